Background: an optimization exercise with open tools, aiming at small area, a short achievable clock period and few clock cycles per item. Do not read the settings as production practice. Where RTL was checked, it was by simulation tests only, not by an equivalence proof against the original. Runs are listed by start time; runs that overlapped did not see each other's results, and the first one shown may already differ from the original design. Some runs may be left out. An edit can pass the tests and still lose a function that they never use. Only the layout flow was run in runs 3 and 14; the RTL was not checked for function there.

$ cat design/flow/design.v
module aes_inv_cipher_ctrl (
  input  logic         clk,
  input  logic         rst,
  input  logic         in_valid,
  output logic         in_ready,
  input  logic [127:0] in_block,
  output logic [3:0]   rk_idx,
  input  logic [127:0] rk_data,
  output logic         out_valid,
  input  logic         out_ready,
  output logic [127:0] out_block,
  output logic         busy
);
  function automatic logic [3:0] g4_mul(input logic [3:0] a, input logic [3:0] b);
    logic [3:0] p;
    logic [6:0] t;
    t = ({3'b0,a} & {7{b[0]}}) ^ ({2'b0,a,1'b0} & {7{b[1]}}) ^ ({1'b0,a,2'b0} & {7{b[2]}}) ^ ({a,3'b0} & {7{b[3]}});
    p = {t[3] ^ t[6], t[2] ^ t[5] ^ t[6], t[1] ^ t[4] ^ t[5], t[0] ^ t[4]};
    g4_mul = p;
  endfunction
  function automatic logic [3:0] g4_inv(input logic [3:0] a);
    case (a)
      4'd0: g4_inv = 4'd0;
      4'd1: g4_inv = 4'd1;
      4'd2: g4_inv = 4'd9;
      4'd3: g4_inv = 4'd14;
      4'd4: g4_inv = 4'd13;
      4'd5: g4_inv = 4'd11;
      4'd6: g4_inv = 4'd7;
      4'd7: g4_inv = 4'd6;
      4'd8: g4_inv = 4'd15;
      4'd9: g4_inv = 4'd2;
      4'd10: g4_inv = 4'd12;
      4'd11: g4_inv = 4'd5;
      4'd12: g4_inv = 4'd10;
      4'd13: g4_inv = 4'd4;
      4'd14: g4_inv = 4'd3;
      4'd15: g4_inv = 4'd8;
      default: g4_inv = 4'd0;
    endcase
  endfunction
  function automatic logic [11:0] sb_a(input logic [7:0] x);
    logic [7:0] t;
    logic [3:0] h, l, d;
    t = {x[1] ^ x[2] ^ x[6] ^ x[7], x[1] ^ x[2] ^ x[3] ^ x[4] ^ x[5] ^ x[7], ~(x[0] ^ x[4] ^ x[5] ^ x[6]), ~(x[1] ^ x[2] ^ x[7]), x[0] ^ x[1] ^ x[2] ^ x[4], x[1] ^ x[4] ^ x[5], ~(x[0] ^ x[1] ^ x[5]), ~(x[4] ^ x[5])};
    h = t[7:4]; l = t[3:0];
    d = {h[0] ^ h[1] ^ h[2], h[1] ^ h[2], h[0] ^ h[1], h[2] ^ h[3]} ^ g4_mul(h, l) ^ {l[3], l[1] ^ l[3], l[2], l[0] ^ l[2]};
    sb_a = {h, h ^ l, g4_inv(d)};
  endfunction
  function automatic logic [7:0] sb_b(input logic [11:0] u);
    logic [7:0] o;
    o = {g4_mul(u[11:8], u[3:0]), g4_mul(u[7:4], u[3:0])};
    sb_b = {o[1] ^ o[5], o[1] ^ o[2] ^ o[4] ^ o[6], o[1] ^ o[5] ^ o[7], o[2] ^ o[6] ^ o[7], o[2] ^ o[3], o[2] ^ o[3] ^ o[5] ^ o[7], o[4] ^ o[5] ^ o[6], o[0] ^ o[1] ^ o[5] ^ o[7]};
  endfunction
  function automatic logic [7:0] xtime(input logic [7:0] b);
    xtime = {b[6:0], 1'b0} ^ (b[7] ? 8'h1b : 8'h00);
  endfunction
  function automatic logic [31:0] inv_mix_column(input logic [31:0] a);
    logic [7:0] u, v, b0, b1, b2, b3, t;
    u  = xtime(xtime(a[7:0] ^ a[23:16]));
    v  = xtime(xtime(a[15:8] ^ a[31:24]));
    b0 = a[7:0] ^ u;
    b1 = a[15:8] ^ v;
    b2 = a[23:16] ^ u;
    b3 = a[31:24] ^ v;
    t  = b0 ^ b1 ^ b2 ^ b3;
    inv_mix_column = {b3 ^ t ^ xtime(b3 ^ b0), b2 ^ t ^ xtime(b2 ^ b3),
                      b1 ^ t ^ xtime(b1 ^ b2), b0 ^ t ^ xtime(b0 ^ b1)};
  endfunction
  function automatic logic [127:0] inv_shift_rows(input logic [127:0] s);
    logic [127:0] o;
    for (int c = 0; c < 4; c++)
      for (int r = 0; r < 4; r++)
        o[8*(r + 4*c) +: 8] = s[8*(r + 4*((c - r + 4) % 4)) +: 8];
    inv_shift_rows = o;
  endfunction
  logic [127:0] s_q, t_q;
  logic [191:0] u_q;
  logic         s_v, u_v, t_v;
  logic [3:0]   s_k, u_k, t_k;
  logic         t_w;         
  logic [3:0]   rk_q;
  logic         t_fin, stall, enter, young;
  logic [127:0] sr, t_src, t_d, s_d, imc;
  assign t_fin = t_v && (t_k == 4'd0);
  assign stall = t_fin && !out_ready;
  assign young = (s_v && s_k == 4'd10) || t_w;
  assign in_ready = !u_v && !t_fin && !young;
  assign enter = in_valid && in_ready;
  assign sr = inv_shift_rows(s_q);
  logic [191:0] u_n;
  always_comb begin
    for (int i = 0; i < 16; i++) begin
      u_n[12*i +: 12] = sb_a(sr[8*i +: 8]);
      t_src[8*i +: 8] = sb_b(u_q[12*i +: 12]);
    end
    for (int c = 0; c < 4; c++) imc[32*c +: 32] = inv_mix_column(t_q[32*c +: 32]);
  end
  assign t_d = (enter ? in_block : t_src) ^ rk_data;
  assign s_d = t_w ? t_q : imc;
  always_ff @(posedge clk) begin
    if (!stall) begin
      s_q <= s_d;
      u_q <= u_n;
      t_q <= t_d;
    end
  end
  always_ff @(posedge clk or posedge rst) begin
    if (rst) begin
      s_v  <= 1'b0;
      u_v  <= 1'b0;
      t_v  <= 1'b0;
      s_k  <= '0;
      u_k  <= '0;
      t_k  <= '0;
      t_w  <= 1'b0;
      rk_q <= 4'd10;
    end else if (!stall) begin
      s_v  <= t_v && !t_fin;
      s_k  <= t_k;
      u_v  <= s_v;
      u_k  <= s_k;
      t_v  <= u_v || enter;
      t_k  <= enter ? 4'd10 : u_k - 4'd1;
      t_w  <= enter;
      rk_q <= s_v ? s_k - 4'd1 : 4'd10;
    end
  end
  assign rk_idx    = rk_q;
  assign out_valid = t_fin;
  assign out_block = t_q;
  assign busy      = s_v || u_v || t_v;
endmodule
$ cat design/flow/run.sh
#!/bin/bash
# synth_recipe.tcl (not shown) runs the flow's synth.tcl, then flattens the netlist and writes it again
# the make line also repeats each setting of config.mk as NAME=value (left out here)
make -C /OpenROAD-flow-scripts/flow DESIGN_CONFIG=/design/flow/config.mk WORK_HOME=/design/flow/orfs CLKGATE_MAP_FILE= SYNTH_SCRIPT=/design/flow/synth_recipe.tcl finish
$ cat design/flow/config.mk
export PLATFORM = sky130hd
export DESIGN_NAME = aes_inv_cipher_ctrl
export DESIGN_NICKNAME = aes_inv_cipher_ctrl
export VERILOG_FILES = /design/flow/design.v
export SDC_FILE = /design/flow/constraint.sdc
export NUM_CORES = 4
export LEC_CHECK = 0
export CAP_MARGIN = 20
export CORE_MARGIN = 2
export CORE_UTILIZATION = 40
export SLEW_MARGIN = 20
$ cat design/flow/constraint.sdc
create_clock -name core_clock -period 9.0 [get_ports {clk}]
set_input_delay 1.8000 -clock core_clock [delete_from_list [all_inputs] [get_ports {clk}]]
set_output_delay 1.8000 -clock core_clock [all_outputs]
set_load 0.01 [all_outputs]
==> metrics.md, run 1 <==
| Metric | Value |
|---|---|
| Status | `timing/DRC/antenna clean` |
| Worst Tran Pin Value | `1.19 ns` |
| DPL Wire Length | `93000 um` |
| YS warnings | `1` |
| Register area share after synthesis | `0.301` |
| CTS root buf | `clkbuf_16` |
| Inst Count DP | `6670` |
| DRT iter0 DRCs | `1989` |
| Startpoint Class | `flop` |
| Worst Hold Launch | `t_k[1]` |
| Fin cells | `6770` |
| Yosys cell types | `93` |
| Total Routing Usage GR | `0.200` |
| Synth Cell Area | `46300 um^2` |
| Clock Sinks | `468` |
| Max-slew violation count | `0` |
| Largest area contributor in the netlist | `edfxtp_1` |
| Clock Latency Late Sink | `0.65 ns` |
| H-tree depth | `2` |
| Reg2reg end | `u_q[104]` |
| CP Capture Type | `output pin` |
| Remaining DRCs | `0` |
| Share of cells above drive strength 1 | `0.0472` |
| Clock-pin slew on the worst setup and hold paths | `0.06 ns` |
| Hold buffer count at CTS | `0` |
| Syn avg cell area | `9.26 um^2` |
| Critical path type | `reg -> out` |
| Starting Density | `0.404` |
| First-pass GRT wire length | `186000 um` |
| Unrepaired setup endpoints after global routing | `no` |
| Clock skew | `0.0216 ns` |
| Die ar. | `119000 um^2` |
| Total CTS buffers | `56` |
| Mean routed wirelength per cell | `17.9 um` |
| Die Y | `344 um` |
| Worst reg-to-reg path cell count | `6` |
| Routed WL | `121000 um` |
| Port bufs | `394` |
| Count leader, synth | `xnor2_1` |
| Reg2reg setup slack | `4.67 ns` |
| Cells after Synth | `5004` |
| R2R Path Start | `t_k[1]` |
| Hold Path Class | `reg -> reg` |
| Initial antenna violation count | `13` |
| CP max FO | `63` |
| EDFF count, synth | `448` |
| Yosys reg bits | `468` |
| Synth top area share | `0.290` |
| MaxCap Viol Count | `0` |
| Min Tclk post-route | `4.96 ns` |
| Worst Path Arrival | `3.16 ns` |
| Std-Cell Rows | `124` |
| Fin Setup TNS | `0 ns` |
| Number of global-route vias before repair | `32700` |
| Layout Nets | `5623` |
| Setup violators final | `0` |
| Fraction of registers with async set/reset | `0.0427` |
| Worst EP required | `7.20 ns` |
| WHS Path Cells | `1` |
| Synth top area cells | `edfxtp_1 29%, xnor2_1 24%, xor2_1 12%, nand2_1 6.6%, ha_1 4.0%` |
| Core footprint | `115000 um^2` |
| Commonest cells in the netlist | `1294 x xnor2_1, 819 x nand2_1, 641 x xor2_1` |
| Critical Path Source | `t_w` |
| Clk buf depth | `3` |
| Part of the cycle the worst path needs | `0.551` |
| Pin count of the biggest net entering global routing | `189` |
| GRT overflow | `0` |
| DR pass1 iterations | `7` |
| Die Wd | `344 um` |
| Setup bufs post-CTS | `0` |
| Fill cell count | `10900` |
| CTS tree | `done` |
| Post-cts gate resize count | `0` |
| WHS Endpoint | `s_k[1]` |
| Fin. Hold Viols | `0` |
| Top Ports | `395` |
| Vias | `33600` |
| Top_reg_cell synth | `edfxtp_1` |
| Vias/cell | `4.96` |
| Antenna viol nets, final | `0` |
| Synthesis-to-finish area growth | `14.8%` |
| RePlAce Congestion | `0.885` |
| Syn_nets | `5411` |
| Fmax achieved | `202 MHz` |
| Slew headroom | `0.199` |
==> layout make-up <==
class                      instances  area (um^2)  share of cell area
tap                             1512         1890              0.0356
multi-input combinational       4159        30900               0.581
timing repair buffer             404         4030              0.0758
clock buffer                      66         1540              0.0290
antenna                            1         2.50           0.0000471
clock inverter                    33          388             0.00729
inverter                         127          493             0.00927
sequential                       468        14000               0.262
==> logic make-up (layout without fill, tap and decap cells) <==
| logic type | Yosys count | after routing | synth area share |
|---|---|---|---|
| other | 0 | 1 | 0 |
| AO/OA/AOI/OAI | 597 | 597 | 0.0761 |
| adder cells (fa/ha/maj) | 151 | 151 | 0.0406 |
| buffers and inverters | 377 | 630 | 0.0326 |
| XOR/XNOR | 2016 | 2016 | 0.399 |
| flip-flops | 468 | 468 | 0.301 |
| AND/OR/NAND/NOR | 1276 | 1276 | 0.117 |
| multiplexers | 119 | 119 | 0.0324 |
==> worst max path at each step <==
stage | end | cells past startpoint | slack, ns
5_1_grt | u_q[104] | 5 | 3.92
6_report | in_ready | 2 | 4.04
4_1_cts | in_ready | 2 | 4.03
3_5_place_dp | u_q[105] | 5 | 3.53
3_3_place_gp | t_q[67] | 5 | 3.54
2_1_floorplan | s_q[0] | 2 | 1.09
==> sequential cells by signal, summed over array words and instances, names as in the netlist <==
name / cells
t_w: 1
s_k: 4
t_k: 4
s_q: 128
t_q: 128
t_v: 1
u_k: 4
s_v: 1
u_q: 192
rk_q: 4
u_v: 1
==> worst max-delay path: stages (launching register included) <==
cell             delay [ns]
dfrtp_4                0.71
nor4_1                 1.08
clkdlybuf4s50_1        0.71
==> layer usage <==
layer | vias up | GRT usage | wire length, um | share of wire
met5 | - | 0 | 117 | 0.00097
met4 | 18 | 0.0617 | 3650 | 0.030
met3 | 171 | 0.0378 | 6520 | 0.054
met2 | 669 | 0.327 | 56000 | 0.46
met1 | 15800 | 0.267 | 54900 | 0.45
li1 | 16900 | - | - | -
==> metrics by stage <==
step | area, um^2 | worst slack, ns | util | hold WS, ns
floorplan | 46300 | 1.09 | - | 0.428
global placement | 51200 | 3.54 | 0.447 | 0.438
detailed placement | 51200 | 3.53 | 0.447 | 0.439
CTS | 53200 | 4.03 | 0.464 | 0.453
global route | 53200 | 3.92 | 0.464 | 0.480
finish | 53200 | 4.04 | 0.464 | 0.449
==> cells in the final DEF (no fill, tap or decap), types with 16 or more instances in the layout <==
cell / instances
and3_1: 17
a21oi_1: 148
mux2i_1: 64
clkdlybuf4s50_1: 394
clkbuf_16: 60
nor2_1: 183
nand3_1: 34
o211ai_1: 17
xnor3_1: 18
nand3b_1: 16
nand2_1: 818
xor2_1: 641
ha_1: 147
mux4_2: 21
o21ai_0: 272
nand2b_1: 43
edfxtp_1: 448
mux2_2: 32
inv_1: 122
a211oi_1: 20
a31oi_1: 19
xnor2_1: 1292
nor3_1: 51
nor2b_1: 38
xnor2_2: 39
dfrtp_1: 17
Testbench counts, summed over its fixed seeds: cycles 8,504, items 768.
Power of run 1 is not shown: default switching activity piles up to over one toggle a cycle in this logic, so the estimate is an artifact.
==> run 2: changes to the inputs <==
--- a/design/flow/config.mk
+++ b/design/flow/config.mk
@@ -7,5 +7,6 @@
 export LEC_CHECK = 0
 export CAP_MARGIN = 20
 export CORE_MARGIN = 2
-export CORE_UTILIZATION = 40
+export CORE_UTILIZATION = 60
+export SETUP_SLACK_MARGIN = 5
 export SLEW_MARGIN = 20
==> run 2 against run 1 <==
Effect of this change: still clean on timing, DRC and antenna; global-route usage up 7.9 points; synthesized cell count unchanged; design area down 0.24%; critical path type is now in -> reg; largest cell class unchanged.
==> metrics.md, run 2 <==
| Metric | Value |
|---|---|
| Status | `timing/DRC/antenna clean` |
| EDFF count, synth | `448 (unchanged)` |
| Total Routing Usage GR | `0.279 (+0.0791)` |
| Inst Count DP | `6186 (-7.3%)` |
| Slowest cell on crit path | `buf_12` |
| Synth top area cells | `edfxtp_1 29%, xnor2_1 24%, xor2_1 12%, nand2_1 6.6%, ha_1 4.0%` |
| Clk buf depth | `3 (unchanged)` |
| Largest area contributor in the netlist | `edfxtp_1` |
| Most frequent CP cell | `buf_12` |
| Synthesis-to-finish area growth | `14.6%` |
| Mean routed wirelength per cell | `18.0 um (+0.48%)` |
| Met2 usage | `0.476 (+0.149)` |
| Std-Cell Rows | `101 (-19%)` |
| Worst reg-to-reg path cell count | `11 (+5)` |
| Routed WL | `114000 um (-6.3%)` |
| Top_reg_cell synth | `edfxtp_1` |
| Count leader, synth | `xnor2_1` |
| Biggest regs | `u_q x192, s_q x128, t_q x128` |
| Reg2reg end | `u_q[168]` |
| Part of the cycle the worst path needs | `0.442 (-0.108)` |
| Core footprint | `76200 um^2 (-34%)` |
| Number of global-route vias before repair | `32300 (-1.2%)` |
| Die ar. | `79400 um^2 (-33%)` |
| Setup violators final | `0 (unchanged)` |
| Syn avg cell area | `9.26 um^2 (unchanged)` |
| CTS tree | `done` |
| DR pass1 iterations | `6 (-1)` |
| CTS root buf | `clkbuf_16` |
| Reg2reg setup slack | `5.22 ns (+0.55 ns)` |
| Fraction of registers with async set/reset | `0.0427 (unchanged)` |
| Starting Density | `0.608 (+0.204)` |
| Min Tclk post-route | `3.98 ns (-0.976 ns)` |
| Port bufs | `394 (unchanged)` |
| Share of cells above drive strength 1 | `0.0568 (+0.00958)` |
| H-tree depth | `2 (unchanged)` |
| Worst Path Arrival | `4.34 ns (+1.18 ns)` |
| Worst Path Buf+Inv | `5 (+4)` |
| Final WS setup | `5.02 ns (+0.976 ns)` |
| Die Y | `282 um (-18%)` |
| Clock skew | `0.0240 ns (+0.00236 ns)` |
| Pin count of the biggest net entering global routing | `244 (+29%)` |
| Synth top area share | `0.290 (unchanged)` |
| Top Family by Delay on Critical Path | `buffers and inverters` |
| Max reg flops | `192 (unchanged)` |
| Max-slew violation count | `0 (unchanged)` |
| Syn_nets | `5411 (unchanged)` |
| Fin Setup TNS | `0 ns (unchanged)` |
| Synth Cell Area | `46300 um^2 (unchanged)` |
| CP Capture Type | `flop` |
| Initial antenna violation count | `1 (-12)` |
| Register area share after synthesis | `0.301 (unchanged)` |
| Die Wd | `282 um (-18%)` |
| R2R Path Start | `s_q[55]` |
| Hold Path Class | `reg -> reg` |
| Vias/cell | `5.44 (+9.5%)` |
| Clock Sinks | `468 (unchanged)` |
| M1 GR Usage | `0.377 (+0.110)` |
| Layout Nets | `5647 (+0.43%)` |
| Antenna viol nets, final | `0 (unchanged)` |
| Clock Latency Late Sink | `0.63 ns (-0.02 ns)` |
| Yosys cell types | `93 (unchanged)` |
| Total CTS buffers | `57 (+1.8%)` |
| CP cell instances | `clkdlybuf4s50_1, nor2b_2, buf_4, clkinv_16, buf_12, buf_12` |
| Post-route cell area | `53100 um^2 (-0.24%)` |
| CP max FO | `243 (+290%)` |
| Commonest non-fill, non-tap cell in the layout | `xnor2_1` |
| Fmax achieved | `251 MHz (+25%)` |
| Slew headroom | `0.168 (-0.0307)` |
| Commonest cells after routing, fill and taps aside | `1274 x xnor2_1, 818 x nand2_1, 633 x xor2_1, 448 x edfxtp_1, 392 x clkdlybuf4s50_1` |
| MaxCap Viol Count | `0 (unchanged)` |
| Top Ports | `395 (unchanged)` |
| Clock-pin slew on the worst setup and hold paths | `0.06 ns (about the same)` |
| Commonest cells in the netlist | `1294 x xnor2_1, 819 x nand2_1, 641 x xor2_1` |
| Antenna diodes | `0 (-1)` |
| Met3 Use GR | `0.0274 (-0.0103)` |
| Worst Hold Launch | `rk_q[2]` |
| Delay of the slowest critical-path stage | `0.55 ns (-0.53 ns)` |
| Vias | `34300 (+2.2%)` |
| DPL Wire Length | `85900 um (-7.6%)` |
| WHS Endpoint | `rk_q[2]` |
| Unrepaired setup endpoints after global routing | `no` |
| Yosys reg bits | `468 (unchanged)` |
| Global route hottest layer | `met2` |
| First-pass GRT wire length | `176000 um (-5.4%)` |
| Worst Tran Pin Value | `1.25 ns (+0.0570 ns)` |
| Fin cells | `6316 (-6.7%)` |
| YS warnings | `1 (unchanged)` |
| Critical Path Source | `out_ready` |
| DRT iter0 DRCs | `2278 (+15%)` |
| RePlAce Congestion | `0.936 (+5.8%)` |
| WP depth | `6 (+4)` |
| Pre-CTS WS | `4.45 ns (+0.929 ns)` |
| Fin. Hold Viols | `0 (unchanged)` |
| Placed inst area | `50600 um^2 (-1.2%)` |
| Startpoint Class | `input port` |
| Cells after Synth | `5004 (unchanged)` |
| Most flops, register | `u_q` |
| Critical path type | `in -> reg` |
| GRT overflow | `0 (unchanged)` |
| WHS Path Cells | `2 (+1)` |
| Remaining DRCs | `0 (unchanged)` |
| Worst EP required | `9.36 ns (+2.16 ns)` |
## run 2: cell types whose count changed in the layout (fill, tap and decap cells not counted), moves of 7 or more
cell and change:
xnor2_1 -18, buf_4 +17, xnor2_2 +16, xor2_1 -8, clkbuf_1 +7
## run 2: layer usage
metal	routed length, um	vias to the layer above
li1	-	17000
met3	5580	182
met4	3070	2
met2	55000	868
met1	49900	16300
met5	16	-
## run 2: worst min-delay path, stage by stage, from the launching register on
cell and delay (ns):
dfrtp_1 0.36, nand2_1 0.06, nand2_1 0.05
## run 2: cell type report
cell class / instances / area, um^2
inverter: 127 / 503
timing repair buffer: 427 / 4230
tap: 1030 / 1290
multi-input combinational: 4159 / 31200
clock inverter: 31 / 320
fill: 6086 / 23100
sequential: 468 / 14000
clock buffer: 74 / 1580
## run 2: through the flow
step | utilization | hold slack [ns]
6_report | 0.696 | 0.504
5_1_grt | 0.696 | 0.510
4_1_cts | 0.691 | 0.501
3_5_place_dp | 0.664 | 0.447
3_3_place_gp | 0.664 | 0.435
2_1_floorplan | - | 0.428
## run 2: worst max path at each step
| stage | to | slack (ns) |
|---|---|---|
| after CTS | u_q[120] | 5.01 |
| after detailed placement | t_q[114] | 4.45 |
| final | u_q[147] | 5.02 |
| after floorplan | s_q[0] | 5.06 |
| after global routing | u_q[36] | 4.99 |
| after global placement | t_q[114] | 4.45 |
## run 2: cell families (layout without fill, tap and decap cells)
family,Yosys count,in the layout,share of synthesized area
AOI/OAI and AO/OA,597,597,0.0761
xor gates and xnor gates,2016,2016,0.399
adders and majority gates,151,151,0.0406
buffers and inverters,377,659,0.0326
DFF,468,468,0.301
muxes,119,119,0.0324
and+or+nand+nor,1276,1276,0.117
## run 2: timing repair
item	CTS	global route
setup endpoints to repair	12	205
setup buffers	5	19
hold buffers	0	0
pin swaps	1	2
gates resized for setup	12	35
Power of run 2 is left out for the same reason.
==> run 3: changes to the inputs <==
--- a/design/flow/design.v
+++ b/design/flow/design.v
@@ -80,13 +80,13 @@
   logic [3:0]   s_k, u_k, t_k;
   logic         t_w;         
   logic [3:0]   rk_q;
-  logic         t_fin, stall, enter, young;
+  logic         fin_q;       
+  logic         rdy_q;       
+  logic         busy_q;
+  logic         stall, enter;
   logic [127:0] sr, t_src, t_d, s_d, imc;
-  assign t_fin = t_v && (t_k == 4'd0);
-  assign stall = t_fin && !out_ready;
-  assign young = (s_v && s_k == 4'd10) || t_w;
-  assign in_ready = !u_v && !t_fin && !young;
-  assign enter = in_valid && in_ready;
+  assign stall = fin_q && !out_ready;
+  assign enter = in_valid && rdy_q;
   assign sr = inv_shift_rows(s_q);
   logic [191:0] u_n;
   always_comb begin
@@ -105,29 +105,48 @@
       t_q <= t_d;
     end
   end
+  logic       s_v_n, u_v_n, t_v_n, t_w_n;
+  logic [3:0] s_k_n, u_k_n, t_k_n;
+  always_comb begin
+    s_v_n = t_v && !fin_q;
+    s_k_n = t_k;
+    u_v_n = s_v;
+    u_k_n = s_k;
+    t_v_n = u_v || enter;
+    t_k_n = enter ? 4'd10 : u_k - 4'd1;
+    t_w_n = enter;
+  end
   always_ff @(posedge clk or posedge rst) begin
     if (rst) begin
-      s_v  <= 1'b0;
-      u_v  <= 1'b0;
-      t_v  <= 1'b0;
-      s_k  <= '0;
-      u_k  <= '0;
-      t_k  <= '0;
-      t_w  <= 1'b0;
-      rk_q <= 4'd10;
+      s_v    <= 1'b0;
+      u_v    <= 1'b0;
+      t_v    <= 1'b0;
+      s_k    <= '0;
+      u_k    <= '0;
+      t_k    <= '0;
+      t_w    <= 1'b0;
+      rk_q   <= 4'd10;
+      fin_q  <= 1'b0;
+      rdy_q  <= 1'b1;
+      busy_q <= 1'b0;
     end else if (!stall) begin
-      s_v  <= t_v && !t_fin;
-      s_k  <= t_k;
-      u_v  <= s_v;
-      u_k  <= s_k;
-      t_v  <= u_v || enter;
-      t_k  <= enter ? 4'd10 : u_k - 4'd1;
-      t_w  <= enter;
-      rk_q <= s_v ? s_k - 4'd1 : 4'd10;
+      s_v    <= s_v_n;
+      s_k    <= s_k_n;
+      u_v    <= u_v_n;
+      u_k    <= u_k_n;
+      t_v    <= t_v_n;
+      t_k    <= t_k_n;
+      t_w    <= t_w_n;
+      rk_q   <= s_v ? s_k - 4'd1 : 4'd10;
+      fin_q  <= u_v && u_k == 4'd1;
+      rdy_q  <= !u_v_n && !(u_v && u_k == 4'd1) &&
+                !((s_v_n && s_k_n == 4'd10) || t_w_n);
+      busy_q <= s_v_n || u_v_n || t_v_n;
     end
   end
   assign rk_idx    = rk_q;
-  assign out_valid = t_fin;
+  assign in_ready  = rdy_q;
+  assign out_valid = fin_q;
   assign out_block = t_q;
-  assign busy      = s_v || u_v || t_v;
+  assign busy      = busy_q;
 endmodule
==> design/flow/flow/run.sh (new file) <==
#!/bin/bash
set -euo pipefail
MARGIN=${MARGIN:-6.0}
bash standard.sh SETUP_SLACK_MARGIN=$MARGIN CORE_UTILIZATION=60 finish > flow_make.log 2>&1
==> design/flow/standard.sh (new file) <==
#!/bin/bash
# synth_recipe.tcl (not shown) runs the flow's synth.tcl, then flattens the netlist and writes it again
# the make line also repeats each setting of config.mk as NAME=value (left out here)
make -C /OpenROAD-flow-scripts/flow DESIGN_CONFIG=/design/flow/config.mk WORK_HOME=/design/flow/orfs CLKGATE_MAP_FILE= SYNTH_SCRIPT=/design/flow/synth_recipe.tcl "${@:-finish}"
--- a/design/flow/config.mk
+++ b/design/flow/config.mk
@@ -7,6 +7,5 @@
 export LEC_CHECK = 0
 export CAP_MARGIN = 20
 export CORE_MARGIN = 2
-export CORE_UTILIZATION = 60
-export SETUP_SLACK_MARGIN = 5
+export CORE_UTILIZATION = 40
 export SLEW_MARGIN = 20
removed: design/flow/run.sh
==> run 3 against run 2 <==
Effect of this change: first-iteration DRC count increased by 32%; worst setup slack improved by 0.62 ns; synthesized area increased by 1.4%; register-to-register slack improved by 0.42 ns; cell count increased by 13%; critical path type is now reg -> reg; critical endpoint is now u_q[181]; largest cell class unchanged.
==> metrics.md, run 3 <==
| Metric | Value |
|---|---|
| Status | `timing/DRC/antenna clean` |
| Clock Latency Late Sink | `0.64 ns (about the same)` |
| Commonest non-fill, non-tap cell in the layout | `xnor2_1` |
| Fmax achieved | `297 MHz (+18%)` |
| Fin. Hold Viols | `0 (unchanged)` |
| CP max FO | `5 (-98%)` |
| DPL Wire Length | `84100 um (-2.2%)` |
| Vias | `40100 (+17%)` |
| Hold buffer count at CTS | `0 (unchanged)` |
| Fin Setup TNS | `0 ns (unchanged)` |
| Critical path type | `reg -> reg` |
| H-tree depth | `2 (unchanged)` |
| Min Tclk post-route | `3.36 ns (-0.619 ns)` |
| CTS root buf | `clkbuf_16` |
| Clock-pin slew on the worst setup and hold paths | `0.06 ns (about the same)` |
| Total CTS buffers | `57 (unchanged)` |
| Antenna viol nets, final | `0 (unchanged)` |
| Worst reg-to-reg path cell count | `12 (+1)` |
| Layout Nets | `6461 (+14%)` |
| Yosys cell types | `85 (-8.6%)` |
| YS warnings | `1 (unchanged)` |
| Top_reg_cell synth | `edfxtp_1` |
| Syn_nets | `5568 (+2.9%)` |
| Clk buf depth | `3 (unchanged)` |
| Fraction of registers with async set/reset | `0.0488 (+0.00610)` |
| Antenna diodes | `0 (unchanged)` |
| Die Wd | `284 um (+0.71%)` |
| Fin cells | `7143 (+13%)` |
| Clock skew | `0.0255 ns (+0.00152 ns)` |
| Setup violators final | `0 (unchanged)` |
| Die ar. | `80600 um^2 (+1.4%)` |
| Fill cell count | `4739 (-22%)` |
| Vias/cell | `5.61 (+3.2%)` |
| Cells after Synth | `5161 (+3.1%)` |
| Reg2reg end | `u_q[181]` |
| CTS tree | `done` |
| Core footprint | `77500 um^2 (+1.7%)` |
| Synth top area cells | `edfxtp_1 29%, xnor2_1 23%, xor2_1 12%, nand2_1 6.5%, ha_1 3.9%` |
| Yosys reg bits | `471 (+0.64%)` |
| Commonest cells in the netlist | `1236 x xnor2_1, 819 x nand2_1, 661 x xor2_1` |
| Mean routed wirelength per cell | `19.6 um (+9.2%)` |
| Total Routing Usage GR | `0.313 (+0.0342)` |
| Crit path to | `u_q[181]` |
| Top Ports | `395 (unchanged)` |
| CP cell instances | `buf_4, xnor2_2, xnor2_2, buf_4, ha_4, xnor2_2, xnor2_1, xnor2_1, xnor2_1, xnor2_1, xnor2_2, mux4_2` |
| DRT iter0 DRCs | `2997 (+32%)` |
| First-pass GRT wire length | `205000 um (+17%)` |
| Max reg flops | `192 (unchanged)` |
| Syn avg cell area | `9.10 um^2 (-1.6%)` |
| Largest area contributor in the netlist | `edfxtp_1` |
| EDFF count, synth | `448 (unchanged)` |
| Delay of the slowest critical-path stage | `0.51 ns (-0.04 ns)` |
| Worst Hold Launch | `rk_q[0]` |
| Reg2reg setup slack | `5.64 ns (+0.42 ns)` |
| Die Y | `284 um (+0.71%)` |
| Count leader, synth | `xnor2_1` |
| Synth top area share | `0.286 (-0.00412)` |
| MaxCap Viol Count | `0 (unchanged)` |
| Worst Tran Pin Value | `1.12 ns (-0.127 ns)` |
| Hold Path Class | `reg -> reg` |
| Critical Path Source | `s_q[26]` |
| Synth Cell Area | `47000 um^2 (+1.4%)` |
| Slowest cell on crit path | `mux4_2` |
| Number of global-route vias before repair | `38100 (+18%)` |
| GRT overflow | `0 (unchanged)` |
| Synthesis-to-finish area growth | `34.8%` |
| Worst EP required | `9.36 ns (about the same)` |
| Worst Path Arrival | `3.73 ns (-0.61 ns)` |
| Biggest regs | `u_q x192, s_q x128, t_q x128` |
| Inst Count DP | `6350 (+2.7%)` |
| Part of the cycle the worst path needs | `0.374 (-0.0687)` |
| Max-slew violation count | `0 (unchanged)` |
| Pin count of the biggest net entering global routing | `141 (-42%)` |
| Routed WL | `140000 um (+23%)` |
| DR pass1 iterations | `5 (-1)` |
| Unrepaired setup endpoints after global routing | `yes` |
| Slew headroom | `0.253 (+0.0848)` |
| RePlAce Congestion | `0.899 (-3.9%)` |
| Commonest cells after routing, fill and taps aside | `1008 x xnor2_1, 811 x nand2_1, 591 x buf_4, 565 x xor2_1, 448 x edfxtp_1` |
| Startpoint Class | `flop` |
| Share of cells above drive strength 1 | `0.262 (+0.205)` |
| CP Capture Type | `flop` |
| Std-Cell Rows | `102 (+0.99%)` |
| Initial antenna violation count | `1 (unchanged)` |
| Most flops, register | `u_q` |
| Port bufs | `394 (unchanged)` |
| Starting Density | `0.606 (-0.00132)` |
| Hold Slack | `0.506 ns (+0.00217 ns)` |
| Register area share after synthesis | `0.299 (-0.00265)` |
| Remaining DRCs | `0 (unchanged)` |
| Clock Sinks | `471 (+0.64%)` |
| R2R Path Start | `s_q[26]` |
run 3: repair_timing:
item / CTS / global route
pin swaps: 196 / 191
endpoints found under the hold margin: 0 / 0
setup endpoints to repair: 786 / 391
cloned: 10 / 7
setup buffers: 487 / 181
resized for setup: 870 / 394
run 3: stage by stage:
step                      utilization  cell area, um^2  worst slack, ns
final                           0.818            63300             5.64
after global routing            0.818            63300             5.54
after CTS                       0.767            59400             5.75
after detailed placement        0.671            52000             4.08
after global placement          0.671            52000             4.14
after floorplan                     -            47800             5.53
run 3: area by class of cell:
class / instances / area (um^2) / share of cell area
multi-input cells: 4290 / 36200 / 0.571
flip-flops and latches: 471 / 14000 / 0.222
repair buffers: 1078 / 9230 / 0.146
clock buffers: 73 / 1560 / 0.0246
well taps: 1040 / 1300 / 0.0205
inverters: 152 / 633 / 0.00999
clock inverters: 35 / 320 / 0.00506
repair inverters: 4 / 82.6 / 0.00130
run 3: critical path, delay by kind of cell, from the launching register on:
kind                     cells  cell delay, ns
XOR/XNOR                     8            1.51
adder cells (fa/ha/maj)      1            0.17
flip-flops                   1            0.50
multiplexers                 1            0.51
buffers and inverters        2            0.39
run 3: metal layers:
metal	vias to the layer above	share of wire	wire, um	global-route usage
met4	0	0.036	5020	0.0952
met2	1495	0.50	70300	0.543
met1	19400	0.40	56300	0.410
li1	18800	-	-	-
met5	-	0	0	0
met3	326	0.061	8570	0.0366
run 3: how the worst min path moves through the flow:
| stage | cells after the start | to |
|---|---|---|
| 6_report | 2 | rk_q[0] |
| 5_1_grt | 2 | rk_q[0] |
| 3_5_place_dp | 2 | s_k[2] |
| 3_3_place_gp | 2 | rk_q[0] |
| 4_1_cts | 2 | s_k[2] |
| 2_1_floorplan | 2 | s_k[3] |
run 3: logic make-up (layout without fill, tap and decap cells):
kind of cell | count (synthesis) | count (layout) | synth area share
DFF | 471 | 471 | 0.299
adders and majority gates | 149 | 149 | 0.0396
muxes | 119 | 119 | 0.0295
and+or+nand+nor | 1332 | 1336 | 0.121
buffers and inverters | 408 | 1342 | 0.0347
xor gates and xnor gates | 1989 | 1993 | 0.391
AOI/OAI and AO/OA | 693 | 693 | 0.0862
Power of run 3 is left out for the same reason.
==> run 4: changes to the inputs <==
--- a/design/flow/design.v
+++ b/design/flow/design.v
@@ -39,18 +39,19 @@
       default: g4_inv = 4'd0;
     endcase
   endfunction
-  function automatic logic [11:0] sb_a(input logic [7:0] x);
-    logic [7:0] t;
-    logic [3:0] h, l, d;
-    t = {x[1] ^ x[2] ^ x[6] ^ x[7], x[1] ^ x[2] ^ x[3] ^ x[4] ^ x[5] ^ x[7], ~(x[0] ^ x[4] ^ x[5] ^ x[6]), ~(x[1] ^ x[2] ^ x[7]), x[0] ^ x[1] ^ x[2] ^ x[4], x[1] ^ x[4] ^ x[5], ~(x[0] ^ x[1] ^ x[5]), ~(x[4] ^ x[5])};
-    h = t[7:4]; l = t[3:0];
-    d = {h[0] ^ h[1] ^ h[2], h[1] ^ h[2], h[0] ^ h[1], h[2] ^ h[3]} ^ g4_mul(h, l) ^ {l[3], l[1] ^ l[3], l[2], l[0] ^ l[2]};
-    sb_a = {h, h ^ l, g4_inv(d)};
-  endfunction
   function automatic logic [7:0] sb_b(input logic [11:0] u);
     logic [7:0] o;
     o = {g4_mul(u[11:8], u[3:0]), g4_mul(u[7:4], u[3:0])};
     sb_b = {o[1] ^ o[5], o[1] ^ o[2] ^ o[4] ^ o[6], o[1] ^ o[5] ^ o[7], o[2] ^ o[6] ^ o[7], o[2] ^ o[3], o[2] ^ o[3] ^ o[5] ^ o[7], o[4] ^ o[5] ^ o[6], o[0] ^ o[1] ^ o[5] ^ o[7]};
+  endfunction
+  function automatic logic [7:0] to_tower(input logic [7:0] x);
+    to_tower = {x[1] ^ x[2] ^ x[6] ^ x[7], x[1] ^ x[2] ^ x[3] ^ x[4] ^ x[5] ^ x[7], ~(x[0] ^ x[4] ^ x[5] ^ x[6]), ~(x[1] ^ x[2] ^ x[7]), x[0] ^ x[1] ^ x[2] ^ x[4], x[1] ^ x[4] ^ x[5], ~(x[0] ^ x[1] ^ x[5]), ~(x[4] ^ x[5])};
+  endfunction
+  function automatic logic [11:0] sb_a2(input logic [7:0] t);
+    logic [3:0] h, l, d;
+    h = t[7:4]; l = t[3:0];
+    d = {h[0] ^ h[1] ^ h[2], h[1] ^ h[2], h[0] ^ h[1], h[2] ^ h[3]} ^ g4_mul(h, l) ^ {l[3], l[1] ^ l[3], l[2], l[0] ^ l[2]};
+    sb_a2 = {h, h ^ l, g4_inv(d)};
   endfunction
   function automatic logic [7:0] xtime(input logic [7:0] b);
     xtime = {b[6:0], 1'b0} ^ (b[7] ? 8'h1b : 8'h00);
@@ -91,13 +92,15 @@
   logic [191:0] u_n;
   always_comb begin
     for (int i = 0; i < 16; i++) begin
-      u_n[12*i +: 12] = sb_a(sr[8*i +: 8]);
+      u_n[12*i +: 12] = sb_a2(sr[8*i +: 8]);
       t_src[8*i +: 8] = sb_b(u_q[12*i +: 12]);
     end
     for (int c = 0; c < 4; c++) imc[32*c +: 32] = inv_mix_column(t_q[32*c +: 32]);
   end
   assign t_d = (enter ? in_block : t_src) ^ rk_data;
-  assign s_d = t_w ? t_q : imc;
+  always_comb begin
+    for (int i = 0; i < 16; i++) s_d[8*i +: 8] = to_tower(t_w ? t_q[8*i +: 8] : imc[8*i +: 8]);
+  end
   always_ff @(posedge clk) begin
     if (!stall) begin
       s_q <= s_d;
==> run 4 against run 3 <==
Effect of this change: the layout now fails its checks (antenna rules); critical path depth shrank 1; sequential share of layout area grew 2.4 points; synthesized area shrank 2.3%; routed wire length shrank 11%; first-iteration DRC count shrank 18%; clock-buffer cell count shrank 1; fmax grew 5.7%; critical path type unchanged.
==> metrics.md, run 4 <==
| Metric | Value |
|---|---|
| Status | `failed layout checks` |
| SO Viols | `antenna rules` |
| Die Wd | `281 um (-1.2%)` |
| Layout Nets | `5543 (-14%)` |
| GRT overflow | `0 (unchanged)` |
| Synthesis-to-finish area growth | `24.5%` |
| Synth top area cells | `edfxtp_1 29%, xnor2_1 23%, xor2_1 10%, xnor3_1 9.7%, nand2_1 6.3%` |
| Fin. Hold Viols | `0 (unchanged)` |
| Clock skew | `0.0229 ns (-0.00255 ns)` |
| Biggest regs | `u_q x192, s_q x128, t_q x128` |
| Slew headroom | `0.329 (+0.0765)` |
| Share of cells above drive strength 1 | `0.180 (-0.0814)` |
| Worst EP required | `9.35 ns (about the same)` |
| Top Ports | `395 (unchanged)` |
| DPL Wire Length | `85000 um (+1.1%)` |
| Min Tclk post-route | `3.18 ns (-0.182 ns)` |
| Total Routing Usage GR | `0.305 (-0.00880)` |
| Yosys reg bits | `471 (unchanged)` |
| Clock Sinks | `471 (unchanged)` |
| Pin count of the biggest net entering global routing | `88 (-38%)` |
| DRT iter0 DRCs | `2466 (-18%)` |
| Syn avg cell area | `10.2 um^2 (+12%)` |
| Max-slew violation count | `0 (unchanged)` |
| Total CTS buffers | `55 (-3.5%)` |
| Antenna viol nets, final | `1 (+1)` |
| CTS root buf | `clkbuf_16` |
| Syn_nets | `4930 (-11%)` |
| Die ar. | `78700 um^2 (-2.3%)` |
| YS warnings | `1 (unchanged)` |
| Utilization after layout | `0.754 (-0.0642)` |
| Mean routed wirelength per cell | `20.3 um (+3.7%)` |
| Unrepaired setup endpoints after global routing | `yes` |
| Top_reg_cell synth | `edfxtp_1` |
| Commonest cells after routing, fill and taps aside | `1054 x xnor2_1, 774 x nand2_1, 506 x xor2_1, 448 x edfxtp_1, 280 x buf_4` |
| CTS tree | `done` |
| Hold Path Class | `reg -> reg` |
| RePlAce Congestion | `0.883 (-1.8%)` |
| Most flops, register | `u_q` |
| Commonest non-fill, non-tap cell in the layout | `xnor2_1` |
| Vias/cell | `5.45 (-2.9%)` |
| Cells after Synth | `4492 (-13%)` |
| Vias | `33400 (-17%)` |
| Core footprint | `75800 um^2 (-2.1%)` |
| Worst Tran Pin Value | `0.999 ns (-0.122 ns)` |
| Hold Slack | `0.484 ns (-0.0224 ns)` |
| EDFF count, synth | `448 (unchanged)` |
| Pre-CTS WS | `4.41 ns (+0.328 ns)` |
| Setup violators final | `0 (unchanged)` |
| Commonest cells in the netlist | `1199 x xnor2_1, 775 x nand2_1, 546 x xor2_1` |
| Worst Path Arrival | `3.53 ns (-0.20 ns)` |
| Delay of the slowest critical-path stage | `0.52 ns (about the same)` |
| First-pass GRT wire length | `184000 um (-10%)` |
| CP Capture Type | `flop` |
| Hold buffer count at CTS | `0 (unchanged)` |
| Number of global-route vias before repair | `31900 (-16%)` |
| Fraction of registers with async set/reset | `0.0488 (unchanged)` |
| Largest area contributor in the netlist | `edfxtp_1` |
| Max reg flops | `192 (unchanged)` |
| Starting Density | `0.605 (-0.00122)` |
| Slowest cell on crit path | `xnor3_2` |
| Clk buf depth | `3 (unchanged)` |
| Top Family by Delay on Critical Path | `XOR/XNOR gates` |
| Yosys cell types | `58 (-32%)` |
| Startpoint Class | `flop` |
| CP cell instances | `buf_12, xnor3_1, xnor3_2, buf_6, xnor3_2, buf_6, xor2_1, xnor2_1, nor2_1, a21oi_2, xnor2_1` |
| Std-Cell Rows | `101 (-0.98%)` |
| Part of the cycle the worst path needs | `0.353 (-0.0203)` |
| Synth Cell Area | `45900 um^2 (-2.3%)` |
| Count leader, synth | `xnor2_1` |
| Routed WL | `125000 um (-11%)` |
| Fmax achieved | `314 MHz (+5.7%)` |
| Clock Latency Late Sink | `0.62 ns (-0.02 ns)` |
| DR pass1 iterations | `6 (+1)` |
| Clock-pin slew on the worst setup and hold paths | `0.06 ns (about the same)` |
| H-tree depth | `2 (unchanged)` |
| Port bufs | `394 (unchanged)` |
| Remaining DRCs | `0 (unchanged)` |
| Worst Path Buf+Inv | `3 (+1)` |
| Initial antenna violation count | `5 (+4)` |
| Register area share after synthesis | `0.306 (+0.00709)` |
| Synth top area share | `0.293 (+0.00680)` |
| MaxCap Viol Count | `0 (unchanged)` |
| Die Y | `281 um (-1.2%)` |
| Critical path type | `reg -> reg` |
| Fin Setup TNS | `0 ns (unchanged)` |
| CP max FO | `7 (+2)` |
| Final WS setup | `5.82 ns (+0.182 ns)` |
## run 4: changes by cell type in the layout (fill, tap and decap cells not counted), moves of 59 or more
cell and change:
buf_4 -311, ha_1 +73, o21ai_0 -137, xnor2_2 -81, xnor3_1 +134, xor2_1 -59
## run 4: cell type report
class	instances	area (um^2)
repair inverters	3	70.1
well taps	978	1220
diodes	6	15.0
multi-input cells	3749	33000
fillers	5276	18700
inverters	68	282
clock inverters	27	249
repair buffers	757	6740
clock buffers	72	1490
flip-flops and latches	471	14000
## run 4: routing by layer
layer,up-vias,part of all wire,global-route usage
li1,15900,-,-
met3,187,0.070,0.0520
met2,1104,0.47,0.493
met5,-,0.00042,0
met1,16200,0.43,0.415
met4,8,0.032,0.104
## run 4: cell families (layout without fill, tap and decap cells)
| logic type | count (synthesis) | after routing | synth area share |
|---|---|---|---|
| XOR/XNOR | 2005 | 2005 | 0.460 |
| AND/OR/NAND/NOR | 1094 | 1097 | 0.0960 |
| flip-flops | 471 | 471 | 0.306 |
| AO/OA/AOI/OAI | 401 | 401 | 0.0486 |
| buffers and inverters | 275 | 927 | 0.0240 |
| adder cells (fa/ha/maj) | 178 | 178 | 0.0485 |
| multiplexers | 68 | 68 | 0.0173 |
| other | 0 | 6 | 0 |
## run 4: worst paths after layout
kind	slack (ns)	startpoint	endpoint	depth (start not counted)
setup reg to reg	5.82	t_q[111]	s_q[123]	11
hold / removal	0.48	rk_q[0]	rk_q[0]	2
setup / recovery	5.82	t_q[111]	s_q[123]	11
max in group asynchronous	6.60	rst	t_w	2
min in group asynchronous	1.76	rst	t_v	2
hold reg to reg	0.48	rk_q[0]	rk_q[0]	2
## run 4: per-stage QoR
| step | std cells | instance area (um^2) |
|---|---|---|
| 2_1_floorplan | 4492 | 46000 |
| 3_3_place_gp | 5666 | 50400 |
| 3_5_place_dp | 5666 | 50400 |
| 4_1_cts | 6004 | 54700 |
| 5_1_grt | 6125 | 57100 |
| 6_report | 6131 | 57100 |
## run 4: what timing repair did
action,CTS,global route
pin swaps,76,124
endpoints found under the setup margin,832,396
gates cloned,7,0
setup buffers,232,121
gates resized for setup,747,241
## run 4: tightest hold or removal path, cell delays in order, from the launching register on
cell	delay [ns]
dfrtp_1	0.35
nand2_1	0.05
nand2_1	0.05
Testbench counts for the RTL of run 4, summed over its fixed seeds: cycles 8,504, items 768.
Power of run 4 is left out for the same reason.
==> run 5: changes to the inputs <==
--- a/design/flow/design.v
+++ b/design/flow/design.v
@@ -53,20 +53,41 @@
     d = {h[0] ^ h[1] ^ h[2], h[1] ^ h[2], h[0] ^ h[1], h[2] ^ h[3]} ^ g4_mul(h, l) ^ {l[3], l[1] ^ l[3], l[2], l[0] ^ l[2]};
     sb_a2 = {h, h ^ l, g4_inv(d)};
   endfunction
-  function automatic logic [7:0] xtime(input logic [7:0] b);
-    xtime = {b[6:0], 1'b0} ^ (b[7] ? 8'h1b : 8'h00);
-  endfunction
-  function automatic logic [31:0] inv_mix_column(input logic [31:0] a);
-    logic [7:0] u, v, b0, b1, b2, b3, t;
-    u  = xtime(xtime(a[7:0] ^ a[23:16]));
-    v  = xtime(xtime(a[15:8] ^ a[31:24]));
-    b0 = a[7:0] ^ u;
-    b1 = a[15:8] ^ v;
-    b2 = a[23:16] ^ u;
-    b3 = a[31:24] ^ v;
-    t  = b0 ^ b1 ^ b2 ^ b3;
-    inv_mix_column = {b3 ^ t ^ xtime(b3 ^ b0), b2 ^ t ^ xtime(b2 ^ b3),
-                      b1 ^ t ^ xtime(b1 ^ b2), b0 ^ t ^ xtime(b0 ^ b1)};
+  function automatic logic [31:0] imc_to_tower(input logic [31:0] a);
+    logic [31:0] o;
+    o[0] = ~(a[1] ^ a[4] ^ a[5] ^ a[6] ^ a[9] ^ a[10] ^ a[11] ^ a[17] ^ a[19] ^ a[20] ^ a[22] ^ a[23] ^ a[25] ^ a[26] ^ a[28] ^ a[31]);
+    o[1] = ~(a[0] ^ a[2] ^ a[3] ^ a[4] ^ a[7] ^ a[9] ^ a[10] ^ a[12] ^ a[13] ^ a[15] ^ a[16] ^ a[17] ^ a[18] ^ a[19] ^ a[21] ^ a[23] ^ a[24] ^ a[25] ^ a[26] ^ a[29] ^ a[31]);
+    o[2] = a[0] ^ a[1] ^ a[4] ^ a[6] ^ a[8] ^ a[10] ^ a[11] ^ a[13] ^ a[14] ^ a[15] ^ a[19] ^ a[20] ^ a[21] ^ a[22] ^ a[26] ^ a[28] ^ a[29] ^ a[30] ^ a[31];
+    o[3] = a[2] ^ a[3] ^ a[5] ^ a[7] ^ a[9] ^ a[10] ^ a[11] ^ a[12] ^ a[13] ^ a[14] ^ a[20] ^ a[21] ^ a[24] ^ a[26] ^ a[28] ^ a[29] ^ a[30] ^ a[31];
+    o[4] = ~(a[1] ^ a[4] ^ a[8] ^ a[10] ^ a[12] ^ a[13] ^ a[14] ^ a[15] ^ a[16] ^ a[17] ^ a[18] ^ a[20] ^ a[22] ^ a[25] ^ a[26] ^ a[28] ^ a[29]);
+    o[5] = ~(a[1] ^ a[3] ^ a[5] ^ a[8] ^ a[9] ^ a[10] ^ a[14] ^ a[16] ^ a[17] ^ a[21] ^ a[22] ^ a[24] ^ a[25] ^ a[26] ^ a[27] ^ a[28] ^ a[29] ^ a[30]);
+    o[6] = a[0] ^ a[1] ^ a[2] ^ a[9] ^ a[10] ^ a[12] ^ a[14] ^ a[15] ^ a[17] ^ a[18] ^ a[21] ^ a[22] ^ a[24] ^ a[27];
+    o[7] = a[1] ^ a[3] ^ a[5] ^ a[7] ^ a[8] ^ a[10] ^ a[11] ^ a[12] ^ a[16] ^ a[17] ^ a[18] ^ a[19] ^ a[23] ^ a[25] ^ a[26] ^ a[27] ^ a[28] ^ a[29] ^ a[30] ^ a[31];
+    o[8] = ~(a[1] ^ a[2] ^ a[4] ^ a[7] ^ a[9] ^ a[12] ^ a[13] ^ a[14] ^ a[17] ^ a[18] ^ a[19] ^ a[25] ^ a[27] ^ a[28] ^ a[30] ^ a[31]);
+    o[9] = ~(a[0] ^ a[1] ^ a[2] ^ a[5] ^ a[7] ^ a[8] ^ a[10] ^ a[11] ^ a[12] ^ a[15] ^ a[17] ^ a[18] ^ a[20] ^ a[21] ^ a[23] ^ a[24] ^ a[25] ^ a[26] ^ a[27] ^ a[29] ^ a[31]);
+    o[10] = a[2] ^ a[4] ^ a[5] ^ a[6] ^ a[7] ^ a[8] ^ a[9] ^ a[12] ^ a[14] ^ a[16] ^ a[18] ^ a[19] ^ a[21] ^ a[22] ^ a[23] ^ a[27] ^ a[28] ^ a[29] ^ a[30];
+    o[11] = a[0] ^ a[2] ^ a[4] ^ a[5] ^ a[6] ^ a[7] ^ a[10] ^ a[11] ^ a[13] ^ a[15] ^ a[17] ^ a[18] ^ a[19] ^ a[20] ^ a[21] ^ a[22] ^ a[28] ^ a[29];
+    o[12] = ~(a[1] ^ a[2] ^ a[4] ^ a[5] ^ a[9] ^ a[12] ^ a[16] ^ a[18] ^ a[20] ^ a[21] ^ a[22] ^ a[23] ^ a[24] ^ a[25] ^ a[26] ^ a[28] ^ a[30]);
+    o[13] = ~(a[0] ^ a[1] ^ a[2] ^ a[3] ^ a[4] ^ a[5] ^ a[6] ^ a[9] ^ a[11] ^ a[13] ^ a[16] ^ a[17] ^ a[18] ^ a[22] ^ a[24] ^ a[25] ^ a[29] ^ a[30]);
+    o[14] = a[0] ^ a[3] ^ a[8] ^ a[9] ^ a[10] ^ a[17] ^ a[18] ^ a[20] ^ a[22] ^ a[23] ^ a[25] ^ a[26] ^ a[29] ^ a[30];
+    o[15] = a[1] ^ a[2] ^ a[3] ^ a[4] ^ a[5] ^ a[6] ^ a[7] ^ a[9] ^ a[11] ^ a[13] ^ a[15] ^ a[16] ^ a[18] ^ a[19] ^ a[20] ^ a[24] ^ a[25] ^ a[26] ^ a[27] ^ a[31];
+    o[16] = ~(a[1] ^ a[3] ^ a[4] ^ a[6] ^ a[7] ^ a[9] ^ a[10] ^ a[12] ^ a[15] ^ a[17] ^ a[20] ^ a[21] ^ a[22] ^ a[25] ^ a[26] ^ a[27]);
+    o[17] = ~(a[0] ^ a[1] ^ a[2] ^ a[3] ^ a[5] ^ a[7] ^ a[8] ^ a[9] ^ a[10] ^ a[13] ^ a[15] ^ a[16] ^ a[18] ^ a[19] ^ a[20] ^ a[23] ^ a[25] ^ a[26] ^ a[28] ^ a[29] ^ a[31]);
+    o[18] = a[3] ^ a[4] ^ a[5] ^ a[6] ^ a[10] ^ a[12] ^ a[13] ^ a[14] ^ a[15] ^ a[16] ^ a[17] ^ a[20] ^ a[22] ^ a[24] ^ a[26] ^ a[27] ^ a[29] ^ a[30] ^ a[31];
+    o[19] = a[4] ^ a[5] ^ a[8] ^ a[10] ^ a[12] ^ a[13] ^ a[14] ^ a[15] ^ a[18] ^ a[19] ^ a[21] ^ a[23] ^ a[25] ^ a[26] ^ a[27] ^ a[28] ^ a[29] ^ a[30];
+    o[20] = ~(a[0] ^ a[1] ^ a[2] ^ a[4] ^ a[6] ^ a[9] ^ a[10] ^ a[12] ^ a[13] ^ a[17] ^ a[20] ^ a[24] ^ a[26] ^ a[28] ^ a[29] ^ a[30] ^ a[31]);
+    o[21] = ~(a[0] ^ a[1] ^ a[5] ^ a[6] ^ a[8] ^ a[9] ^ a[10] ^ a[11] ^ a[12] ^ a[13] ^ a[14] ^ a[17] ^ a[19] ^ a[21] ^ a[24] ^ a[25] ^ a[26] ^ a[30]);
+    o[22] = a[1] ^ a[2] ^ a[5] ^ a[6] ^ a[8] ^ a[11] ^ a[16] ^ a[17] ^ a[18] ^ a[25] ^ a[26] ^ a[28] ^ a[30] ^ a[31];
+    o[23] = a[0] ^ a[1] ^ a[2] ^ a[3] ^ a[7] ^ a[9] ^ a[10] ^ a[11] ^ a[12] ^ a[13] ^ a[14] ^ a[15] ^ a[17] ^ a[19] ^ a[21] ^ a[23] ^ a[24] ^ a[26] ^ a[27] ^ a[28];
+    o[24] = ~(a[1] ^ a[2] ^ a[3] ^ a[9] ^ a[11] ^ a[12] ^ a[14] ^ a[15] ^ a[17] ^ a[18] ^ a[20] ^ a[23] ^ a[25] ^ a[28] ^ a[29] ^ a[30]);
+    o[25] = ~(a[1] ^ a[2] ^ a[4] ^ a[5] ^ a[7] ^ a[8] ^ a[9] ^ a[10] ^ a[11] ^ a[13] ^ a[15] ^ a[16] ^ a[17] ^ a[18] ^ a[21] ^ a[23] ^ a[24] ^ a[26] ^ a[27] ^ a[28] ^ a[31]);
+    o[26] = a[0] ^ a[2] ^ a[3] ^ a[5] ^ a[6] ^ a[7] ^ a[11] ^ a[12] ^ a[13] ^ a[14] ^ a[18] ^ a[20] ^ a[21] ^ a[22] ^ a[23] ^ a[24] ^ a[25] ^ a[28] ^ a[30];
+    o[27] = a[1] ^ a[2] ^ a[3] ^ a[4] ^ a[5] ^ a[6] ^ a[12] ^ a[13] ^ a[16] ^ a[18] ^ a[20] ^ a[21] ^ a[22] ^ a[23] ^ a[26] ^ a[27] ^ a[29] ^ a[31];
+    o[28] = ~(a[0] ^ a[2] ^ a[4] ^ a[5] ^ a[6] ^ a[7] ^ a[8] ^ a[9] ^ a[10] ^ a[12] ^ a[14] ^ a[17] ^ a[18] ^ a[20] ^ a[21] ^ a[25] ^ a[28]);
+    o[29] = ~(a[0] ^ a[1] ^ a[2] ^ a[6] ^ a[8] ^ a[9] ^ a[13] ^ a[14] ^ a[16] ^ a[17] ^ a[18] ^ a[19] ^ a[20] ^ a[21] ^ a[22] ^ a[25] ^ a[27] ^ a[29]);
+    o[30] = a[1] ^ a[2] ^ a[4] ^ a[6] ^ a[7] ^ a[9] ^ a[10] ^ a[13] ^ a[14] ^ a[16] ^ a[19] ^ a[24] ^ a[25] ^ a[26];
+    o[31] = a[0] ^ a[2] ^ a[3] ^ a[4] ^ a[8] ^ a[9] ^ a[10] ^ a[11] ^ a[15] ^ a[17] ^ a[18] ^ a[19] ^ a[20] ^ a[21] ^ a[22] ^ a[23] ^ a[25] ^ a[27] ^ a[29] ^ a[31];
+    imc_to_tower = o;
   endfunction
   function automatic logic [127:0] inv_shift_rows(input logic [127:0] s);
     logic [127:0] o;
@@ -85,7 +106,7 @@
   logic         rdy_q;       
   logic         busy_q;
   logic         stall, enter;
-  logic [127:0] sr, t_src, t_d, s_d, imc;
+  logic [127:0] sr, t_src, t_d, s_d, imc_tt, t_tt;
   assign stall = fin_q && !out_ready;
   assign enter = in_valid && rdy_q;
   assign sr = inv_shift_rows(s_q);
@@ -95,12 +116,13 @@
       u_n[12*i +: 12] = sb_a2(sr[8*i +: 8]);
       t_src[8*i +: 8] = sb_b(u_q[12*i +: 12]);
     end
-    for (int c = 0; c < 4; c++) imc[32*c +: 32] = inv_mix_column(t_q[32*c +: 32]);
   end
   assign t_d = (enter ? in_block : t_src) ^ rk_data;
   always_comb begin
-    for (int i = 0; i < 16; i++) s_d[8*i +: 8] = to_tower(t_w ? t_q[8*i +: 8] : imc[8*i +: 8]);
+    for (int c = 0; c < 4; c++) imc_tt[32*c +: 32] = imc_to_tower(t_q[32*c +: 32]);
+    for (int i = 0; i < 16; i++) t_tt[8*i +: 8] = to_tower(t_q[8*i +: 8]);
   end
+  assign s_d = t_w ? t_tt : imc_tt;
   always_ff @(posedge clk) begin
     if (!stall) begin
       s_q <= s_d;
==> design/flow/flow/run.sh (replaced) <==
#!/bin/bash
# The standard ORFS layout (standard.sh) with these changes to how the
# layout is made; the constraints (constraint.sdc) are the standard flow's, unchanged:
#  - ports are buffered with buf_4 cells instead of the default buffer;
#  - if the detailed router leaves an antenna violation, the layout is made
#    again at a slightly lower utilisation in orfs_b/ and that one is used.
# Every tool's output goes to the logs under orfs*/logs and to flow_make*.log.
set -euo pipefail
W=$(pwd)
MARGIN=${MARGIN:-5.8}
KNOBS=(SETUP_SLACK_MARGIN=$MARGIN "BUFFER_PORTS_ARGS=-buffer_cell sky130_fd_sc_hd__buf_4")
BASE=results/$FLOW_PLATFORM/aes_inv_cipher_ctrl/base
ANT=reports/$FLOW_PLATFORM/aes_inv_cipher_ctrl/base/drt_antennas.log
bash standard.sh "${KNOBS[@]}" finish > flow_make.log 2>&1
if grep -q VIOLATED "orfs/$ANT"; then
  bash standard.sh WORK_HOME="$W/orfs_b" "${KNOBS[@]}" CORE_UTILIZATION=55 finish > flow_make_b.log 2>&1
  if ! grep -q VIOLATED "orfs_b/$ANT"; then
    : # left out here: write the final layout as DEF
  fi
fi
--- a/design/flow/config.mk
+++ b/design/flow/config.mk
@@ -7,5 +7,6 @@
 export LEC_CHECK = 0
 export CAP_MARGIN = 20
 export CORE_MARGIN = 2
-export CORE_UTILIZATION = 40
+export CORE_UTILIZATION = 60
 export SLEW_MARGIN = 20
+export TNS_END_PERCENT = 0
==> run 5 against run 4 <==
Effect of this change: now clean on timing, DRC and antenna; worst hold slack worse by 0.0057 ns; utilization is 7.7 points lower; cell count barely moved; synthesized area up 0.71%; non-clock buffer count shrank 348; die area up 0.70%; routed wire length shrank 5.0%.
==> metrics.md, run 5 <==
| Metric | Value |
|---|---|
| Remaining DRCs | `0 (unchanged)` |
| Clock Sinks | `471 (unchanged)` |
| Starting Density | `0.608 (+0.00228)` |
| Cells after Synth | `4841 (+7.8%)` |
| Reg2reg setup slack | `5.68 ns (-0.14 ns)` |
| Mean routed wirelength per cell | `19.4 um (-4.9%)` |
| Part of the cycle the worst path needs | `0.395 (+0.0416)` |
| Fmax achieved | `281 MHz (-11%)` |
| Top_reg_cell synth | `edfxtp_1` |
| Post-route cell area | `51500 um^2 (-9.9%)` |
| Max-slew violation count | `0 (unchanged)` |
| Worst Path Buf+Inv | `1 (-2)` |
| Total CTS buffers | `55 (unchanged)` |
| Slew headroom | `0.284 (-0.0447)` |
| Unrepaired setup endpoints after global routing | `yes` |
| Die ar. | `79300 um^2 (+0.70%)` |
| Slowest cell on crit path | `edfxtp_1` |
| Top Family by Delay on Critical Path | `flip-flops` |
| Commonest cells in the netlist | `1614 x xnor2_1, 753 x nand2_1, 605 x xor2_1` |
| Inst Count DP | `6018 (+6.2%)` |
| Count leader, synth | `xnor2_1` |
| Biggest regs | `u_q x192, s_q x128, t_q x128` |
| Status | `timing/DRC/antenna clean` |
| Worst Path Arrival | `1.76 ns (-1.77 ns)` |
| DRT iter0 DRCs | `2575 (+4.4%)` |
| Met1 wire length | `52100 um (-1.7%)` |
| Placed inst area | `49500 um^2 (-1.9%)` |
| Pin count of the biggest net entering global routing | `105 (+19%)` |
| Clk buf depth | `3 (unchanged)` |
| Synth top area cells | `xnor2_1 31%, edfxtp_1 29%, xor2_1 11%, nand2_1 6.1%, ha_1 4.8%` |
| Antenna viol nets, final | `0 (-1)` |
| Critical path type | `reg -> out` |
| DPL Wire Length | `89300 um (+5.0%)` |
| WHS Endpoint | `rk_q[0]` |
| CP cell instances | `buf_4` |
| Routed WL | `119000 um (-5.0%)` |
| Clock Latency Late Sink | `0.62 ns (about the same)` |
| Die Y | `282 um (+0.35%)` |
| Fraction of registers with async set/reset | `0.0488 (unchanged)` |
| Fin. Hold Viols | `0 (unchanged)` |
| Port bufs | `394 (unchanged)` |
| GRT overflow | `0 (unchanged)` |
| CTS tree | `done` |
| Core footprint | `76100 um^2 (+0.33%)` |
| Die Wd | `282 um (+0.35%)` |
| Vias/cell | `5.38 (-1.2%)` |
| Vias | `33000 (-1.2%)` |
| DR pass1 iterations | `5 (-1)` |
| Initial antenna violation count | `1 (-4)` |
| Synth Cell Area | `46200 um^2 (+0.71%)` |
| Synthesis-to-finish area growth | `11.4%` |
| Min Tclk post-route | `3.56 ns (+0.375 ns)` |
| Clock-pin slew on the worst setup and hold paths | `0.07 ns (about the same)` |
| Synth top area share | `0.306 (+0.0127)` |
| Total Routing Usage GR | `0.295 (-0.00944)` |
| Clock skew | `0.0297 ns (+0.00679 ns)` |
| Share of cells above drive strength 1 | `0.110 (-0.0706)` |
| Register area share after synthesis | `0.304 (-0.00216)` |
| Fill cell count | `6374 (+21%)` |
| First-pass GRT wire length | `183000 um (-0.91%)` |
| Syn_nets | `5280 (+7.1%)` |
| CTS root buf | `clkbuf_16` |
| Number of global-route vias before repair | `31700 (-0.66%)` |
| YS warnings | `1 (unchanged)` |
| CP max FO | `9 (+2)` |
| Met3 routed wirelength | `6390 um (-27%)` |
| Fin cells | `6127 (-0.065%)` |
| Worst reg-to-reg path cell count | `4 (-7)` |
| Layout Nets | `5489 (-0.97%)` |
| Syn avg cell area | `9.55 um^2 (-6.5%)` |
| Std-Cell Rows | `101 (unchanged)` |
| Hold Path Class | `reg -> reg` |
| Yosys reg bits | `471 (unchanged)` |
| Max layer used | `met5` |
| Largest area contributor in the netlist | `xnor2_1` |
| MaxCap Viol Count | `0 (unchanged)` |
| Hold buffer count at CTS | `0 (unchanged)` |
| Startpoint Class | `flop` |
| WHS Path Cells | `2 (unchanged)` |
| Commonest cells after routing, fill and taps aside | `1614 x xnor2_1, 752 x nand2_1, 604 x xor2_1, 448 x edfxtp_1, 405 x buf_4` |
| Reg2reg end | `s_q[27]` |
| EDFF count, synth | `448 (unchanged)` |
| Max reg flops | `192 (unchanged)` |
| Delay of the slowest critical-path stage | `0.86 ns (+0.34 ns)` |
| H-tree depth | `2 (unchanged)` |
| Setup violators final | `0 (unchanged)` |
| Fin Setup TNS | `0 ns (unchanged)` |
| Worst Hold Launch | `rk_q[0]` |
| Commonest non-fill, non-tap cell in the layout | `xnor2_1` |
| Top Ports | `395 (unchanged)` |
| R2R Path Start | `t_w` |
| Metal2 WL | `56500 um (-4.0%)` |
| Most flops, register | `u_q` |
| Worst Tran Pin Value | `1.07 ns (+0.0666 ns)` |
| Worst EP required | `7.20 ns (-2.15 ns)` |
| CP Capture Type | `output pin` |
| Yosys cell types | `55 (-5.2%)` |
| RePlAce Congestion | `0.964 (+9.2%)` |
run 5: worst max-delay path by stage:
| stage | slack [ns] | start | endpoint | cells past startpoint |
|---|---|---|---|---|
| 2_1_floorplan | 5.53 | out_ready | s_q[0] | 3 |
| 3_3_place_gp | 4.31 | out_ready | t_q[70] | 5 |
| 3_5_place_dp | 4.27 | out_ready | t_q[86] | 5 |
| 4_1_cts | 5.41 | t_q[49] | out_block[49] | 1 |
| 5_1_grt | 5.45 | t_q[46] | out_block[46] | 1 |
| 6_report | 5.44 | t_q[46] | out_block[46] | 1 |
run 5: routing by layer:
layer  GRT usage  vias to the layer above
li1            -                    16000
met1       0.401                    15900
met2       0.496                      933
met3      0.0338                      202
met4      0.0867                        2
met5           0                        -
run 5: timing repair:
item / CTS / global route
setup buffers: 3 / 1
setup endpoints to repair: 457 / 325
pin swaps: 1 / 0
gates cloned: 1 / 0
gates resized for setup: 2 / 2
run 5: cell families after synthesis:
kind of cell,Yosys count,share of synthesized area
buf+inv,308,0.0285
mux,53,0.0124
xor+xnor,2303,0.460
simple gates,1110,0.0978
flops,471,0.304
compound gates,417,0.0493
fa+ha+maj,179,0.0485
run 5: stage by stage:
| stage | utilization | worst slack, ns | hold slack [ns] |
|---|---|---|---|
| finish | 0.677 | 5.44 | 0.478 |
| global route | 0.677 | 5.45 | 0.526 |
| CTS | 0.677 | 5.41 | 0.488 |
| detailed placement | 0.650 | 4.27 | 0.468 |
| global placement | 0.650 | 4.31 | 0.465 |
| floorplan | - | 5.53 | 0.461 |
run 5: final cells by class:
class,count,area (um^2),share of cell area
Antenna cell,2,5.00,0.0000972
Clock buffer,62,1420,0.0277
Clock inverter,40,512,0.00994
Inverter,50,214,0.00416
Multi-Input combinational cell,4062,30900,0.600
Sequential cell,471,14000,0.273
Tap cell,1030,1290,0.0250
Timing Repair Buffer,409,3100,0.0602
Timing Repair inverter,1,16.3,0.000316
Testbench counts for the RTL of run 5, summed over its fixed seeds: cycles 8,504, items 768.
Power of run 5 is left out for the same reason.
==> run 6: changes to the inputs <==
==> design/flow/design.v: back to that of run 4 <==
==> design/flow/flow/run.sh (replaced) <==
#!/bin/bash
set -euo pipefail
MARGIN=${MARGIN:-5.8}
bash standard.sh SETUP_SLACK_MARGIN=$MARGIN finish > flow_make.log 2>&1
--- a/design/flow/config.mk
+++ b/design/flow/config.mk
@@ -8,5 +8,7 @@
 export CAP_MARGIN = 20
 export CORE_MARGIN = 2
 export CORE_UTILIZATION = 60
+export CTS_CLUSTER_DIAMETER = 100
+export CTS_CLUSTER_SIZE = 30
 export SLEW_MARGIN = 20
 export TNS_END_PERCENT = 0
==> run 6 against run 5 <==
Effect of this change: sequential share of layout area is 0.72 points lower; register-to-register slack worse by 0.02 ns; worst hold slack better by 0.022 ns; utilization is 2.1 points higher; clock-buffer cell count is 32 lower; global-route usage is 1.1 points lower; first-iteration DRC count is 16% lower; critical path depth stayed put; design area is 2.7% higher; cell count is 4.0% lower; highest routed layer unchanged.
==> metrics.md, run 6 <==
| Metric | Value |
|---|---|
| Fill cell count | `5896 (-7.5%)` |
| Worst EP required | `7.20 ns (about the same)` |
| Delay of the slowest critical-path stage | `0.56 ns (-0.30 ns)` |
| Fmax achieved | `295 MHz (+4.8%)` |
| Slowest cell on crit path | `clkdlybuf4s50_1` |
| DPL Wire Length | `84900 um (-4.9%)` |
| Layout Nets | `5321 (-3.1%)` |
| Worst Path Buf+Inv | `1 (unchanged)` |
| Worst reg-to-reg path cell count | `9 (+5)` |
| DRT iter0 DRCs | `2152 (-16%)` |
| Clock skew | `0.0325 ns (+0.00272 ns)` |
| Synth top area share | `0.293 (-0.0127)` |
| Most flops, register | `u_q` |
| Mean routed wirelength per cell | `19.2 um (-0.62%)` |
| Setup violators final | `0 (unchanged)` |
| Largest area contributor in the netlist | `edfxtp_1` |
| Unrepaired setup endpoints after global routing | `yes` |
| Antenna viol nets, final | `0 (unchanged)` |
| Fraction of registers with async set/reset | `0.0488 (unchanged)` |
| CTS tree | `done` |
| Reg2reg end | `s_q[110]` |
| R2R Path Start | `t_q[110]` |
| Top_reg_cell synth | `edfxtp_1` |
| EDFF count, synth | `448 (unchanged)` |
| Core footprint | `75800 um^2 (-0.33%)` |
| Yosys cell types | `58 (+5.5%)` |
| Cells after Synth | `4492 (-7.2%)` |
| Total CTS buffers | `27 (-51%)` |
| Syn_nets | `4930 (-6.6%)` |
| MaxCap Viol Count | `0 (unchanged)` |
| Commonest cells in the netlist | `1199 x xnor2_1, 775 x nand2_1, 546 x xor2_1` |
| Port bufs | `394 (unchanged)` |
| Total Routing Usage GR | `0.284 (-0.0106)` |
| Startpoint Class | `flop` |
| Worst Hold Launch | `rk_q[0]` |
| GRT overflow | `0 (unchanged)` |
| Top Ports | `395 (unchanged)` |
| Pin count of the biggest net entering global routing | `139 (+32%)` |
| Die Y | `281 um (-0.35%)` |
| Clock Latency Late Sink | `0.62 ns (about the same)` |
| Placed inst area | `50300 um^2 (+1.8%)` |
| YS warnings | `1 (unchanged)` |
| Max-slew violation count | `0 (unchanged)` |
| Vias | `31600 (-4.2%)` |
| Clock Sinks | `471 (unchanged)` |
| Std-Cell Rows | `101 (unchanged)` |
| Fin. Hold Viols | `0 (unchanged)` |
| First-pass GRT wire length | `175000 um (-4.0%)` |
| Remaining DRCs | `0 (unchanged)` |
| CP Capture Type | `output pin` |
| Post-route cell area | `52900 um^2 (+2.7%)` |
| Vias/cell | `5.38 (-0.17%)` |
| CP max FO | `2 (-7)` |
| Top Family by Delay on Critical Path | `buffers and inverters` |
| Synth top area cells | `edfxtp_1 29%, xnor2_1 23%, xor2_1 10%, xnor3_1 9.7%, nand2_1 6.3%` |
| Synth Cell Area | `45900 um^2 (-0.71%)` |
| Count leader, synth | `xnor2_1` |
| Syn avg cell area | `10.2 um^2 (+7.0%)` |
| RePlAce Congestion | `0.902 (-6.5%)` |
| Part of the cycle the worst path needs | `0.377 (-0.0181)` |
| Initial antenna violation count | `5 (+4)` |
| Reg2reg setup slack | `5.66 ns (-0.02 ns)` |
| Status | `timing/DRC/antenna clean` |
| Slew headroom | `0.336 (+0.0518)` |
| Register area share after synthesis | `0.306 (+0.00216)` |
| Min Tclk post-route | `3.39 ns (-0.163 ns)` |
| Critical path type | `reg -> out` |
| Commonest non-fill, non-tap cell in the layout | `xnor2_1` |
| Clock-pin slew on the worst setup and hold paths | `0.12 ns (+0.05 ns)` |
| Biggest regs | `u_q x192, s_q x128, t_q x128` |
| Final WS setup | `5.61 ns (+0.163 ns)` |
| Starting Density | `0.605 (-0.00228)` |
| Synthesis-to-finish area growth | `15.2%` |
| CTS root buf | `clkbuf_16` |
| Fin Setup TNS | `0 ns (unchanged)` |
| Pre-CTS WS | `4.38 ns (+0.117 ns)` |
| Max reg flops | `192 (unchanged)` |
| Yosys reg bits | `471 (unchanged)` |
| Routed WL | `113000 um (-4.6%)` |
| Clk buf depth | `3 (unchanged)` |
| WHS Endpoint | `rk_q[0]` |
| Hold Path Class | `reg -> reg` |
| CP cell instances | `clkdlybuf4s50_1` |
| Die Wd | `281 um (-0.35%)` |
| Number of global-route vias before repair | `30600 (-3.4%)` |
| WHS Path Cells | `2 (unchanged)` |
| H-tree depth | `1 (-1)` |
| Worst Path Arrival | `1.59 ns (-0.17 ns)` |
| Share of cells above drive strength 1 | `0.0661 (-0.0434)` |
| Worst Tran Pin Value | `0.988 ns (-0.0772 ns)` |
| DR pass1 iterations | `5 (unchanged)` |
| Die ar. | `78700 um^2 (-0.70%)` |
| Commonest cells after routing, fill and taps aside | `1184 x xnor2_1, 774 x nand2_1, 542 x xor2_1, 448 x edfxtp_1, 359 x clkdlybuf4s50_1` |
-- run 6: changes by cell type after synthesis, sizes merged, moves of 19 or more --
cell / change
o21ai: +23
xor3: +26
xor2: -59
xnor2: -403
xnor3: +138
mux2i: +26
nand2: +19
a21oi: -34
buf: -68
-- run 6: kinds of logic after synthesis --
logic type / count (synthesis) / synth area share
AND/OR/NAND/NOR: 1094 / 0.0960
multiplexers: 68 / 0.0173
XOR/XNOR: 2005 / 0.460
buffers and inverters: 275 / 0.0240
flip-flops: 471 / 0.306
AO/OA/AOI/OAI: 401 / 0.0486
adder cells (fa/ha/maj): 178 / 0.0485
-- run 6: worst reg2reg max path, stage by stage (launching register included) --
cell and delay (ns):
edfxtp_1 0.44, buf_4 0.21, xor2_1 0.42, xnor2_1 0.30, xnor3_1 0.42, xnor2_1 0.44
xnor3_1 0.45, xnor2_1 0.17, o21ai_1 0.09, xor2_1 0.16
-- run 6: how the worst max path moves through the flow --
| stage | from | slack (ns) | cells after the start | end |
|---|---|---|---|---|
| after floorplan | out_ready | 5.52 | 3 | s_q[0] |
| after global placement | out_ready | 4.44 | 4 | u_q[11] |
| after detailed placement | out_ready | 4.38 | 4 | u_q[11] |
| after CTS | t_q[92] | 5.58 | 1 | out_block[92] |
| after global routing | t_q[39] | 5.56 | 1 | out_block[39] |
| final | t_q[115] | 5.61 | 1 | out_block[115] |
-- run 6: routing by layer --
| metal | track usage | routed length [um] | vias up |
|---|---|---|---|
| li1 | - | - | 15400 |
| met3 | 0.0241 | 5640 | 99 |
| met5 | 0 | 8 | - |
| met4 | 0.0532 | 2090 | 2 |
| met2 | 0.476 | 53700 | 815 |
| met1 | 0.407 | 51600 | 15300 |
-- run 6: through the flow --
stage          utilization  std cells  hold WS, ns
6_report             0.697       5882        0.500
5_1_grt              0.697       5882        0.535
4_1_cts              0.694       5870        0.493
3_5_place_dp         0.664       5668        0.461
3_3_place_gp         0.664       5668        0.466
2_1_floorplan            -       4492        0.461
-- run 6: area by class of cell --
class / instances / area [um^2] / area share
Tap cell: 978 / 1220 / 0.0231
Timing Repair inverter: 2 / 32.5 / 0.000615
Inverter: 68 / 282 / 0.00532
Timing Repair Buffer: 567 / 5260 / 0.0995
Sequential cell: 471 / 14000 / 0.265
Clock buffer: 30 / 709 / 0.0134
Multi-Input combinational cell: 3746 / 31100 / 0.587
Clock inverter: 19 / 264 / 0.00499
Antenna cell: 1 / 2.50 / 0.0000473
-- run 6: repair_timing --
item / 4_1_cts / 5_1_grt
pin swaps: 4 / 5
cloned: 2 / 0
setup buffers: 151 / 11
endpoints found under the setup margin: 781 / 541
hold buffers: 0 / 0
resized for setup: 55 / 30
Testbench counts for the RTL of run 6, summed over its fixed seeds: cycles 8,504, items 768.
Power of run 6 is left out for the same reason.
==> run 7: changes to the inputs <==
==> design/flow/design.v: back to that of run 5 <==
==> design/flow/flow/run.sh (replaced) <==
#!/bin/bash
# The standard ORFS layout (standard.sh) with these changes to how the
# layout is made; the constraints (constraint.sdc) are the standard flow's, unchanged:
#  - synthesis is synth_recipe.tcl unchanged except that ABC maps the logic
#    with flow/abc.script (delay-aware mapping with area recovery) instead of
#    ORFS's abc_speed.script; ABC does not touch the registers;
#  - ports are buffered with buf_4 cells instead of the default buffer;
#  - if the detailed router leaves an antenna violation, the layout is made
#    again at a slightly lower utilisation in orfs_b/ and that one is used.
# Every tool's output goes to the logs under orfs*/logs and to flow_make*.log.
set -euo pipefail
W=$(pwd)
MARGIN=${MARGIN:-5.9}
sed "s|^source \$::env(SCRIPTS_DIR)/synth_preamble.tcl\$|&\nlset abc_args 1 $W/flow/abc.script|" \
  "$FLOW_HOME/scripts/synth.tcl" > "$W/synth_body.tcl"
grep -q "lset abc_args 1" "$W/synth_body.tcl"
sed "s|^source \$::env(SCRIPTS_DIR)/synth.tcl\$|source $W/synth_body.tcl|" synth_recipe.tcl > "$W/own_synth.tcl"
grep -q "synth_body.tcl" "$W/own_synth.tcl"
KNOBS=(SYNTH_SCRIPT="$W/own_synth.tcl" SETUP_SLACK_MARGIN=$MARGIN "BUFFER_PORTS_ARGS=-buffer_cell sky130_fd_sc_hd__buf_4")
BASE=results/$FLOW_PLATFORM/aes_inv_cipher_ctrl/base
ANT=reports/$FLOW_PLATFORM/aes_inv_cipher_ctrl/base/drt_antennas.log
bash standard.sh "${KNOBS[@]}" finish > flow_make.log 2>&1
if grep -q VIOLATED "orfs/$ANT"; then
  bash standard.sh WORK_HOME="$W/orfs_b" "${KNOBS[@]}" CORE_UTILIZATION=55 finish > flow_make_b.log 2>&1
  if ! grep -q VIOLATED "orfs_b/$ANT"; then
    : # left out here: write the final layout as DEF
  fi
fi
==> design/flow/flow/abc.script (new file) <==
&get -n
&st
&dch
&nf -R 1000
&put
topo
--- a/design/flow/config.mk
+++ b/design/flow/config.mk
@@ -8,7 +8,4 @@
 export CAP_MARGIN = 20
 export CORE_MARGIN = 2
 export CORE_UTILIZATION = 60
-export CTS_CLUSTER_DIAMETER = 100
-export CTS_CLUSTER_SIZE = 30
 export SLEW_MARGIN = 20
-export TNS_END_PERCENT = 0
==> run 7 against run 6 <==
Effect of this change: still clean; critical path depth stayed put; via count is 14% higher; design area is 5.0% higher; register-to-register slack better by 0.27 ns; global-route usage is 2.3 points higher.
==> metrics.md, run 7 <==
| Metric | Value |
|---|---|
| Status | `timing/DRC/antenna clean` |
| Remaining DRCs | `0 (unchanged)` |
| Worst EP required | `7.20 ns (about the same)` |
| Antenna diodes | `0 (-1)` |
| Synth top area share | `0.345 (+0.0518)` |
| MaxCap Viol Count | `0 (unchanged)` |
| Synth Cell Area | `47200 um^2 (+2.9%)` |
| Die ar. | `81000 um^2 (+2.9%)` |
| YS warnings | `1 (unchanged)` |
| H-tree depth | `2 (+1)` |
| Cells after Synth | `5012 (+12%)` |
| Worst Path Buf+Inv | `1 (unchanged)` |
| Slew headroom | `0.286 (-0.0507)` |
| Top Family by Delay on Critical Path | `flip-flops` |
| Share of cells above drive strength 1 | `0.126 (+0.0604)` |
| Delay of the slowest critical-path stage | `0.53 ns (-0.03 ns)` |
| Part of the cycle the worst path needs | `0.350 (-0.0267)` |
| Met2 usage | `0.526 (+0.0503)` |
| Layout Nets | `6109 (+15%)` |
| First-pass GRT wire length | `199000 um (+14%)` |
| Clk buf depth | `3 (unchanged)` |
| Mean routed wirelength per cell | `18.8 um (-2.4%)` |
| Hold Path Class | `reg -> reg` |
| Clock-pin slew on the worst setup and hold paths | `0.06 ns (-0.06 ns)` |
| Top_reg_cell synth | `edfxtp_1` |
| Reg2reg setup slack | `5.93 ns (+0.27 ns)` |
| Utilization after layout | `0.715 (+0.0172)` |
| Total CTS buffers | `56 (+110%)` |
| Starting Density | `0.608 (+0.00240)` |
| DRT iter0 DRCs | `2453 (+14%)` |
| CP cell instances | `buf_6` |
| Core footprint | `77700 um^2 (+2.5%)` |
| Number of global-route vias before repair | `35400 (+15%)` |
| Max-slew violation count | `0 (unchanged)` |
| Total Routing Usage GR | `0.307 (+0.0226)` |
| Yosys reg bits | `471 (unchanged)` |
| CTS root buf | `clkbuf_16` |
| Startpoint Class | `flop` |
| Global route hottest layer | `met2` |
| Register area share after synthesis | `0.297 (-0.00865)` |
| Hold buffer count at CTS | `0 (unchanged)` |
| CP Capture Type | `output pin` |
| Die Y | `285 um (+1.4%)` |
| Worst Tran Pin Value | `1.07 ns (+0.0795 ns)` |
| CP max FO | `2 (unchanged)` |
| DR pass1 iterations | `6 (+1)` |
| Vias/cell | `5.33 (-0.88%)` |
| CTS tree | `done` |
| EDFF count, synth | `448 (unchanged)` |
| RePlAce Congestion | `0.942 (+4.4%)` |
| Most flops, register | `u_q` |
| Fmax achieved | `317 MHz (+7.6%)` |
| Max reg flops | `192 (unchanged)` |
| Clock Latency Late Sink | `0.63 ns (about the same)` |
| Unrepaired setup endpoints after global routing | `yes` |
| Slowest cell on crit path | `edfxtp_1` |
| Critical path type | `reg -> out` |
| Syn_nets | `5451 (+11%)` |
| Largest area contributor in the netlist | `xnor2_1` |
| Top Ports | `395 (unchanged)` |
| Initial antenna violation count | `0 (-5)` |
| Routed WL | `127000 um (+12%)` |
| M1 GR Usage | `0.402 (-0.00554)` |
| Antenna viol nets, final | `0 (unchanged)` |
| Fin. Hold Viols | `0 (unchanged)` |
| Clock Sinks | `471 (unchanged)` |
| Clock skew | `0.0320 ns (-0.000496 ns)` |
| Commonest cells after routing, fill and taps aside | `1840 x xnor2_1, 863 x nand2_1, 799 x xor2_1, 543 x buf_4, 448 x edfxtp_1` |
| Min Tclk post-route | `3.15 ns (-0.240 ns)` |
| Worst Path Arrival | `1.35 ns (-0.24 ns)` |
| Syn avg cell area | `9.42 um^2 (-7.8%)` |
| Vias | `36000 (+14%)` |
| Met3 Use GR | `0.0361 (+0.0120)` |
| Fraction of registers with async set/reset | `0.0488 (unchanged)` |
| Biggest regs | `u_q x192, s_q x128, t_q x128` |
| Count leader, synth | `xnor2_1` |
| Commonest non-fill, non-tap cell in the layout | `xnor2_1` |
| Die Wd | `285 um (+1.4%)` |
| DPL Wire Length | `89300 um (+5.2%)` |
| Synthesis-to-finish area growth | `17.6%` |
| GRT overflow | `0 (unchanged)` |
| Port bufs | `394 (unchanged)` |
| Setup violators final | `0 (unchanged)` |
| Commonest cells in the netlist | `1860 x xnor2_1, 865 x nand2_1, 813 x xor2_1` |
| Fin Setup TNS | `0 ns (unchanged)` |
| Yosys cell types | `33 (-43%)` |
| Synth top area cells | `xnor2_1 34%, edfxtp_1 28%, xor2_1 15%, nand2_1 6.9%, ha_1 4.7%` |
| Pin count of the biggest net entering global routing | `133 (-4.3%)` |
| Std-Cell Rows | `102 (+0.99%)` |
## run 7: layout make-up
type	instances	area, um^2
clock buffer	79	1600
clock inverter	25	231
fill	6139	22200
inverter	45	195
multi-input combinational	4496	33300
sequential	471	14000
tap	1040	1300
timing repair buffer	598	4810
timing repair inverter	2	32.5
## run 7: worst paths after layout
| check | startpoint | to | cells past startpoint |
|---|---|---|---|
| min reg2reg | rk_q[1] | rk_q[1] | 2 |
| min in group asynchronous | rst | u_v | 2 |
| max in group asynchronous | rst | t_w | 2 |
| max | t_q[56] | out_block[56] | 1 |
| max reg2reg | t_q[66] | s_q[84] | 7 |
| min | rk_q[1] | rk_q[1] | 2 |
## run 7: logic make-up after synthesis
group                      count (synthesis)  synth area share
AOI/OAI and AO/OA                        504            0.0583
xor gates and xnor gates                2680             0.499
adders and majority gates                179            0.0474
buffers and inverters                     45           0.00358
DFF                                      471             0.297
muxes                                     23           0.00495
and+or+nand+nor                         1110            0.0896
## run 7: per-layer routing
layer	wire [um]	part of all wire
met1	54600	0.43
met2	61300	0.48
met3	6530	0.052
met4	4370	0.034
met5	0	0
## run 7: timing repair
action                     CTS  global route
setup endpoints to repair  359           171
gates cloned                 2             0
setup buffers              151            16
resized for setup           80            31
pin swaps                    0             4
## run 7: stage by stage
stage | worst slack, ns | instance area, um^2 | std cells | hold WS, ns
6_report | 5.85 | 55500 | 6756 | 0.510
3_5_place_dp | 4.18 | 51800 | 6483 | 0.496
4_1_cts | 5.82 | 55200 | 6740 | 0.510
3_3_place_gp | 4.23 | 51800 | 6483 | 0.489
2_1_floorplan | 5.32 | 47300 | 5012 | 0.459
5_1_grt | 5.82 | 55500 | 6756 | 0.543
Testbench counts for the RTL of run 7, summed over its fixed seeds: cycles 8,504, items 768.
Power of run 7 is left out for the same reason.
==> run 8: changes to the inputs <==
==> design/flow/flow/run.sh (replaced) <==
#!/bin/bash
# The standard ORFS layout (standard.sh) with these changes to how the
# layout is made; the constraints (constraint.sdc) are the standard flow's, unchanged:
#  - ports are buffered with buf_4 cells instead of the default buffer;
#  - if the detailed router leaves an antenna violation, the layout is made
#    again at a slightly lower utilisation in orfs_b/ and that one is used.
# Every tool's output goes to the logs under orfs*/logs and to flow_make*.log.
set -euo pipefail
W=$(pwd)
MARGIN=${MARGIN:-5.9}
KNOBS=(SETUP_SLACK_MARGIN=$MARGIN "BUFFER_PORTS_ARGS=-buffer_cell sky130_fd_sc_hd__buf_4")
BASE=results/$FLOW_PLATFORM/aes_inv_cipher_ctrl/base
ANT=reports/$FLOW_PLATFORM/aes_inv_cipher_ctrl/base/drt_antennas.log
bash standard.sh "${KNOBS[@]}" finish > flow_make.log 2>&1
if grep -q VIOLATED "orfs/$ANT"; then
  bash standard.sh WORK_HOME="$W/orfs_b" "${KNOBS[@]}" CORE_UTILIZATION=55 finish > flow_make_b.log 2>&1
  if ! grep -q VIOLATED "orfs_b/$ANT"; then
    : # left out here: write the final layout as DEF
  fi
fi
removed: design/flow/flow/abc.script
==> run 8 against run 7 <==
Effect of this change: still clean; synthesized area shrank 2.1%; register-to-register slack barely moved; critical path depth up 5; via count is 7.7% lower; design area decreased by 5.2%; flip-flop and latch count stayed put; sequential share of layout area up 1.4 points; non-clock buffer count is 62 lower; fmax grew 0.67%; global-route usage shrank 1.2 points.
==> metrics.md, run 8 <==
| Metric | Value |
|---|---|
| Max reg flops | `192 (unchanged)` |
| Most frequent CP cell | `buf_12` |
| XOR/XNOR share of the synthesized area | `0.460 (-0.0391)` |
| Top Family by Delay on Critical Path | `buffers and inverters` |
| Multi-input logic area | `31000 um^2 (-6.9%)` |
| Port bufs | `394 (unchanged)` |
| Largest area contributor in the netlist | `xnor2_1` |
| Worst reg-to-reg path cell count | `8 (+1)` |
| Fin. Hold Viols | `0 (unchanged)` |
| Slowest cell on crit path | `buf_12` |
| Startpoint Class | `input port` |
| Commonest cells in the netlist | `1614 x xnor2_1, 753 x nand2_1, 605 x xor2_1` |
| Commonest non-fill, non-tap cell in the layout | `xnor2_1` |
| Clock Latency Late Sink | `0.62 ns (about the same)` |
| Starting Density | `0.608 (about the same)` |
| Fin Setup TNS | `0 ns (unchanged)` |
| Setup violators final | `0 (unchanged)` |
| CP max FO | `136 (+134)` |
| R2R Path Start | `u_q[183]` |
| Synth Cell Area | `46200 um^2 (-2.1%)` |
| Die Y | `282 um (-1.1%)` |
| Largest family of logic cells by synthesized area | `XOR/XNOR gates` |
| DR pass1 iterations | `5 (-1)` |
| Total CTS buffers | `57 (+1.8%)` |
| EDFF count, synth | `448 (unchanged)` |
| Biggest regs | `u_q x192, s_q x128, t_q x128` |
| Reg2reg end | `t_q[126]` |
| Antenna viol nets, final | `0 (unchanged)` |
| Hold buffer count at CTS | `0 (unchanged)` |
| Clock Sinks | `471 (unchanged)` |
| Syn_nets | `5280 (-3.1%)` |
| Fraction of registers with async set/reset | `0.0488 (unchanged)` |
| Worst Tran Pin Value | `1.16 ns (+0.0896 ns)` |
| Number of global-route vias before repair | `32400 (-8.3%)` |
| Synth top area cells | `xnor2_1 31%, edfxtp_1 29%, xor2_1 11%, nand2_1 6.1%, ha_1 4.8%` |
| Share of cells above drive strength 1 | `0.136 (+0.00918)` |
| H-tree depth | `2 (unchanged)` |
| CTS tree | `done` |
| Vias/cell | `5.31 (-0.36%)` |
| Register area share after synthesis | `0.304 (+0.00649)` |
| Worst Path Arrival | `3.45 ns (+2.10 ns)` |
| YS warnings | `1 (unchanged)` |
| Seq. cell area | `14000 um^2 (unchanged)` |
| Min Tclk post-route | `3.13 ns (-0.0210 ns)` |
| Fmax achieved | `319 MHz (+0.67%)` |
| Unrepaired setup endpoints after global routing | `yes` |
| Count leader, synth | `xnor2_1` |
| Delay of the slowest critical-path stage | `0.46 ns (-0.07 ns)` |
| Worst Hold Launch | `rk_q[0]` |
| Clock skew | `0.0157 ns (-0.0163 ns)` |
| Die Wd | `282 um (-1.1%)` |
| Mean routed wirelength per cell | `19.0 um (+1.5%)` |
| Worst EP required | `9.32 ns (+2.12 ns)` |
| Pin count of the biggest net entering global routing | `137 (+3.0%)` |
| Total Routing Usage GR | `0.295 (-0.0121)` |
| Hold Path Class | `reg -> reg` |
| Std-Cell Rows | `101 (-0.98%)` |
| Max-slew violation count | `0 (unchanged)` |
| Clk buf depth | `3 (unchanged)` |
| Simple-Gate Fraction of Synth Area | `0.0978 (+0.00821)` |
| Part of the cycle the worst path needs | `0.348 (-0.00233)` |
| Adder-Cell Fraction of Synth Area | `0.0485 (+0.00104)` |
| Fill cell count | `6184 (+0.73%)` |
| Compound-cell area share of the yosys netlist | `0.0493 (-0.00901)` |
| Yosys reg bits | `471 (unchanged)` |
| MaxCap Viol Count | `0 (unchanged)` |
| Vias | `33200 (-7.7%)` |
| WHS Endpoint | `rk_q[0]` |
| Top Ports | `395 (unchanged)` |
| CP Capture Type | `flop` |
| CTS root buf | `clkbuf_16` |
| CP cell instances | `buf_4, nor2_4, buf_12, clkinv_16, buf_12, buf_12` |
| WHS Path Cells | `2 (unchanged)` |
| Worst Path Buf+Inv | `5 (+4)` |
| Yosys cell types | `55 (+67%)` |
| Clock-pin slew on the worst setup and hold paths | `0.06 ns (about the same)` |
| Proportion of synthesized area in mux cells | `0.0124 (+0.00744)` |
| Most flops, register | `u_q` |
| Critical path type | `in -> reg` |
| Slew headroom | `0.226 (-0.0599)` |
| RePlAce Congestion | `0.942 (about the same)` |
| Syn avg cell area | `9.55 um^2 (+1.3%)` |
| DPL Wire Length | `88400 um (-1.1%)` |
| Core footprint | `76100 um^2 (-2.1%)` |
| Antenna diodes | `0 (unchanged)` |
| Routed WL | `119000 um (-6.0%)` |
| Reg2reg setup slack | `5.94 ns (about the same)` |
| First-pass GRT wire length | `183000 um (-8.0%)` |
| Commonest cells after routing, fill and taps aside | `1597 x xnor2_1, 752 x nand2_1, 604 x xor2_1, 523 x buf_4, 448 x edfxtp_1` |
| Initial antenna violation count | `3 (+3)` |
| Synthesis-to-finish area growth | `13.9%` |
| Cells after Synth | `4841 (-3.4%)` |
| Synth top area share | `0.306 (-0.0391)` |
| Layout Nets | `5619 (-8.0%)` |
| Remaining DRCs | `0 (unchanged)` |
| Status | `timing/DRC/antenna clean` |
| Top_reg_cell synth | `edfxtp_1` |
| GRT overflow | `0 (unchanged)` |
| Die ar. | `79300 um^2 (-2.1%)` |
| DRT iter0 DRCs | `2447 (-0.24%)` |
==> run 8: changes by cell type after synthesis, moves of 18 or more <==
cell / delta
buf_2: +103
nand2_1: -112
clkinv_1: -44
xnor3_1: +49
xnor2_1: -246
o21a_1: -19
mux2_2: +24
nand2b_1: +24
clkbuf_1: +141
a21o_1: -18
xor2_1: -208
o21ai_0: -87
nor2b_1: +65
inv_1: +49
==> run 8: worst reg2reg max path, delay by kind of cell (launching register included) <==
| kind | cells | cell delay (ns) |
|---|---|---|
| DFF | 1 | 0.61 |
| and+or+nand+nor | 1 | 0.13 |
| muxes | 1 | 0.20 |
| xor gates and xnor gates | 6 | 1.89 |
==> run 8: worst max-delay path by stage <==
stage                     depth (start not counted)            end       from  slack, ns
after CTS                                         1  out_block[36]    t_q[36]       5.86
final                                             6        u_q[98]  out_ready       5.87
after floorplan                                   3         s_q[0]  out_ready       5.53
after global placement                            5       u_q[104]  out_ready       4.23
after global routing                              8       t_q[126]   u_q[183]       5.80
after detailed placement                          5        t_q[67]  out_ready       4.19
==> run 8: layer usage <==
| layer | up-vias | part of all wire | GRT usage |
|---|---|---|---|
| met5 | - | 0 | 0 |
| met2 | 950 | 0.48 | 0.497 |
| met1 | 15800 | 0.43 | 0.396 |
| li1 | 16200 | - | - |
| met3 | 202 | 0.057 | 0.0359 |
| met4 | 0 | 0.033 | 0.0951 |
==> run 8: final cells by class <==
type,count,share of cell area
Tap cell,1030,0.0245
Timing Repair inverter,1,0.000309
Multi-Input combinational cell,4063,0.590
Timing Repair Buffer,536,0.0780
Sequential cell,471,0.267
Clock inverter,39,0.00823
Inverter,50,0.00407
Clock buffer,66,0.0286
==> run 8: per-stage QoR <==
stage / area [um^2] / hold WS (ns) / worst slack [ns] / std cells / utilization
finish: 52600 / 0.470 / 5.87 / 6256 / 0.692
global placement: 49400 / 0.467 / 4.23 / 6016 / 0.650
CTS: 52500 / 0.475 / 5.86 / 6254 / 0.690
global route: 52600 / 0.498 / 5.80 / 6256 / 0.692
detailed placement: 49400 / 0.461 / 4.19 / 6016 / 0.650
floorplan: 46300 / 0.457 / 5.53 / 4841 / -
==> run 8: cells by family (layout without fill, tap and decap cells) <==
family / after synthesis / after routing
DFF: 471 / 471
xor gates and xnor gates: 2303 / 2303
buffers and inverters: 308 / 692
and+or+nand+nor: 1110 / 1111
AOI/OAI and AO/OA: 417 / 417
adders and majority gates: 179 / 179
muxes: 53 / 53
==> run 8: timing repair <==
| item | 4_1_cts | 5_1_grt |
|---|---|---|
| gates resized for setup | 16 | 22 |
| pin swaps | 1 | 0 |
| gates cloned | 1 | 1 |
| setup endpoints to repair | 408 | 181 |
| setup buffers | 132 | 1 |
Power of run 8 is left out for the same reason.
==> run 9: changes to the inputs <==
==> design/flow/flow/run.sh (replaced) <==
#!/bin/bash
# The standard ORFS layout (standard.sh) with these changes to how the
# layout is made; the constraints (constraint.sdc) are the standard flow's, unchanged:
#  - ports are buffered with buf_2 cells instead of the default buffer;
#  - if the detailed router leaves an antenna violation, the layout is made
#    again at a slightly lower utilisation in orfs_b/ and that one is used.
# Every tool's output goes to the logs under orfs*/logs and to flow_make*.log.
set -euo pipefail
W=$(pwd)
MARGIN=${MARGIN:-5.75}
KNOBS=(SETUP_SLACK_MARGIN=$MARGIN "BUFFER_PORTS_ARGS=-buffer_cell sky130_fd_sc_hd__buf_2")
BASE=results/$FLOW_PLATFORM/aes_inv_cipher_ctrl/base
ANT=reports/$FLOW_PLATFORM/aes_inv_cipher_ctrl/base/drt_antennas.log
bash standard.sh "${KNOBS[@]}" finish > flow_make.log 2>&1
if grep -q VIOLATED "orfs/$ANT"; then
  bash standard.sh WORK_HOME="$W/orfs_b" "${KNOBS[@]}" CORE_UTILIZATION=55 finish > flow_make_b.log 2>&1
  if ! grep -q VIOLATED "orfs_b/$ANT"; then
    : # left out here: write the final layout as DEF
  fi
fi
--- a/design/flow/config.mk
+++ b/design/flow/config.mk
@@ -7,5 +7,5 @@
 export LEC_CHECK = 0
 export CAP_MARGIN = 20
 export CORE_MARGIN = 2
-export CORE_UTILIZATION = 60
+export CORE_UTILIZATION = 70
 export SLEW_MARGIN = 20
==> run 9 against run 8 <==
Effect of this change: fmax down 2.9%; global-route usage is 4.2 points higher; sequential share of layout area is 0.83 points higher; synthesized cell count unchanged; critical endpoint is now out_block[58].
==> metrics.md, run 9 <==
| Metric | Value |
|---|---|
| Status | `timing/DRC/antenna clean` |
| Vias | `33800 (+1.8%)` |
| Routed WL | `117000 um (-1.8%)` |
| Antenna viol nets, final | `0 (unchanged)` |
| WHS Endpoint | `rk_q[0]` |
| Critical path type | `reg -> out` |
| Hold Path Class | `reg -> reg` |
| Worst Path Buf+Inv | `1 (-4)` |
| Worst Tran Pin Value | `1.04 ns (-0.114 ns)` |
| Syn avg cell area | `9.55 um^2 (unchanged)` |
| Core footprint | `65500 um^2 (-14%)` |
| Commonest cells in the netlist | `1614 x xnor2_1, 753 x nand2_1, 605 x xor2_1` |
| Synth top area cells | `xnor2_1 31%, edfxtp_1 29%, xor2_1 11%, nand2_1 6.1%, ha_1 4.8%` |
| Slowest cell on crit path | `edfxtp_1` |
| Synth top area share | `0.306 (unchanged)` |
| Reg2reg setup slack | `5.82 ns (-0.12 ns)` |
| Number of global-route vias before repair | `32500 (+0.32%)` |
| MaxCap Viol Count | `0 (unchanged)` |
| Top_reg_cell synth | `edfxtp_1` |
| Clk buf depth | `3 (unchanged)` |
| Delay of the slowest critical-path stage | `0.62 ns (+0.16 ns)` |
| CP cell instances | `buf_2` |
| Most flops, register | `u_q` |
| Starting Density | `0.706 (+0.0980)` |
| CP Capture Type | `output pin` |
| First-pass GRT wire length | `179000 um (-2.2%)` |
| Die Wd | `261 um (-7.3%)` |
| Fill cell count | `4653 (-25%)` |
| Fin Setup TNS | `0 ns (unchanged)` |
| CP max FO | `6 (-96%)` |
| Top Ports | `395 (unchanged)` |
| Worst reg-to-reg path cell count | `8 (unchanged)` |
| Largest area contributor in the netlist | `xnor2_1` |
| Fraction of registers with async set/reset | `0.0488 (unchanged)` |
| Layout Nets | `5592 (-0.48%)` |
| WHS Path Cells | `2 (unchanged)` |
| Syn_nets | `5280 (unchanged)` |
| Die ar. | `68100 um^2 (-14%)` |
| Slew headroom | `0.299 (+0.0735)` |
| Part of the cycle the worst path needs | `0.358 (+0.0104)` |
| Std-Cell Rows | `94 (-6.9%)` |
| Synth Cell Area | `46200 um^2 (unchanged)` |
| Seq. cell area | `14000 um^2 (unchanged)` |
| Clock Latency Late Sink | `0.61 ns (about the same)` |
| Pin count of the biggest net entering global routing | `125 (-8.8%)` |
| R2R Path Start | `u_q[62]` |
| DR pass1 iterations | `6 (+1)` |
| Min Tclk post-route | `3.23 ns (+0.0939 ns)` |
| Hold buffer count at CTS | `0 (unchanged)` |
| Mean routed wirelength per cell | `19.3 um (+1.4%)` |
| YS warnings | `1 (unchanged)` |
| DRT iter0 DRCs | `2941 (+20%)` |
| EDFF count, synth | `448 (unchanged)` |
| Yosys cell types | `55 (unchanged)` |
| Max reg flops | `192 (unchanged)` |
| Worst EP required | `7.20 ns (-2.12 ns)` |
| Hold Slack | `0.483 ns (+0.0132 ns)` |
| Die Y | `261 um (-7.3%)` |
| Synthesis-to-finish area growth | `10.4%` |
| Unrepaired setup endpoints after global routing | `no` |
| Startpoint Class | `flop` |
| Cells after Synth | `4841 (unchanged)` |
| Total CTS buffers | `53 (-7.0%)` |
| Commonest non-fill, non-tap cell in the layout | `xnor2_1` |
| Top Family by Delay on Critical Path | `flip-flops` |
| Yosys reg bits | `471 (unchanged)` |
| Multi-input logic area | `30900 um^2 (-0.35%)` |
| Remaining DRCs | `0 (unchanged)` |
| Initial antenna violation count | `4 (+1)` |
| Count leader, synth | `xnor2_1` |
| GRT overflow | `0 (unchanged)` |
| Port bufs | `394 (unchanged)` |
| Clock skew | `0.0187 ns (+0.00303 ns)` |
| Worst Hold Launch | `rk_q[0]` |
| Commonest cells after routing, fill and taps aside | `1611 x xnor2_1, 752 x nand2_1, 603 x xor2_1, 448 x edfxtp_1, 394 x buf_2` |
| Share of cells above drive strength 1 | `0.127 (-0.00819)` |
| Fin. Hold Viols | `0 (unchanged)` |
| Total Routing Usage GR | `0.337 (+0.0418)` |
| RePlAce Congestion | `0.972 (+3.2%)` |
| DPL Wire Length | `86000 um (-2.7%)` |
| Clock-pin slew on the worst setup and hold paths | `0.06 ns (about the same)` |
| Fmax achieved | `310 MHz (-2.9%)` |
| Clock Sinks | `471 (unchanged)` |
| Biggest regs | `u_q x192, s_q x128, t_q x128` |
| Reg2reg end | `t_q[40]` |
| CTS root buf | `clkbuf_16` |
| Vias/cell | `5.58 (+5.2%)` |
| Register area share after synthesis | `0.304 (unchanged)` |
| CTS tree | `done` |
| Setup violators final | `0 (unchanged)` |
| Max-slew violation count | `0 (unchanged)` |
| H-tree depth | `2 (unchanged)` |
| Worst Path Arrival | `1.43 ns (-2.02 ns)` |
==> run 9: cell counts after synthesis <==
No cell type changed its count.
==> run 9: worst register-to-register path, cell delays in order, from the launching register on <==
cell and delay, ns:
edfxtp_1 0.58, nand2_1 0.14, xnor2_1 0.33, xnor2_1 0.14
xnor2_1 0.29, xor3_1 0.69, xnor2_1 0.45, a21oi_1 0.14
xor2_1 0.17
==> run 9: routing by layer <==
layer,routed length [um],vias up,track usage
met4,4880,2,0.138
met2,55700,1218,0.565
met5,13,-,0
li1,-,16200,-
met1,48200,16200,0.446
met3,8220,265,0.0378
==> run 9: cell type report <==
class	count	area share
Multi-Input combinational cell	4062	0.606
Timing Repair Buffer	514	0.0569
Clock buffer	60	0.0265
Inverter	50	0.00419
Sequential cell	471	0.275
Tap cell	864	0.0212
Timing Repair inverter	1	0.000319
Clock inverter	35	0.00988
Antenna cell	2	0.0000980
==> run 9: cell families (layout without fill, tap and decap cells) <==
| family | count (synthesis) | after routing | synth area share |
|---|---|---|---|
| AOI/OAI and AO/OA | 417 | 417 | 0.0493 |
| adders and majority gates | 179 | 179 | 0.0485 |
| and+or+nand+nor | 1110 | 1110 | 0.0978 |
| muxes | 53 | 53 | 0.0124 |
| other | 0 | 2 | 0 |
| buffers and inverters | 308 | 660 | 0.0285 |
| DFF | 471 | 471 | 0.304 |
| xor gates and xnor gates | 2303 | 2303 | 0.460 |
==> run 9: timing repair <==
item                                    CTS  global route
pin swaps                                 1             0
setup buffers                           103             5
resized for setup                         4             6
gates cloned                              1             0
endpoints found under the setup margin  371            17
==> run 9: worst max path at each step <==
stage | from | endpoint | slack [ns] | depth (start not counted)
after floorplan | out_ready | s_q[0] | 5.53 | 3
after global placement | out_ready | u_q[40] | 4.81 | 4
after detailed placement | out_ready | t_q[80] | 4.73 | 4
after CTS | t_q[74] | out_block[74] | 5.75 | 1
after global routing | out_ready | t_q[27] | 5.74 | 5
final | t_q[58] | out_block[58] | 5.77 | 1
==> run 9: per-stage QoR <==
stage	cells	utilization	setup WS [ns]	area (um^2)
2_1_floorplan	4841	-	5.53	46300
3_3_place_gp	5853	0.737	4.81	48300
3_5_place_dp	5853	0.737	4.73	48300
4_1_cts	6052	0.778	5.75	51000
5_1_grt	6058	0.779	5.74	51000
6_report	6059	0.779	5.77	51000
Power of run 9 is left out for the same reason.
==> run 10: changes to the inputs <==
--- a/design/flow/flow/run.sh
+++ b/design/flow/flow/run.sh
@@ -7,7 +7,7 @@
 # Every tool's output goes to the logs under orfs*/logs and to flow_make*.log.
 set -euo pipefail
 W=$(pwd)
-MARGIN=${MARGIN:-5.75}
+MARGIN=${MARGIN:-5.9}
 KNOBS=(SETUP_SLACK_MARGIN=$MARGIN "BUFFER_PORTS_ARGS=-buffer_cell sky130_fd_sc_hd__buf_2")
 BASE=results/$FLOW_PLATFORM/aes_inv_cipher_ctrl/base
 ANT=reports/$FLOW_PLATFORM/aes_inv_cipher_ctrl/base/drt_antennas.log
--- a/design/flow/config.mk
+++ b/design/flow/config.mk
@@ -7,5 +7,5 @@
 export LEC_CHECK = 0
 export CAP_MARGIN = 20
 export CORE_MARGIN = 2
-export CORE_UTILIZATION = 70
+export CORE_UTILIZATION = 78
 export SLEW_MARGIN = 20
==> run 10 against run 9 <==
Effect of this change: still clean; utilization rose by 9.4 points; routed wire length rose by 10%; die area fell by 10%; flip-flop and latch count unchanged; worst setup slack improved by 0.084 ns; register-to-register slack better by 0.13 ns; cell count decreased by 0.89%; largest cell class unchanged.
==> metrics.md, run 10 <==
| Metric | Value |
|---|---|
| Max layer used | `met4` |
| Total CTS buffers | `54 (+1.9%)` |
| Synth top area cells | `xnor2_1 31%, edfxtp_1 29%, xor2_1 11%, nand2_1 6.1%, ha_1 4.8%` |
| Yosys cell types | `55 (unchanged)` |
| Port bufs | `394 (unchanged)` |
| CP cell instances | `buf_2, nand2_8, buf_8, nor2_1, a21oi_1, xor2_1` |
| Biggest regs | `u_q x192, s_q x128, t_q x128` |
| Slowest cell on crit path | `buf_8` |
| Std-Cell Rows | `89 (-5.3%)` |
| Commonest cells in the netlist | `1614 x xnor2_1, 753 x nand2_1, 605 x xor2_1` |
| Vias/cell | `5.98 (+7.1%)` |
| Cells after Synth | `4841 (unchanged)` |
| Slew headroom | `0.305 (+0.00550)` |
| Starting Density | `0.786 (+0.0806)` |
| Fin Setup TNS | `0 ns (unchanged)` |
| Core footprint | `58800 um^2 (-10%)` |
| Clock skew | `0.0247 ns (+0.00596 ns)` |
| Delay of the slowest critical-path stage | `0.42 ns (-0.20 ns)` |
| Die ar. | `61200 um^2 (-10%)` |
| Clk buf depth | `3 (unchanged)` |
| Critical Path Source | `in_valid` |
| Critical path type | `in -> reg` |
| Fmax achieved | `318 MHz (+2.7%)` |
| R2R Path Start | `t_q[3]` |
| Met3 routed wirelength | `13500 um (+64%)` |
| Fraction of registers with async set/reset | `0.0488 (unchanged)` |
| Min Tclk post-route | `3.14 ns (-0.0844 ns)` |
| Routed WL | `129000 um (+10%)` |
| Worst Hold Launch | `rk_q[0]` |
| EDFF count, synth | `448 (unchanged)` |
| YS warnings | `1 (unchanged)` |
| DRT iter0 DRCs | `4227 (+44%)` |
| Max-slew violation count | `0 (unchanged)` |
| Synth top area share | `0.306 (unchanged)` |
| Fin. Hold Viols | `0 (unchanged)` |
| Status | `timing/DRC/antenna clean` |
| Register area share after synthesis | `0.304 (unchanged)` |
| Worst EP required | `9.42 ns (+2.22 ns)` |
| MaxCap Viol Count | `0 (unchanged)` |
| Unrepaired setup endpoints after global routing | `yes` |
| Most flops, register | `u_q` |
| Clock-pin slew on the worst setup and hold paths | `0.06 ns (about the same)` |
| DPL Wire Length | `86900 um (+1.0%)` |
| Vias | `35900 (+6.1%)` |
| Share of cells above drive strength 1 | `0.138 (+0.0100)` |
| Top_reg_cell synth | `edfxtp_1` |
| Clock Latency Late Sink | `0.63 ns (+0.02 ns)` |
| Antenna viol nets, final | `0 (unchanged)` |
| Commonest cells after routing, fill and taps aside | `1589 x xnor2_1, 752 x nand2_1, 604 x xor2_1, 448 x edfxtp_1, 389 x buf_2` |
| Top Ports | `395 (unchanged)` |
| Remaining DRCs | `0 (unchanged)` |
| Met1 wire length | `48100 um (-0.18%)` |
| Setup violators final | `0 (unchanged)` |
| DR pass1 iterations | `6 (unchanged)` |
| Top Family by Delay on Critical Path | `buffers and inverters` |
| Hold buffer count at CTS | `0 (unchanged)` |
| CTS tree | `done` |
| Initial antenna violation count | `3 (-1)` |
| Synthesis-to-finish area growth | `11.1%` |
| Worst Tran Pin Value | `1.04 ns (-0.00428 ns)` |
| Syn_nets | `5280 (unchanged)` |
| Pin count of the biggest net entering global routing | `159 (+27%)` |
| Number of global-route vias before repair | `34700 (+6.6%)` |
| Mean routed wirelength per cell | `21.5 um (+11%)` |
| Commonest non-fill, non-tap cell in the layout | `xnor2_1` |
| Die Y | `247 um (-5.2%)` |
| CP max FO | `66 (+60)` |
| Worst Path Arrival | `3.56 ns (+2.13 ns)` |
| Largest area contributor in the netlist | `xnor2_1` |
| First-pass GRT wire length | `192000 um (+7.4%)` |
| Count leader, synth | `xnor2_1` |
| Total Routing Usage GR | `0.403 (+0.0667)` |
| Clock Sinks | `471 (unchanged)` |
| CTS root buf | `clkbuf_16` |
| Part of the cycle the worst path needs | `0.349 (-0.00938)` |
| Die Wd | `247 um (-5.2%)` |
| GRT overflow | `0 (unchanged)` |
| Synth Cell Area | `46200 um^2 (unchanged)` |
| Yosys reg bits | `471 (unchanged)` |
| Hold Path Class | `reg -> reg` |
| Worst Path Buf+Inv | `2 (+1)` |
| Syn avg cell area | `9.55 um^2 (unchanged)` |
| Layout Nets | `5625 (+0.59%)` |
| Startpoint Class | `input port` |
| H-tree depth | `2 (unchanged)` |
| RePlAce Congestion | `0.993 (+2.1%)` |
| CP Capture Type | `flop` |
| Max reg flops | `192 (unchanged)` |
| Metal2 WL | `60800 um (+9.1%)` |
==> run 10: cell counts after synthesis <==
No cell type changed its count.
==> run 10: layer usage <==
| layer | track usage | up-vias |
|---|---|---|
| li1 | - | 16200 |
| met1 | 0.525 | 17100 |
| met2 | 0.663 | 2115 |
| met3 | 0.0662 | 464 |
| met4 | 0.185 | 0 |
| met5 | 0 | - |
==> run 10: repair_timing <==
action,in CTS,in global routing
setup buffers,135,5
gates cloned,2,2
gates resized for setup,6,29
endpoints found under the setup margin,592,60
pin swaps,1,6
==> run 10: tightest hold or removal path: cells and delay by family (launching register included) <==
family | cells | cell delay, ns
AND/OR/NAND/NOR | 2 | 0.09
flip-flops | 1 | 0.35
==> run 10: cell type report <==
type / instances / area [um^2]
repair inverters: 2 / 32.5
flip-flops and latches: 471 / 14000
well taps: 773 / 967
repair buffers: 543 / 3170
fillers: 3149 / 7450
inverters: 50 / 214
multi-input cells: 4064 / 31100
clock buffers: 61 / 1400
clock inverters: 38 / 425
diodes: 3 / 7.51
==> run 10: final timing paths <==
check / endpoint / slack [ns] / cells past startpoint
max: t_q[29] / 5.86 / 6
min: rk_q[0] / 0.48 / 2
max reg2reg: s_q[27] / 5.95 / 8
min reg2reg: rk_q[0] / 0.48 / 2
max in group asynchronous: t_w / 7.06 / 2
min in group asynchronous: busy_q / 1.34 / 2
==> run 10: per-stage QoR <==
stage | worst slack, ns | std cells | hold WS (ns) | area, um^2 | utilization
after detailed placement | 4.68 | 5759 | 0.468 | 48200 | 0.819
final | 5.86 | 6005 | 0.478 | 51400 | 0.873
after floorplan | 5.53 | 4841 | 0.457 | 46300 | -
after CTS | 5.86 | 5995 | 0.478 | 51100 | 0.869
after global routing | 5.83 | 6004 | 0.517 | 51300 | 0.873
after global placement | 4.79 | 5759 | 0.460 | 48200 | 0.819
==> run 10: cells by family after synthesis <==
| group | synth area share |
|---|---|
| buffers and inverters | 0.0285 |
| multiplexers | 0.0124 |
| AO/OA/AOI/OAI | 0.0493 |
| XOR/XNOR | 0.460 |
| adder cells (fa/ha/maj) | 0.0485 |
| AND/OR/NAND/NOR | 0.0978 |
| flip-flops | 0.304 |
Power of run 10 is left out for the same reason.
==> run 11: changes to the inputs <==
--- a/design/flow/config.mk
+++ b/design/flow/config.mk
@@ -7,5 +7,5 @@
 export LEC_CHECK = 0
 export CAP_MARGIN = 20
 export CORE_MARGIN = 2
-export CORE_UTILIZATION = 78
+export CORE_UTILIZATION = 70
 export SLEW_MARGIN = 20
==> run 11 against run 10 <==
Effect of this change: still clean; synthesized area did not move; worst setup slack improved by 0.018 ns; worst hold slack improved by 0.035 ns; die area rose by 11%; register-to-register slack got worse by 0.03 ns; critical path depth fell by 5; non-clock buffer count did not move; utilization fell by 8.9 points; synthesized cell count did not move; flip-flop and latch count did not move; fmax rose by 0.57%; largest cell class unchanged.
==> metrics.md, run 11 <==
| Metric | Value |
|---|---|
| Synth Cell Area | `46200 um^2 (unchanged)` |
| Fin. Hold Viols | `0 (unchanged)` |
| Antenna viol nets, final | `0 (unchanged)` |
| Biggest regs | `u_q x192, s_q x128, t_q x128` |
| Proportion of synthesized area in mux cells | `0.0124 (unchanged)` |
| EDFF count, synth | `448 (unchanged)` |
| R2R Path Start | `t_q[121]` |
| Yosys reg bits | `471 (unchanged)` |
| Total CTS buffers | `54 (unchanged)` |
| Register area share after synthesis | `0.304 (unchanged)` |
| Cells after Synth | `4841 (unchanged)` |
| Compound-cell area share of the yosys netlist | `0.0493 (unchanged)` |
| Worst reg-to-reg path cell count | `7 (-1)` |
| YS warnings | `1 (unchanged)` |
| CP Capture Type | `output pin` |
| Routed WL | `119000 um (-7.4%)` |
| Commonest cells after routing, fill and taps aside | `1599 x xnor2_1, 752 x nand2_1, 603 x xor2_1, 448 x edfxtp_1, 390 x buf_2` |
| Slowest cell on crit path | `edfxtp_1` |
| Syn avg cell area | `9.55 um^2 (unchanged)` |
| Clock Sinks | `471 (unchanged)` |
| Most flops, register | `u_q` |
| Clock Latency Late Sink | `0.64 ns (about the same)` |
| Port bufs | `394 (unchanged)` |
| Largest area contributor in the netlist | `xnor2_1` |
| Delay of the slowest critical-path stage | `0.51 ns (+0.09 ns)` |
| DR pass1 iterations | `8 (+2)` |
| Synth top area share | `0.306 (unchanged)` |
| Clock-pin slew on the worst setup and hold paths | `0.06 ns (about the same)` |
| Die ar. | `68100 um^2 (+11%)` |
| Synthesis-to-finish area growth | `11.1% (about the same)` |
| Status | `timing/DRC/antenna clean` |
| Fin Setup TNS | `0 ns (unchanged)` |
| Die Wd | `261 um (+5.5%)` |
| DRT iter0 DRCs | `2936 (-31%)` |
| Vias | `34300 (-4.5%)` |
| CP max FO | `2 (-97%)` |
| Vias/cell | `5.63 (-5.9%)` |
| Number of global-route vias before repair | `33000 (-4.8%)` |
| Hold buffer count at CTS | `0 (unchanged)` |
| Largest family of logic cells by synthesized area | `XOR/XNOR gates` |
| Remaining DRCs | `0 (unchanged)` |
| Count leader, synth | `xnor2_1` |
| First-pass GRT wire length | `183000 um (-4.9%)` |
| Hold Path Class | `reg -> reg` |
| Commonest non-fill, non-tap cell in the layout | `xnor2_1` |
| Critical path type | `reg -> out` |
| Top Ports | `395 (unchanged)` |
| Unrepaired setup endpoints after global routing | `yes` |
| Top Family by Delay on Critical Path | `flip-flops` |
| H-tree depth | `2 (unchanged)` |
| CP cell instances | `buf_2` |
| Max-slew violation count | `0 (unchanged)` |
| MaxCap Viol Count | `0 (unchanged)` |
| Fraction of registers with async set/reset | `0.0488 (unchanged)` |
| Layout Nets | `5623 (-0.036%)` |
| Worst Path Arrival | `1.32 ns (-2.24 ns)` |
| CTS root buf | `clkbuf_16` |
| Clock skew | `0.0257 ns (+0.00105 ns)` |
| Std-Cell Rows | `94 (+5.6%)` |
| Max reg flops | `192 (unchanged)` |
| Adder-Cell Fraction of Synth Area | `0.0485 (unchanged)` |
| Yosys cell types | `55 (unchanged)` |
| Pin count of the biggest net entering global routing | `174 (+9.4%)` |
| Part of the cycle the worst path needs | `0.347 (-0.00199)` |
| Total Routing Usage GR | `0.342 (-0.0615)` |
| XOR/XNOR share of the synthesized area | `0.460 (unchanged)` |
| WP depth | `1 (-5)` |
| WHS Path Cells | `2 (unchanged)` |
| Critical Path Source | `t_q[46]` |
| Clk buf depth | `3 (unchanged)` |
| Simple-Gate Fraction of Synth Area | `0.0978 (unchanged)` |
| DPL Wire Length | `85800 um (-1.3%)` |
| Starting Density | `0.706 (-0.0806)` |
| Core footprint | `65500 um^2 (+11%)` |
| Top_reg_cell synth | `edfxtp_1` |
| Worst Hold Launch | `rk_q[1]` |
| CTS tree | `done` |
| Synth top area cells | `xnor2_1 31%, edfxtp_1 29%, xor2_1 11%, nand2_1 6.1%, ha_1 4.8%` |
| Mean routed wirelength per cell | `19.6 um (-8.8%)` |
| Syn_nets | `5280 (unchanged)` |
| Share of cells above drive strength 1 | `0.136 (-0.00167)` |
| Worst EP required | `7.20 ns (-2.22 ns)` |
| Setup violators final | `0 (unchanged)` |
| Min Tclk post-route | `3.12 ns (-0.0179 ns)` |
| Fmax achieved | `320 MHz (+0.57%)` |
| GRT overflow | `0 (unchanged)` |
| Startpoint Class | `flop` |
| Die Y | `261 um (+5.5%)` |
| Worst Path Buf+Inv | `1 (-1)` |
| Commonest cells in the netlist | `1614 x xnor2_1, 753 x nand2_1, 605 x xor2_1` |
| RePlAce Congestion | `0.976 (-1.7%)` |
| Slew headroom | `0.232 (-0.0727)` |
| Worst Tran Pin Value | `1.14 ns (+0.104 ns)` |
| Initial antenna violation count | `3 (unchanged)` |
[run 11: cell families (layout without fill, tap and decap cells)]
logic type	count (synthesis)	count (layout)
adders and majority gates	179	179
DFF	471	471
muxes	53	53
buffers and inverters	308	693
AOI/OAI and AO/OA	417	417
and+or+nand+nor	1110	1111
xor gates and xnor gates	2303	2303
other	0	1
[run 11: per-stage QoR]
step / hold WS (ns) / utilization / cell area, um^2 / cells / worst slack [ns]
global placement: 0.480 / 0.737 / 48300 / 5853 / 4.87
finish: 0.513 / 0.784 / 51400 / 6092 / 5.88
CTS: 0.501 / 0.781 / 51200 / 6086 / 5.86
floorplan: 0.457 / - / 46300 / 4841 / 5.53
detailed placement: 0.485 / 0.737 / 48300 / 5853 / 4.82
global route: 0.537 / 0.784 / 51400 / 6091 / 5.85
[run 11: metal layers]
layer / vias up / wire (um) / global-route usage
met1: 16400 / 48300 / 0.451
met4: 6 / 4910 / 0.132
met5: - / 40 / 0
li1: 16200 / - / -
met3: 288 / 9170 / 0.0532
met2: 1300 / 56900 / 0.568
[run 11: area by class of cell]
class	instances	area, um^2
antenna	1	2.50
clock buffer	61	1450
clock inverter	38	357
fill	4533	14200
inverter	50	214
multi-input combinational	4063	31000
sequential	471	14000
tap	864	1080
timing repair buffer	543	3170
timing repair inverter	1	16.3
[run 11: final timing paths]
kind	to	slack (ns)
hold reg to reg	rk_q[1]	0.51
max in group asynchronous	t_w	7.05
setup reg to reg	s_q[117]	5.92
setup / recovery	out_block[46]	5.88
min in group asynchronous	t_w	1.34
hold / removal	rk_q[1]	0.51
[run 11: repair_timing]
action | 4_1_cts | 5_1_grt
resized for setup | 8 | 22
endpoints found under the setup margin | 440 | 141
setup buffers | 133 | 2
cloned | 1 | 1
endpoints found under the hold margin | 0 | 0
pin swaps | 1 | 0
Power of run 11 is left out for the same reason.
==> run 12: changes to the inputs <==
--- a/design/flow/config.mk
+++ b/design/flow/config.mk
@@ -8,4 +8,5 @@
 export CAP_MARGIN = 20
 export CORE_MARGIN = 2
 export CORE_UTILIZATION = 70
+export GPL_TIMING_DRIVEN = 1
 export SLEW_MARGIN = 20
==> run 12 against run 11 <==
Effect of this change: still clean on timing, DRC and antenna; via count stayed put; critical path depth stayed put; global-route usage stayed put; register-to-register slack hardly changed; die area stayed put; worst setup slack stayed put; design area stayed put; sequential share of layout area stayed put; clock skew stayed put; cell count stayed put; utilization stayed put.
==> metrics.md, run 12 <==
| Metric | Value |
|---|---|
| Status | `timing/DRC/antenna clean` |
| Biggest regs | `u_q x192, s_q x128, t_q x128` |
| DR pass1 iterations | `8 (unchanged)` |
| Top Ports | `395 (unchanged)` |
| MaxCap Viol Count | `0 (unchanged)` |
| Commonest non-fill, non-tap cell in the layout | `xnor2_1` |
| Top Family by Delay on Critical Path | `flip-flops` |
| First-pass GRT wire length | `183000 um (unchanged)` |
| Worst Path Arrival | `1.32 ns (about the same)` |
| Hold Slack | `0.513 ns (unchanged)` |
| Register area share after synthesis | `0.304 (unchanged)` |
| Clock Latency Late Sink | `0.64 ns (about the same)` |
| Pin count of the biggest net entering global routing | `174 (unchanged)` |
| Antenna viol nets, final | `0 (unchanged)` |
| H-tree depth | `2 (unchanged)` |
| Top_reg_cell synth | `edfxtp_1` |
| Die Wd | `261 um (unchanged)` |
| Synth top area share | `0.306 (unchanged)` |
| Worst reg-to-reg path cell count | `7 (unchanged)` |
| YS warnings | `1 (unchanged)` |
| Die Y | `261 um (unchanged)` |
| CP cell instances | `buf_2` |
| Delay of the slowest critical-path stage | `0.51 ns (about the same)` |
| Hold Path Class | `reg -> reg` |
| Vias/cell | `5.63 (unchanged)` |
| Initial antenna violation count | `3 (unchanged)` |
| Yosys reg bits | `471 (unchanged)` |
| Worst EP required | `7.20 ns (about the same)` |
| Syn_nets | `5280 (unchanged)` |
| Fmax achieved | `320 MHz (unchanged)` |
| Clock Sinks | `471 (unchanged)` |
| Slowest cell on crit path | `edfxtp_1` |
| Total Routing Usage GR | `0.342 (unchanged)` |
| Total CTS buffers | `54 (unchanged)` |
| Commonest cells after routing, fill and taps aside | `1599 x xnor2_1, 752 x nand2_1, 603 x xor2_1, 448 x edfxtp_1, 390 x buf_2` |
| Clock-pin slew on the worst setup and hold paths | `0.06 ns (about the same)` |
| Mean routed wirelength per cell | `19.6 um (unchanged)` |
| WP depth | `1 (unchanged)` |
| Critical path type | `reg -> out` |
| Unrepaired setup endpoints after global routing | `yes` |
| Worst Hold Launch | `rk_q[1]` |
| Fin. Hold Viols | `0 (unchanged)` |
| Cells after Synth | `4841 (unchanged)` |
| CP max FO | `2 (unchanged)` |
| Part of the cycle the worst path needs | `0.347 (unchanged)` |
| Max reg flops | `192 (unchanged)` |
| Syn avg cell area | `9.55 um^2 (unchanged)` |
| Largest area contributor in the netlist | `xnor2_1` |
| Synth Cell Area | `46200 um^2 (unchanged)` |
| Max-slew violation count | `0 (unchanged)` |
| Clk buf depth | `3 (unchanged)` |
| Core footprint | `65500 um^2 (unchanged)` |
| Std-Cell Rows | `94 (unchanged)` |
| Port bufs | `394 (unchanged)` |
| Number of global-route vias before repair | `33000 (unchanged)` |
| Routed WL | `119000 um (unchanged)` |
| R2R Path Start | `t_q[121]` |
| Remaining DRCs | `0 (unchanged)` |
| Setup violators final | `0 (unchanged)` |
| Die ar. | `68100 um^2 (unchanged)` |
| Count leader, synth | `xnor2_1` |
| Most flops, register | `u_q` |
| Min Tclk post-route | `3.12 ns (unchanged)` |
| RePlAce Congestion | `0.976 (unchanged)` |
| DRT iter0 DRCs | `2936 (unchanged)` |
| Synthesis-to-finish area growth | `11.1% (unchanged)` |
| Hold buffer count at CTS | `0 (unchanged)` |
| Starting Density | `0.706 (unchanged)` |
| EDFF count, synth | `448 (unchanged)` |
| Clock skew | `0.0257 ns (unchanged)` |
| Layout Nets | `5623 (unchanged)` |
| GRT overflow | `0 (unchanged)` |
| Slew headroom | `0.232 (unchanged)` |
| CP Capture Type | `output pin` |
| Vias | `34300 (unchanged)` |
| Synth top area cells | `xnor2_1 31%, edfxtp_1 29%, xor2_1 11%, nand2_1 6.1%, ha_1 4.8%` |
| Worst Path Buf+Inv | `1 (unchanged)` |
| Commonest cells in the netlist | `1614 x xnor2_1, 753 x nand2_1, 605 x xor2_1` |
| DPL Wire Length | `85800 um (unchanged)` |
| CTS tree | `done` |
| CTS root buf | `clkbuf_16` |
| Critical Path Source | `t_q[46]` |
| Yosys cell types | `55 (unchanged)` |
| Share of cells above drive strength 1 | `0.136 (unchanged)` |
| Worst Tran Pin Value | `1.14 ns (unchanged)` |
| Fraction of registers with async set/reset | `0.0488 (unchanged)` |
| WHS Path Cells | `2 (unchanged)` |
| Fin Setup TNS | `0 ns (unchanged)` |
| Startpoint Class | `flop` |
[run 12: kinds of logic after synthesis]
logic type / Yosys count / synth area share
buffers and inverters: 308 / 0.0285
adder cells (fa/ha/maj): 179 / 0.0485
XOR/XNOR: 2303 / 0.460
multiplexers: 53 / 0.0124
AO/OA/AOI/OAI: 417 / 0.0493
AND/OR/NAND/NOR: 1110 / 0.0978
flip-flops: 471 / 0.304
[run 12: worst paths after layout]
check                                end  slack (ns)
setup reg to reg                s_q[117]        5.92
hold reg to reg                  rk_q[1]        0.51
max in group asynchronous            t_w        7.05
min in group asynchronous            t_w        1.34
hold / removal                   rk_q[1]        0.51
setup / recovery           out_block[46]        5.88
[run 12: metal layers]
layer,vias to the layer above,global-route usage,part of all wire
li1,16200,-,-
met1,16400,0.451,0.40
met2,1300,0.568,0.48
met3,288,0.0532,0.077
met4,6,0.132,0.041
met5,-,0,0.00033
[run 12: layout make-up]
class / instances / area [um^2]
fill: 4533 / 14200
timing repair buffer: 543 / 3170
clock buffer: 61 / 1450
clock inverter: 38 / 357
antenna: 1 / 2.50
multi-input combinational: 4063 / 31000
tap: 864 / 1080
sequential: 471 / 14000
timing repair inverter: 1 / 16.3
inverter: 50 / 214
[run 12: repair_timing]
action | CTS | global route
pin swaps | 1 | 0
gates resized for setup | 8 | 22
setup buffers | 133 | 2
hold endpoints to repair | 0 | 0
gates cloned | 1 | 1
setup endpoints to repair | 440 | 141
[run 12: per-stage QoR]
stage | util | cells | instance area, um^2 | setup slack [ns]
2_1_floorplan | - | 4841 | 46300 | 5.53
3_3_place_gp | 0.737 | 5853 | 48300 | 4.87
3_5_place_dp | 0.737 | 5853 | 48300 | 4.82
4_1_cts | 0.781 | 6086 | 51200 | 5.86
5_1_grt | 0.784 | 6091 | 51400 | 5.85
6_report | 0.784 | 6092 | 51400 | 5.88
Power of run 12 is left out for the same reason.
==> run 13: changes to the inputs <==
--- a/design/flow/flow/run.sh
+++ b/design/flow/flow/run.sh
@@ -7,7 +7,7 @@
 # Every tool's output goes to the logs under orfs*/logs and to flow_make*.log.
 set -euo pipefail
 W=$(pwd)
-MARGIN=${MARGIN:-5.9}
+MARGIN=${MARGIN:-6.0}
 KNOBS=(SETUP_SLACK_MARGIN=$MARGIN "BUFFER_PORTS_ARGS=-buffer_cell sky130_fd_sc_hd__buf_2")
 BASE=results/$FLOW_PLATFORM/aes_inv_cipher_ctrl/base
 ANT=reports/$FLOW_PLATFORM/aes_inv_cipher_ctrl/base/drt_antennas.log
--- a/design/flow/config.mk
+++ b/design/flow/config.mk
@@ -8,5 +8,4 @@
 export CAP_MARGIN = 20
 export CORE_MARGIN = 2
 export CORE_UTILIZATION = 70
-export GPL_TIMING_DRIVEN = 1
 export SLEW_MARGIN = 20
==> run 13 against run 12 <==
Effect of this change: sequential share of layout area down 0.35 points; routed wire length grew 1.9%; still clean on timing, DRC and antenna; utilization up 1.0 points; die area unchanged; worst hold slack got worse by 0.0046 ns; synthesized area is the same; worst setup slack worse by 0.018 ns; first-iteration DRC count is 7.6% higher; flip-flop and latch count is the same; highest routed layer unchanged; fmax is 0.57% lower.
==> metrics.md, run 13 <==
| Metric | Value |
|---|---|
| GRT overflow | `0 (unchanged)` |
| Yosys cell types | `55 (unchanged)` |
| Clock skew | `0.0205 ns (-0.00522 ns)` |
| Top_reg_cell synth | `edfxtp_1` |
| Std-Cell Rows | `94 (unchanged)` |
| Fraction of registers with async set/reset | `0.0488 (unchanged)` |
| Hold Slack | `0.508 ns (-0.00461 ns)` |
| Worst Hold Launch | `rk_q[1]` |
| Die ar. | `68100 um^2 (unchanged)` |
| Synth top area cells | `xnor2_1 31%, edfxtp_1 29%, xor2_1 11%, nand2_1 6.1%, ha_1 4.8%` |
| Synth top area share | `0.306 (unchanged)` |
| Startpoint Class | `flop` |
| DPL Wire Length | `86000 um (+0.27%)` |
| Total Routing Usage GR | `0.340 (-0.00158)` |
| Syn_nets | `5280 (unchanged)` |
| CTS tree | `done` |
| MaxCap Viol Count | `0 (unchanged)` |
| Worst Path Arrival | `1.34 ns (+0.02 ns)` |
| H-tree depth | `2 (unchanged)` |
| Top Ports | `395 (unchanged)` |
| Cells after Synth | `4841 (unchanged)` |
| Worst Tran Pin Value | `1.12 ns (-0.0207 ns)` |
| CP Capture Type | `output pin` |
| Synth Cell Area | `46200 um^2 (unchanged)` |
| Part of the cycle the worst path needs | `0.349 (+0.00198)` |
| Share of cells above drive strength 1 | `0.148 (+0.0124)` |
| Clock Latency Late Sink | `0.63 ns (about the same)` |
| CP max FO | `2 (unchanged)` |
| Status | `timing/DRC/antenna clean` |
| Starting Density | `0.706 (unchanged)` |
| Setup violators final | `0 (unchanged)` |
| Largest area contributor in the netlist | `xnor2_1` |
| Worst reg-to-reg path cell count | `8 (+1)` |
| Port bufs | `394 (unchanged)` |
| Min Tclk post-route | `3.14 ns (+0.0178 ns)` |
| Unrepaired setup endpoints after global routing | `yes` |
| Routed WL | `122000 um (+1.9%)` |
| WHS Path Cells | `2 (unchanged)` |
| Clk buf depth | `3 (unchanged)` |
| R2R Path Start | `u_q[122]` |
| Reg2reg end | `t_q[80]` |
| Most flops, register | `u_q` |
| Commonest cells in the netlist | `1614 x xnor2_1, 753 x nand2_1, 605 x xor2_1` |
| DR pass1 iterations | `6 (-2)` |
| DRT iter0 DRCs | `3160 (+7.6%)` |
| Initial antenna violation count | `2 (-1)` |
| Remaining DRCs | `0 (unchanged)` |
| Worst EP required | `7.20 ns (about the same)` |
| Count leader, synth | `xnor2_1` |
| Layout Nets | `5663 (+0.71%)` |
| Reg2reg setup slack | `6.04 ns (+0.12 ns)` |
| Die Y | `261 um (unchanged)` |
| YS warnings | `1 (unchanged)` |
| Delay of the slowest critical-path stage | `0.51 ns (about the same)` |
| Max-slew violation count | `0 (unchanged)` |
| Commonest non-fill, non-tap cell in the layout | `xnor2_1` |
| CP cell instances | `buf_2` |
| Slew headroom | `0.249 (+0.0167)` |
| WHS Endpoint | `rk_q[1]` |
| Die Wd | `261 um (unchanged)` |
| Mean routed wirelength per cell | `19.8 um (+1.2%)` |
| EDFF count, synth | `448 (unchanged)` |
| Critical path type | `reg -> out` |
| Antenna viol nets, final | `0 (unchanged)` |
| Top Family by Delay on Critical Path | `flip-flops` |
| Synthesis-to-finish area growth | `12.6%` |
| Register area share after synthesis | `0.304 (unchanged)` |
| Vias | `34300 (+0.19%)` |
| Core footprint | `65500 um^2 (unchanged)` |
| Pin count of the biggest net entering global routing | `210 (+21%)` |
| Syn avg cell area | `9.55 um^2 (unchanged)` |
| First-pass GRT wire length | `181000 um (-1.0%)` |
| CTS root buf | `clkbuf_16` |
| RePlAce Congestion | `0.978 (+0.29%)` |
| Worst Path Buf+Inv | `1 (unchanged)` |
| Clock-pin slew on the worst setup and hold paths | `0.06 ns (about the same)` |
| Number of global-route vias before repair | `32600 (-1.2%)` |
| Max reg flops | `192 (unchanged)` |
| Fin. Hold Viols | `0 (unchanged)` |
| Fmax achieved | `318 MHz (-0.57%)` |
| Slowest cell on crit path | `edfxtp_1` |
| Utilization after layout | `0.794 (+0.0102)` |
| Hold Path Class | `reg -> reg` |
| Fin Setup TNS | `0 ns (unchanged)` |
| Vias/cell | `5.60 (-0.50%)` |
| Biggest regs | `u_q x192, s_q x128, t_q x128` |
| Commonest cells after routing, fill and taps aside | `1571 x xnor2_1, 752 x nand2_1, 598 x xor2_1, 448 x edfxtp_1, 380 x buf_2` |
| Yosys reg bits | `471 (unchanged)` |
| Clock Sinks | `471 (unchanged)` |
| Total CTS buffers | `54 (unchanged)` |
## run 13: stage by stage
| step | instances | worst slack [ns] | instance area [um^2] |
|---|---|---|---|
| 4_1_cts | 6090 | 5.83 | 51300 |
| 3_3_place_gp | 5852 | 4.32 | 48300 |
| 3_5_place_dp | 5852 | 4.24 | 48300 |
| 5_1_grt | 6133 | 5.84 | 52000 |
| 6_report | 6134 | 5.86 | 52000 |
| 2_1_floorplan | 4841 | 5.53 | 46300 |
## run 13: cell type report
type | count | area (um^2)
clock buffers | 67 | 1460
fillers | 4457 | 13500
well taps | 864 | 1080
repair buffers | 580 | 3550
diodes | 2 | 5.00
flip-flops and latches | 471 | 14000
repair inverters | 2 | 32.5
inverters | 50 | 214
multi-input cells | 4065 | 31300
clock inverters | 33 | 332
## run 13: worst max-delay path by stage
stage / from / end / depth (start not counted)
floorplan: out_ready / s_q[0] / 3
global placement: out_ready / u_q[101] / 5
detailed placement: out_ready / t_q[64] / 5
CTS: t_q[41] / out_block[41] / 1
global route: t_q[41] / out_block[41] / 1
finish: t_q[41] / out_block[41] / 1
## run 13: repair_timing
item,in CTS,in global routing
hold buffers,0,0
endpoints found under the setup margin,501,278
setup buffers,136,39
resized for setup,32,56
cloned,2,3
pin swaps,1,8
## run 13: logic make-up after synthesis
group           after synthesis  synth area share
xor+xnor                   2303             0.460
simple gates               1110            0.0978
flops                       471             0.304
compound gates              417            0.0493
buf+inv                     308            0.0285
fa+ha+maj                   179            0.0485
mux                          53            0.0124
## run 13: metal layers
layer,up-vias,track usage,share of wire
met5,-,0,0.00011
met4,2,0.152,0.050
met3,336,0.0451,0.075
met2,1381,0.568,0.47
met1,16300,0.443,0.40
li1,16300,-,-
Power of run 13 is left out for the same reason.
==> run 14: changes to the inputs <==
--- a/design/flow/design.v
+++ b/design/flow/design.v
@@ -39,9 +39,10 @@
       default: g4_inv = 4'd0;
     endcase
   endfunction
-  function automatic logic [7:0] sb_b(input logic [11:0] u);
-    logic [7:0] o;
-    o = {g4_mul(u[11:8], u[3:0]), g4_mul(u[7:4], u[3:0])};
+  function automatic logic [7:0] sb_m(input logic [11:0] u);
+    sb_m = {g4_mul(u[11:8], u[3:0]), g4_mul(u[7:4], u[3:0])};
+  endfunction
+  function automatic logic [7:0] sb_b(input logic [7:0] o);
     sb_b = {o[1] ^ o[5], o[1] ^ o[2] ^ o[4] ^ o[6], o[1] ^ o[5] ^ o[7], o[2] ^ o[6] ^ o[7], o[2] ^ o[3], o[2] ^ o[3] ^ o[5] ^ o[7], o[4] ^ o[5] ^ o[6], o[0] ^ o[1] ^ o[5] ^ o[7]};
   endfunction
   function automatic logic [7:0] to_tower(input logic [7:0] x);
@@ -97,7 +98,7 @@
     inv_shift_rows = o;
   endfunction
   logic [127:0] s_q, t_q;
-  logic [191:0] u_q;
+  logic [127:0] u_q;
   logic         s_v, u_v, t_v;
   logic [3:0]   s_k, u_k, t_k;
   logic         t_w;         
@@ -110,11 +111,11 @@
   assign stall = fin_q && !out_ready;
   assign enter = in_valid && rdy_q;
   assign sr = inv_shift_rows(s_q);
-  logic [191:0] u_n;
+  logic [127:0] u_n;
   always_comb begin
     for (int i = 0; i < 16; i++) begin
-      u_n[12*i +: 12] = sb_a2(sr[8*i +: 8]);
-      t_src[8*i +: 8] = sb_b(u_q[12*i +: 12]);
+      u_n[8*i +: 8]   = sb_m(sb_a2(sr[8*i +: 8]));
+      t_src[8*i +: 8] = sb_b(u_q[8*i +: 8]);
     end
   end
   assign t_d = (enter ? in_block : t_src) ^ rk_data;
==> run 14 against run 13 <==
Effect of this change: the run now fails in global routing (5_1_grt); synthesized cell count fell by 3.1%; synthesized area decreased by 4.0%.
==> metrics.md, run 14 <==
| Metric | Value |
|---|---|
| Simple-Gate Fraction of Synth Area | `0.0979 (+0.000150)` |
| Syn avg cell area | `9.45 um^2 (-0.97%)` |
| WEP type | `register data pin` |
| CTS root buf | `clkbuf_16` |
| Commonest cells in the netlist | `1492 x xnor2_1, 612 x nand2_1, 595 x xor2_1` |
| Clock Sinks | `407 (-14%)` |
| Starting Density | `0.706 (about the same)` |
| Synth top area cells | `xnor2_1 29%, edfxtp_1 26%, xor2_1 12%, nand2_1 5.2%, ha_1 3.7%` |
| Total CTS buffers | `49 (-9.3%)` |
| Hold buffer count at CTS | `0 (unchanged)` |
| Initial antenna violation count | `27` |
| Status | `aborted with a tool error` |
| Register area share after synthesis | `0.273 (-0.0306)` |
| Cells after Synth | `4692 (-3.1%)` |
| Proportion of synthesized area in mux cells | `0.0515 (+0.0391)` |
| Count leader, synth | `xnor2_1` |
| Synth top area share | `0.295 (-0.0113)` |
| GRT overflow | `716` |
| Top_reg_cell synth | `edfxtp_1` |
| Fail Step | `global routing (5_1_grt)` |
| Clk buf depth | `3 (unchanged)` |
| Yosys reg bits | `407 (-14%)` |
| Yosys cell types | `60 (+9.1%)` |
| Compound-cell area share of the yosys netlist | `0.0527 (+0.00342)` |
| Largest area contributor in the netlist | `xnor2_1` |
| Pin count of the biggest net entering global routing | `90` |
| Top Ports | `395 (unchanged)` |
| RePlAce Congestion | `0.998 (+2.0%)` |
| Err | `[ERROR GRT-0232] Routing congestion too high. Check the congestion heatmap in the GUI.` |
| EDFF count, synth | `384 (-14%)` |
| Die Y | `256 um (-2.0%)` |
| Synth Cell Area | `44400 um^2 (-4.0%)` |
| Inst Count DP | `5683 (-2.9%)` |
| Port bufs | `394 (unchanged)` |
| Fraction of registers with async set/reset | `0.0565 (+0.00768)` |
| H-tree depth | `2 (unchanged)` |
| Adder-Cell Fraction of Synth Area | `0.0370 (-0.0115)` |
| Std-Cell Rows | `92 (-2.1%)` |
| Die Wd | `256 um (-2.0%)` |
| GRT worst endpoint | `u_q[17]$_DFFE_PN_/D` |
| Total Routing Usage GR | `0.868` |
| YS warnings | `1 (unchanged)` |
| Largest family of logic cells by synthesized area | `XOR/XNOR gates` |
| DPL Wire Length | `83900 um (-2.4%)` |
| XOR/XNOR share of the synthesized area | `0.456 (-0.00374)` |
| Syn_nets | `5083 (-3.7%)` |
[run 14: per-layer routing]
metal  overflow  global-route usage
met1          9               0.842
met2        375                1.00
met3         19               0.744
met4        312               0.948
met5          1               0.409
[run 14: kinds of logic after synthesis]
| family | count (synthesis) |
|---|---|
| compound gates | 424 |
| xor+xnor | 2176 |
| fa+ha+maj | 131 |
| buf+inv | 341 |
| flops | 407 |
| mux | 199 |
| simple gates | 1014 |
[run 14: per-stage QoR]
stage,setup slack [ns],instance area (um^2),util
2_1_floorplan,5.58,44800,-
3_3_place_gp,5.04,46800,0.744
4_1_cts,5.72,55600,0.885
3_5_place_dp,4.94,46800,0.744
[run 14: repair_timing]
item | 4_1_cts
setup endpoints to repair | 620
endpoints found under the hold margin | 0
gates cloned | 18
resized for setup | 592
pin swaps | 327
setup buffers | 531
[run 14: worst max-delay path by stage]
stage,endpoint,depth (start not counted)
2_1_floorplan,s_q[0],4
3_3_place_gp,t_q[17],5
3_5_place_dp,t_q[24],5
4_1_cts,u_q[29],16

[what the ideal ports hide]
Ports are ideal in the flow. The routed layouts listed here were re-timed in OpenROAD.
Step 1, drivers: a clkbuf_16 drives clk and a buf_2 each remaining input, both assumed.
Step 2 times the ports against the registers' clock, not the clock port: input delays grow and output delays shrink by t, the midpoint of the rising clock arrivals with the driver on.
Slacks: no drivers / after step 1 / after step 2; pairs: no drivers / after step 1.
run | shift t [ns] | setup slack, ns | cell pins on the clock port's net
run 1 | 0.717 | 4.042 / 3.968 / 3.355 | 1
run 2 | 0.689 | 5.018 / 4.984 / 4.364 | 1
run 3 | 0.691 | 5.637 / 5.637 / 5.374 | 1
run 4 | 0.673 | 5.819 / 5.784 / 5.392 | 1
run 5 | 0.681 | 5.444 / 5.373 / 5.002 | 1
run 6 | 0.681 | 5.607 / 5.535 / 5.003 | 1
run 7 | 0.686 | 5.847 / 5.777 / 5.374 | 1
run 8 | 0.680 | 5.868 / 5.847 / 5.229 | 1
run 9 | 0.665 | 5.774 / 5.708 / 5.178 | 1
run 10 | 0.685 | 5.859 / 5.804 / 5.212 | 1
run 11 | 0.691 | 5.877 / 5.808 / 5.254 | 1
run 12 | 0.691 | 5.877 / 5.808 / 5.254 | 1
run 13 | 0.688 | 5.859 / 5.790 / 5.327 | 1
The setup slack of run 1, which loses most, moves by -0.074 ns with the drivers and by -0.687 ns with both steps.
